Context: an optimization exercise on an open-source flow, tuned for small area, a short achievable clock period and few clock cycles. The choices shown serve that exercise and are no tape-out recipe. Where RTL was checked, it was by simulation tests only, not by an equivalence proof against the original. Order is by start time. A run may have started before the one above it ended, and the first run may already hold edits. The series may have gaps, and a smaller design here may also do less where the tests do not look. The RTL of run 2 was laid out without a check of its function. Power and IR drop assume default switching activity.

`flow/config.mk`:
```
export PLATFORM = sky130hd
export DESIGN_NAME = mips_mem_stage
export DESIGN_NICKNAME = mips_mem_stage
export VERILOG_FILES = /design/flow/design.v
export SDC_FILE = /design/flow/constraint.sdc
export NUM_CORES = 4
export LEC_CHECK = 0
export CAP_MARGIN = 20
export CORE_MARGIN = 2
export CORE_UTILIZATION = 40
export SLEW_MARGIN = 20
```
`flow/constraint.sdc`:
```
create_clock -name core_clock -period 5.5 [get_ports {clk}]
set_input_delay 1.1000 -clock core_clock [delete_from_list [all_inputs] [get_ports {clk}]]
set_output_delay 1.1000 -clock core_clock [all_outputs]
set_load 0.01 [all_outputs]
```
`flow/design.v`:
```
module mips_mem_stage (
  input  logic             clk,
  input  logic             rst_n,
  input  logic             req_valid,
  output logic             req_ready,
  input  logic [5:0]       opcode,
  input  logic [31:0]      addr,
  input  logic [31:0]      wdata,
  output logic             resp_valid,
  output logic [31:0]      rdata,
  output logic             addr_err,
  output logic             link_valid,
  output logic [31:0]      link_addr
);
  localparam logic [5:0] OP_SB  = 6'h28;
  localparam logic [5:0] OP_SH  = 6'h29;
  localparam logic [5:0] OP_SW  = 6'h2b;
  localparam logic [5:0] OP_LW  = 6'h23;
  localparam logic [5:0] OP_LBU = 6'h24;
  localparam logic [5:0] OP_LHU = 6'h25;
  localparam logic [5:0] OP_LL  = 6'h30;
  logic [31:0] mem [64];
  logic        is_sb, is_sh, is_sw, is_lw, is_lbu, is_lhu, is_ll;
  logic        mis_h, mis_w;
  logic        st_ok, ld_w, ld_h, ld_b, ll_ok, err;
  logic [3:0]  lane_we;      
  logic [31:0] lane_data;
  logic [3:0]  sel_b0;       
  logic [1:0]  sel_b1;       
  logic        sel_hi;       
  always_comb begin
    is_sb  = (opcode == OP_SB);
    is_sh  = (opcode == OP_SH);
    is_sw  = (opcode == OP_SW);
    is_lw  = (opcode == OP_LW);
    is_lbu = (opcode == OP_LBU);
    is_lhu = (opcode == OP_LHU);
    is_ll  = (opcode == OP_LL);
    mis_h  = addr[0];
    mis_w  = (addr[1:0] != 2'b00);
    st_ok = is_sb || (is_sh && !mis_h) || (is_sw && !mis_w);
    ld_w  = (is_lw || is_ll) && !mis_w;
    ld_h  = is_lhu && !mis_h;
    ld_b  = is_lbu;
    ll_ok = is_ll && !mis_w;
    err   = ((is_sh || is_lhu) && mis_h) || ((is_sw || is_lw || is_ll) && mis_w);
    lane_we = 4'b0000;
    if (is_sw) lane_we = 4'b1111;
    else if (is_sh) lane_we = addr[1] ? 4'b1100 : 4'b0011;
    else if (is_sb) lane_we = 4'b0001 << addr[1:0];
    if (is_sb)      lane_data = {4{wdata[7:0]}};
    else if (is_sh) lane_data = {2{wdata[15:0]}};
    else            lane_data = wdata;
    sel_hi = ld_w;
    sel_b1 = {ld_w || (ld_h && addr[1]), ld_h && !addr[1]};
    sel_b0 = {ld_w || (ld_h && addr[1]) || (ld_b && addr[1:0] == 2'd3),
              ld_b && addr[1:0] == 2'd2,
              (ld_h && !addr[1]) || (ld_b && addr[1:0] == 2'd1),
              ld_b && addr[1:0] == 2'd0};
  end
  always_ff @(posedge clk) begin
    if (req_valid && st_ok) begin
      for (int l = 0; l < 4; l++)
        if (lane_we[l]) mem[addr[7:2]][31-8*l -: 8] <= lane_data[31-8*l -: 8];
    end
  end
  logic        v1;
  logic        err1, ll1, st1, hi1;
  logic [1:0]  b1_1;
  logic [3:0]  b0_1;
  logic [31:2] a1;
  always_ff @(posedge clk or negedge rst_n) begin
    if (!rst_n) v1 <= 1'b0;
    else        v1 <= req_valid;
  end
  always_ff @(posedge clk) begin
    if (req_valid) begin
      err1 <= err;
      ll1  <= ll_ok;
      st1  <= st_ok;
      hi1  <= sel_hi;
      b1_1 <= sel_b1;
      b0_1 <= sel_b0;
      a1   <= addr[31:2];
    end
  end
  logic [31:0] word;
  logic [31:0] rd;
  assign word = mem[a1[7:2]];
  always_comb begin
    rd[31:16] = hi1 ? word[31:16] : 16'h0;
    rd[15:8]  = ({8{b1_1[1]}} & word[15:8]) | ({8{b1_1[0]}} & word[31:24]);
    rd[7:0]   = ({8{b0_1[3]}} & word[7:0])   | ({8{b0_1[2]}} & word[15:8]) |
                ({8{b0_1[1]}} & word[23:16]) | ({8{b0_1[0]}} & word[31:24]);
  end
  logic        resp_q, err_q, lv_q;
  logic [31:0] rdata_q;
  logic [31:2] la_q;
  always_ff @(posedge clk or negedge rst_n) begin
    if (!rst_n) begin
      resp_q <= 1'b0;
      lv_q   <= 1'b0;
      la_q   <= '0;
    end else begin
      resp_q <= v1;
      if (v1) begin
        if (ll1) begin
          lv_q <= 1'b1;
          la_q <= a1;
        end else if (st1 && a1[7:2] == la_q[7:2]) begin
          lv_q <= 1'b0;
        end
      end
    end
  end
  always_ff @(posedge clk) begin
    if (v1) begin
      rdata_q <= rd;
      err_q   <= err1;
    end
  end
  assign req_ready  = 1'b1;
  assign resp_valid = resp_q;
  assign rdata      = rdata_q;
  assign addr_err   = err_q;
  assign link_valid = lv_q;
  assign link_addr  = {la_q, 2'b00};
endmodule
```
`flow/run.sh`:
```
#!/bin/bash
# synth_recipe.tcl (not shown) runs the flow's synth.tcl, then flattens the netlist and writes it again
# the make line also repeats each setting of config.mk as NAME=value (left out here)
make -C /OpenROAD-flow-scripts/flow DESIGN_CONFIG=/design/flow/config.mk WORK_HOME=/design/flow/orfs CLKGATE_MAP_FILE= SYNTH_SCRIPT=/design/flow/synth_recipe.tcl finish
```
==> run summary, run 1 <==
vias per std cell=approximately 6.0; RSZ-0062 raised after global routing=false; DR pass1 iterations=11; root buf cell=clkbuf_16; antenna-violating nets left=0; depth of the most critical reg-to-reg path=8; fin nets=between 4000 and 5000; Die H=between 400 and 500 um; Max Clock Freq=approximately 0.24 GHz; Hold Vio Cnt, Final=0; Worst-Margin Slew=between 1 and 1.5 ns; gr usage total=approximately 25%; Reg2Reg Capture Point=rdata_q[5]$_DFFE_PP_; placement row count=168; Startpoint Class=flop; Leak=between 30 and 40 nW; fraction of registers with async set/reset=1.528%; Resize count post-CTS=0; kind of end point of the critical path=flop; via count=about 46000; Mapped Cells=approximately 4100; Die Area=214600 um^2; EDFF count, synth=roughly 2100; dpl ws=around 0.9 ns; largest net degree at the start of global routing=83; Worst slew margin=18.07%; Slew Limit Fails=0; number of top-level pins=141; R2R Setup Slk=between 1 and 1.5 ns; Final GP Congestion=about 1.0; sequential-to-total area share from yosys stat=between 70% and 80%; Residual DRC=0; DP Wirelength=approximately 180 mm; #FFs+latches synth=about 2200; run status=timing/DRC/antenna clean; share of layout cells above drive strength 1=25.80%; WP data required=between 6 and 7 ns; worst path arrival time=a little under 5 ns; clk sinks=between 2000 and 2500; CP endpoint=rdata_q[5]$_DFFE_PP_; Setup CP Type=flop to flop; Final min period=around 4.2 ns; worst-path fanout max=28; post-CTS setup buffer count=0; Num CTS Buffers=around 210; Ys Warns=1; synth top area cells=edfxtp_1 (75%), mux4_2 (12%), mux2i_1 (2.0%); htree depth=4; grt ovf=0; vias in the first global route=44210; Finished Layout Cells=about 7600; Initial DRC Count=approximately 7300; post-synth top area share=about three quarters; input/output buffers=137; # hold bufs at CTS=0; predominant post-synthesis flop cell=edfxtp_1; antenna violations before repair=17; Die X=around 460 um; MaxCap Viol Count=0; PwrDens=~370 nW/um^2; drt wl/cell=35.52 um; Cell variety after synth=80; Final setup viols=0; maximum buffer depth of the clock tree=3; Cells after DPL=about 7200; CORE AREA=about 210000 um^2; worst vdd ir=around 360 uV; first-pass GRT wire length=367.0 mm; area grow syn2layout=16.03%; Worst-path clk slew=0.06 ns; Final Cycle Share=around 77%; HP Class=flop to flop; clk latency of the worst-skew pair=roughly 0.88 ns; Synth Cell Area=84370 um^2; Tot Pwr=36.17 mW; clock skew=~0.055 ns; Synth Area per Inst=about 21 um^2; Final WS setup=between 1 and 1.5 ns; setup_tns=0 ns; largest area contributor in the netlist=edfxtp_1; Starting Density=between 40% and 50%; CTS tree=built; wirelength, routed=269.1 mm; final core occ=around 47%
-- synthesized netlist by cell type (6+ instances only) --
cell type / n
nand4_1: 10
inv_1: 10
a211oi_1: 13
nor3b_1: 8
mux4_2: 452
buf_1: 19
o211ai_1: 8
mux2i_1: 165
o221ai_1: 16
mux4_1: 12
dfxtp_1: 6
o22ai_1: 64
or3_1: 12
buf_4: 41
nand2_1: 159
nand3_1: 42
nor2_1: 307
a22oi_1: 63
o2bb2ai_1: 8
clkbuf_1: 86
and2_1: 21
o2111ai_1: 8
a21oi_1: 52
or2_2: 7
a221oi_1: 18
edfxtp_1: 2121
buf_2: 65
o21ai_0: 23
nand2b_1: 12
dfrtp_1: 33
mux2_2: 72
buf_6: 25
and3_1: 9
nor3_1: 24
nor2b_1: 22
a31oi_1: 9
-- critical path: stages (launching register included) --
cell      delay (ns)
dfxtp_4         0.96
buf_4           0.52
buf_4           0.31
mux4_2          0.58
a22oi_1         0.20
a31oi_1         0.16
a211oi_1        0.61
o21ai_0         0.28
a221o_1         0.31
-- how the worst min path moves through the flow --
stage | from | to | slack, ns | cells past startpoint
2_1_floorplan | err1$_DFFE_PP_ | err_q$_DFFE_PP_ | 0.40 | 0
3_3_place_gp | err1$_DFFE_PP_ | err_q$_DFFE_PP_ | 0.41 | 0
3_5_place_dp | err1$_DFFE_PP_ | err_q$_DFFE_PP_ | 0.41 | 0
4_1_cts | err1$_DFFE_PP_ | err_q$_DFFE_PP_ | 0.42 | 0
5_1_grt | err1$_DFFE_PP_ | err_q$_DFFE_PP_ | 0.43 | 0
6_report | err1$_DFFE_PP_ | err_q$_DFFE_PP_ | 0.42 | 0
-- cell type report --
cell class,count,area [um^2]
fillers,17420,111700
flip-flops and latches,2160,64660
multi-input cells,1702,18490
clock buffers,268,5587
repair buffers,484,4169
well taps,2805,3510
clock inverters,131,1400
inverters,14,53.80
diodes,11,27.53
-- per-layer routing --
layer | vias up | track usage (%) | routed length, um
met1 | 24260 | 32.09 | 98630
met4 | 6 | 11.69 | 14660
met2 | 2889 | 38.55 | 125900
met3 | 615 | 7.003 | 29890
li1 | 17920 | - | -
met5 | - | 0 | 40
-- registers in the layout, indices dropped and copies added, names as in the netlist, named ones only --
signal,flops
st1,1
resp_q,1
ll1,1
hi1,1
la_q,30
a1,30
err_q,1
rdata_q,32
v1,1
lv_q,1
b1_1,2
mem,2048
err1,1
b0_1,4
-- placed cells by master, fill, tap and decap left out, drive strengths merged, types with 6 or more instances in the layout --
cell type and n:
mux2i 165, mux4 464, or2 7, nand2 159, nor2 308, nor2b 22
o211ai 8, mux2 72, dfrtp 33, nor3 24, a221oi 18, diode 11
clkinv 99, nand2b 12, nand4 10, or3 12, a22oi 63, buf 356
o221ai 16, a31oi 9, and2 24, edfxtp 2121, a211oi 13, o21ai 23
and3 9, clkbuf 268, nand3 42, a21oi 52, nor3b 8, bufinv 21
inv 19, clkdlybuf4s50 128, o2111ai 8, clkinvlp 6, o2bb2ai 8, o22ai 64
dfxtp 6
-- cell families (layout without fill, tap and decap cells) --
kind of cell / count (synthesis) / count (layout) / share of synthesized area, %
buffers and inverters: 254 / 897 / 1.673
xor gates and xnor gates: 7 / 7 / 0.07267
and+or+nand+nor: 654 / 654 / 3.438
muxes: 701 / 701 / 15.36
AOI/OAI and AO/OA: 337 / 337 / 2.838
other: 2 / 14 / 0.008901
DFF: 2160 / 2160 / 76.61
-- metrics by stage --
stage / hold slack (ns) / cell area [um^2]
2_1_floorplan: 0.4003 / 84370
3_3_place_gp: 0.4132 / 90860
3_5_place_dp: 0.4063 / 90870
4_1_cts: 0.4217 / 97860
5_1_grt: 0.4257 / 97870
6_report: 0.4192 / 97890
-- report_power, final --
group | total [mW] | switching (mW) | internal [mW]
sequential | 18.3 | 0.118 | 18.2
clock | 14.6 | 6.37 | 8.22
combinational | 3.25 | 2.08 | 1.17
total | 36.2 | 8.57 | 27.6
Testbench counts, summed over its fixed seeds: cycles 24,016.
==> run 2: changes to the inputs <==
--- a/flow/design.v
+++ b/flow/design.v
@@ -74,7 +74,7 @@
     else        v1 <= req_valid;
   end
   always_ff @(posedge clk) begin
-    if (req_valid) begin
+    begin
       err1 <= err;
       ll1  <= ll_ok;
       st1  <= st_ok;
@@ -84,9 +84,34 @@
       a1   <= addr[31:2];
     end
   end
+  logic [31:0] rd;
+  logic [63:0] wsel;
   logic [31:0] word;
-  logic [31:0] rd;
-  assign word = mem[a1[7:2]];
+  logic [7:0]  dhi, dlo;
+  always_comb begin
+    for (int i = 0; i < 8; i++) begin
+      dhi[i] = (a1[7:5] == i[2:0]);
+      dlo[i] = (a1[4:2] == i[2:0]);
+    end
+    for (int w = 0; w < 64; w++) wsel[w] = dhi[w / 8] && dlo[w % 8];
+  end
+  for (genvar b = 0; b < 32; b++) begin : g_rd
+    logic [21:0] g;     
+    logic [5:0]  p;     
+    logic [1:0]  q;
+    for (genvar k = 0; k < 21; k++) begin : g_grp
+      mm_aoi222 u_g (.a0(mem[3*k][b]), .s0(wsel[3*k]), .a1(mem[3*k+1][b]), .s1(wsel[3*k+1]),
+                     .a2(mem[3*k+2][b]), .s2(wsel[3*k+2]), .y(g[k]));
+    end
+    mm_aoi21s u_g21 (.a0(mem[63][b]), .s0(wsel[63]), .y(g[21]));
+    for (genvar k = 0; k < 5; k++) begin : g_n4
+      mm_nand4 u_n (.a(g[4*k]), .b(g[4*k+1]), .c(g[4*k+2]), .d(g[4*k+3]), .y(p[k]));
+    end
+    mm_nand2 u_n5 (.a(g[20]), .b(g[21]), .y(p[5]));
+    mm_nor4 u_q0 (.a(p[0]), .b(p[1]), .c(p[2]), .d(p[3]), .y(q[0]));
+    mm_nor2 u_q1 (.a(p[4]), .b(p[5]), .y(q[1]));
+    mm_nand2 u_w (.a(q[0]), .b(q[1]), .y(word[b]));
+  end
   always_comb begin
     rd[31:16] = hi1 ? word[31:16] : 16'h0;
     rd[15:8]  = ({8{b1_1[1]}} & word[15:8]) | ({8{b1_1[0]}} & word[31:24]);
@@ -114,10 +139,8 @@
     end
   end
   always_ff @(posedge clk) begin
-    if (v1) begin
-      rdata_q <= rd;
-      err_q   <= err1;
-    end
+    rdata_q <= rd;
+    err_q   <= err1;
   end
   assign req_ready  = 1'b1;
   assign resp_valid = resp_q;
@@ -126,3 +149,21 @@
   assign link_valid = lv_q;
   assign link_addr  = {la_q, 2'b00};
 endmodule
+module mm_aoi222 (input logic a0, s0, a1, s1, a2, s2, output logic y);
+  assign y = !((a0 && s0) || (a1 && s1) || (a2 && s2));
+endmodule
+module mm_aoi21s (input logic a0, s0, output logic y);
+  assign y = !(a0 && s0);
+endmodule
+module mm_nand4 (input logic a, b, c, d, output logic y);
+  assign y = !(a && b && c && d);
+endmodule
+module mm_nand2 (input logic a, b, output logic y);
+  assign y = !(a && b);
+endmodule
+module mm_nor4 (input logic a, b, c, d, output logic y);
+  assign y = !(a || b || c || d);
+endmodule
+module mm_nor2 (input logic a, b, output logic y);
+  assign y = !(a || b);
+endmodule
--- a/flow/config.mk
+++ b/flow/config.mk
@@ -8,4 +8,7 @@
 export CAP_MARGIN = 20
 export CORE_MARGIN = 2
 export CORE_UTILIZATION = 40
+export SETUP_SLACK_MARGIN = 3.0
 export SLEW_MARGIN = 20
+export SYNTH_HIERARCHICAL = 1
+export SYNTH_MINIMUM_KEEP_SIZE = 0
==> run 2 against run 1 <==
- global-route usage increased by 0.35 points
- flip-flop and latch count down 6
- die area fell by 9.9%
- sequential share of layout area grew 2.3 points
- total power fell by 7.2%
- register-to-register slack gained 0.76 ns
- fmax increased by 22%
- clock power fell by 3%
==> run summary, run 2 <==
run status=timing/DRC/antenna clean; post-synth top area share=80.98% (+5.5 points); placement row count=159 (-5.4%); sequential-to-total area share from yosys stat=83.99% (+7.4 points); antenna violations before repair=11 (-6); CTS tree=built; Die Area=193400 um^2 (-9.9%); root buf cell=clkbuf_16; Max Clock Freq=0.2878 GHz (+22%); DR pass1 iterations=14 (+3); Worst slew margin=22.63% (+4.6 points); Synth Cell Area=75940 um^2 (-10%); kind of end point of the critical path=flop; vias per std cell=6.441 (+6.8%); Cell variety after synth=50 (-38%); Final WS setup=2.025 ns (+0.7609 ns); worst-path fanout max=7 (-75%); Ys Warns=7 (+6); setup_tns=0 ns (unchanged); vias in the first global route=43150 (-2.4%); clk sinks=2154 (-0.28%); HP Class=flop to flop; wirelength, routed=249.8 mm (-7.2%); Initial DRC Count=9450 (+29%); EDFF count, synth=2048 (-3.4%); predominant post-synthesis flop cell=edfxtp_1; Startpoint Class=flop; antenna-violating nets left=0 (unchanged); commonest cells after routing, fill and taps aside=edfxtp_1 (2048), a222oi_1 (672), nor2_4 (303), clkbuf_16 (212), buf_4 (171); RSZ-0062 raised after global routing=true; drt wl/cell=35.27 um (-0.71%); Worst-path clk slew=0.07 ns (about the same); Starting Density=40.35% (+0.094 points); Hold Vio Cnt, Final=0 (unchanged); Final min period=3.475 ns (-0.7609 ns); fin nets=4480 (-3.6%); Die H=439.7 um (-5.1%); Final GP Congestion=0.9675 (-4.8%); Tot Pwr=33.56 mW (-7.2%); maximum buffer depth of the clock tree=3 (unchanged); worst vdd ir=282.4 uV (-22%); share of layout cells above drive strength 1=28.00% (+2.2 points); Num CTS Buffers=207 (-2.4%); Synth Area per Inst=19.91 um^2 (-2.9%); Final Instance Area=93510 um^2 (-4.5%); PwrDens=358.9 nW/um^2 (-2.9%); first-pass GRT wire length=339.2 mm (-7.6%); largest area contributor in the netlist=edfxtp_1; Final setup viols=0 (unchanged); Residual DRC=0 (unchanged); Post-synth top cells=edfxtp_1 (2048), a222oi_1 (672), nor2_1 (364), nand2_1 (180), nand4_1 (160); largest net degree at the start of global routing=65 (-22%); #FFs+latches synth=2154 (-0.28%); worst path arrival time=4.20 ns (-0.65 ns); final core occ=49.69% (+3.0 points); clock skew=0.05294 ns (-0.002054 ns); Leak=28.86 nW (-7.3%); Post-DP Area=82370 um^2 (-9.4%); via count=45620 (-0.16%); area grow syn2layout=23.13%; MaxCap Viol Count=0 (unchanged); Slew Limit Fails=0 (unchanged); fraction of registers with async set/reset=1.532% (+0.0043 points); most common cell after layout, fill and taps aside=edfxtp_1; gr usage total=25.09% (+0.35 points); R2R Setup Slk=2.02 ns (+0.76 ns); synth top area cells=edfxtp_1 (81%), a222oi_1 (8.9%), dfxtp_1 (1.9%); grt ovf=0 (unchanged); max reg flops=2048 (unchanged); Mapped Cells=3815 (-7.3%); number of top-level pins=141 (unchanged); dpl ws=1.040 ns (+0.1559 ns); WP data required=6.23 ns (+0.12 ns); Die X=439.7 um (-5.1%); Setup CP Type=flop to flop; input/output buffers=137 (unchanged); Worst-Margin Slew=1.161 ns (-0.06285 ns); CORE AREA=188200 um^2 (-10%); DP Wirelength=155.0 mm (-13%); htree depth=4 (unchanged); clk latency of the worst-skew pair=0.90 ns (+0.02 ns); count leader, synth=edfxtp_1; Final Cycle Share=63.18% (-14 points); # hold bufs at CTS=0 (unchanged)
run 2: cell count changes after synthesis, sizes merged, moves of 47 or more:
cell    previous run  this run
mux4             464         0
a222oi             0       672
o22ai             64         0
edfxtp          2121      2048
mux2i            165         8
buf              153        30
clkbuf            87        36
nor2             308       377
dfxtp              6        73
nand4             10       160
a22oi             63        16
run 2: worst max-delay path: stages, from the launching register on:
cell and delay, ns:
dfxtp_4 0.38, buf_6 0.13, nand3b_1 0.15, buf_12 0.15, buf_12 0.10, buf_4 0.10
buf_8 0.12, nor2_4 0.09, a222oi_1 0.53, nand4_1 0.61, nor4_4 0.48, nand2_2 0.15
a22oi_2 0.25, nand2_1 0.09
run 2: path summary, 6_finish.rpt:
check,cells past startpoint,to,startpoint
worst max-delay path,13,rdata_q[3]$_DFF_P_,a1[2]$_DFF_P_
worst min-delay path,0,err_q$_DFF_P_,err1$_DFF_P_
worst max register to register,13,rdata_q[3]$_DFF_P_,a1[2]$_DFF_P_
worst min register to register,0,err_q$_DFF_P_,err1$_DFF_P_
max in group asynchronous,1,la_q[3]$_DFFE_PN0P_,rst_n
min in group asynchronous,1,la_q[16]$_DFFE_PN0P_,rst_n
run 2: where the power goes:
group	internal, mW	switching [mW]
sequential	18.0	0.0261
combinational	0.342	0.981
clock	7.95	6.28
run 2: what timing repair did:
action,CTS,global route
setup buffers,124,38
cloned,22,12
setup endpoints to repair,3430,1197
pin swaps,117,105
endpoints found under the hold margin,0,0
resized for setup,874,115
run 2: final cells by class:
| class | instances | area [um^2] |
|---|---|---|
| repair buffers | 425 | 4642 |
| diodes | 2 | 5.005 |
| multi-input cells | 1616 | 14990 |
| well taps | 2495 | 3122 |
| clock buffers | 251 | 5396 |
| clock inverters | 136 | 1450 |
| fillers | 15120 | 94690 |
| flip-flops and latches | 2154 | 63880 |
| inverters | 3 | 17.52 |
run 2: layer usage:
metal	up-vias	GRT usage (%)	wire, um
li1	18270	-	-
met1	23570	32.32	89650
met2	3229	39.68	117200
met3	542	6.281	29580
met4	4	12.41	13310
met5	-	0	34
run 2: through the flow:
stage | instances | hold WS [ns]
2_1_floorplan | 3816 | 0.3096
3_3_place_gp | 6496 | 0.3133
3_5_place_dp | 6497 | 0.3225
4_1_cts | 7030 | 0.3201
5_1_grt | 7081 | 0.3474
6_report | 7082 | 0.3239
run 2: logic make-up after synthesis:
kind of cell	share of synthesized area, %
other	0.009889
buffers and inverters	0.5421
and+or+nand+nor	5.252
AOI/OAI and AO/OA	9.320
muxes	0.8024
DFF	83.99
xor gates and xnor gates	0.08073
run 2: modules after synthesis (local to each module, per instance):
| module | copies in the design | flip-flops and latches | cell area, um^2 |
|---|---|---|---|
| mm_aoi222 | 672 | 0 | 10.01 |
| mm_nand2 | 64 | 0 | 3.754 |
| mm_nor4 | 32 | 0 | 12.51 |
| mm_aoi21s | 32 | 0 | 3.754 |
| mm_nor2 | 32 | 0 | 3.754 |
| mips_mem_stage | 1 | 2154 | 67330 |
| mm_nand4 | 160 | 0 | 6.256 |
==> run 3: changes to the inputs <==
--- a/flow/design.v
+++ b/flow/design.v
@@ -69,6 +69,7 @@
   logic [1:0]  b1_1;
   logic [3:0]  b0_1;
   logic [31:2] a1;
+  logic [63:0] wsel;         
   always_ff @(posedge clk or negedge rst_n) begin
     if (!rst_n) v1 <= 1'b0;
     else        v1 <= req_valid;
@@ -82,35 +83,23 @@
       b1_1 <= sel_b1;
       b0_1 <= sel_b0;
       a1   <= addr[31:2];
+      for (int w = 0; w < 64; w++) wsel[w] <= (addr[7:2] == w[5:0]);
     end
   end
   logic [31:0] rd;
-  logic [63:0] wsel;
   logic [31:0] word;
-  logic [7:0]  dhi, dlo;
-  always_comb begin
-    for (int i = 0; i < 8; i++) begin
-      dhi[i] = (a1[7:5] == i[2:0]);
-      dlo[i] = (a1[4:2] == i[2:0]);
+  for (genvar b = 0; b < 32; b++) begin : g_rd
+    logic [7:0]  p;     
+    logic [3:0]  q;     
+    for (genvar k = 0; k < 8; k++) begin : g_n4
+      mm_sel8 u_n (.d({mem[8*k+7][b], mem[8*k+6][b], mem[8*k+5][b], mem[8*k+4][b],
+                       mem[8*k+3][b], mem[8*k+2][b], mem[8*k+1][b], mem[8*k][b]}),
+                   .s(wsel[8*k +: 8]), .y(p[k]));
     end
-    for (int w = 0; w < 64; w++) wsel[w] = dhi[w / 8] && dlo[w % 8];
-  end
-  for (genvar b = 0; b < 32; b++) begin : g_rd
-    logic [21:0] g;     
-    logic [5:0]  p;     
-    logic [1:0]  q;
-    for (genvar k = 0; k < 21; k++) begin : g_grp
-      mm_aoi222 u_g (.a0(mem[3*k][b]), .s0(wsel[3*k]), .a1(mem[3*k+1][b]), .s1(wsel[3*k+1]),
-                     .a2(mem[3*k+2][b]), .s2(wsel[3*k+2]), .y(g[k]));
+    for (genvar k = 0; k < 4; k++) begin : g_o2
+      mm_nor2 u_q (.a(p[2*k]), .b(p[2*k+1]), .y(q[k]));
     end
-    mm_aoi21s u_g21 (.a0(mem[63][b]), .s0(wsel[63]), .y(g[21]));
-    for (genvar k = 0; k < 5; k++) begin : g_n4
-      mm_nand4 u_n (.a(g[4*k]), .b(g[4*k+1]), .c(g[4*k+2]), .d(g[4*k+3]), .y(p[k]));
-    end
-    mm_nand2 u_n5 (.a(g[20]), .b(g[21]), .y(p[5]));
-    mm_nor4 u_q0 (.a(p[0]), .b(p[1]), .c(p[2]), .d(p[3]), .y(q[0]));
-    mm_nor2 u_q1 (.a(p[4]), .b(p[5]), .y(q[1]));
-    mm_nand2 u_w (.a(q[0]), .b(q[1]), .y(word[b]));
+    mm_nand4 u_w (.a(q[0]), .b(q[1]), .c(q[2]), .d(q[3]), .y(word[b]));
   end
   always_comb begin
     rd[31:16] = hi1 ? word[31:16] : 16'h0;
@@ -149,21 +138,17 @@
   assign link_valid = lv_q;
   assign link_addr  = {la_q, 2'b00};
 endmodule
-module mm_aoi222 (input logic a0, s0, a1, s1, a2, s2, output logic y);
-  assign y = !((a0 && s0) || (a1 && s1) || (a2 && s2));
-endmodule
-module mm_aoi21s (input logic a0, s0, output logic y);
-  assign y = !(a0 && s0);
+module mm_sel8 (input logic [7:0] d, input logic [7:0] s, output logic y);
+  logic [3:0] g;
+  assign g[0] = !((d[0] && s[0]) || (d[1] && s[1]));
+  assign g[1] = !((d[2] && s[2]) || (d[3] && s[3]));
+  assign g[2] = !((d[4] && s[4]) || (d[5] && s[5]));
+  assign g[3] = !((d[6] && s[6]) || (d[7] && s[7]));
+  assign y = !(g[0] && g[1] && g[2] && g[3]);
 endmodule
 module mm_nand4 (input logic a, b, c, d, output logic y);
   assign y = !(a && b && c && d);
 endmodule
-module mm_nand2 (input logic a, b, output logic y);
-  assign y = !(a && b);
-endmodule
-module mm_nor4 (input logic a, b, c, d, output logic y);
-  assign y = !(a || b || c || d);
-endmodule
 module mm_nor2 (input logic a, b, output logic y);
   assign y = !(a || b);
 endmodule
--- a/flow/config.mk
+++ b/flow/config.mk
@@ -8,6 +8,8 @@
 export CAP_MARGIN = 20
 export CORE_MARGIN = 2
 export CORE_UTILIZATION = 40
+export CTS_CLUSTER_DIAMETER = 80
+export CTS_CLUSTER_SIZE = 24
 export SETUP_SLACK_MARGIN = 3.0
 export SLEW_MARGIN = 20
 export SYNTH_HIERARCHICAL = 1
==> run 3 against run 2 <==
- still clean
- wire length down 1.3%
- area after synthesis up 3.5%
- die area up 3.5%
- final cell count up 7.5%
- critical endpoint is now mem[33][6]$_DFFE_PP_
==> run summary, run 3 <==
met1 Use GR=33.37% (+1.1 points); synth top area cells=edfxtp_1 (78%), a22oi_1 (9.9%), dfxtp_1 (3.5%); Post-synth top cells=edfxtp_1 (2048), a22oi_1 (1040), nand4_1 (288), nor2_1 (214), nor3_1 (202); worst vdd ir=283.2 uV (+0.31%); clk latency of the worst-skew pair=0.81 ns (-0.09 ns); number of top-level pins=141 (unchanged); CTS tree=built; Max Clock Freq=0.3861 GHz (+34%); Starting Density=40.27% (-0.084 points); root buf cell=clkbuf_16; Die Area=200100 um^2 (+3.5%); WP data required=5.99 ns (-0.24 ns); clock skew=0.09370 ns (+0.04075 ns); MaxCap Viol Count=0 (unchanged); EDFF count, synth=2048 (unchanged); Die H=447.3 um (+1.7%); CORE AREA=195200 um^2 (+3.7%); Final GP Congestion=0.9270 (-4.2%); htree depth=3 (-1); Final setup viols=0 (unchanged); Final min period=2.590 ns (-0.8850 ns); Worst-Margin Slew=1.045 ns (-0.1158 ns); worst-path fanout max=8 (+1); largest area contributor in the netlist=edfxtp_1; run status=timing/DRC/antenna clean; post-synth top area share=78.24% (-2.7 points); antenna violations before repair=21 (+10); grt ovf=0 (unchanged); share of layout cells above drive strength 1=22.22% (-5.8 points); first-pass GRT wire length=333.5 mm (-1.7%); fin nets=4955 (+11%); Startpoint Class=input pin; Num CTS Buffers=112 (-46%); Synth Area per Inst=18.19 um^2 (-8.6%); Ys Warns=7 (unchanged); Leak=31.11 nW (+7.8%); vias in the first global route=43340 (+0.45%); area grow syn2layout=20.06%; commonest cells after routing, fill and taps aside=edfxtp_1 (2048), a22oi_1 (1028), nand4_1 (288), buf_4 (250), nor3_4 (166); antenna-violating nets left=0 (unchanged); HP Class=flop to flop; worst path arrival time=3.08 ns (-1.12 ns); RSZ-0062 raised after global routing=true; Final Cycle Share=47.09% (-16 points); clk sinks=2218 (+3.0%); GR peak layer=met2; area occupied by registers=65170 um^2 (+2.0%); Worst-path clk slew=0.09 ns (+0.02 ns); max reg flops=2048 (unchanged); largest net degree at the start of global routing=65 (unchanged); setup_tns=0 ns (unchanged); vias per std cell=6.039 (-6.2%); Setup CP Type=input pin to flop; Mapped Cells=4321 (+13%); Die X=447.3 um (+1.7%); predominant post-synthesis flop cell=edfxtp_1; kind of end point of the critical path=flop; GR Util met2=36.76% (-2.9 points); placement row count=162 (+1.9%); Tot Pwr=29.46 mW (-12%); maximum buffer depth of the clock tree=3 (unchanged); Slew Limit Fails=0 (unchanged); #FFs+latches synth=2218 (+3.0%); Cell variety after synth=43 (-14%); Hold Vio Cnt, Final=0 (unchanged); fraction of registers with async set/reset=1.488% (-0.044 points); DP Wirelength=154.5 mm (-0.28%); PwrDens=312.2 nW/um^2 (-13%); count leader, synth=edfxtp_1; input/output buffers=137 (unchanged); Residual DRC=0 (unchanged); met3 Usage GRT=4.359% (-1.9 points); Multi-input gate area=16830 um^2 (+12%); sequential-to-total area share from yosys stat=82.78% (-1.2 points); Worst slew margin=30.35% (+7.7 points); DR pass1 iterations=6 (-8); via count=45960 (+0.76%); wirelength, routed=246.6 mm (-1.3%); gr usage total=23.70% (-1.4 points); Fillers=16050 (+6.1%); drt wl/cell=32.40 um (-8.1%); Initial DRC Count=7431 (-21%); most common cell after layout, fill and taps aside=edfxtp_1; Synth Cell Area=78600 um^2 (+3.5%)
==> run 3: critical path, stage by stage <==
cell and delay (ns):
clkdlybuf4s15_2 0.32, nand2b_2 0.35, nor3_2 0.35, buf_4 0.26
nand2_2 0.21, nor3_2 0.24, buf_4 0.22
==> run 3: layout make-up <==
class / count / share of cell area, %
Inverter: 66 / 0.2625
Sequential cell: 2218 / 69.06
Antenna cell: 10 / 0.02652
Tap cell: 2624 / 3.479
Multi-Input combinational cell: 1990 / 17.84
Timing Repair Buffer: 494 / 5.529
Clock inverter: 27 / 0.4614
Clock buffer: 182 / 3.347
==> run 3: cell families (layout without fill, tap and decap cells) <==
| logic type | count (synthesis) | count (layout) | share of synthesized area [%] |
|---|---|---|---|
| flip-flops | 2218 | 2218 | 82.78 |
| AO/OA/AOI/OAI | 1070 | 1070 | 10.20 |
| AND/OR/NAND/NOR | 827 | 830 | 5.348 |
| buffers and inverters | 142 | 769 | 0.8070 |
| multiplexers | 55 | 80 | 0.7736 |
| XOR/XNOR | 7 | 7 | 0.07800 |
| other | 2 | 13 | 0.009554 |
==> run 3: modules after synthesis, one instance, submodules excluded <==
module	cell area, um^2	copies in the design	flops+latches	cells
mips_mem_stage	68630	1	2218	2881
mm_nand4	6.256	32	0	1
mm_nor2	3.754	128	0	1
mm_sel8	36.28	256	0	5
==> run 3: path summary, 6_finish.rpt <==
kind	start	to	slack, ns	cells past startpoint
setup / recovery	addr[6]	mem[33][6]$_DFFE_PP_	2.91	7
hold / removal	err1$_DFF_P_	err_q$_DFF_P_	0.34	0
setup reg to reg	wsel[50]$_DFF_P_	rdata_q[0]$_DFF_P_	2.94	7
hold reg to reg	err1$_DFF_P_	err_q$_DFF_P_	0.34	0
max in group asynchronous	rst_n	la_q[6]$_DFFE_PN0P_	4.27	1
min in group asynchronous	rst_n	la_q[9]$_DFFE_PN0P_	0.46	1
==> run 3: per-layer routing <==
layer | routed length, um | vias to the layer above
met4 | 11030 | 6
met2 | 112100 | 2599
met3 | 25390 | 380
li1 | - | 19280
met1 | 98020 | 23690
met5 | 42 | -
==> run 3: stage by stage <==
step                      utilization, %  setup WS (ns)  hold slack [ns]  instance area, um^2  std cells
after global placement             44.10          1.213           0.3199                86080       7159
after global routing               48.34          2.907           0.3584                94360       7607
after floorplan                        -          2.590           0.3096                80910       4322
after detailed placement           44.10          1.128           0.3273                86080       7159
final                              48.34          2.910           0.3426                94370       7611
after CTS                          47.86          2.913           0.3500                93410       7558
==> run 3: timing repair <==
item                       in CTS  in global routing
hold buffers                    0                  0
setup buffers                 169                 27
gates cloned                   21                 16
setup endpoints to repair    3694               1804
pin swaps                     150                 56
gates resized for setup       616                 80
==> run 3: report_power, final <==
part	total, mW	switching [mW]	internal (mW)
logic	1.36	1.05	0.305
clock network	9.63	5.43	4.20
registers	18.5	0.0435	18.4
total	29.5	6.53	22.9
Testbench counts for the RTL of run 3, summed over its fixed seeds: cycles 24,016.
==> run 4: changes to the inputs <==
--- a/flow/design.v
+++ b/flow/design.v
@@ -58,18 +58,14 @@
               (ld_h && !addr[1]) || (ld_b && addr[1:0] == 2'd1),
               ld_b && addr[1:0] == 2'd0};
   end
-  always_ff @(posedge clk) begin
-    if (req_valid && st_ok) begin
-      for (int l = 0; l < 4; l++)
-        if (lane_we[l]) mem[addr[7:2]][31-8*l -: 8] <= lane_data[31-8*l -: 8];
-    end
-  end
   logic        v1;
   logic        err1, ll1, st1, hi1;
   logic [1:0]  b1_1;
   logic [3:0]  b0_1;
   logic [31:2] a1;
   logic [63:0] wsel;         
+  logic [3:0]  lwe1;         
+  logic [31:0] wd1;          
   always_ff @(posedge clk or negedge rst_n) begin
     if (!rst_n) v1 <= 1'b0;
     else        v1 <= req_valid;
@@ -83,8 +79,15 @@
       b1_1 <= sel_b1;
       b0_1 <= sel_b0;
       a1   <= addr[31:2];
+      lwe1 <= st_ok ? lane_we : 4'b0000;
+      wd1  <= lane_data;
       for (int w = 0; w < 64; w++) wsel[w] <= (addr[7:2] == w[5:0]);
     end
+  end
+  always_ff @(posedge clk) begin
+    for (int w = 0; w < 64; w++)
+      for (int l = 0; l < 4; l++)
+        if (v1 && wsel[w] && lwe1[l]) mem[w][31-8*l -: 8] <= wd1[31-8*l -: 8];
   end
   logic [31:0] rd;
   logic [31:0] word;
==> run 4 against run 3 <==
- via count fell by 7.5%
- first-iteration DRC count down 42%
- still clean
- cell area fell by 6.5%
- clock power is 4.5% lower
- sequential power barely moved
- register-to-register slack improved by 0.08 ns
- die area is 1.2% higher
- clock skew fell by 0.055 ns
- fmax is 4.1% higher
- synthesized cell count decreased by 0.51%
- combinational power decreased by 32%
- critical endpoint is now wsel[35]$_DFF_P_
==> run summary, run 4 <==
min-delay src=err1$_DFF_P_; largest area contributor in the netlist=edfxtp_1; maximum buffer depth of the clock tree=3 (unchanged); WP data required=6.11 ns (+0.12 ns); sequential-to-total area share from yosys stat=82.73% (about the same); R2R Setup Slk=3.02 ns (+0.08 ns); max reg flops=2048 (unchanged); Setup CP Type=input pin to flop; Post-synth top cells=edfxtp_1 (2048), a22oi_1 (1040), nand4_1 (289), and3_1 (256), nor2_1 (199); predominant post-synthesis flop cell=edfxtp_1; Tot Pwr=28.92 mW (-1.8%); XOR/XNOR Fraction of Synth Area=0.07710% (-0.00090 points); fin nets=4668 (-5.8%); Slew Limit Fails=0 (unchanged); setup_tns=0 ns (unchanged); Die H=449.9 um (+0.58%); Critical-path top delay cell=clkdlybuf4s50_1; Worst-Margin Slew=0.9685 ns (-0.07625 ns); DR pass1 iterations=5 (-1); area grow syn2layout=10.91%; post-synth top area share=77.34% (-0.90 points); input/output buffers=137 (unchanged); Startpoint Class=input pin; clk latency of the worst-skew pair=0.77 ns (-0.04 ns); sequential share of power=65.0% (+2.3 points); worst hold margin=0.3394 ns (-0.003214 ns); DP Wirelength=129.8 mm (-16%); RSZ-0062 raised after global routing=true; share of layout cells above drive strength 1=9.409% (-13 points); Num CTS Buffers=108 (-3.6%); first-pass GRT wire length=289.1 mm (-13%); largest net degree at the start of global routing=147 (+130%); wirelength, routed=197.8 mm (-20%); Final min period=2.488 ns (-0.1018 ns); Synth Cell Area=79520 um^2 (+1.2%); CP startpoint=addr[7]; fraction of registers with async set/reset=1.464% (-0.024 points); antenna violations before repair=4 (-81%); Worst-path clk slew=0.09 ns (about the same); placement row count=163 (+0.62%); number of top-level pins=141 (unchanged); Die X=449.9 um (+0.58%); Starting Density=40.28% (about the same); CORE AREA=197400 um^2 (+1.1%); Worst slew margin=35.21% (+4.9 points); MaxCap Viol Count=0 (unchanged); vias in the first global route=41730 (-3.7%); grt ovf=0 (unchanged); Mapped Cells=4299 (-0.51%); largest family of logic cells by synthesized area=compound AO/OA/AOI/OAI gates; Final GP Congestion=0.8803 (-5.0%); compound-cell area share of the yosys netlist=10.06% (-0.14 points); count leader, synth=edfxtp_1; Comb pwr share=3.2% (-1.4 points); Final setup viols=0 (unchanged); Initial DRC Count=4330 (-42%); adder-cell share of the synthesized area=0% (unchanged); slowest stage delay, CP=0.88 ns (+0.53 ns); run status=timing/DRC/antenna clean; CTS tree=built; Cell Chain, Critical Path=clkdlybuf4s50_1 > nand2b_1 > nor2_1; kind of end point of the critical path=flop; worst path arrival time=3.09 ns (about the same); antenna-violating nets left=0 (unchanged); synth top area cells=edfxtp_1 (77%), a22oi_1 (9.8%), dfxtp_1 (4.4%); root buf cell=clkbuf_16; PwrDens=327.9 nW/um^2 (+5.1%); gr usage total=19.05% (-4.7 points); final core occ=44.67% (-3.7 points); Clk pwr share=31.8% (-0.9 points); simple-gate share of the synthesized area=5.814% (+0.47 points); EDFF count, synth=2048 (unchanged); Cell variety after synth=47 (+9.3%); vias per std cell=5.804 (-3.9%); HP Class=flop to flop; Synth Area per Inst=18.50 um^2 (+1.7%); Ys Warns=8 (+1); #FFs+latches synth=2254 (+1.6%); Final Cycle Share=45.24% (-1.9 points); commonest cells after routing, fill and taps aside=edfxtp_1 (2048), a22oi_1 (1036), nand4_1 (289), and3_1 (256), nor2_1 (187); # hold bufs at CTS=0 (unchanged); worst-path fanout max=16 (+8); RR Startpoint=wsel[29]$_DFF_P_; htree depth=3 (unchanged); worst vdd ir=262.5 uV (-7.3%); switching power of the nets=5.973 mW (-8.5%); Die Area=202400 um^2 (+1.2%); drt wl/cell=26.99 um (-17%); post-synthesis mux area share=0.8229% (+0.049 points); Residual DRC=0 (unchanged); via count=42540 (-7.5%); sw frac=20.65% (-1.5 points); Max Clock Freq=0.4019 GHz (+4.1%); clk sinks=2254 (+1.6%); Fillers=17100 (+6.5%); Internal=22.95 mW (about the same); most common cell after layout, fill and taps aside=edfxtp_1; Hold Vio Cnt, Final=0 (unchanged); Leak=27.80 nW (-11%); clock skew=0.03905 ns (-0.05465 ns)
-- run 4: final cells by class --
class	count	area, um^2	area share, %
Antenna cell	1	2.502	0.002837
Clock buffer	186	3166	3.589
Clock inverter	16	180.2	0.2043
Inverter	4	15.01	0.01702
Multi-Input combinational cell	1958	13400	15.20
Sequential cell	2254	65900	74.72
Tap cell	2640	3303	3.745
Timing Repair Buffer	269	2226	2.524
-- run 4: metal layers --
metal / track usage, % / vias up / wire (um)
met5: 0 / - / 12
met4: 7.634 / 2 / 8260
li1: - / 18700 / -
met1: 25.51 / 22060 / 81220
met3: 2.466 / 255 / 11670
met2: 31.57 / 1514 / 96610
-- run 4: final timing paths --
kind                                        end  cells after the start
hold reg to reg                   err_q$_DFF_P_                      0
hold / removal                    err_q$_DFF_P_                      0
setup / recovery               wsel[35]$_DFF_P_                      3
setup reg to reg             rdata_q[5]$_DFF_P_                      7
max in group asynchronous          v1$_DFF_PN0_                      2
min in group asynchronous  la_q[17]$_DFFE_PN0P_                      2
-- run 4: modules after synthesis (local to each module, per instance) --
module	flip-flops and latches	times used
mm_nor2	0	128
mm_sel8	0	256
mips_mem_stage	2254	1
mm_nand4	0	32
-- run 4: power by group through the flow --
| stage | Sequential (mW) | Combinational (mW) | Clock (mW) |
|---|---|---|---|
| after floorplan | 19.3 | 0.224 | 0 |
| final | 18.8 | 0.930 | 9.20 |
| after global routing | 18.8 | 0.976 | 9.94 |
| after detailed placement | 19.2 | 0.880 | 0 |
| after global placement | 19.2 | 0.870 | 0 |
| after CTS | 18.8 | 0.925 | 9.38 |
-- run 4: repair_timing --
action | CTS | global route
endpoints found under the setup margin | 128 | 14
gates cloned | 0 | 0
pin swaps | 15 | 1
resized for setup | 249 | 9
setup buffers | 28 | 2
-- run 4: kinds of logic (layout without fill, tap and decap cells) --
kind of cell	Yosys count	count (layout)
AOI/OAI and AO/OA	1068	1068
xor gates and xnor gates	7	7
buffers and inverters	88	475
DFF	2254	2254
muxes	55	55
other	2	4
and+or+nand+nor	825	825
-- run 4: through the flow --
stage                     area [um^2]  cells  setup WS, ns
after CTS                       88130   7324         2.818
final                           88190   7328         3.012
after floorplan                 79520   4300         3.389
after detailed placement        84640   7094         2.270
after global placement          84640   7094         2.239
after global routing            88190   7327         2.985
-- run 4: worst max-delay path: cells and delay by family --
kind | cells | cell delay, ns
buffers and inverters | 1 | 0.88
AND/OR/NAND/NOR | 2 | 1.11
Testbench counts for the RTL of run 4, summed over its fixed seeds: cycles 24,016.
==> run 5: changes to the inputs <==
--- a/flow/design.v
+++ b/flow/design.v
@@ -62,10 +62,14 @@
   logic        err1, ll1, st1, hi1;
   logic [1:0]  b1_1;
   logic [3:0]  b0_1;
-  logic [31:2] a1;
+  logic [7:2]  a1;
   logic [63:0] wsel;         
-  logic [3:0]  lwe1;         
-  logic [31:0] wd1;          
+  logic [3:0]  lwe1_n;       
+  logic [31:0] x1;           
+  always_ff @(posedge clk or negedge rst_n) begin
+    if (!rst_n) lwe1_n <= 4'b1111;
+    else        lwe1_n <= (req_valid && st_ok) ? ~lane_we : 4'b1111;
+  end
   always_ff @(posedge clk or negedge rst_n) begin
     if (!rst_n) v1 <= 1'b0;
     else        v1 <= req_valid;
@@ -78,16 +82,23 @@
       hi1  <= sel_hi;
       b1_1 <= sel_b1;
       b0_1 <= sel_b0;
-      a1   <= addr[31:2];
-      lwe1 <= st_ok ? lane_we : 4'b0000;
-      wd1  <= lane_data;
+      a1   <= addr[7:2];
+      x1   <= {is_ll ? addr[31:8] : lane_data[31:8], lane_data[7:0]};
       for (int w = 0; w < 64; w++) wsel[w] <= (addr[7:2] == w[5:0]);
+    end
+  end
+  logic [63:0] wsel_n;
+  logic [3:0]  we [64];
+  assign wsel_n = ~wsel;
+  for (genvar w = 0; w < 64; w++) begin : g_we
+    for (genvar l = 0; l < 4; l++) begin : g_l
+      mm_nor2 u_we (.a(wsel_n[w]), .b(lwe1_n[l]), .y(we[w][l]));
     end
   end
   always_ff @(posedge clk) begin
     for (int w = 0; w < 64; w++)
       for (int l = 0; l < 4; l++)
-        if (v1 && wsel[w] && lwe1[l]) mem[w][31-8*l -: 8] <= wd1[31-8*l -: 8];
+        if (we[w][l]) mem[w][31-8*l -: 8] <= x1[31-8*l -: 8];
   end
   logic [31:0] rd;
   logic [31:0] word;
@@ -102,7 +113,7 @@
     for (genvar k = 0; k < 4; k++) begin : g_o2
       mm_nor2 u_q (.a(p[2*k]), .b(p[2*k+1]), .y(q[k]));
     end
-    mm_nand4 u_w (.a(q[0]), .b(q[1]), .c(q[2]), .d(q[3]), .y(word[b]));
+    assign word[b] = !(&q);
   end
   always_comb begin
     rd[31:16] = hi1 ? word[31:16] : 16'h0;
@@ -123,8 +134,8 @@
       if (v1) begin
         if (ll1) begin
           lv_q <= 1'b1;
-          la_q <= a1;
-        end else if (st1 && a1[7:2] == la_q[7:2]) begin
+          la_q <= {x1[31:8], a1};
+        end else if (st1 && a1 == la_q[7:2]) begin
           lv_q <= 1'b0;
         end
       end
==> run 5 against run 4 <==
- largest cell class unchanged
- sequential power hardly changed
- clock power about the same
- global-route usage rose by 2.9 points
- core utilization grew 0.16 points
- first-iteration DRC count increased by 31%
- critical path depth up 4
- area after synthesis fell by 0.98%
- non-clock buffer count decreased by 22
- sequential share of layout area rose by 0.11 points
- flip-flop and latch count fell by 24
- clock-buffer cell count is 17 lower
- highest routed layer unchanged
- fmax down 1.8%
==> run summary, run 5 <==
Residual DRC=0 (unchanged); sequential share of power=65.0% (about the same); wirelength, routed=222.4 mm (+12%); simple-gate share of the synthesized area=5.450% (-0.36 points); Final setup viols=0 (unchanged); HP Class=input pin to async pin; MaxCap Viol Count=0 (unchanged); Post-synth top cells=edfxtp_1 (2048), a22oi_1 (1040), nor2_1 (455), nand4_1 (292), dfxtp_1 (145); Final GP Congestion=0.9028 (+2.6%); Final min period=2.534 ns (+0.04591 ns); number of top-level pins=141 (unchanged); maximum buffer depth of the clock tree=3 (unchanged); fin nets=4748 (+1.7%); Synth Area per Inst=18.07 um^2 (-2.3%); worst vdd ir=237.2 uV (-9.7%); area grow syn2layout=11.14%; Clk pwr share=32.0% (+0.2 points); Num CTS Buffers=107 (-0.93%); # hold bufs at CTS=0 (unchanged); CORE AREA=195200 um^2 (-1.1%); Ys Warns=10 (+2); Final Instance Area=87510 um^2 (-0.77%); largest net degree at the start of global routing=66 (-55%); worst path arrival time=3.18 ns (+0.09 ns); Slew Limit Fails=0 (unchanged); adder-cell share of the synthesized area=0% (unchanged); EDFF count, synth=2048 (unchanged); Post-DP Area=84030 um^2 (-0.73%); compound-cell area share of the yosys netlist=10.46% (+0.40 points); root buf cell=clkbuf_16; kind of end point of the critical path=flop; Fillers=16700 (-2.3%); run status=timing/DRC/antenna clean; dpl ws=2.148 ns (-0.1217 ns); Startpoint Class=flop; vias per std cell=5.920 (+2.0%); htree depth=3 (unchanged); grt ovf=0 (unchanged); input/output buffers=137 (unchanged); Final Cycle Share=46.08% (+0.83 points); Die H=447.7 um (-0.48%); PwrDens=329.4 nW/um^2 (+0.45%); Starting Density=40.34% (+0.062 points); Cells after DPL=7182 (+1.2%); Comb pwr share=3.1% (about the same); antenna violations before repair=12 (+8); max reg flops=2048 (unchanged); Synth Cell Area=78740 um^2 (-0.98%); Multi-input gate area=13200 um^2 (-1.5%); #FFs+latches synth=2230 (-1.1%); predominant post-synthesis flop cell=edfxtp_1; Finished Layout Cells=7396 (+0.93%); Leak=26.19 nW (-5.8%); fraction of registers with async set/reset=1.659% (+0.20 points); Worst-path clk slew=0.09 ns (about the same); Setup CP Type=flop to flop; largest area contributor in the netlist=edfxtp_1; vias in the first global route=41970 (+0.57%); setup_tns=0 ns (unchanged); post-synth top area share=78.10% (+0.76 points); Die X=447.7 um (-0.48%); clk latency of the worst-skew pair=0.78 ns (about the same); Worst-Margin Slew=1.083 ns (+0.1144 ns); Worst slew margin=27.54% (-7.7 points); RSZ-0062 raised after global routing=true; most common cell after layout, fill and taps aside=edfxtp_1; antenna-violating nets left=0 (unchanged); Mapped Cells=4357 (+1.3%); first-pass GRT wire length=313.8 mm (+8.5%); switching power of the nets=6.057 mW (+1.4%); largest family of logic cells by synthesized area=compound AO/OA/AOI/OAI gates; gr usage total=21.92% (+2.9 points); area occupied by registers=65490 um^2 (-0.62%); Final WS setup=2.966 ns (-0.04591 ns); post-synthesis mux area share=0.4417% (-0.38 points); sequential-to-total area share from yosys stat=82.97% (+0.24 points); Max Clock Freq=0.3946 GHz (-1.8%); Cell variety after synth=50 (+6.4%); drt wl/cell=30.07 um (+11%); Die Area=200400 um^2 (-0.97%); XOR/XNOR Fraction of Synth Area=0.07786% (+0.00076 points); sw frac=21.01% (+0.36 points); commonest cells after routing, fill and taps aside=edfxtp_1 (2048), a22oi_1 (1036), nor2_1 (403), nand4_1 (292); clock skew=0.05455 ns (+0.01550 ns); DP Wirelength=144.7 mm (+11%); WP data required=6.15 ns (+0.04 ns); placement row count=162 (-0.61%); Internal=22.77 mW (-0.78%); worst-path fanout max=22 (+6); via count=43780 (+2.9%); Tot Pwr=28.83 mW (-0.33%); synth top area cells=edfxtp_1 (78%), a22oi_1 (9.9%), dfxtp_1 (3.7%); count leader, synth=edfxtp_1; clk sinks=2230 (-1.1%); DR pass1 iterations=9 (+4); CTS tree=built; share of layout cells above drive strength 1=9.893% (+0.48 points); Hold Vio Cnt, Final=0 (unchanged); Initial DRC Count=5683 (+31%)
[run 5: cell count changes after synthesis, moves of 7 or more]
cell | before | now
clkbuf_1 | 68 | 21
nand3_1 | 6 | 25
and3_1 | 256 | 26
nor3_1 | 4 | 19
a31oi_1 | 1 | 16
dfxtp_1 | 173 | 145
o21ai_0 | 7 | 18
a2111o_1 | 0 | 8
nor2_1 | 199 | 455
mux2i_1 | 8 | 1
inv_1 | 3 | 66
nand2_1 | 29 | 21
mux2_4 | 12 | 0
[run 5: worst paths after layout]
kind                                   endpoint  slack, ns        startpoint  depth (start not counted)
setup / recovery             rdata_q[6]$_DFF_P_       2.97  wsel[35]$_DFF_P_                          7
hold / removal             la_q[24]$_DFFE_PN0P_       0.42             rst_n                          2
min in group core_clock        resp_q$_DFF_PN0_       0.48      v1$_DFF_PN0_                          0
hold reg to reg                resp_q$_DFF_PN0_       0.48      v1$_DFF_PN0_                          0
max in group asynchronous   la_q[7]$_DFFE_PN0P_       4.60             rst_n                          2
setup reg to reg             rdata_q[6]$_DFF_P_       2.97  wsel[35]$_DFF_P_                          7
[run 5: modules after synthesis, one instance, submodules excluded]
module | times used | cell area (um^2) | cells | flip-flops and latches
mips_mem_stage | 1 | 68010 | 2693 | 2230
mm_nor2 | 384 | 3.754 | 1 | 0
mm_sel8 | 256 | 36.28 | 5 | 0
[run 5: through the flow]
| step | utilization, % | hold slack, ns |
|---|---|---|
| 2_1_floorplan | - | 0.3096 |
| 3_3_place_gp | 43.05 | 0.4389 |
| 3_5_place_dp | 43.05 | 0.4435 |
| 4_1_cts | 44.75 | 0.4265 |
| 5_1_grt | 44.82 | 0.4793 |
| 6_report | 44.83 | 0.4170 |
[run 5: worst max-delay path: stages, from the launching register on]
cell	delay, ns
dfxtp_1	0.51
buf_4	0.34
a22oi_1	0.25
nand4_1	0.28
nor2_4	0.32
nand4_1	0.22
a22oi_2	0.40
nand2_1	0.08
[run 5: power by group through the flow]
stage | clock network, mW | logic (mW) | registers, mW
final | 9.22 | 0.884 | 18.7
after global routing | 9.89 | 0.920 | 18.7
after CTS | 9.34 | 0.868 | 18.7
after detailed placement | 0 | 0.864 | 19.1
after global placement | 0 | 0.850 | 19.1
after floorplan | 0 | 0.212 | 19.1
[run 5: area by class of cell]
cell class / count / share of cell area [%]
antenna: 21 / 0.06005
clock buffer: 169 / 3.444
clock inverter: 16 / 0.3374
inverter: 67 / 0.2874
multi-input combinational: 2022 / 15.08
sequential: 2230 / 74.83
tap: 2624 / 3.752
timing repair buffer: 247 / 2.210
[run 5: routing by layer]
metal  vias up  global-route usage (%)  share of wire (%)
met2      1860                   35.27                 48
met4         2                   8.773                4.2
met5         -                       0             0.0040
met1     22950                   30.16                 41
met3       254                   3.059                7.6
li1      18720                       -                  -
[run 5: kinds of logic (layout without fill, tap and decap cells)]
logic type                after synthesis  in the layout
xor gates and xnor gates                7              7
AOI/OAI and AO/OA                    1102           1102
DFF                                  2230           2230
and+or+nand+nor                       879            879
other                                   2             24
muxes                                  31             31
buffers and inverters                 106            499
[run 5: timing repair]
action	4_1_cts	5_1_grt
gates resized for setup	331	33
setup buffers	7	1
setup endpoints to repair	131	94
pin swaps	2	10
endpoints found under the hold margin	0	0
Testbench counts for the RTL of run 5, summed over its fixed seeds: cycles 24,016.
==> run 6: changes to the inputs <==
--- a/flow/config.mk
+++ b/flow/config.mk
@@ -7,10 +7,10 @@
 export LEC_CHECK = 0
 export CAP_MARGIN = 20
 export CORE_MARGIN = 2
-export CORE_UTILIZATION = 40
+export CORE_UTILIZATION = 55
 export CTS_CLUSTER_DIAMETER = 80
 export CTS_CLUSTER_SIZE = 24
-export SETUP_SLACK_MARGIN = 3.0
+export SETUP_SLACK_MARGIN = 3.1
 export SLEW_MARGIN = 20
 export SYNTH_HIERARCHICAL = 1
 export SYNTH_MINIMUM_KEEP_SIZE = 0
==> run 6 against run 5 <==
- total power grew 0.11%
- critical path depth shrank 6
- core utilization grew 16 points
- first-iteration DRC count grew 4.5%
- die area shrank 27%
- fmax grew 3.5%
- flip-flop and latch count is the same
- wire length grew 0.43%
- final cell count shrank 10%
- combinational power shrank 2.7%
- worst hold slack lost 0.077 ns
- critical endpoint is now link_addr[6]
- largest cell class unchanged
==> run summary, run 6 <==
Ys Warns=10 (unchanged); sink of the worst hold path=err_q$_DFF_P_; via count=44320 (+1.2%); sequential-to-total area share from yosys stat=82.97% (unchanged); Fillers=10390 (-38%); min-delay src=err1$_DFF_P_; gr usage total=30.30% (+8.4 points); Die X=382.4 um (-15%); root buf cell=clkbuf_16; Critical-path top delay cell=dfrtp_1; Hold Vio Cnt, Final=0 (unchanged); Startpoint Class=flop; Post-synth top cells=edfxtp_1 (2048), a22oi_1 (1040), nor2_1 (455), nand4_1 (292), dfxtp_1 (145); DR pass1 iterations=5 (-4); worst-path fanout max=2 (-91%); CTS tree=built; share of layout cells above drive strength 1=10.29% (+0.40 points); CP top delay family=flip-flops; Tot Pwr=28.86 mW (+0.11%); wirelength, routed=223.4 mm (+0.43%); input/output buffers=137 (unchanged); number of top-level pins=141 (unchanged); antenna-violating nets left=0 (unchanged); clk latency of the worst-skew pair=0.77 ns (about the same); WP buf/inv=1 (unchanged); placement row count=138 (-15%); HP Class=flop to flop; Synth Cell Area=78740 um^2 (unchanged); synth top area cells=edfxtp_1 (78%), a22oi_1 (9.9%), dfxtp_1 (3.7%); Residual DRC=0 (unchanged); Synth Area per Inst=18.07 um^2 (unchanged); grt ovf=0 (unchanged); Die H=382.4 um (-15%); EDFF count, synth=2048 (unchanged); maximum buffer depth of the clock tree=3 (unchanged); depth of the most critical reg-to-reg path=7 (unchanged); predominant post-synthesis flop cell=edfxtp_1; antenna violations before repair=4 (-8); first-pass GRT wire length=313.6 mm (about the same); Starting Density=55.55% (+15 points); Final Instance Area=86660 um^2 (-0.97%); worst path arrival time=1.35 ns (-1.83 ns); Worst-path clk slew=0.10 ns (about the same); WP data required=4.40 ns (-1.75 ns); PwrDens=333.0 nW/um^2 (+1.1%); #FFs+latches synth=2230 (unchanged); Initial DRC Count=5939 (+4.5%); slowest stage delay, CP=0.43 ns (-0.08 ns); largest net degree at the start of global routing=66 (unchanged); vias per std cell=6.679 (+13%); Slew Limit Fails=0 (unchanged); worst vdd ir=288.8 uV (+22%); Worst-Margin Slew=1.092 ns (+0.009281 ns); Cells after DPL=6440 (-10%); R2R Setup Slk=3.10 ns (+0.13 ns); CORE AREA=141800 um^2 (-27%); max reg flops=2048 (unchanged); run status=timing/DRC/antenna clean; clock skew=0.03519 ns (-0.01935 ns); Num CTS Buffers=108 (+0.93%); RR Startpoint=wsel[51]$_DFF_P_; count leader, synth=edfxtp_1; htree depth=3 (unchanged); Max Clock Freq=0.4083 GHz (+3.5%); vias in the first global route=41710 (-0.63%); largest area contributor in the netlist=edfxtp_1; commonest cells after routing, fill and taps aside=edfxtp_1 (2048), a22oi_1 (1037), nor2_1 (389), nand4_1 (292), clkbuf_16 (112); Final setup viols=0 (unchanged); most common cell after layout, fill and taps aside=edfxtp_1; MaxCap Viol Count=0 (unchanged); Cell variety after synth=50 (unchanged); fin nets=4740 (-0.17%); Reg2Reg Capture Point=rdata_q[7]$_DFF_P_; WHS Path Cells=0; post-synth top area share=78.10% (unchanged); Mapped Cells=4357 (unchanged); clk sinks=2230 (unchanged); Worst slew margin=26.92% (-0.62 points); DP Wirelength=139.0 mm (-3.9%); Post-DP Area=83080 um^2 (-1.1%); setup_tns=0 ns (unchanged); Cell Chain, Critical Path=buf_2; Final GP Congestion=0.9122 (+1.0%); Final Cycle Share=44.53% (-1.5 points); area grow syn2layout=10.06%; RSZ-0062 raised after global routing=true; drt wl/cell=33.66 um (+12%); Finished Layout Cells=6636 (-10%); Die Area=146200 um^2 (-27%); Final min period=2.449 ns (-0.08489 ns); Setup CP Type=flop to primary output; Leak=26.18 nW (about the same); kind of end point of the critical path=primary output; worst hold margin=0.3399 ns (-0.07707 ns); fraction of registers with async set/reset=1.659% (unchanged)
==> run 6: cell counts after synthesis <==
No cell type changed its count.
==> run 6: per-module statistics from Yosys, one instance, submodules excluded <==
| module | copies in the design | cell area, um^2 | flops+latches |
|---|---|---|---|
| mm_nor2 | 384 | 3.754 | 0 |
| mm_sel8 | 256 | 36.28 | 0 |
| mips_mem_stage | 1 | 68010 | 2230 |
==> run 6: how the worst max path moves through the flow <==
| stage | startpoint | depth (start not counted) | to | slack, ns |
|---|---|---|---|---|
| 2_1_floorplan | opcode[0] | 4 | x1[24]$_DFF_P_ | 3.36 |
| 3_3_place_gp | opcode[1] | 4 | x1[9]$_DFF_P_ | 2.08 |
| 3_5_place_dp | opcode[1] | 4 | x1[14]$_DFF_P_ | 2.24 |
| 4_1_cts | rdata_q[10]$_DFF_P_ | 1 | rdata[10] | 2.88 |
| 5_1_grt | la_q[7]$_DFFE_PN0P_ | 1 | link_addr[7] | 3.04 |
| 6_report | la_q[6]$_DFFE_PN0P_ | 1 | link_addr[6] | 3.05 |
==> run 6: layout make-up <==
type                       count  area (um^2)  share of cell area, %
sequential                  2230        65470                  75.54
multi-input combinational   2022        13230                  15.26
clock buffer                 156         2988                  3.448
tap                         1890         2365                  2.729
timing repair buffer         238         2031                  2.343
clock inverter                28        320.3                 0.3696
inverter                      67        251.5                 0.2902
antenna                        5        12.51                0.01444
==> run 6: repair_timing <==
item,in CTS,in global routing
endpoints found under the hold margin,0,0
hold buffers,0,0
endpoints found under the setup margin,280,122
pin swaps,0,5
setup buffers,3,4
resized for setup,382,62
==> run 6: cells by family after synthesis <==
| kind of cell | count (synthesis) | synth area share (%) |
|---|---|---|
| flops | 2230 | 82.97 |
| other cells | 2 | 0.009537 |
| compound gates | 1102 | 10.46 |
| simple gates | 879 | 5.450 |
| buf+inv | 106 | 0.5895 |
| mux | 31 | 0.4417 |
| xor+xnor | 7 | 0.07786 |
==> run 6: through the flow <==
step / setup WS, ns / util (%)
floorplan: 3.360 / -
global placement: 2.076 / 58.61
detailed placement: 2.236 / 58.61
CTS: 2.884 / 60.97
global route: 3.035 / 61.13
finish: 3.051 / 61.14
==> run 6: layer usage <==
layer | vias up | track usage, % | wire (um)
met5 | - | 0 | 0
met4 | 0 | 7.342 | 5235
met3 | 222 | 4.891 | 21550
met2 | 2290 | 46.17 | 102600
met1 | 23100 | 46.29 | 93960
li1 | 18710 | - | -
==> run 6: power breakdown <==
part	switching [mW]	internal (mW)
sequential	0.196	18.6
clock	5.23	4.02
combinational	0.653	0.207
==> run 7: changes to the inputs <==
--- a/flow/config.mk
+++ b/flow/config.mk
@@ -7,10 +7,10 @@
 export LEC_CHECK = 0
 export CAP_MARGIN = 20
 export CORE_MARGIN = 2
-export CORE_UTILIZATION = 55
+export CORE_UTILIZATION = 70
 export CTS_CLUSTER_DIAMETER = 80
 export CTS_CLUSTER_SIZE = 24
-export SETUP_SLACK_MARGIN = 3.1
+export SETUP_SLACK_MARGIN = 3.2
 export SLEW_MARGIN = 20
 export SYNTH_HIERARCHICAL = 1
 export SYNTH_MINIMUM_KEEP_SIZE = 0
==> run 7 against run 6 <==
- synthesized cell count is the same
- fmax grew 1.3%
- critical path type unchanged
- wire length shrank 5.3%
- clock power shrank 7.3%
- non-clock buffer count grew 3
- largest power group unchanged
- combinational power grew 8.1%
- still clean on timing, DRC and antenna
==> run summary, run 7 <==
run status=timing/DRC/antenna clean; gr usage total=36.77% (+6.5 points); Slew Limit Fails=0 (unchanged); wirelength, routed=211.6 mm (-5.3%); Post-DP Area=82580 um^2 (-0.60%); Final Cycle Share=43.96% (-0.58 points); largest net degree at the start of global routing=66 (unchanged); root buf cell=clkbuf_16; vias per std cell=7.176 (+7.4%); Worst slew margin=30.96% (+4.0 points); EDFF count, synth=2048 (unchanged); Final WS setup=3.082 ns (+0.03168 ns); antenna violations before repair=8 (+4); most common cell after layout, fill and taps aside=edfxtp_1; maximum buffer depth of the clock tree=3 (unchanged); slowest stage delay, CP=0.46 ns (+0.03 ns); fraction of registers with async set/reset=1.659% (unchanged); Leak=26.08 nW (-0.36%); kind of end point of the critical path=primary output; Setup CP Type=flop to primary output; clk latency of the worst-skew pair=0.74 ns (-0.03 ns); CP startpoint=la_q[7]$_DFFE_PN0P_; grt ovf=0 (unchanged); worst hold margin=0.3928 ns (+0.05291 ns); Ys Warns=10 (unchanged); Initial DRC Count=6819 (+15%); Residual DRC=0 (unchanged); CORE AREA=112000 um^2 (-21%); #FFs+latches synth=2230 (unchanged); worst-path fanout max=2 (unchanged); Cell Chain, Critical Path=clkbuf_2; Reg2Reg Capture Point=rdata_q[6]$_DFF_P_; largest area contributor in the netlist=edfxtp_1; CP endpoint=link_addr[7]; clock skew=0.03976 ns (+0.004565 ns); placement row count=123 (-11%); Startpoint Class=flop; share of layout cells above drive strength 1=11.03% (+0.74 points); area grow syn2layout=9.341%; clk sinks=2230 (unchanged); CP top delay family=flip-flops; # hold bufs at CTS=0 (unchanged); CTS tree=built; Final Instance Area=86100 um^2 (-0.65%); Synth Area per Inst=18.07 um^2 (unchanged); Final setup viols=0 (unchanged); Critical-path top delay cell=dfrtp_2; Final min period=2.418 ns (-0.03168 ns); vias in the first global route=42020 (+0.75%); Crit. path cell count=1 (unchanged); synth top area cells=edfxtp_1 (78%), a22oi_1 (9.9%), dfxtp_1 (3.7%); DP Wirelength=133.2 mm (-4.2%); Post-synth top cells=edfxtp_1 (2048), a22oi_1 (1040), nor2_1 (455), nand4_1 (292), dfxtp_1 (145); Synth Cell Area=78740 um^2 (unchanged); Die H=339.4 um (-11%); first-pass GRT wire length=299.3 mm (-4.5%); depth of the most critical reg-to-reg path=7 (unchanged); Num CTS Buffers=103 (-4.6%); PwrDens=327.3 nW/um^2 (-1.7%); WP buf/inv=1 (unchanged); max reg flops=2048 (unchanged); predominant post-synthesis flop cell=edfxtp_1; setup_tns=0 ns (unchanged); Cell variety after synth=50 (unchanged); number of top-level pins=141 (unchanged); Starting Density=70.28% (+15 points); WP data required=4.40 ns (about the same); Die X=339.4 um (-11%); drt wl/cell=33.97 um (+0.91%); fin nets=4738 (-0.042%); antenna-violating nets left=0 (unchanged); Final GP Congestion=0.9570 (+4.9%); Worst-path clk slew=0.10 ns (about the same); RR Startpoint=wsel[16]$_DFF_P_; worst vdd ir=289.3 uV (+0.15%); count leader, synth=edfxtp_1; Finished Layout Cells=6230 (-6.1%); Mapped Cells=4357 (unchanged); worst path arrival time=1.32 ns (-0.03 ns); met1 wire length=77.18 mm (-18%); sequential-to-total area share from yosys stat=82.97% (unchanged); met3 wire length=28.46 mm (+32%); WL met2=97.34 mm (-5.2%); htree depth=3 (unchanged); Tot Pwr=28.18 mW (-2.3%); RSZ-0062 raised after global routing=true; DR top layer=met5; final core occ=76.85% (+16 points); Worst-Margin Slew=1.032 ns (-0.06038 ns); input/output buffers=137 (unchanged); Hold Vio Cnt, Final=0 (unchanged); commonest cells after routing, fill and taps aside=edfxtp_1 (2048), a22oi_1 (1033), nor2_1 (363), nand4_1 (292), clkbuf_16 (109); MaxCap Viol Count=0 (unchanged); via count=44700 (+0.86%); post-synth top area share=78.10% (unchanged); R2R Setup Slk=3.10 ns (about the same); Cells after DPL=6053 (-6.0%); dpl ws=2.123 ns (-0.1131 ns); Die Area=115200 um^2 (-21%); HP Class=flop to flop; DR pass1 iterations=6 (+1); Max Clock Freq=0.4136 GHz (+1.3%)
==> run 7: cell counts after synthesis <==
Identical to the previous run, type by type.
==> run 7: per-layer routing <==
layer  track usage [%]  up-vias
met5                 0        -
met4             12.77        6
met2             55.69     3133
met1             53.56    22490
li1                  -    18680
met3             9.095      393
==> run 7: worst min-delay path by stage <==
stage	from	cells past startpoint	endpoint	slack (ns)
after global placement	err1$_DFF_P_	0	err_q$_DFF_P_	0.38
after floorplan	err1$_DFF_P_	0	err_q$_DFF_P_	0.31
after detailed placement	err1$_DFF_P_	0	err_q$_DFF_P_	0.37
after global routing	err1$_DFF_P_	0	err_q$_DFF_P_	0.39
final	err1$_DFF_P_	0	err_q$_DFF_P_	0.39
after CTS	err1$_DFF_P_	0	err_q$_DFF_P_	0.39
==> run 7: per-module statistics from Yosys, one instance, submodules excluded <==
module          flip-flops and latches  cells  copies in the design  area, um^2
mm_nor2                              0      1                   384       3.754
mm_sel8                              0      5                   256       36.28
mips_mem_stage                    2230   2693                     1       68010
==> run 7: area by class of cell <==
type,count,area (um^2)
Clock inverter,5,55.05
Inverter,67,251.5
Timing Repair Buffer,241,2093
Clock buffer,158,2912
Multi-Input combinational cell,2022,13410
Antenna cell,7,17.52
Tap cell,1500,1877
Sequential cell,2230,65480
Fill cell,6369,25940
==> run 7: power breakdown <==
group	internal, mW	switching (mW)
logic	0.214	0.716
registers	18.6	0.125
clock network	3.67	4.90
==> run 7: repair_timing <==
item	in CTS	in global routing
pin swaps	1	6
setup buffers	6	1
setup endpoints to repair	462	205
gates resized for setup	481	61
==> run 7: cells by family (layout without fill, tap and decap cells) <==
family / after synthesis / in the layout / share of synthesized area, %
other cells: 2 / 10 / 0.009537
buf+inv: 106 / 471 / 0.5895
flops: 2230 / 2230 / 82.97
mux: 31 / 31 / 0.4417
simple gates: 879 / 879 / 5.450
xor+xnor: 7 / 7 / 0.07786
compound gates: 1102 / 1102 / 10.46
==> run 8: changes to the inputs <==
--- a/flow/config.mk
+++ b/flow/config.mk
@@ -7,10 +7,10 @@
 export LEC_CHECK = 0
 export CAP_MARGIN = 20
 export CORE_MARGIN = 2
-export CORE_UTILIZATION = 70
+export CORE_UTILIZATION = 62
 export CTS_CLUSTER_DIAMETER = 80
 export CTS_CLUSTER_SIZE = 24
-export SETUP_SLACK_MARGIN = 3.2
+export SETUP_SLACK_MARGIN = 3.1
 export SLEW_MARGIN = 20
 export SYNTH_HIERARCHICAL = 1
 export SYNTH_MINIMUM_KEEP_SIZE = 0
==> run 8 against run 7 <==
- via count down 0.63%
- final cell count up 3.0%
- non-clock buffer count up 6
- fmax down 3.8%
- still clean on timing, DRC and antenna
- setup slack worse by 0.097 ns
- die area up 13%
- clock skew down 0.014 ns
- wire length up 2.8%
- global-route usage down 3.4 points
- combinational power down 9.6%
- critical path depth up 6
- sequential power about the same
==> run summary, run 8 <==
count leader, synth=edfxtp_1; largest area contributor in the netlist=edfxtp_1; sequential-to-total area share from yosys stat=82.97% (unchanged); Leak=26.17 nW (+0.31%); Synth Cell Area=78740 um^2 (unchanged); slowest stage delay, CP=0.43 ns (-0.03 ns); Worst slew margin=28.93% (-2.0 points); Max Clock Freq=0.3977 GHz (-3.8%); Critical-path top delay cell=a22oi_2; fin nets=4746 (+0.17%); vias in the first global route=41690 (-0.78%); Residual DRC=0 (unchanged); PwrDens=331.6 nW/um^2 (+1.3%); Fillers=8380 (+32%); Synth Area per Inst=18.07 um^2 (unchanged); Setup CP Type=flop to flop; clock skew=0.02604 ns (-0.01372 ns); Slew Limit Fails=0 (unchanged); commonest cells after routing, fill and taps aside=edfxtp_1 (2048), a22oi_1 (1036), nor2_1 (375), nand4_1 (292), buf_4 (114); antenna-violating nets left=0 (unchanged); RSZ-0062 raised after global routing=true; Reg2Reg Capture Point=rdata_q[1]$_DFF_P_; RR Startpoint=wsel[55]$_DFF_P_; clk latency of the worst-skew pair=0.76 ns (+0.02 ns); run status=timing/DRC/antenna clean; Die H=360.4 um (+6.2%); CTS tree=built; Worst-Margin Slew=1.062 ns (+0.03024 ns); DR pass1 iterations=9 (+3); largest net degree at the start of global routing=66 (unchanged); Cell Chain, Critical Path=buf_4 > a22oi_1 > nand4_1 > nor2_4 > nand4_1 > a22oi_2 > nand2_1; synth top area cells=edfxtp_1 (78%), a22oi_1 (9.9%), dfxtp_1 (3.7%); Startpoint Class=flop; worst path arrival time=3.14 ns (+1.82 ns); first-pass GRT wire length=308.0 mm (+2.9%); Final min period=2.514 ns (+0.09676 ns); drt wl/cell=33.90 um (-0.21%); HP Class=flop to flop; number of top-level pins=141 (unchanged); root buf cell=clkbuf_16; Hold Vio Cnt, Final=0 (unchanged); most common cell after layout, fill and taps aside=edfxtp_1; Final setup viols=0 (unchanged); share of layout cells above drive strength 1=10.54% (-0.49 points); Die X=360.4 um (+6.2%); depth of the most critical reg-to-reg path=7 (unchanged); grt ovf=0 (unchanged); worst vdd ir=308.6 uV (+6.7%); input/output buffers=137 (unchanged); Initial DRC Count=7036 (+3.2%); placement row count=130 (+5.7%); #FFs+latches synth=2230 (unchanged); worst-path fanout max=33 (+31); maximum buffer depth of the clock tree=3 (unchanged); gr usage total=33.38% (-3.4 points); predominant post-synthesis flop cell=edfxtp_1; # hold bufs at CTS=0 (unchanged); Tot Pwr=28.64 mW (+1.6%); sequential share of power=65.5% (-0.8 points); max reg flops=2048 (unchanged); Cell variety after synth=50 (unchanged); Die Area=129900 um^2 (+13%); kind of end point of the critical path=flop; clk sinks=2230 (unchanged); antenna violations before repair=6 (-2); Comb pwr share=2.9% (-0.4 points); sink of the worst hold path=err_q$_DFF_P_; Mapped Cells=4357 (unchanged); area occupied by registers=65480 um^2 (about the same); Final GP Congestion=0.9190 (-4.0%); Final Cycle Share=45.72% (+1.8 points); Multi-input gate area=13300 um^2 (-0.85%); switching power of the nets=5.942 mW (+3.6%); setup_tns=0 ns (unchanged); CORE AREA=125900 um^2 (+12%); sw frac=20.75% (+0.39 points); CP most frequent cell=nand4_1; min-delay src=err1$_DFF_P_; via count=44420 (-0.63%); wirelength, routed=217.5 mm (+2.8%); Post-synth top cells=edfxtp_1 (2048), a22oi_1 (1040), nor2_1 (455), nand4_1 (292), dfxtp_1 (145); Num CTS Buffers=105 (+1.9%); R2R Setup Slk=2.99 ns (-0.11 ns); fraction of registers with async set/reset=1.659% (unchanged); htree depth=3 (unchanged); DP Wirelength=139.1 mm (+4.4%); WP data required=6.13 ns (+1.73 ns); post-synth top area share=78.10% (unchanged); WHS Path Cells=0 (unchanged); Starting Density=62.55% (-7.7 points); Ys Warns=10 (unchanged); vias per std cell=6.924 (-3.5%); Clk pwr share=31.5% (+1.1 points); EDFF count, synth=2048 (unchanged); Worst-path clk slew=0.09 ns (about the same); Internal=22.69 mW (+1.1%); area grow syn2layout=9.664%; MaxCap Viol Count=0 (unchanged)
## run 8: cell counts after synthesis
Identical to the previous run, type by type.
## run 8: cell type report
class	instances	share of cell area [%]
tap	1650	2.391
sequential	2230	75.83
clock inverter	14	0.1710
inverter	67	0.2912
antenna	3	0.008694
timing repair buffer	247	2.368
multi-input combinational	2022	15.40
clock buffer	183	3.543
## run 8: per-module statistics from Yosys, one instance, submodules excluded
module          cells inside  cell area, um^2  flops+latches  times used
mm_nor2                    1            3.754              0         384
mips_mem_stage          2693            68010           2230           1
mm_sel8                    5            36.28              0         256
## run 8: cells by family (layout without fill, tap and decap cells)
logic type      after synthesis  after routing  synth area share [%]
buf+inv                     106            511                0.5895
compound gates             1102           1102                 10.46
xor+xnor                      7              7               0.07786
flops                      2230           2230                 82.97
simple gates                879            879                 5.450
mux                          31             31                0.4417
other cells                   2              6              0.009537
## run 8: per-stage QoR
stage	util (%)	instance area, um^2	worst slack, ns	hold slack (ns)	std cells
6_report	68.59	86350	2.986	0.4058	6416
5_1_grt	68.59	86350	3.005	0.4074	6413
4_1_cts	68.45	86170	3.002	0.4001	6410
3_5_place_dp	65.78	82810	2.250	0.3840	6208
3_3_place_gp	65.78	82810	2.267	0.3964	6208
2_1_floorplan	-	78750	3.360	0.3096	4358
## run 8: power groups by stage
stage	clock network [mW]	logic (mW)	registers, mW
after floorplan	0	0.212	19.1
after global placement	0	0.793	19.2
after detailed placement	0	0.805	19.2
after CTS	9.09	0.815	18.8
after global routing	9.64	0.870	18.8
final	9.03	0.841	18.8
## run 8: worst max-delay path: cells and delay by family, from the launching register on
family | cells | cell delay (ns)
buf+inv | 1 | 0.25
flops | 1 | 0.31
simple gates | 4 | 1.02
compound gates | 2 | 0.75
## run 8: worst max path at each step
| stage | start | endpoint | cells after the start |
|---|---|---|---|
| 6_report | wsel[55]$_DFF_P_ | rdata_q[1]$_DFF_P_ | 7 |
| 5_1_grt | wsel[55]$_DFF_P_ | rdata_q[1]$_DFF_P_ | 7 |
| 4_1_cts | wsel[22]$_DFF_P_ | mem[22][3]$_DFFE_PP_ | 3 |
| 3_5_place_dp | opcode[0] | x1[13]$_DFF_P_ | 4 |
| 3_3_place_gp | opcode[0] | x1[9]$_DFF_P_ | 4 |
| 2_1_floorplan | opcode[0] | x1[24]$_DFF_P_ | 4 |
## run 8: what timing repair did
item,CTS,global route
setup endpoints to repair,374,279
pin swaps,0,6
setup buffers,5,3
resized for setup,416,43
## run 8: metal layers
metal	wire length [um]	global-route usage, %
met1	88150	51.49
met2	99730	50.40
met3	23640	5.849
met4	5945	8.286
met5	15	0
==> run 9: changes to the inputs <==
--- a/flow/design.v
+++ b/flow/design.v
@@ -59,9 +59,9 @@
               ld_b && addr[1:0] == 2'd0};
   end
   logic        v1;
-  logic        err1, ll1, st1, hi1;
-  logic [1:0]  b1_1;
-  logic [3:0]  b0_1;
+  logic        err1, ll1, st1, hi1_n;
+  logic [1:0]  b1_n;         
+  logic [3:0]  b0_n;
   logic [7:2]  a1;
   logic [63:0] wsel;         
   logic [3:0]  lwe1_n;       
@@ -79,9 +79,9 @@
       err1 <= err;
       ll1  <= ll_ok;
       st1  <= st_ok;
-      hi1  <= sel_hi;
-      b1_1 <= sel_b1;
-      b0_1 <= sel_b0;
+      hi1_n <= !sel_hi;
+      b1_n  <= ~sel_b1;
+      b0_n  <= ~sel_b0;
       a1   <= addr[7:2];
       x1   <= {is_ll ? addr[31:8] : lane_data[31:8], lane_data[7:0]};
       for (int w = 0; w < 64; w++) wsel[w] <= (addr[7:2] == w[5:0]);
@@ -101,25 +101,34 @@
         if (we[w][l]) mem[w][31-8*l -: 8] <= x1[31-8*l -: 8];
   end
   logic [31:0] rd;
-  logic [31:0] word;
+  logic [3:0]  q [32];
   for (genvar b = 0; b < 32; b++) begin : g_rd
     logic [7:0]  p;     
-    logic [3:0]  q;     
     for (genvar k = 0; k < 8; k++) begin : g_n4
       mm_sel8 u_n (.d({mem[8*k+7][b], mem[8*k+6][b], mem[8*k+5][b], mem[8*k+4][b],
                        mem[8*k+3][b], mem[8*k+2][b], mem[8*k+1][b], mem[8*k][b]}),
                    .s(wsel[8*k +: 8]), .y(p[k]));
     end
     for (genvar k = 0; k < 4; k++) begin : g_o2
-      mm_nor2 u_q (.a(p[2*k]), .b(p[2*k+1]), .y(q[k]));
+      mm_nor2 u_q (.a(p[2*k]), .b(p[2*k+1]), .y(q[b][k]));
     end
-    assign word[b] = !(&q);
   end
-  always_comb begin
-    rd[31:16] = hi1 ? word[31:16] : 16'h0;
-    rd[15:8]  = ({8{b1_1[1]}} & word[15:8]) | ({8{b1_1[0]}} & word[31:24]);
-    rd[7:0]   = ({8{b0_1[3]}} & word[7:0])   | ({8{b0_1[2]}} & word[15:8]) |
-                ({8{b0_1[1]}} & word[23:16]) | ({8{b0_1[0]}} & word[31:24]);
+  for (genvar j = 0; j < 16; j++) begin : g_hi
+    mm_a41oi u_h (.a(q[16+j][0]), .b(q[16+j][1]), .c(q[16+j][2]), .d(q[16+j][3]), .e(hi1_n), .y(rd[16+j]));
+  end
+  for (genvar j = 0; j < 8; j++) begin : g_b1
+    logic [1:0] t;
+    mm_a41o u_t1 (.a(q[8+j][0]),  .b(q[8+j][1]),  .c(q[8+j][2]),  .d(q[8+j][3]),  .e(b1_n[1]), .y(t[1]));
+    mm_a41o u_t0 (.a(q[24+j][0]), .b(q[24+j][1]), .c(q[24+j][2]), .d(q[24+j][3]), .e(b1_n[0]), .y(t[0]));
+    mm_nand2 u_r (.a(t[1]), .b(t[0]), .y(rd[8+j]));
+  end
+  for (genvar j = 0; j < 8; j++) begin : g_b0
+    logic [3:0] t;
+    for (genvar l = 0; l < 4; l++) begin : g_l
+      mm_a41o u_t (.a(q[24-8*l+j][0]), .b(q[24-8*l+j][1]), .c(q[24-8*l+j][2]), .d(q[24-8*l+j][3]),
+                   .e(b0_n[l]), .y(t[l]));
+    end
+    mm_nand4 u_r (.a(t[0]), .b(t[1]), .c(t[2]), .d(t[3]), .y(rd[j]));
   end
   logic        resp_q, err_q, lv_q;
   logic [31:0] rdata_q;
@@ -163,6 +172,15 @@
 module mm_nand4 (input logic a, b, c, d, output logic y);
   assign y = !(a && b && c && d);
 endmodule
+module mm_nand2 (input logic a, b, output logic y);
+  assign y = !(a && b);
+endmodule
+module mm_a41oi (input logic a, b, c, d, e, output logic y);
+  assign y = !((a && b && c && d) || e);
+endmodule
+module mm_a41o (input logic a, b, c, d, e, output logic y);
+  assign y = (a && b && c && d) || e;
+endmodule
 module mm_nor2 (input logic a, b, output logic y);
   assign y = !(a || b);
 endmodule
--- a/flow/config.mk
+++ b/flow/config.mk
@@ -7,7 +7,7 @@
 export LEC_CHECK = 0
 export CAP_MARGIN = 20
 export CORE_MARGIN = 2
-export CORE_UTILIZATION = 62
+export CORE_UTILIZATION = 55
 export CTS_CLUSTER_DIAMETER = 80
 export CTS_CLUSTER_SIZE = 24
 export SETUP_SLACK_MARGIN = 3.1
==> run 9 against run 8 <==
- still clean
- non-clock buffer count fell by 4
- register-to-register slack improved by 0.09 ns
- global-route usage fell by 2.9 points
- setup slack better by 0.045 ns
- clock-buffer cell count down 34
- wire length increased by 3.5%
- worst hold slack worse by 0.038 ns
- critical path type is now flop to primary output
- largest power group unchanged
==> run summary, run 9 <==
number of top-level pins=141 (unchanged); Worst slew margin=22.44% (-6.5 points); largest area contributor in the netlist=edfxtp_1; Fillers=10500 (+25%); Final setup viols=0 (unchanged); Final GP Congestion=0.9026 (-1.8%); clock skew=0.02939 ns (+0.003353 ns); commonest cells after routing, fill and taps aside=edfxtp_1 (2048), a22oi_1 (1024), nor2_1 (383), nand4_1 (265), buf_4 (113); worst path arrival time=1.37 ns (-1.77 ns); fin nets=4741 (-0.11%); Finished Layout Cells=6629 (+3.3%); MaxCap Viol Count=0 (unchanged); gr usage total=30.47% (-2.9 points); count leader, synth=edfxtp_1; antenna-violating nets left=0 (unchanged); EDFF count, synth=2048 (unchanged); setup_tns=0 ns (unchanged); synth top area cells=edfxtp_1 (78%), a22oi_1 (9.7%), dfxtp_1 (3.7%); Synth Area per Inst=18.19 um^2 (+0.62%); Post-synth top cells=edfxtp_1 (2048), a22oi_1 (1024), nor2_1 (478), nand4_1 (265), dfxtp_1 (145); Die Area=146400 um^2 (+13%); Num CTS Buffers=108 (+2.9%); antenna violations before repair=6 (unchanged); kind of end point of the critical path=primary output; DR pass1 iterations=6 (-3); WP buf/inv=1 (unchanged); predominant post-synthesis flop cell=edfxtp_1; Worst-Margin Slew=1.159 ns (+0.09708 ns); HP Class=flop to flop; worst vdd ir=280.1 uV (-9.2%); Slew Limit Fails=0 (unchanged); Final Instance Area=86820 um^2 (+0.53%); Hold Vio Cnt, Final=0 (unchanged); sequential-to-total area share from yosys stat=82.84% (-0.13 points); largest net degree at the start of global routing=66 (unchanged); GR Util met2=46.89% (-3.5 points); Cells after DPL=6439 (+3.7%); Die X=382.7 um (+6.2%); CORE AREA=141900 um^2 (+13%); most common cell after layout, fill and taps aside=edfxtp_1; maximum buffer depth of the clock tree=3 (unchanged); RSZ-0062 raised after global routing=true; wirelength, routed=225.2 mm (+3.5%); Worst-path clk slew=0.10 ns (about the same); Leak=25.99 nW (-0.68%); max reg flops=2048 (unchanged); PwrDens=330.5 nW/um^2 (-0.33%); min-delay src=err1$_DFF_P_; Setup CP Type=flop to primary output; Max Clock Freq=0.4050 GHz (+1.8%); met3 Usage GRT=4.932% (-0.92 points); WP data required=4.40 ns (-1.73 ns); first-pass GRT wire length=314.8 mm (+2.2%); met1 Use GR=46.36% (-5.1 points); root buf cell=clkbuf_16; DP Wirelength=141.1 mm (+1.5%); Initial DRC Count=6143 (-13%); clk latency of the worst-skew pair=0.77 ns (about the same); Final Cycle Share=44.89% (-0.82 points); Post-DP Area=83270 um^2 (+0.56%); slowest stage delay, CP=0.45 ns (+0.02 ns); area grow syn2layout=10.07%; via count=44270 (-0.34%); CTS tree=built; Critical-path top delay cell=dfxtp_4; RR Startpoint=wsel[21]$_DFF_P_; placement row count=138 (+6.2%); Starting Density=55.57% (-7.0 points); post-synth top area share=77.97% (-0.13 points); Synth Cell Area=78870 um^2 (+0.16%); CP startpoint=rdata_q[12]$_DFF_P_; Cell variety after synth=45 (-10%); clk sinks=2230 (unchanged); CP top delay family=flip-flops; fraction of registers with async set/reset=1.659% (unchanged); input/output buffers=137 (unchanged); Ys Warns=11 (+1); worst-path fanout max=1 (-97%); Startpoint Class=flop; drt wl/cell=33.97 um (+0.22%); Mapped Cells=4337 (-0.46%); Residual DRC=0 (unchanged); htree depth=3 (unchanged); share of layout cells above drive strength 1=11.19% (+0.65 points); GR peak layer=met2; Cell Chain, Critical Path=clkbuf_2; grt ovf=0 (unchanged); Final min period=2.469 ns (-0.04528 ns); vias in the first global route=41530 (-0.39%); Die H=382.7 um (+6.2%); vias per std cell=6.678 (-3.5%); #FFs+latches synth=2230 (unchanged); run status=timing/DRC/antenna clean
[run 9: where the power goes]
part	switching (mW)	total, mW	internal (mW)
registers	0.180	18.7	18.6
clock network	5.21	9.12	3.91
logic	0.646	0.838	0.192
[run 9: through the flow]
stage	utilization, %	total power [mW]	hold WS [ns]	worst slack, ns
2_1_floorplan	-	19.34	0.3096	3.366
3_3_place_gp	58.67	19.93	0.3512	1.718
3_5_place_dp	58.67	19.95	0.3353	1.675
4_1_cts	61.05	28.79	0.3678	2.879
5_1_grt	61.16	29.38	0.3690	2.985
6_report	61.17	28.69	0.3679	3.031
[run 9: final timing paths]
path | end | slack, ns | depth (start not counted)
min reg2reg | err_q$_DFF_P_ | 0.37 | 0
min | err_q$_DFF_P_ | 0.37 | 0
max in group asynchronous | la_q[27]$_DFFE_PN0P_ | 4.45 | 1
max | rdata[12] | 3.03 | 1
max reg2reg | rdata_q[14]$_DFF_P_ | 3.08 | 6
min in group asynchronous | la_q[8]$_DFFE_PN0P_ | 0.46 | 1
[run 9: layout make-up]
type	instances	area, um^2	share of cell area (%)
Clock inverter	29	281.5	0.3243
Clock buffer	149	2952	3.400
Inverter	66	247.7	0.2854
Sequential cell	2230	65460	75.40
Timing Repair Buffer	243	2064	2.378
Antenna cell	3	7.507	0.008647
Tap cell	1890	2365	2.724
Multi-Input combinational cell	2019	13440	15.48
[run 9: timing repair]
item,in CTS,in global routing
pin swaps,1,0
resized for setup,402,56
cloned,1,0
hold buffers,0,0
setup buffers,7,1
endpoints found under the setup margin,346,256
[run 9: routing by layer]
metal,share of wire (%),up-vias
met1,42,23140
met5,0.0098,-
met3,9.4,231
li1,-,18720
met2,46,2177
met4,2.2,4
[run 9: kinds of logic (layout without fill, tap and decap cells)]
logic type	after synthesis	after routing	synth area share, %
other	2	6	0.009522
flip-flops	2230	2230	82.84
AO/OA/AOI/OAI	1121	1121	11.01
XOR/XNOR	7	7	0.07773
buffers and inverters	90	487	0.4870
AND/OR/NAND/NOR	852	853	5.075
multiplexers	35	35	0.5013
[run 9: Yosys stat by module, one instance, submodules excluded]
module          cells  flops+latches
mm_a41o             1              0
mips_mem_stage   2593           2230
mm_a41oi            1              0
mm_nand2            1              0
mm_nor2             1              0
mm_sel8             5              0
mm_nand4            1              0
Testbench counts for the RTL of run 9, summed over its fixed seeds: cycles 24,016.
==> run 10: changes to the inputs <==
--- a/flow/config.mk
+++ b/flow/config.mk
@@ -7,10 +7,10 @@
 export LEC_CHECK = 0
 export CAP_MARGIN = 20
 export CORE_MARGIN = 2
-export CORE_UTILIZATION = 55
+export CORE_UTILIZATION = 70
 export CTS_CLUSTER_DIAMETER = 80
 export CTS_CLUSTER_SIZE = 24
-export SETUP_SLACK_MARGIN = 3.1
+export SETUP_SLACK_MARGIN = 3.2
 export SLEW_MARGIN = 20
 export SYNTH_HIERARCHICAL = 1
 export SYNTH_MINIMUM_KEEP_SIZE = 0
==> run 10 against run 9 <==
- die area fell by 21%
- highest routed layer unchanged
- largest cell class unchanged
- cell area fell by 0.71%
- fmax rose by 1.6%
==> run summary, run 10 <==
drt wl/cell=33.89 um (-0.25%); worst path arrival time=2.77 ns (+1.40 ns); Worst slew margin=30.70% (+8.3 points); fin nets=4737 (-0.084%); Die Area=115400 um^2 (-21%); Hold Vio Cnt, Final=0 (unchanged); Slew Limit Fails=0 (unchanged); Synth Area per Inst=18.19 um^2 (unchanged); CTS tree=built; largest family of logic cells by synthesized area=compound AO/OA/AOI/OAI gates; Final GP Congestion=0.9656 (+7.0%); Final min period=2.430 ns (-0.03950 ns); Setup CP Type=flop to flop; Mapped Cells=4337 (unchanged); Die H=339.7 um (-11%); via count=44770 (+1.1%); CP top delay family=flip-flops; final core occ=76.83% (+16 points); setup_tns=0 ns (unchanged); Synth Cell Area=78870 um^2 (unchanged); area grow syn2layout=9.290%; DR pass1 iterations=6 (unchanged); CORE AREA=112200 um^2 (-21%); #FFs+latches synth=2230 (unchanged); htree depth=3 (unchanged); Starting Density=70.30% (+15 points); Worst-path clk slew=0.10 ns (about the same); Die X=339.7 um (-11%); worst vdd ir=330.9 uV (+18%); min-delay src=err1$_DFF_P_; max reg flops=2048 (unchanged); DP Wirelength=134.1 mm (-5.0%); vias per std cell=7.196 (+7.8%); WP buf/inv=1 (unchanged); wirelength, routed=210.8 mm (-6.4%); RR Startpoint=wsel[29]$_DFF_P_; adder-cell share of the synthesized area=0% (unchanged); antenna-violating nets left=0 (unchanged); most common cell after layout, fill and taps aside=edfxtp_1; grt ovf=0 (unchanged); largest net degree at the start of global routing=66 (unchanged); MaxCap Viol Count=0 (unchanged); Cell variety after synth=45 (unchanged); predominant post-synthesis flop cell=edfxtp_1; sink of the worst hold path=err_q$_DFF_P_; root buf cell=clkbuf_16; simple-gate share of the synthesized area=5.075% (unchanged); Final setup viols=0 (unchanged); WP data required=5.84 ns (+1.44 ns); HP Class=flop to flop; Residual DRC=0 (unchanged); worst-path fanout max=33 (+32); kind of end point of the critical path=flop; Startpoint Class=flop; Post-synth top cells=edfxtp_1 (2048), a22oi_1 (1024), nor2_1 (478), nand4_1 (265), dfxtp_1 (145); largest area contributor in the netlist=edfxtp_1; Tot Pwr=27.94 mW (-2.6%); PwrDens=324.1 nW/um^2 (-1.9%); clock skew=0.03198 ns (+0.002594 ns); Final Cycle Share=44.18% (-0.72 points); post-synth top area share=77.97% (unchanged); synth top area cells=edfxtp_1 (78%), a22oi_1 (9.7%), dfxtp_1 (3.7%); vias in the first global route=42080 (+1.3%); number of top-level pins=141 (unchanged); fraction of registers with async set/reset=1.659% (unchanged); # hold bufs at CTS=0 (unchanged); slowest stage delay, CP=0.90 ns (+0.45 ns); count leader, synth=edfxtp_1; Cell Chain, Critical Path=inv_1 > nor2_1; XOR/XNOR Fraction of Synth Area=0.07773% (unchanged); input/output buffers=137 (unchanged); sequential-to-total area share from yosys stat=82.84% (unchanged); share of layout cells above drive strength 1=12.06% (+0.87 points); Num CTS Buffers=102 (-5.6%); Critical-path top delay cell=dfxtp_2; Max Clock Freq=0.4116 GHz (+1.6%); RSZ-0062 raised after global routing=true; first-pass GRT wire length=299.0 mm (-5.0%); Reg2Reg Capture Point=mem[29][18]$_DFFE_PP_; compound-cell area share of the yosys netlist=11.01% (unchanged); Initial DRC Count=7023 (+14%); post-synthesis mux area share=0.5013% (unchanged); depth of the most critical reg-to-reg path=2 (-4); clk sinks=2230 (unchanged); Worst-Margin Slew=1.039 ns (-0.1197 ns); maximum buffer depth of the clock tree=3 (unchanged); run status=timing/DRC/antenna clean; R2R Setup Slk=3.07 ns (about the same); placement row count=123 (-11%); commonest cells after routing, fill and taps aside=edfxtp_1 (2048), a22oi_1 (1024), nor2_1 (349), nand4_1 (265), nor2_2 (112); EDFF count, synth=2048 (unchanged); Ys Warns=11 (unchanged); gr usage total=36.59% (+6.1 points); Leak=25.85 nW (-0.54%); antenna violations before repair=9 (+3); clk latency of the worst-skew pair=0.72 ns (-0.05 ns); WHS Path Cells=0 (unchanged)
[run 10: cell counts after synthesis]
Identical to the previous run, type by type.
[run 10: power by group]
part           internal, mW  switching (mW)
clock                  3.55            4.82
sequential             18.6           0.146
combinational         0.198           0.659
[run 10: per-stage QoR]
| stage | cell area [um^2] | hold WS (ns) | instances | worst slack, ns |
|---|---|---|---|---|
| 6_report | 86200 | 0.3378 | 6221 | 3.070 |
| 4_1_cts | 85930 | 0.3406 | 6212 | 2.967 |
| 2_1_floorplan | 78870 | 0.3096 | 4338 | 3.366 |
| 3_3_place_gp | 82790 | 0.3164 | 6050 | 1.977 |
| 3_5_place_dp | 82790 | 0.3229 | 6050 | 1.941 |
| 5_1_grt | 86190 | 0.3406 | 6217 | 3.070 |
[run 10: timing repair]
| action | 4_1_cts | 5_1_grt |
|---|---|---|
| setup endpoints to repair | 615 | 499 |
| gates resized for setup | 457 | 73 |
| setup buffers | 4 | 5 |
| endpoints found under the hold margin | 0 | 0 |
| gates cloned | 1 | 0 |
| pin swaps | 1 | 2 |
[run 10: routing by layer]
layer,up-vias,part of all wire (%),track usage (%),routed length (um)
met5,-,0.0081,0,17
met4,4,3.4,11.18,7156
met3,352,13,7.549,28130
met2,3162,46,55.34,96890
met1,22570,37,55.15,78610
li1,18680,-,-,-
[run 10: modules after synthesis, one instance, submodules excluded]
module,times used,cell area (um^2),flip-flops and latches
mips_mem_stage,1,67320,2230
mm_a41o,48,10.01,0
mm_a41oi,16,16.27,0
mm_nand2,8,3.754,0
mm_nand4,8,6.256,0
mm_nor2,384,3.754,0
mm_sel8,256,36.28,0
[run 10: cells by family after synthesis]
logic type      after synthesis
compound gates             1121
mux                          35
buf+inv                      90
flops                      2230
xor+xnor                      7
simple gates                852
other cells                   2
[run 10: how the worst max path moves through the flow]
stage / start / endpoint / cells after the start
2_1_floorplan: opcode[1] / x1[31]$_DFF_P_ / 5
3_3_place_gp: opcode[1] / x1[31]$_DFF_P_ / 4
3_5_place_dp: opcode[1] / x1[31]$_DFF_P_ / 4
4_1_cts: rdata_q[22]$_DFF_P_ / rdata[22] / 1
5_1_grt: la_q[7]$_DFFE_PN0P_ / link_addr[7] / 1
6_report: wsel[29]$_DFF_P_ / mem[29][18]$_DFFE_PP_ / 2
[run 10: layout make-up]
| cell class | instances | area (um^2) |
|---|---|---|
| Antenna cell | 4 | 10.01 |
| Clock buffer | 157 | 2833 |
| Sequential cell | 2230 | 65480 |
| Inverter | 66 | 247.7 |
| Fill cell | 6298 | 25990 |
| Tap cell | 1500 | 1877 |
| Timing Repair Buffer | 245 | 2146 |
| Multi-Input combinational cell | 2019 | 13600 |
==> run 11: changes to the inputs <==
--- a/flow/design.v
+++ b/flow/design.v
@@ -59,16 +59,16 @@
               ld_b && addr[1:0] == 2'd0};
   end
   logic        v1;
-  logic        err1, ll1, st1, hi1_n;
-  logic [1:0]  b1_n;         
-  logic [3:0]  b0_n;
+  logic        err1, ll1, st1, hi1;
+  logic [1:0]  b1_1;         
+  logic [3:0]  b0_1;
   logic [7:2]  a1;
   logic [63:0] wsel;         
-  logic [3:0]  lwe1_n;       
+  logic [3:0]  lwe1;         
   logic [31:0] x1;           
   always_ff @(posedge clk or negedge rst_n) begin
-    if (!rst_n) lwe1_n <= 4'b1111;
-    else        lwe1_n <= (req_valid && st_ok) ? ~lane_we : 4'b1111;
+    if (!rst_n) lwe1 <= 4'b0000;
+    else        lwe1 <= (req_valid && st_ok) ? lane_we : 4'b0000;
   end
   always_ff @(posedge clk or negedge rst_n) begin
     if (!rst_n) v1 <= 1'b0;
@@ -79,29 +79,21 @@
       err1 <= err;
       ll1  <= ll_ok;
       st1  <= st_ok;
-      hi1_n <= !sel_hi;
-      b1_n  <= ~sel_b1;
-      b0_n  <= ~sel_b0;
+      hi1  <= sel_hi;
+      b1_1 <= sel_b1;
+      b0_1 <= sel_b0;
       a1   <= addr[7:2];
       x1   <= {is_ll ? addr[31:8] : lane_data[31:8], lane_data[7:0]};
       for (int w = 0; w < 64; w++) wsel[w] <= (addr[7:2] == w[5:0]);
     end
   end
-  logic [63:0] wsel_n;
-  logic [3:0]  we [64];
-  assign wsel_n = ~wsel;
-  for (genvar w = 0; w < 64; w++) begin : g_we
-    for (genvar l = 0; l < 4; l++) begin : g_l
-      mm_nor2 u_we (.a(wsel_n[w]), .b(lwe1_n[l]), .y(we[w][l]));
-    end
-  end
   always_ff @(posedge clk) begin
     for (int w = 0; w < 64; w++)
       for (int l = 0; l < 4; l++)
-        if (we[w][l]) mem[w][31-8*l -: 8] <= x1[31-8*l -: 8];
+        if (wsel[w] && lwe1[l]) mem[w][31-8*l -: 8] <= x1[31-8*l -: 8];
   end
   logic [31:0] rd;
-  logic [3:0]  q [32];
+  logic [3:0]  u [32];
   for (genvar b = 0; b < 32; b++) begin : g_rd
     logic [7:0]  p;     
     for (genvar k = 0; k < 8; k++) begin : g_n4
@@ -110,23 +102,23 @@
                    .s(wsel[8*k +: 8]), .y(p[k]));
     end
     for (genvar k = 0; k < 4; k++) begin : g_o2
-      mm_nor2 u_q (.a(p[2*k]), .b(p[2*k+1]), .y(q[b][k]));
+      mm_or2 u_q (.a(p[2*k]), .b(p[2*k+1]), .y(u[b][k]));
     end
   end
   for (genvar j = 0; j < 16; j++) begin : g_hi
-    mm_a41oi u_h (.a(q[16+j][0]), .b(q[16+j][1]), .c(q[16+j][2]), .d(q[16+j][3]), .e(hi1_n), .y(rd[16+j]));
+    mm_o41a u_h (.a(u[16+j][0]), .b(u[16+j][1]), .c(u[16+j][2]), .d(u[16+j][3]), .e(hi1), .y(rd[16+j]));
   end
   for (genvar j = 0; j < 8; j++) begin : g_b1
     logic [1:0] t;
-    mm_a41o u_t1 (.a(q[8+j][0]),  .b(q[8+j][1]),  .c(q[8+j][2]),  .d(q[8+j][3]),  .e(b1_n[1]), .y(t[1]));
-    mm_a41o u_t0 (.a(q[24+j][0]), .b(q[24+j][1]), .c(q[24+j][2]), .d(q[24+j][3]), .e(b1_n[0]), .y(t[0]));
+    mm_o41ai u_t1 (.a(u[8+j][0]),  .b(u[8+j][1]),  .c(u[8+j][2]),  .d(u[8+j][3]),  .e(b1_1[1]), .y(t[1]));
+    mm_o41ai u_t0 (.a(u[24+j][0]), .b(u[24+j][1]), .c(u[24+j][2]), .d(u[24+j][3]), .e(b1_1[0]), .y(t[0]));
     mm_nand2 u_r (.a(t[1]), .b(t[0]), .y(rd[8+j]));
   end
   for (genvar j = 0; j < 8; j++) begin : g_b0
     logic [3:0] t;
     for (genvar l = 0; l < 4; l++) begin : g_l
-      mm_a41o u_t (.a(q[24-8*l+j][0]), .b(q[24-8*l+j][1]), .c(q[24-8*l+j][2]), .d(q[24-8*l+j][3]),
-                   .e(b0_n[l]), .y(t[l]));
+      mm_o41ai u_t (.a(u[24-8*l+j][0]), .b(u[24-8*l+j][1]), .c(u[24-8*l+j][2]), .d(u[24-8*l+j][3]),
+                    .e(b0_1[l]), .y(t[l]));
     end
     mm_nand4 u_r (.a(t[0]), .b(t[1]), .c(t[2]), .d(t[3]), .y(rd[j]));
   end
@@ -175,12 +167,12 @@
 module mm_nand2 (input logic a, b, output logic y);
   assign y = !(a && b);
 endmodule
-module mm_a41oi (input logic a, b, c, d, e, output logic y);
-  assign y = !((a && b && c && d) || e);
+module mm_o41a (input logic a, b, c, d, e, output logic y);
+  assign y = (a || b || c || d) && e;
 endmodule
-module mm_a41o (input logic a, b, c, d, e, output logic y);
-  assign y = (a && b && c && d) || e;
+module mm_o41ai (input logic a, b, c, d, e, output logic y);
+  assign y = !((a || b || c || d) && e);
 endmodule
-module mm_nor2 (input logic a, b, output logic y);
-  assign y = !(a || b);
+module mm_or2 (input logic a, b, output logic y);
+  assign y = a || b;
 endmodule
--- a/flow/config.mk
+++ b/flow/config.mk
@@ -7,10 +7,10 @@
 export LEC_CHECK = 0
 export CAP_MARGIN = 20
 export CORE_MARGIN = 2
-export CORE_UTILIZATION = 70
+export CORE_UTILIZATION = 55
 export CTS_CLUSTER_DIAMETER = 80
 export CTS_CLUSTER_SIZE = 24
-export SETUP_SLACK_MARGIN = 3.2
+export SETUP_SLACK_MARGIN = 3.1
 export SLEW_MARGIN = 20
 export SYNTH_HIERARCHICAL = 1
 export SYNTH_MINIMUM_KEEP_SIZE = 0
==> run 11 against run 10 <==
- area after synthesis rose by 1.3%
- combinational power increased by 3.0%
- largest power group unchanged
- global-route usage is 10 points lower
- flip-flop and latch count unchanged
- worst hold slack better by 0.046 ns
- die area is 29% higher
- setup slack got worse by 0.026 ns
- still clean
==> run summary, run 11 <==
CTS tree=built; wirelength, routed=195.3 mm (-7.3%); CORE AREA=143800 um^2 (+28%); kind of end point of the critical path=primary output; Worst-path clk slew=0.10 ns (about the same); placement row count=139 (+13%); Ys Warns=10 (-1); most common cell after layout, fill and taps aside=edfxtp_1; setup_tns=0 ns (unchanged); sequential-to-total area share from yosys stat=81.75% (-1.1 points); Mapped Cells=4303 (-0.78%); clock skew=0.03343 ns (+0.001441 ns); number of top-level pins=141 (unchanged); final core occ=61.08% (-16 points); Residual DRC=0 (unchanged); depth of the most critical reg-to-reg path=6 (+4); clk sinks=2230 (unchanged); largest area contributor in the netlist=edfxtp_1; antenna violations before repair=3 (-6); Internal=22.63 mW (+1.4%); synth top area cells=edfxtp_1 (77%), a22oi_1 (9.6%), dfxtp_1 (3.6%); Final GP Congestion=0.8394 (-13%); Final setup viols=0 (unchanged); max reg flops=2048 (unchanged); maximum buffer depth of the clock tree=3 (unchanged); Critical-path top delay cell=dfxtp_4; sw frac=20.38% (+0.24 points); count leader, synth=edfxtp_1; sequential share of power=65.4% (-1.6 points); WP buf/inv=1 (unchanged); CP top delay family=flip-flops; Die X=385.2 um (+13%); largest net degree at the start of global routing=66 (unchanged); Slew Limit Fails=0 (unchanged); antenna-violating nets left=0 (unchanged); PwrDens=323.5 nW/um^2 (-0.18%); Max Clock Freq=0.4073 GHz (-1.0%); DR pass1 iterations=6 (unchanged); slowest stage delay, CP=0.44 ns (-0.46 ns); via count=42210 (-5.7%); MaxCap Viol Count=0 (unchanged); Crit. path cell count=1 (-1); Synth Area per Inst=18.57 um^2 (+2.1%); input/output buffers=137 (unchanged); worst-path fanout max=1 (-97%); area grow syn2layout=9.935%; Synth Cell Area=79910 um^2 (+1.3%); Final Cycle Share=44.64% (+0.47 points); switching power of the nets=5.791 mW (+3.0%); Starting Density=55.56% (-15 points); gr usage total=26.25% (-10 points); worst vdd ir=254.1 uV (-23%); WP data required=4.40 ns (-1.44 ns); Clk pwr share=31.5% (+1.5 points); CP startpoint=rdata_q[12]$_DFF_P_; RSZ-0062 raised after global routing=true; run status=timing/DRC/antenna clean; fin nets=4685 (-1.1%); min-delay src=err1$_DFF_P_; Die Area=148400 um^2 (+29%); vias per std cell=6.399 (-11%); post-synth top area share=76.96% (-1.0 points); htree depth=3 (unchanged); Hold Vio Cnt, Final=0 (unchanged); Worst slew margin=24.00% (-6.7 points); worst path arrival time=1.36 ns (-1.41 ns); predominant post-synthesis flop cell=edfxtp_1; commonest cells after routing, fill and taps aside=edfxtp_1 (2048), a22oi_1 (1022), nand4_1 (266), and2_1 (256), or2_1 (124); Startpoint Class=flop; share of layout cells above drive strength 1=10.25% (-1.8 points); Num CTS Buffers=105 (+2.9%); Cell variety after synth=47 (+4.4%); HP Class=flop to flop; #FFs+latches synth=2230 (unchanged); RR Startpoint=wsel[17]$_DFF_P_; Initial DRC Count=4441 (-37%); fraction of registers with async set/reset=1.659% (unchanged); Setup CP Type=flop to primary output; Die H=385.2 um (+13%); Final WS setup=3.045 ns (-0.02565 ns); Tot Pwr=28.42 mW (+1.7%); drt wl/cell=29.61 um (-13%); Cell Chain, Critical Path=clkbuf_2; Post-synth top cells=edfxtp_1 (2048), a22oi_1 (1024), nand4_1 (266), and2_1 (256), dfxtp_1 (145); grt ovf=0 (unchanged); clk latency of the worst-skew pair=0.76 ns (+0.04 ns); DP Wirelength=127.0 mm (-5.3%); Leak=27.42 nW (+6.1%); root buf cell=clkbuf_16; vias in the first global route=40670 (-3.3%); dpl ws=1.687 ns (-0.2541 ns); antenna diode count=0 (-4); Comb pwr share=3.1% (about the same); Final min period=2.455 ns (+0.02565 ns); WHS Path Cells=0 (unchanged); EDFF count, synth=2048 (unchanged); first-pass GRT wire length=283.5 mm (-5.2%); Worst-Margin Slew=1.140 ns (+0.1006 ns)
run 11: changes by cell type in the layout (fill, tap and decap cells not counted), sizes merged, moves of 17 or more:
| cell | change |
|---|---|
| or2 | +129 |
| inv | -58 |
| o41ai | +48 |
| clkbuf | +17 |
| a41o | -48 |
| nor2 | -379 |
| and2 | +252 |
run 11: logic make-up after synthesis:
family	share of synthesized area [%]
flops	81.75
compound gates	11.16
simple gates	6.207
buf+inv	0.3116
mux	0.4885
xor+xnor	0.07672
other cells	0.009398
run 11: modules after synthesis, one instance, submodules excluded:
module,times used,cells inside
mm_o41ai,48,1
mm_nand4,8,1
mips_mem_stage,1,2815
mm_o41a,16,1
mm_sel8,256,5
mm_nand2,8,1
mm_or2,128,1
run 11: power groups by stage:
stage | combinational [mW] | sequential [mW] | clock [mW]
5_1_grt | 0.946 | 18.6 | 9.64
3_3_place_gp | 0.849 | 19.0 | 0
6_report | 0.883 | 18.6 | 8.95
4_1_cts | 0.880 | 18.6 | 9.08
3_5_place_dp | 0.865 | 19.0 | 0
2_1_floorplan | 0.212 | 19.1 | 0
run 11: routing by layer:
layer	vias up	GRT usage (%)	wire [um]
li1	18680	-	-
met1	22030	39.31	86190
met2	1342	42.30	94580
met3	160	3.357	11970
met4	2	4.590	2550
met5	-	0	20
run 11: stage by stage:
stage | instances | area [um^2] | hold slack (ns)
2_1_floorplan | 4304 | 79910 | 0.3096
3_3_place_gp | 6399 | 84310 | 0.3615
3_5_place_dp | 6399 | 84310 | 0.3662
4_1_cts | 6593 | 87750 | 0.3826
5_1_grt | 6597 | 87850 | 0.3752
6_report | 6597 | 87850 | 0.3837
run 11: final timing paths:
path	to	slack, ns
hold / removal	err_q$_DFF_P_	0.38
setup / recovery	rdata[12]	3.04
min in group asynchronous	la_q[23]$_DFFE_PN0P_	0.52
max in group asynchronous	lwe1[2]$_DFF_PN0_	4.30
hold reg to reg	err_q$_DFF_P_	0.38
setup reg to reg	rdata_q[11]$_DFF_P_	3.12
run 11: final cells by class:
cell class                 count  area, um^2
sequential                  2230       65470
fill                       10510       55980
multi-input combinational   2020       14610
clock buffer                 174        3028
tap                         1903        2381
timing repair buffer         253        2228
clock inverter                15       128.9
inverter                       2       7.507
run 11: repair_timing:
item | CTS | global route
gates cloned | 0 | 1
endpoints found under the setup margin | 103 | 71
hold buffers | 0 | 0
pin swaps | 6 | 6
resized for setup | 390 | 16
setup buffers | 5 | 3
Testbench counts for the RTL of run 11, summed over its fixed seeds: cycles 24,016.
==> run 12: changes to the inputs <==
--- a/flow/config.mk
+++ b/flow/config.mk
@@ -7,10 +7,10 @@
 export LEC_CHECK = 0
 export CAP_MARGIN = 20
 export CORE_MARGIN = 2
-export CORE_UTILIZATION = 55
+export CORE_UTILIZATION = 70
 export CTS_CLUSTER_DIAMETER = 80
 export CTS_CLUSTER_SIZE = 24
-export SETUP_SLACK_MARGIN = 3.1
+export SETUP_SLACK_MARGIN = 3.2
 export SLEW_MARGIN = 20
 export SYNTH_HIERARCHICAL = 1
 export SYNTH_MINIMUM_KEEP_SIZE = 0
==> run 12 against run 11 <==
- flip-flop and latch count is the same
- combinational power grew 3.4%
- cell area shrank 0.47%
- fmax grew 0.98%
- die area shrank 21%
- largest cell class unchanged
- still clean on timing, DRC and antenna
==> run summary, run 12 <==
run status=timing/DRC/antenna clean; worst vdd ir=332.6 uV (+31%); WP data required=4.40 ns (about the same); number of top-level pins=141 (unchanged); Die Area=116900 um^2 (-21%); WL met2=94.48 mm (about the same); PwrDens=320.6 nW/um^2 (-0.91%); drt wl/cell=31.08 um (+5.0%); Ys Warns=10 (unchanged); Post-DP Area=83760 um^2 (-0.65%); slowest stage delay, CP=0.44 ns (about the same); worst path arrival time=1.33 ns (-0.03 ns); antenna-violating nets left=0 (unchanged); DR pass1 iterations=6 (unchanged); vias in the first global route=41250 (+1.4%); largest net degree at the start of global routing=66 (unchanged); Final min period=2.432 ns (-0.02379 ns); Worst slew margin=26.95% (+3.0 points); synth top area cells=edfxtp_1 (77%), a22oi_1 (9.6%), dfxtp_1 (3.6%); area grow syn2layout=9.415%; grt ovf=0 (unchanged); Cell Chain, Critical Path=buf_6; Worst-Margin Slew=1.094 ns (-0.04582 ns); clk sinks=2230 (unchanged); Post-synth top cells=edfxtp_1 (2048), a22oi_1 (1024), nand4_1 (266), and2_1 (256), dfxtp_1 (145); DP Wirelength=124.4 mm (-2.0%); setup_tns=0 ns (unchanged); WP buf/inv=1 (unchanged); Setup CP Type=flop to primary output; Initial DRC Count=5823 (+31%); input/output buffers=137 (unchanged); Final setup viols=0 (unchanged); Synth Area per Inst=18.57 um^2 (unchanged); CTS tree=built; Num CTS Buffers=102 (-2.9%); share of layout cells above drive strength 1=10.70% (+0.45 points); RSZ-0062 raised after global routing=true; fraction of registers with async set/reset=1.659% (unchanged); HP Class=flop to flop; largest area contributor in the netlist=edfxtp_1; Multi-input gate area=14810 um^2 (+1.4%); Finished Layout Cells=6202 (-6.0%); Max Clock Freq=0.4113 GHz (+0.98%); CP top delay family=flip-flops; Tot Pwr=28.03 mW (-1.4%); most common cell after layout, fill and taps aside=edfxtp_1; EDFF count, synth=2048 (unchanged); htree depth=3 (unchanged); maximum buffer depth of the clock tree=3 (unchanged); Synth Cell Area=79910 um^2 (unchanged); Die H=341.9 um (-11%); placement row count=123 (-12%); area occupied by registers=65510 um^2 (about the same); Critical-path top delay cell=dfxtp_4; post-synth top area share=76.96% (unchanged); Starting Density=70.84% (+15 points); clock skew=0.03061 ns (-0.002814 ns); via count=43360 (+2.7%); worst-path fanout max=1 (unchanged); Final GP Congestion=0.8790 (+4.7%); Mapped Cells=4303 (unchanged); Cell variety after synth=47 (unchanged); kind of end point of the critical path=primary output; antenna violations before repair=5 (+2); wirelength, routed=192.8 mm (-1.3%); # hold bufs at CTS=0 (unchanged); max reg flops=2048 (unchanged); R2R Setup Slk=3.19 ns (+0.07 ns); predominant post-synthesis flop cell=edfxtp_1; vias per std cell=6.991 (+9.3%); root buf cell=clkbuf_16; met3 wire length=18.87 mm (+58%); first-pass GRT wire length=279.0 mm (-1.6%); gr usage total=33.20% (+6.9 points); fin nets=4695 (+0.21%); Fillers=6186 (-41%); clk latency of the worst-skew pair=0.75 ns (about the same); CORE AREA=112800 um^2 (-22%); Worst-path clk slew=0.10 ns (about the same); Final Cycle Share=44.21% (-0.43 points); Final Instance Area=87430 um^2 (-0.47%); Startpoint Class=flop; Slew Limit Fails=0 (unchanged); commonest cells after routing, fill and taps aside=edfxtp_1 (2048), a22oi_1 (1009), nand4_1 (266), and2_1 (256), buf_4 (120); count leader, synth=edfxtp_1; #FFs+latches synth=2230 (unchanged); MaxCap Viol Count=0 (unchanged); Cells after DPL=5994 (-6.3%); Leak=27.44 nW (about the same); met1 wire length=73.94 mm (-14%); Hold Vio Cnt, Final=0 (unchanged); DR top layer=met5; Die X=341.9 um (-11%); Residual DRC=0 (unchanged); sequential-to-total area share from yosys stat=81.75% (unchanged)
## run 12: cell counts after synthesis
No cell type changed its count.
## run 12: power breakdown
part / switching [mW] / leakage (nW) / internal (mW)
Combinational: 0.701 / 5.93 / 0.212
Sequential: 0.0376 / 20.1 / 18.6
Clock: 4.88 / 1.41 / 3.64
Total: 5.62 / 27.4 / 22.4
## run 12: final timing paths
kind	end	startpoint	depth (start not counted)
worst min register to register	err_q$_DFF_P_	err1$_DFF_P_	0
worst max register to register	rdata_q[9]$_DFF_P_	wsel[27]$_DFF_P_	6
worst min-delay path	err_q$_DFF_P_	err1$_DFF_P_	0
min in group asynchronous	la_q[30]$_DFFE_PN0P_	rst_n	1
max in group asynchronous	lwe1[3]$_DFF_PN0_	rst_n	1
worst max-delay path	rdata[12]	rdata_q[12]$_DFF_P_	1
## run 12: modules after synthesis, one instance, submodules excluded
module	cells inside	flip-flops and latches
mm_sel8	5	0
mm_or2	1	0
mm_o41ai	1	0
mm_nand4	1	0
mm_o41a	1	0
mips_mem_stage	2815	2230
mm_nand2	1	0
## run 12: kinds of logic after synthesis
kind of cell / after synthesis / synth area share (%)
AOI/OAI and AO/OA: 1125 / 11.16
xor gates and xnor gates: 7 / 0.07672
buffers and inverters: 55 / 0.3116
DFF: 2230 / 81.75
muxes: 35 / 0.4885
other: 2 / 0.009398
and+or+nand+nor: 849 / 6.207
## run 12: metrics by stage
stage | util, % | hold slack (ns) | setup slack [ns]
floorplan | - | 0.3096 | 3.464
detailed placement | 74.25 | 0.3191 | 2.016
finish | 77.51 | 0.3395 | 3.068
CTS | 77.21 | 0.3414 | 3.053
global placement | 74.25 | 0.3233 | 2.057
global route | 77.51 | 0.3486 | 3.048
## run 12: area by class of cell
class / count / share of cell area (%)
Clock buffer: 179 / 3.347
Clock inverter: 4 / 0.04293
Inverter: 2 / 0.008586
Sequential cell: 2230 / 74.92
Timing Repair Buffer: 266 / 2.590
Tap cell: 1500 / 2.147
Antenna cell: 1 / 0.002862
Multi-Input combinational cell: 2020 / 16.94
## run 12: timing repair
action                                  CTS  global route
resized for setup                       399            48
pin swaps                                20            18
endpoints found under the setup margin  121            97
gates cloned                              1             0
setup buffers                             7            16
## run 12: metal layers
| layer | vias to the layer above | global-route usage (%) |
|---|---|---|
| met5 | - | 0 |
| met2 | 2397 | 53.74 |
| met1 | 22040 | 48.16 |
| li1 | 18670 | - |
| met4 | 6 | 9.040 |
| met3 | 244 | 5.287 |
==> run 13: changes to the inputs <==
--- a/flow/design.v
+++ b/flow/design.v
@@ -125,20 +125,26 @@
   logic        resp_q, err_q, lv_q;
   logic [31:0] rdata_q;
   logic [31:2] la_q;
+  logic        up_q;           
   always_ff @(posedge clk or negedge rst_n) begin
     if (!rst_n) begin
       resp_q <= 1'b0;
-      lv_q   <= 1'b0;
-      la_q   <= '0;
+      up_q   <= 1'b0;
     end else begin
       resp_q <= v1;
-      if (v1) begin
-        if (ll1) begin
-          lv_q <= 1'b1;
-          la_q <= {x1[31:8], a1};
-        end else if (st1 && a1 == la_q[7:2]) begin
-          lv_q <= 1'b0;
-        end
+      up_q   <= 1'b1;
+    end
+  end
+  always_ff @(posedge clk) begin
+    if (!up_q) begin
+      lv_q <= 1'b0;
+      la_q <= '0;
+    end else if (v1) begin
+      if (ll1) begin
+        lv_q <= 1'b1;
+        la_q <= {x1[31:8], a1};
+      end else if (st1 && a1 == la_q[7:2]) begin
+        lv_q <= 1'b0;
       end
     end
   end
==> run 13 against run 12 <==
- clock-buffer cell count grew 11
- wire length shrank 1.0%
- final cell count grew 1.3%
- total power shrank 0.31%
- fmax grew 2.9%
- sequential power is essentially flat
- sequential share of layout area shrank 0.34 points
- clock skew shrank 0.0066 ns
- first-iteration DRC count shrank 8.9%
- cell area grew 0.30%
- synthesized cell count grew 1.9%
- critical path type unchanged
==> run summary, run 13 <==
met1 Use GR=48.55% (+0.39 points); met3 Usage GRT=4.905% (-0.38 points); Die X=342.1 um (about the same); Final Instance Area=87690 um^2 (+0.30%); Final setup viols=0 (unchanged); EDFF count, synth=2048 (unchanged); Post-synth top cells=edfxtp_1 (2048), a22oi_1 (1024), nand4_1 (273), and2_1 (256), dfxtp_1 (176); Final min period=2.364 ns (-0.06793 ns); Cell Chain, Critical Path=buf_6; slowest stage delay, CP=0.42 ns (-0.02 ns); Cell variety after synth=48 (+2.1%); synth top area cells=edfxtp_1 (77%), a22oi_1 (9.6%), dfxtp_1 (4.4%); Reg2Reg Capture Point=rdata_q[7]$_DFF_P_; Initial DRC Count=5307 (-8.9%); gr usage total=32.69% (-0.51 points); antenna diode count=0 (-1); min-delay src=err1$_DFF_P_; post-synth top area share=76.84% (-0.12 points); antenna violations before repair=1 (-4); input/output buffers=137 (unchanged); Leak=27.06 nW (-1.4%); #FFs+latches synth=2231 (+0.045%); DR pass1 iterations=5 (-1); DP Wirelength=122.6 mm (-1.5%); # hold bufs at CTS=0 (unchanged); setup_tns=0 ns (unchanged); count leader, synth=edfxtp_1; Critical-path top delay cell=dfxtp_4; max reg flops=2048 (unchanged); CTS tree=built; Final GP Congestion=0.8996 (+2.3%); Post-DP Area=83850 um^2 (+0.11%); run status=timing/DRC/antenna clean; most common cell after layout, fill and taps aside=edfxtp_1; Final Cycle Share=42.97% (-1.2 points); number of top-level pins=141 (unchanged); Fillers=6352 (+2.7%); MaxCap Viol Count=0 (unchanged); root buf cell=clkbuf_16; Worst-Margin Slew=1.190 ns (+0.09578 ns); first-pass GRT wire length=277.5 mm (-0.52%); RR Startpoint=wsel[35]$_DFF_P_; GR peak layer=met2; worst path arrival time=1.26 ns (-0.07 ns); htree depth=3 (unchanged); Synth Cell Area=80030 um^2 (+0.15%); maximum buffer depth of the clock tree=3 (unchanged); WP data required=4.40 ns (about the same); largest area contributor in the netlist=edfxtp_1; Setup CP Type=flop to primary output; placement row count=124 (+0.81%); HP Class=flop to flop; commonest cells after routing, fill and taps aside=edfxtp_1 (2048), a22oi_1 (994), nand4_1 (273), and2_1 (256), buf_4 (115); Startpoint Class=flop; Max Clock Freq=0.4231 GHz (+2.9%); drt wl/cell=30.37 um (-2.3%); CORE AREA=113900 um^2 (+0.95%); worst-path fanout max=1 (unchanged); RSZ-0062 raised after global routing=true; CP top delay family=flip-flops; clk latency of the worst-skew pair=0.72 ns (-0.03 ns); clk sinks=2231 (+0.045%); depth of the most critical reg-to-reg path=6 (unchanged); Worst-path clk slew=0.10 ns (about the same); Slew Limit Fails=0 (unchanged); fraction of registers with async set/reset=0.3138% (-1.3 points); Comb pwr share=3.1% (-0.2 points); fin nets=4757 (+1.3%); wirelength, routed=190.8 mm (-1.0%); WP buf/inv=1 (unchanged); R2R Setup Slk=3.14 ns (-0.05 ns); sequential-to-total area share from yosys stat=81.47% (-0.29 points); GR Util met2=52.15% (-1.6 points); Mapped Cells=4386 (+1.9%); Num CTS Buffers=102 (unchanged); Die H=342.1 um (about the same); clock skew=0.02401 ns (-0.006600 ns); Internal=22.38 mW (-0.11%); switching power of the nets=5.558 mW (-1.1%); area grow syn2layout=9.576%; Synth Area per Inst=18.25 um^2 (-1.7%); sequential share of power=66.6% (+0.3 points); Die Area=117100 um^2 (+0.15%); Clk pwr share=30.4% (about the same); Residual DRC=0 (unchanged); Hold Vio Cnt, Final=0 (unchanged); Starting Density=70.28% (-0.56 points); via count=43610 (+0.59%); worst vdd ir=291.7 uV (-12%); grt ovf=0 (unchanged); PwrDens=318.6 nW/um^2 (-0.61%); sw frac=19.89% (-0.16 points); share of layout cells above drive strength 1=10.96% (+0.26 points); Ys Warns=10 (unchanged); kind of end point of the critical path=primary output; predominant post-synthesis flop cell=edfxtp_1; antenna-violating nets left=0 (unchanged); sink of the worst hold path=err_q$_DFF_P_; largest net degree at the start of global routing=66 (unchanged); vias per std cell=6.942 (-0.69%); Worst slew margin=20.56% (-6.4 points); WHS Path Cells=0 (unchanged); vias in the first global route=41380 (+0.32%)
## run 13: how the worst max path moves through the flow
stage,from,to,slack (ns),depth (start not counted)
after CTS,rdata_q[4]$_DFF_P_,rdata[4],3.09,1
after global routing,wsel[39]$_DFF_P_,rdata_q[2]$_DFF_P_,3.07,6
final,rdata_q[4]$_DFF_P_,rdata[4],3.14,1
after detailed placement,opcode[1],x1[24]$_DFF_P_,2.07,6
after floorplan,opcode[1],x1[27]$_DFF_P_,3.20,7
after global placement,opcode[1],x1[24]$_DFF_P_,2.07,6
## run 13: kinds of logic (layout without fill, tap and decap cells)
kind of cell / after synthesis / after routing / synth area share (%)
flops: 2231 / 2231 / 81.47
compound gates: 1180 / 1180 / 11.61
simple gates: 891 / 892 / 6.416
buf+inv: 73 / 454 / 0.3987
xor+xnor: 7 / 7 / 0.07661
other cells: 2 / 4 / 0.009384
mux: 2 / 2 / 0.02502
## run 13: final cells by class
type                            instances  area (um^2)  share of cell area, %
Clock buffer                          190         2947                  3.360
Inverter                                4        18.77                0.02140
Multi-Input combinational cell       2085        15060                  17.17
Sequential cell                      2231        65400                  74.58
Tap cell                             1512         1892                  2.157
Timing Repair Buffer                  260         2375                  2.708
## run 13: timing repair
| action | CTS | global route |
|---|---|---|
| gates cloned | 0 | 1 |
| setup buffers | 13 | 4 |
| gates resized for setup | 476 | 67 |
| endpoints found under the setup margin | 114 | 75 |
| pin swaps | 17 | 18 |
## run 13: power groups by stage
stage,clock network (mW),registers (mW),logic (mW)
3_3_place_gp,0,19.0,0.785
4_1_cts,8.54,18.6,0.828
2_1_floorplan,0,19.1,0.214
5_1_grt,9.07,18.6,0.898
6_report,8.49,18.6,0.853
3_5_place_dp,0,19.0,0.802
## run 13: per-module statistics from Yosys, one instance, submodules excluded
module,area [um^2],cells inside,times used,flip-flops and latches
mips_mem_stage,68900,2898,1,2231
mm_nand2,3.754,1,8,0
mm_nand4,6.256,1,8,0
mm_o41a,11.26,1,16,0
mm_o41ai,16.27,1,48,0
mm_or2,6.256,1,128,0
mm_sel8,36.28,5,256,0
## run 13: metal layers
layer	wire [um]	vias to the layer above
met1	74430	22090
li1	-	18940
met5	0	-
met4	4635	0
met2	92780	2352
met3	18920	232
## run 13: stage by stage
| step | utilization (%) | power (mW) | cells | setup WS (ns) | hold slack [ns] |
|---|---|---|---|---|---|
| after global placement | 73.63 | 19.78 | 6074 | 2.065 | 0.3139 |
| after floorplan | - | 19.34 | 4388 | 3.200 | 0.3096 |
| after detailed placement | 73.63 | 19.80 | 6074 | 2.068 | 0.3164 |
| after global routing | 77.01 | 28.58 | 6282 | 3.067 | 0.3403 |
| final | 77.01 | 27.94 | 6282 | 3.136 | 0.3335 |
| after CTS | 76.75 | 27.97 | 6277 | 3.088 | 0.3349 |
Testbench counts for the RTL of run 13, summed over its fixed seeds: cycles 24,016.
==> run 14: changes to the inputs <==
--- a/flow/config.mk
+++ b/flow/config.mk
@@ -7,7 +7,7 @@
 export LEC_CHECK = 0
 export CAP_MARGIN = 20
 export CORE_MARGIN = 2
-export CORE_UTILIZATION = 70
+export CORE_UTILIZATION = 80
 export CTS_CLUSTER_DIAMETER = 80
 export CTS_CLUSTER_SIZE = 24
 export SETUP_SLACK_MARGIN = 3.2
==> run 14 against run 13 <==
- total power increased by 0.33%
- global-route usage up 5.8 points
- via count is 4.9% higher
- combinational power shrank 2.3%
- die area shrank 12%
- sequential power is essentially flat
- register-to-register slack worse by 0.02 ns
- flip-flop and latch count stayed put
- setup slack got worse by 0.016 ns
- cell area decreased by 0.39%
- clock skew up 0.025 ns
- core utilization grew 11 points
==> run summary, run 14 <==
Finished Layout Cells=6060 (-3.5%); final core occ=87.73% (+11 points); Hold Vio Cnt, Final=0 (unchanged); Starting Density=80.38% (+10 points); Worst-path clk slew=0.10 ns (about the same); post-synth top area share=76.84% (unchanged); PwrDens=320.9 nW/um^2 (+0.72%); largest net degree at the start of global routing=66 (unchanged); Synth Area per Inst=18.25 um^2 (unchanged); most common cell after layout, fill and taps aside=edfxtp_1; EDFF count, synth=2048 (unchanged); Mapped Cells=4386 (unchanged); gr usage total=38.47% (+5.8 points); commonest cells after routing, fill and taps aside=edfxtp_1 (2048), a22oi_1 (991), nand4_1 (273), and2_1 (257), or2_1 (112); Cell variety after synth=48 (unchanged); Initial DRC Count=7782 (+47%); CP top delay family=flip-flops; fin nets=4745 (-0.25%); CTS tree=built; # hold bufs at CTS=0 (unchanged); kind of end point of the critical path=primary output; antenna violations before repair=0 (-1); Num CTS Buffers=102 (unchanged); CORE AREA=99570 um^2 (-13%); worst path arrival time=1.28 ns (+0.02 ns); WP buf/inv=1 (unchanged); Die Area=102600 um^2 (-12%); antenna-violating nets left=0 (unchanged); clock skew=0.04912 ns (+0.02511 ns); Synth Cell Area=80030 um^2 (unchanged); Ys Warns=10 (unchanged); Worst slew margin=19.22% (-1.3 points); DR pass1 iterations=8 (+3); Die X=320.3 um (-6.4%); max reg flops=2048 (unchanged); clk sinks=2231 (unchanged); RSZ-0062 raised after global routing=true; Die H=320.3 um (-6.4%); run status=timing/DRC/antenna clean; drt wl/cell=32.61 um (+7.4%); Final GP Congestion=0.8849 (-1.6%); fraction of registers with async set/reset=0.3138% (unchanged); Startpoint Class=flop; Post-synth top cells=edfxtp_1 (2048), a22oi_1 (1024), nand4_1 (273), and2_1 (256), dfxtp_1 (176); via count=45750 (+4.9%); slowest stage delay, CP=0.42 ns (about the same); Residual DRC=0 (unchanged); Final Cycle Share=43.26% (+0.29 points); clk latency of the worst-skew pair=0.76 ns (+0.04 ns); share of layout cells above drive strength 1=10.44% (-0.52 points); Final setup viols=0 (unchanged); htree depth=3 (unchanged); Fillers=3816 (-40%); wirelength, routed=197.6 mm (+3.6%); worst hold margin=0.3355 ns (+0.001959 ns); Slew Limit Fails=0 (unchanged); vias in the first global route=44350 (+7.2%); sequential-to-total area share from yosys stat=81.47% (unchanged); vias per std cell=7.549 (+8.7%); MaxCap Viol Count=0 (unchanged); Worst-Margin Slew=1.212 ns (+0.02166 ns); Final min period=2.379 ns (+0.01584 ns); worst-path fanout max=1 (unchanged); Cells after DPL=5854 (-3.6%); Cell Chain, Critical Path=buf_6; placement row count=116 (-6.5%); setup_tns=0 ns (unchanged); root buf cell=clkbuf_16; HP Class=flop to flop; predominant post-synthesis flop cell=edfxtp_1; #FFs+latches synth=2231 (unchanged); Leak=27.02 nW (-0.15%); WP data required=4.40 ns (about the same); synth top area cells=edfxtp_1 (77%), a22oi_1 (9.6%), dfxtp_1 (4.4%); DP Wirelength=122.4 mm (-0.16%); grt ovf=0 (unchanged); maximum buffer depth of the clock tree=3 (unchanged); Max Clock Freq=0.4203 GHz (-0.67%); Tot Pwr=28.03 mW (+0.33%); worst vdd ir=322.8 uV (+11%); input/output buffers=137 (unchanged); count leader, synth=edfxtp_1; area grow syn2layout=9.149%; number of top-level pins=141 (unchanged); first-pass GRT wire length=285.5 mm (+2.9%); Critical-path top delay cell=dfxtp_4; largest area contributor in the netlist=edfxtp_1; Setup CP Type=flop to primary output
==> run 14: cell counts after synthesis <==
No cell type changed its count.
==> run 14: worst reg2reg max path: stages (launching register included) <==
cell and delay [ns]:
dfxtp_1 0.45, buf_6 0.25, a22oi_1 0.25, nand4_1 0.21, or2_1 0.35, o41ai_4 0.58
nand4_1 0.14
==> run 14: modules after synthesis (local to each module, per instance) <==
module	flops+latches	cell area, um^2	cells inside
mm_sel8	0	36.28	5
mm_or2	0	6.256	1
mm_o41a	0	11.26	1
mm_o41ai	0	16.27	1
mm_nand2	0	3.754	1
mm_nand4	0	6.256	1
mips_mem_stage	2231	68900	2898
==> run 14: logic make-up after synthesis <==
kind of cell	after synthesis	synth area share (%)
DFF	2231	81.47
AOI/OAI and AO/OA	1180	11.61
and+or+nand+nor	891	6.416
buffers and inverters	73	0.3987
xor gates and xnor gates	7	0.07661
muxes	2	0.02502
other	2	0.009384
==> run 14: per-stage QoR <==
step	worst slack (ns)	cell area, um^2
2_1_floorplan	3.200	80040
3_3_place_gp	1.803	83540
3_5_place_dp	1.769	83540
4_1_cts	3.051	87020
5_1_grt	3.089	87350
6_report	3.121	87350
==> run 14: power by group <==
part / internal (mW) / switching [mW]
sequential: 18.6 / 0.0729
combinational: 0.193 / 0.640
clock: 3.67 / 4.91
total: 22.4 / 5.62
==> run 14: cell type report <==
cell class / count / area, um^2 / area share (%)
Antenna cell: 3 / 7.507 / 0.008594
Clock buffer: 188 / 2960 / 3.389
Clock inverter: 3 / 33.78 / 0.03867
Inverter: 4 / 18.77 / 0.02149
Multi-Input combinational cell: 2086 / 15100 / 17.29
Sequential cell: 2231 / 65370 / 74.84
Tap cell: 1298 / 1624 / 1.859
Timing Repair Buffer: 247 / 2233 / 2.557
==> run 14: final timing paths <==
check / slack, ns / depth (start not counted) / start / end
min in group asynchronous: 0.66 / 1 / rst_n / up_q$_DFF_PN0_
max in group asynchronous: 4.54 / 1 / rst_n / lwe1[2]$_DFF_PN0_
hold / removal: 0.34 / 0 / err1$_DFF_P_ / err_q$_DFF_P_
hold reg to reg: 0.34 / 0 / err1$_DFF_P_ / err_q$_DFF_P_
setup / recovery: 3.12 / 1 / rdata_q[4]$_DFF_P_ / rdata[4]
setup reg to reg: 3.12 / 6 / wsel[14]$_DFF_P_ / rdata_q[2]$_DFF_P_
==> run 14: timing repair <==
action | 4_1_cts | 5_1_grt
gates cloned | 1 | 1
setup buffers | 9 | 1
pin swaps | 9 | 16
resized for setup | 431 | 61
endpoints found under the setup margin | 113 | 99
==> run 14: metal layers <==
metal	GRT usage [%]	vias to the layer above	part of all wire [%]
met5	0	-	0
met4	14.76	0	4.0
met3	6.990	410	12
met2	62.49	3667	49
met1	53.46	22760	34
li1	-	18910	-
==> run 15: changes to the inputs <==
--- a/flow/design.v
+++ b/flow/design.v
@@ -109,18 +109,16 @@
     mm_o41a u_h (.a(u[16+j][0]), .b(u[16+j][1]), .c(u[16+j][2]), .d(u[16+j][3]), .e(hi1), .y(rd[16+j]));
   end
   for (genvar j = 0; j < 8; j++) begin : g_b1
-    logic [1:0] t;
-    mm_o41ai u_t1 (.a(u[8+j][0]),  .b(u[8+j][1]),  .c(u[8+j][2]),  .d(u[8+j][3]),  .e(b1_1[1]), .y(t[1]));
-    mm_o41ai u_t0 (.a(u[24+j][0]), .b(u[24+j][1]), .c(u[24+j][2]), .d(u[24+j][3]), .e(b1_1[0]), .y(t[0]));
-    mm_nand2 u_r (.a(t[1]), .b(t[0]), .y(rd[8+j]));
+    mm_sel8 u_r (.d({u[8+j][3], u[8+j][2], u[8+j][1], u[8+j][0], u[24+j][3], u[24+j][2], u[24+j][1], u[24+j][0]}),
+                 .s({{4{b1_1[1]}}, {4{b1_1[0]}}}), .y(rd[8+j]));
   end
   for (genvar j = 0; j < 8; j++) begin : g_b0
-    logic [3:0] t;
-    for (genvar l = 0; l < 4; l++) begin : g_l
-      mm_o41ai u_t (.a(u[24-8*l+j][0]), .b(u[24-8*l+j][1]), .c(u[24-8*l+j][2]), .d(u[24-8*l+j][3]),
-                    .e(b0_1[l]), .y(t[l]));
-    end
-    mm_nand4 u_r (.a(t[0]), .b(t[1]), .c(t[2]), .d(t[3]), .y(rd[j]));
+    logic [1:0] h;
+    mm_sel8 u_h1 (.d({u[j][3], u[j][2], u[j][1], u[j][0], u[8+j][3], u[8+j][2], u[8+j][1], u[8+j][0]}),
+                  .s({{4{b0_1[3]}}, {4{b0_1[2]}}}), .y(h[1]));
+    mm_sel8 u_h0 (.d({u[16+j][3], u[16+j][2], u[16+j][1], u[16+j][0], u[24+j][3], u[24+j][2], u[24+j][1], u[24+j][0]}),
+                  .s({{4{b0_1[1]}}, {4{b0_1[0]}}}), .y(h[0]));
+    mm_or2 u_r (.a(h[1]), .b(h[0]), .y(rd[j]));
   end
   logic        resp_q, err_q, lv_q;
   logic [31:0] rdata_q;
@@ -176,9 +174,6 @@
 module mm_o41a (input logic a, b, c, d, e, output logic y);
   assign y = (a || b || c || d) && e;
 endmodule
-module mm_o41ai (input logic a, b, c, d, e, output logic y);
-  assign y = !((a || b || c || d) && e);
-endmodule
 module mm_or2 (input logic a, b, output logic y);
   assign y = a || b;
 endmodule
--- a/flow/config.mk
+++ b/flow/config.mk
@@ -7,7 +7,7 @@
 export LEC_CHECK = 0
 export CAP_MARGIN = 20
 export CORE_MARGIN = 2
-export CORE_UTILIZATION = 80
+export CORE_UTILIZATION = 70
 export CTS_CLUSTER_DIAMETER = 80
 export CTS_CLUSTER_SIZE = 24
 export SETUP_SLACK_MARGIN = 3.2
==> run 15 against run 14 <==
- still clean on timing, DRC and antenna
- via count down 1.4%
- area after synthesis barely moved
- clock skew down 0.025 ns
- final cell count increased by 4.4%
- fmax rose by 0.10%
- flip-flop and latch count is the same
- wire length grew 3.4%
- highest routed layer is now met5
==> run summary, run 15 <==
run status=timing/DRC/antenna clean; Startpoint Class=flop; synth top area cells=edfxtp_1 (77%), a22oi_1 (10%), dfxtp_1 (4.4%); count leader, synth=edfxtp_1; Clk pwr share=30.1% (-0.5 points); worst hold margin=0.3408 ns (+0.005268 ns); CP startpoint=rdata_q[20]$_DFF_P_; Critical-path top delay cell=dfxtp_4; number of top-level pins=141 (unchanged); worst vdd ir=337.4 uV (+4.5%); maximum buffer depth of the clock tree=3 (unchanged); CTS tree=built; Residual DRC=0 (unchanged); clock skew=0.02443 ns (-0.02468 ns); WP data required=4.40 ns (about the same); EDFF count, synth=2048 (unchanged); Synth Cell Area=80090 um^2 (about the same); Die Area=117100 um^2 (+14%); Synth Area per Inst=18.00 um^2 (-1.4%); Final setup viols=0 (unchanged); wirelength, routed=204.4 mm (+3.4%); min-delay src=err1$_DFF_P_; CORE AREA=113900 um^2 (+14%); Multi-input gate area=14860 um^2 (-1.6%); Hold Vio Cnt, Final=0 (unchanged); Ys Warns=10 (unchanged); compound-cell area share of the yosys netlist=11.52% (-0.084 points); input/output buffers=137 (unchanged); Final min period=2.377 ns (-0.002470 ns); sequential-to-total area share from yosys stat=81.40% (about the same); Setup CP Type=flop to primary output; post-synthesis mux area share=0.02500% (about the same); Max Clock Freq=0.4207 GHz (+0.10%); sw frac=20.25% (+0.20 points); RSZ-0062 raised after global routing=true; setup_tns=0 ns (unchanged); XOR/XNOR Fraction of Synth Area=0.07655% (about the same); slowest stage delay, CP=0.42 ns (about the same); Cell variety after synth=47 (-2.1%); worst path arrival time=1.28 ns (about the same); Internal=22.30 mW (-0.51%); area grow syn2layout=9.242% (about the same); Fillers=6411 (+68%); Mapped Cells=4450 (+1.5%); kind of end point of the critical path=primary output; Initial DRC Count=6451 (-17%); CP top delay family=flip-flops; DR pass1 iterations=6 (-2); clk sinks=2231 (unchanged); share of layout cells above drive strength 1=10.48% (+0.037 points); Worst slew margin=30.90% (+12 points); fraction of registers with async set/reset=0.3138% (unchanged); via count=45090 (-1.4%); Leak=26.76 nW (-0.99%); Comb pwr share=3.2% (+0.2 points); gr usage total=34.89% (-3.6 points); fin nets=4826 (+1.7%); #FFs+latches synth=2231 (unchanged); Final Cycle Share=43.22% (-0.045 points); Die X=342.3 um (+6.9%); grt ovf=0 (unchanged); vias in the first global route=41980 (-5.3%); largest area contributor in the netlist=edfxtp_1; # hold bufs at CTS=0 (unchanged); worst-path fanout max=1 (unchanged); MaxCap Viol Count=0 (unchanged); largest net degree at the start of global routing=66 (unchanged); adder-cell share of the synthesized area=0% (unchanged); largest family of logic cells by synthesized area=compound AO/OA/AOI/OAI gates; Starting Density=70.33% (-10 points); Die H=342.3 um (+6.9%); antenna-violating nets left=0 (unchanged); DP Wirelength=129.5 mm (+5.8%); root buf cell=clkbuf_16; Worst-path clk slew=0.10 ns (about the same); antenna violations before repair=4 (+4); Num CTS Buffers=102 (unchanged); commonest cells after routing, fill and taps aside=edfxtp_1 (2048), a22oi_1 (1094), nand4_1 (289), and2_1 (257), buf_4 (123); post-synth top area share=76.79% (about the same); vias per std cell=7.130 (-5.6%); max reg flops=2048 (unchanged); first-pass GRT wire length=291.4 mm (+2.1%); sequential share of power=66.7% (+0.3 points); placement row count=124 (+6.9%); Final GP Congestion=0.9380 (+6.0%); RR Startpoint=wsel[24]$_DFF_P_; predominant post-synthesis flop cell=edfxtp_1; simple-gate share of the synthesized area=6.561% (+0.15 points); htree depth=3 (unchanged); Post-synth top cells=edfxtp_1 (2048), a22oi_1 (1120), nand4_1 (289), and2_1 (256), dfxtp_1 (176); most common cell after layout, fill and taps aside=edfxtp_1; WP buf/inv=1 (unchanged); clk latency of the worst-skew pair=0.74 ns (-0.02 ns); drt wl/cell=32.31 um (-0.89%); switching power of the nets=5.661 mW (+0.73%); PwrDens=319.6 nW/um^2 (-0.42%); Worst-Margin Slew=1.037 ns (-0.1751 ns); Slew Limit Fails=0 (unchanged); Cell Chain, Critical Path=buf_6; area occupied by registers=65460 um^2 (+0.13%); HP Class=flop to flop
run 15: cell type report:
class                           count  area share [%]
Tap cell                         1512           2.162
Clock inverter                      4         0.04004
Clock buffer                      156           3.222
Sequential cell                  2231           74.82
Multi-Input combinational cell   2150           16.99
Timing Repair Buffer              264           2.739
Inverter                            4         0.02145
Antenna cell                        3        0.008580
run 15: final timing paths:
| kind | endpoint | slack (ns) | cells after the start |
|---|---|---|---|
| worst max-delay path | rdata[20] | 3.12 | 1 |
| worst min-delay path | err_q$_DFF_P_ | 0.34 | 0 |
| worst max register to register | rdata_q[0]$_DFF_P_ | 3.17 | 7 |
| worst min register to register | err_q$_DFF_P_ | 0.34 | 0 |
| max in group asynchronous | lwe1[2]$_DFF_PN0_ | 4.47 | 1 |
| min in group asynchronous | lwe1[0]$_DFF_PN0_ | 0.68 | 1 |
run 15: per-module statistics from Yosys, one instance, submodules excluded:
module / flops+latches / cells inside / copies in the design
mips_mem_stage: 2231 / 2898 / 1
mm_sel8: 0 / 5 / 280
mm_o41a: 0 / 1 / 16
mm_or2: 0 / 1 / 136
run 15: power by group through the flow:
stage | sequential [mW] | clock [mW] | combinational, mW
floorplan | 19.1 | 0 | 0.197
global placement | 19.0 | 0 | 0.831
detailed placement | 19.0 | 0 | 0.848
CTS | 18.6 | 8.46 | 0.865
global route | 18.6 | 8.99 | 0.922
finish | 18.6 | 8.43 | 0.894
run 15: layer usage:
layer / track usage [%] / vias to the layer above / part of all wire (%)
li1: - / 19200 / -
met5: 0 / - / 0.0064
met2: 53.25 / 2803 / 47
met3: 5.787 / 310 / 12
met4: 10.11 / 2 / 3.1
met1: 53.24 / 22780 / 39
run 15: logic make-up (layout without fill, tap and decap cells):
group           count (synthesis)  after routing
other cells                     2              7
simple gates                  907            909
buf+inv                        73            428
xor+xnor                        7              7
mux                             2              2
flops                        2231           2231
compound gates               1228           1228
run 15: stage by stage:
stage          instances  area, um^2  setup WS [ns]  power, mW  utilization, %
2_1_floorplan       4452       80100          3.200      19.33               -
3_3_place_gp        6144       83960          1.774      19.87           73.73
3_5_place_dp        6144       83960          1.754      19.89           73.73
4_1_cts             6310       87170          3.110      27.96           76.55
5_1_grt             6321       87490          3.108      28.55           76.82
6_report            6324       87490          3.123      27.96           76.83
run 15: timing repair:
item	in CTS	in global routing
endpoints found under the setup margin	123	66
pin swaps	3	14
gates resized for setup	483	64
setup buffers	5	10
cloned	1	1
endpoints found under the hold margin	0	0
run 15: worst reg2reg max path: cells and delay by family (launching register included):
| family | cells | cell delay (ns) |
|---|---|---|
| compound gates | 2 | 0.65 |
| buf+inv | 1 | 0.26 |
| simple gates | 4 | 1.01 |
| flops | 1 | 0.31 |
Testbench counts for the RTL of run 15, summed over its fixed seeds: cycles 24,016.
==> run 16: changes to the inputs <==
--- a/flow/config.mk
+++ b/flow/config.mk
@@ -7,10 +7,10 @@
 export LEC_CHECK = 0
 export CAP_MARGIN = 20
 export CORE_MARGIN = 2
-export CORE_UTILIZATION = 70
+export CORE_UTILIZATION = 65
 export CTS_CLUSTER_DIAMETER = 80
 export CTS_CLUSTER_SIZE = 24
-export SETUP_SLACK_MARGIN = 3.2
+export SETUP_SLACK_MARGIN = 3.3
 export SLEW_MARGIN = 20
 export SYNTH_HIERARCHICAL = 1
 export SYNTH_MINIMUM_KEEP_SIZE = 0
==> run 16 against run 15 <==
- still clean
- flip-flop and latch count unchanged
- cell area is 1.5% higher
- total power increased by 0.74%
- non-clock buffer count is 41 higher
- combinational power grew 7.0%
- register-to-register slack improved by 0.06 ns
- via count is 1.4% higher
- worst hold slack better by 0.0096 ns
- setup slack got worse by 0.018 ns
- area after synthesis stayed put
- sequential share of layout area fell by 1.1 points
==> run summary, run 16 <==
run status=timing/DRC/antenna clean; Setup CP Type=flop to primary output; Initial DRC Count=7274 (+13%); Reg2Reg Capture Point=rdata_q[7]$_DFF_P_; Synth Area per Inst=18.00 um^2 (unchanged); Hold Vio Cnt, Final=0 (unchanged); Startpoint Class=flop; Die X=355.0 um (+3.7%); Cell variety after synth=47 (unchanged); Leak=27.17 nW (+1.6%); vias per std cell=7.052 (-1.1%); sequential share of power=66.1% (-0.6 points); Critical-path top delay cell=dfxtp_4; root buf cell=clkbuf_16; input/output buffers=137 (unchanged); antenna-violating nets left=0 (unchanged); largest net degree at the start of global routing=66 (unchanged); worst path arrival time=1.30 ns (+0.02 ns); Mapped Cells=4450 (unchanged); fraction of registers with async set/reset=0.3138% (unchanged); clk latency of the worst-skew pair=0.73 ns (about the same); slowest stage delay, CP=0.44 ns (+0.02 ns); synth top area cells=edfxtp_1 (77%), a22oi_1 (10%), dfxtp_1 (4.4%); gr usage total=34.09% (-0.80 points); WP buf/inv=1 (unchanged); antenna violations before repair=13 (+9); most common cell after layout, fill and taps aside=edfxtp_1; Cell Chain, Critical Path=buf_6; Ys Warns=10 (unchanged); htree depth=3 (unchanged); largest area contributor in the netlist=edfxtp_1; CORE AREA=122000 um^2 (+7.2%); setup_tns=0 ns (unchanged); Final GP Congestion=0.9358 (-0.23%); Clk pwr share=30.5% (+0.4 points); placement row count=128 (+3.2%); Final Instance Area=88820 um^2 (+1.5%); depth of the most critical reg-to-reg path=7 (unchanged); area grow syn2layout=10.90%; wirelength, routed=217.9 mm (+6.6%); Crit. path cell count=1 (unchanged); vias in the first global route=42070 (+0.20%); R2R Setup Slk=3.23 ns (+0.06 ns); Worst-path clk slew=0.10 ns (about the same); Max Clock Freq=0.4175 GHz (-0.76%); final core occ=72.78% (-4.0 points); Starting Density=65.63% (-4.7 points); Final setup viols=0 (unchanged); Cells after DPL=6261 (+1.9%); commonest cells after routing, fill and taps aside=edfxtp_1 (2048), a22oi_1 (1021), nand4_1 (289), and2_1 (257), buf_4 (116); HP Class=flop to flop; number of top-level pins=141 (unchanged); MaxCap Viol Count=0 (unchanged); Comb pwr share=3.4% (+0.2 points); fin nets=4869 (+0.89%); EDFF count, synth=2048 (unchanged); RR Startpoint=wsel[60]$_DFF_P_; worst vdd ir=285.7 uV (-15%); share of layout cells above drive strength 1=13.40% (+2.9 points); clk sinks=2231 (unchanged); CP top delay family=flip-flops; Slew Limit Fails=0 (unchanged); first-pass GRT wire length=305.4 mm (+4.8%); Num CTS Buffers=103 (+0.98%); Post-DP Area=84130 um^2 (+0.21%); WP data required=4.40 ns (about the same); maximum buffer depth of the clock tree=3 (unchanged); drt wl/cell=33.59 um (+3.9%); Residual DRC=0 (unchanged); Die Area=126000 um^2 (+7.6%); Finished Layout Cells=6486 (+2.6%); worst hold margin=0.3503 ns (+0.009571 ns); #FFs+latches synth=2231 (unchanged); Worst slew margin=27.48% (-3.4 points); CP endpoint=rdata[10]; grt ovf=0 (unchanged); CTS tree=built; CP startpoint=rdata_q[10]$_DFF_P_; Worst-Margin Slew=1.088 ns (+0.05130 ns); clock skew=0.02757 ns (+0.003135 ns); PwrDens=317.1 nW/um^2 (-0.76%); count leader, synth=edfxtp_1; sequential-to-total area share from yosys stat=81.40% (unchanged); RSZ-0062 raised after global routing=true; Synth Cell Area=80090 um^2 (unchanged); Final Cycle Share=43.55% (+0.33 points); via count=45740 (+1.4%); worst-path fanout max=1 (unchanged); Final min period=2.395 ns (+0.01816 ns); DR pass1 iterations=6 (unchanged); Internal=22.40 mW (+0.47%); kind of end point of the critical path=primary output; post-synth top area share=76.79% (unchanged); predominant post-synthesis flop cell=edfxtp_1; switching power of the nets=5.764 mW (+1.8%); DP Wirelength=134.4 mm (+3.8%); Die H=355.0 um (+3.7%); Post-synth top cells=edfxtp_1 (2048), a22oi_1 (1120), nand4_1 (289), and2_1 (256), dfxtp_1 (176); max reg flops=2048 (unchanged); sw frac=20.46% (+0.22 points)
## run 16: cell counts after synthesis
No cell type changed its count.
## run 16: worst min-delay path by stage
stage	startpoint	to	slack, ns	cells past startpoint
2_1_floorplan	err1$_DFF_P_	err_q$_DFF_P_	0.31	0
3_3_place_gp	err1$_DFF_P_	err_q$_DFF_P_	0.34	0
5_1_grt	err1$_DFF_P_	err_q$_DFF_P_	0.36	0
4_1_cts	err1$_DFF_P_	err_q$_DFF_P_	0.36	0
6_report	err1$_DFF_P_	err_q$_DFF_P_	0.35	0
3_5_place_dp	err1$_DFF_P_	err_q$_DFF_P_	0.34	0
## run 16: per-module statistics from Yosys, one instance, submodules excluded
| module | copies in the design | flops+latches | cells | area [um^2] |
|---|---|---|---|---|
| mips_mem_stage | 1 | 2231 | 2898 | 68900 |
| mm_or2 | 136 | 0 | 1 | 6.256 |
| mm_o41a | 16 | 0 | 1 | 11.26 |
| mm_sel8 | 280 | 0 | 5 | 36.28 |
## run 16: what timing repair did
item	in CTS	in global routing
setup endpoints to repair	292	101
setup buffers	25	21
pin swaps	56	67
gates resized for setup	566	144
gates cloned	4	5
hold buffers	0	0
## run 16: per-layer routing
metal	GRT usage, %	vias up	part of all wire, %
li1	-	19280	-
met1	51.56	23470	39
met2	53.06	2691	47
met3	5.841	289	11
met4	7.805	10	2.4
met5	0	-	0.021
## run 16: area by class of cell
cell class	count	area [um^2]
Tap cell	1625	2033
Multi-Input combinational cell	2151	15320
Inverter	4	16.27
Clock buffer	164	2870
Sequential cell	2231	65450
Antenna cell	2	5.005
Clock inverter	4	43.79
Timing Repair Buffer	305	3079
Fill cell	7518	33220
## run 16: power groups by stage
stage	clock, mW	combinational (mW)	sequential, mW
after floorplan	0	0.198	19.1
after global placement	0	0.864	19.0
after detailed placement	0	0.875	19.0
after CTS	8.61	0.912	18.6
after global routing	9.19	0.982	18.6
final	8.58	0.957	18.6
## run 16: kinds of logic (layout without fill, tap and decap cells)
logic type                count (synthesis)  count (layout)  synth area share, %
AOI/OAI and AO/OA                      1228            1228                11.52
xor gates and xnor gates                  7               7              0.07655
buffers and inverters                    73             477               0.3984
DFF                                    2231            2231                81.40
muxes                                     2               2              0.02500
other                                     2               6             0.009377
and+or+nand+nor                         907             910                6.561
## run 16: per-stage QoR
stage,setup slack (ns),total power [mW]
5_1_grt,3.092,28.80
6_report,3.105,28.17
3_3_place_gp,1.669,19.89
2_1_floorplan,3.203,19.33
3_5_place_dp,1.648,19.91
4_1_cts,3.096,28.15
==> run 17: changes to the inputs <==
--- a/flow/config.mk
+++ b/flow/config.mk
@@ -7,10 +7,11 @@
 export LEC_CHECK = 0
 export CAP_MARGIN = 20
 export CORE_MARGIN = 2
-export CORE_UTILIZATION = 65
+export CORE_UTILIZATION = 70
 export CTS_CLUSTER_DIAMETER = 80
 export CTS_CLUSTER_SIZE = 24
-export SETUP_SLACK_MARGIN = 3.3
+export SETUP_SLACK_MARGIN = 3.2
 export SLEW_MARGIN = 20
 export SYNTH_HIERARCHICAL = 1
 export SYNTH_MINIMUM_KEEP_SIZE = 0
+export TNS_END_PERCENT = 20
==> run 17 against run 16 <==
- combinational power decreased by 6.9%
- fmax increased by 0.83%
- area after synthesis unchanged
- first-iteration DRC count decreased by 8.6%
- clock power decreased by 2%
- critical path depth unchanged
- total power decreased by 0.70%
- via count decreased by 1.4%
- final cell count decreased by 2.4%
==> run summary, run 17 <==
worst path arrival time=1.28 ns (-0.02 ns); DR pass1 iterations=6 (unchanged); Post-synth top cells=edfxtp_1 (2048), a22oi_1 (1120), nand4_1 (289), and2_1 (256), dfxtp_1 (176); most common cell after layout, fill and taps aside=edfxtp_1; sink of the worst hold path=err_q$_DFF_P_; Cell variety after synth=47 (unchanged); synth top area cells=edfxtp_1 (77%), a22oi_1 (10%), dfxtp_1 (4.4%); clock skew=0.02840 ns (+0.0008286 ns); RSZ-0062 raised after global routing=true; Die H=342.3 um (-3.6%); wirelength, routed=204.2 mm (-6.3%); Final WS setup=3.125 ns (+0.01982 ns); antenna violations before repair=6 (-7); CORE AREA=113900 um^2 (-6.7%); clk sinks=2231 (unchanged); Residual DRC=0 (unchanged); max reg flops=2048 (unchanged); run status=timing/DRC/antenna clean; Initial DRC Count=6652 (-8.6%); Hold Vio Cnt, Final=0 (unchanged); sequential share of power=66.6% (+0.5 points); gr usage total=34.82% (+0.72 points); Worst-Margin Slew=1.028 ns (-0.05949 ns); Die Area=117100 um^2 (-7.1%); setup_tns=0 ns (unchanged); PwrDens=320.6 nW/um^2 (+1.1%); Final min period=2.375 ns (-0.01982 ns); post-synth top area share=76.79% (unchanged); EDFF count, synth=2048 (unchanged); Slew Limit Fails=0 (unchanged); R2R Setup Slk=3.18 ns (-0.05 ns); placement row count=124 (-3.1%); Internal=22.30 mW (-0.46%); Critical-path top delay cell=dfxtp_2; count leader, synth=edfxtp_1; largest net degree at the start of global routing=66 (unchanged); worst vdd ir=344.3 uV (+21%); Final Instance Area=87240 um^2 (-1.8%); predominant post-synthesis flop cell=edfxtp_1; vias in the first global route=41880 (-0.45%); grt ovf=0 (unchanged); root buf cell=clkbuf_16; number of top-level pins=141 (unchanged); Cell Chain, Critical Path=buf_2; fin nets=4831 (-0.78%); WHS Path Cells=0 (unchanged); Reg2Reg Capture Point=rdata_q[0]$_DFF_P_; Die X=342.3 um (-3.6%); Worst-path clk slew=0.11 ns (about the same); Clk pwr share=30.2% (-0.3 points); drt wl/cell=32.27 um (-3.9%); min-delay src=err1$_DFF_P_; largest area contributor in the netlist=edfxtp_1; htree depth=3 (unchanged); WP data required=4.40 ns (about the same); sequential-to-total area share from yosys stat=81.40% (unchanged); Worst slew margin=31.45% (+4.0 points); area grow syn2layout=8.930%; Comb pwr share=3.2% (-0.2 points); share of layout cells above drive strength 1=10.20% (-3.2 points); Synth Area per Inst=18.00 um^2 (unchanged); MaxCap Viol Count=0 (unchanged); Post-DP Area=83960 um^2 (-0.21%); Max Clock Freq=0.4210 GHz (+0.83%); maximum buffer depth of the clock tree=3 (unchanged); Final Cycle Share=43.19% (-0.36 points); commonest cells after routing, fill and taps aside=edfxtp_1 (2048), a22oi_1 (1093), nand4_1 (289), and2_1 (257), buf_4 (119); worst hold margin=0.3455 ns (-0.004870 ns); Final GP Congestion=0.9380 (+0.24%); Ys Warns=10 (unchanged); Finished Layout Cells=6328 (-2.4%); Final setup viols=0 (unchanged); Synth Cell Area=80090 um^2 (unchanged); area occupied by registers=65420 um^2 (about the same); Num CTS Buffers=102 (-0.97%); CP top delay family=flip-flops; Startpoint Class=flop; sw frac=20.28% (-0.19 points); Fillers=6463 (-14%); Starting Density=70.33% (+4.7 points); HP Class=flop to flop; RR Startpoint=wsel[24]$_DFF_P_; Multi-input gate area=14850 um^2 (-3.1%); worst-path fanout max=1 (unchanged); switching power of the nets=5.671 mW (-1.6%); kind of end point of the critical path=primary output; DP Wirelength=129.5 mm (-3.7%); fraction of registers with async set/reset=0.3138% (unchanged); clk latency of the worst-skew pair=0.74 ns (about the same); slowest stage delay, CP=0.39 ns (-0.05 ns); via count=45080 (-1.4%); Setup CP Type=flop to primary output; WP buf/inv=1 (unchanged); dpl ws=1.754 ns (+0.1065 ns); Cells after DPL=6144 (-1.9%); first-pass GRT wire length=290.8 mm (-4.8%); CTS tree=built; Mapped Cells=4450 (unchanged); vias per std cell=7.125 (+1.0%); antenna-violating nets left=0 (unchanged); depth of the most critical reg-to-reg path=7 (unchanged); #FFs+latches synth=2231 (unchanged); Leak=26.76 nW (-1.5%); input/output buffers=137 (unchanged)
==> run 17: cell count changes in the layout (fill, tap and decap cells not counted), sizes merged <==
cell / change
or2: -1
or3: -1
buf: -32
clkbuf: -11
bufbuf: -1
clkdlybuf4s50: +5
clkinv: -3
inv: +4
dlygate4sd2: -1
bufinv: -1
dlymetal6s2s: -4
clkdlybuf4s15: +1
==> run 17: modules after synthesis (local to each module, per instance) <==
module          flops+latches  cell area [um^2]  times used  cells inside
mm_o41a                     0             11.26          16             1
mips_mem_stage           2231             68900           1          2898
mm_or2                      0             6.256         136             1
mm_sel8                     0             36.28         280             5
==> run 17: cell type report <==
| cell class | instances | share of cell area [%] |
|---|---|---|
| antenna | 2 | 0.005737 |
| clock buffer | 156 | 3.231 |
| clock inverter | 4 | 0.04016 |
| inverter | 4 | 0.01721 |
| multi-input combinational | 2149 | 17.02 |
| sequential | 2231 | 74.99 |
| tap | 1512 | 2.168 |
| timing repair buffer | 270 | 2.528 |
==> run 17: power groups by stage <==
stage               sequential [mW]  clock (mW)  combinational [mW]
global placement               19.0           0               0.831
detailed placement             19.0           0               0.848
CTS                            18.6        8.46               0.855
finish                         18.6        8.44               0.891
global route                   18.6        8.98               0.918
floorplan                      19.1           0               0.197
==> run 17: logic make-up after synthesis <==
group,count (synthesis),synth area share [%]
AOI/OAI and AO/OA,1228,11.52
xor gates and xnor gates,7,0.07655
buffers and inverters,73,0.3984
DFF,2231,81.40
muxes,2,0.02500
other,2,0.009377
and+or+nand+nor,907,6.561
==> run 17: metal layers <==
layer  up-vias  track usage, %  share of wire (%)
li1      19200               -                  -
met1     22780           53.15                 39
met2      2831           53.39                 47
met3       277           5.881                 12
met4         4           9.320                2.7
met5         -               0              0.011
==> run 17: repair_timing <==
item,CTS,global route
gates cloned,1,0
pin swaps,3,13
resized for setup,380,94
hold buffers,0,0
endpoints found under the setup margin,123,85
setup buffers,4,17
==> run 17: worst max path at each step <==
stage / slack [ns] / startpoint / depth (start not counted) / endpoint
floorplan: 3.20 / opcode[1] / 7 / x1[27]$_DFF_P_
global placement: 1.77 / opcode[1] / 5 / x1[26]$_DFF_P_
detailed placement: 1.75 / opcode[1] / 5 / x1[26]$_DFF_P_
CTS: 3.11 / resp_q$_DFF_PN0_ / 1 / resp_valid
global route: 3.12 / resp_q$_DFF_PN0_ / 1 / resp_valid
finish: 3.12 / rdata_q[25]$_DFF_P_ / 1 / rdata[25]
==> run 17: stage by stage <==
stage	util [%]	total power, mW
after global routing	76.61	28.55
final	76.61	27.97
after floorplan	-	19.33
after detailed placement	73.73	19.89
after CTS	76.22	27.96
after global placement	73.73	19.87
==> run 18: changes to the inputs <==
--- a/flow/config.mk
+++ b/flow/config.mk
@@ -14,4 +14,4 @@
 export SLEW_MARGIN = 20
 export SYNTH_HIERARCHICAL = 1
 export SYNTH_MINIMUM_KEEP_SIZE = 0
-export TNS_END_PERCENT = 20
+export TNS_END_PERCENT = 5
==> run 18 against run 17 <==
- combinational power decreased by 0.7%
- clock skew barely moved
- final cell count about the same
- die area stayed put
- worst hold slack worse by 0.00087 ns
- critical path depth rose by 5
- via count about the same
- total power barely moved
- setup slack lost 0.12 ns
==> run summary, run 18 <==
drt wl/cell=32.30 um (about the same); #FFs+latches synth=2231 (unchanged); Worst-Margin Slew=1.044 ns (+0.01561 ns); Setup CP Type=flop to flop; fin nets=4828 (-0.062%); Ys Warns=10 (unchanged); Final WS setup=3.004 ns (-0.1205 ns); GR Util met2=53.35% (about the same); Final Cycle Share=45.38% (+2.2 points); Post-DP Area=83960 um^2 (unchanged); post-synth top area share=76.79% (unchanged); met1 Use GR=53.50% (+0.34 points); RSZ-0062 raised after global routing=true; largest net degree at the start of global routing=66 (unchanged); clk latency of the worst-skew pair=0.74 ns (about the same); dpl ws=1.754 ns (unchanged); vias in the first global route=41820 (-0.15%); share of layout cells above drive strength 1=9.603% (-0.60 points); Die H=342.3 um (unchanged); sw frac=20.24% (-0.032 points); most common cell after layout, fill and taps aside=edfxtp_1; number of top-level pins=141 (unchanged); Mapped Cells=4450 (unchanged); # hold bufs at CTS=0 (unchanged); htree depth=3 (unchanged); Multi-input gate area=14780 um^2 (-0.48%); Initial DRC Count=6865 (+3.2%); PwrDens=321.1 nW/um^2 (+0.16%); commonest cells after routing, fill and taps aside=edfxtp_1 (2048), a22oi_1 (1104), nand4_1 (289), and2_1 (257), buf_4 (125); Synth Cell Area=80090 um^2 (unchanged); EDFF count, synth=2048 (unchanged); Synth Area per Inst=18.00 um^2 (unchanged); setup_tns=0 ns (unchanged); Starting Density=70.33% (unchanged); Final min period=2.496 ns (+0.1205 ns); Leak=26.71 nW (-0.19%); MaxCap Viol Count=0 (unchanged); root buf cell=clkbuf_16; worst-path fanout max=17 (+16); count leader, synth=edfxtp_1; synth top area cells=edfxtp_1 (77%), a22oi_1 (10%), dfxtp_1 (4.4%); Worst-path clk slew=0.09 ns (-0.02 ns); Residual DRC=0 (unchanged); HP Class=flop to flop; max reg flops=2048 (unchanged); Worst slew margin=30.41% (-1.0 points); Internal=22.30 mW (about the same); first-pass GRT wire length=291.1 mm (about the same); sequential-to-total area share from yosys stat=81.40% (unchanged); worst hold margin=0.3446 ns (-0.0008650 ns); kind of end point of the critical path=flop; Num CTS Buffers=102 (unchanged); WP data required=5.95 ns (+1.55 ns); Final Instance Area=87050 um^2 (-0.22%); area grow syn2layout=8.689%; Hold Vio Cnt, Final=0 (unchanged); clk sinks=2231 (unchanged); Comb pwr share=3.2% (about the same); CORE AREA=113900 um^2 (unchanged); Max Clock Freq=0.4007 GHz (-4.8%); area occupied by registers=65410 um^2 (about the same); placement row count=124 (unchanged); DR pass1 iterations=6 (unchanged); maximum buffer depth of the clock tree=3 (unchanged); fraction of registers with async set/reset=0.3138% (unchanged); wirelength, routed=204.3 mm (about the same); Slew Limit Fails=0 (unchanged); input/output buffers=137 (unchanged); Fillers=6483 (+0.31%); met3 Usage GRT=5.532% (-0.35 points); antenna violations before repair=8 (+2); predominant post-synthesis flop cell=edfxtp_1; Die X=342.3 um (unchanged); antenna-violating nets left=0 (unchanged); Cell variety after synth=47 (unchanged); run status=timing/DRC/antenna clean; CTS tree=built; Die Area=117100 um^2 (unchanged); sequential share of power=66.7% (about the same); GR peak layer=met1; Clk pwr share=30.2% (about the same); gr usage total=34.85% (+0.036 points); switching power of the nets=5.659 mW (-0.21%); worst vdd ir=345.2 uV (+0.25%); grt ovf=0 (unchanged); Startpoint Class=flop; Final GP Congestion=0.9380 (unchanged); via count=45080 (-0.020%); Final setup viols=0 (unchanged); Post-synth top cells=edfxtp_1 (2048), a22oi_1 (1120), nand4_1 (289), and2_1 (256), dfxtp_1 (176); DP Wirelength=129.5 mm (unchanged); largest area contributor in the netlist=edfxtp_1; final core occ=76.44% (-0.17 points); clock skew=0.02856 ns (+0.0001591 ns); vias per std cell=7.128 (about the same); worst path arrival time=2.94 ns (+1.66 ns)
run 18: cells by family after synthesis:
family / share of synthesized area, %
buffers and inverters: 0.3984
and+or+nand+nor: 6.561
xor gates and xnor gates: 0.07655
DFF: 81.40
muxes: 0.02500
AOI/OAI and AO/OA: 11.52
other: 0.009377
run 18: timing repair:
item | in CTS | in global routing
resized for setup | 363 | 59
setup buffers | 3 | 14
endpoints found under the setup margin | 123 | 108
endpoints found under the hold margin | 0 | 0
gates cloned | 1 | 1
pin swaps | 3 | 12
run 18: worst paths after layout:
kind,from,to,slack (ns),cells after the start
max,wsel[11]$_DFF_P_,rdata_q[11]$_DFF_P_,3.00,6
min,err1$_DFF_P_,err_q$_DFF_P_,0.34,0
max reg2reg,wsel[11]$_DFF_P_,rdata_q[11]$_DFF_P_,3.00,6
min reg2reg,err1$_DFF_P_,err_q$_DFF_P_,0.34,0
max in group asynchronous,rst_n,lwe1[2]$_DFF_PN0_,4.48,1
min in group asynchronous,rst_n,lwe1[3]$_DFF_PN0_,0.68,1
run 18: critical path, cell delays in order, from the launching register on:
cell and delay (ns):
dfxtp_4 0.43, buf_4 0.23, a22oi_2 0.25, nand4_1 0.21, or2_1 0.38, a22oi_1 0.28, nand4_1 0.42
run 18: routing by layer:
metal / share of wire [%] / vias up
met5: 0.025 / -
met4: 2.8 / 6
met3: 12 / 285
met2: 47 / 2858
met1: 39 / 22740
li1: - / 19190
run 18: layout make-up:
type                       count  share of cell area, %
antenna                        1               0.002875
clock buffer                 156                  3.238
clock inverter                 4                0.04025
inverter                       4                0.01725
multi-input combinational   2150                  16.98
sequential                  2231                  75.14
tap                         1512                  2.173
timing repair buffer         266                  2.418
run 18: power groups by stage:
stage          combinational [mW]  clock, mW  sequential [mW]
6_report                    0.885       8.43             18.6
5_1_grt                     0.911       8.98             18.6
4_1_cts                     0.853       8.46             18.6
3_5_place_dp                0.848          0             19.0
3_3_place_gp                0.831          0             19.0
2_1_floorplan               0.197          0             19.1
run 18: modules after synthesis (local to each module, per instance):
module / cells inside / flip-flops and latches
mips_mem_stage: 2898 / 2231
mm_or2: 1 / 0
mm_sel8: 5 / 0
mm_o41a: 1 / 0
run 18: metrics by stage:
step	instances	power, mW
floorplan	4452	19.33
global placement	6144	19.87
detailed placement	6144	19.89
CTS	6308	27.96
global route	6323	28.54
finish	6324	27.96
==> run 19: changes to the inputs <==
--- a/flow/design.v
+++ b/flow/design.v
@@ -109,16 +109,18 @@
     mm_o41a u_h (.a(u[16+j][0]), .b(u[16+j][1]), .c(u[16+j][2]), .d(u[16+j][3]), .e(hi1), .y(rd[16+j]));
   end
   for (genvar j = 0; j < 8; j++) begin : g_b1
-    mm_sel8 u_r (.d({u[8+j][3], u[8+j][2], u[8+j][1], u[8+j][0], u[24+j][3], u[24+j][2], u[24+j][1], u[24+j][0]}),
-                 .s({{4{b1_1[1]}}, {4{b1_1[0]}}}), .y(rd[8+j]));
+    logic [1:0] t;
+    mm_o41ai u_t1 (.a(u[8+j][0]),  .b(u[8+j][1]),  .c(u[8+j][2]),  .d(u[8+j][3]),  .e(b1_1[1]), .y(t[1]));
+    mm_o41ai u_t0 (.a(u[24+j][0]), .b(u[24+j][1]), .c(u[24+j][2]), .d(u[24+j][3]), .e(b1_1[0]), .y(t[0]));
+    mm_nand2 u_r (.a(t[1]), .b(t[0]), .y(rd[8+j]));
   end
   for (genvar j = 0; j < 8; j++) begin : g_b0
-    logic [1:0] h;
-    mm_sel8 u_h1 (.d({u[j][3], u[j][2], u[j][1], u[j][0], u[8+j][3], u[8+j][2], u[8+j][1], u[8+j][0]}),
-                  .s({{4{b0_1[3]}}, {4{b0_1[2]}}}), .y(h[1]));
-    mm_sel8 u_h0 (.d({u[16+j][3], u[16+j][2], u[16+j][1], u[16+j][0], u[24+j][3], u[24+j][2], u[24+j][1], u[24+j][0]}),
-                  .s({{4{b0_1[1]}}, {4{b0_1[0]}}}), .y(h[0]));
-    mm_or2 u_r (.a(h[1]), .b(h[0]), .y(rd[j]));
+    logic [3:0] t;
+    for (genvar l = 0; l < 4; l++) begin : g_l
+      mm_o41ai u_t (.a(u[24-8*l+j][0]), .b(u[24-8*l+j][1]), .c(u[24-8*l+j][2]), .d(u[24-8*l+j][3]),
+                    .e(b0_1[l]), .y(t[l]));
+    end
+    mm_nand4 u_r (.a(t[0]), .b(t[1]), .c(t[2]), .d(t[3]), .y(rd[j]));
   end
   logic        resp_q, err_q, lv_q;
   logic [31:0] rdata_q;
@@ -174,6 +176,9 @@
 module mm_o41a (input logic a, b, c, d, e, output logic y);
   assign y = (a || b || c || d) && e;
 endmodule
+module mm_o41ai (input logic a, b, c, d, e, output logic y);
+  assign y = !((a || b || c || d) && e);
+endmodule
 module mm_or2 (input logic a, b, output logic y);
   assign y = a || b;
 endmodule
--- a/flow/config.mk
+++ b/flow/config.mk
@@ -14,4 +14,4 @@
 export SLEW_MARGIN = 20
 export SYNTH_HIERARCHICAL = 1
 export SYNTH_MINIMUM_KEEP_SIZE = 0
-export TNS_END_PERCENT = 5
+export TNS_END_PERCENT = 20
==> run 19 against run 18 <==
- still clean
- fmax rose by 0.15%
- non-clock buffer count decreased by 13
- die area barely moved
- area after synthesis hardly changed
- sequential share of layout area shrank 0.41 points
- largest power group unchanged
==> run summary, run 19 <==
run status=timing/DRC/antenna clean; post-synth top area share=76.84% (about the same); predominant post-synthesis flop cell=edfxtp_1; EDFF count, synth=2048 (unchanged); clock skew=0.02607 ns (-0.002488 ns); most common cell after layout, fill and taps aside=edfxtp_1; clk latency of the worst-skew pair=0.72 ns (-0.02 ns); dpl ws=2.068 ns (+0.3134 ns); Starting Density=70.28% (about the same); setup_tns=0 ns (unchanged); largest area contributor in the netlist=edfxtp_1; clk sinks=2231 (unchanged); Die Area=117100 um^2 (about the same); CORE AREA=113900 um^2 (unchanged); sw frac=19.89% (-0.36 points); sequential share of power=66.6% (about the same); GR peak layer=met2; Clk pwr share=30.4% (+0.2 points); antenna diode count=0 (-1); Synth Area per Inst=18.25 um^2 (+1.4%); input/output buffers=137 (unchanged); final core occ=76.83% (+0.39 points); synth top area cells=edfxtp_1 (77%), a22oi_1 (9.6%), dfxtp_1 (4.4%); Final GP Congestion=0.8996 (-4.1%); grt ovf=0 (unchanged); Mapped Cells=4386 (-1.4%); Num CTS Buffers=102 (unchanged); maximum buffer depth of the clock tree=3 (unchanged); wirelength, routed=190.7 mm (-6.7%); Hold Vio Cnt, Final=0 (unchanged); CTS tree=built; worst vdd ir=291.9 uV (-15%); Die H=342.1 um (about the same); Max Clock Freq=0.4013 GHz (+0.15%); worst path arrival time=3.06 ns (+0.12 ns); CP startpoint=wsel[35]$_DFF_P_; Initial DRC Count=5315 (-23%); kind of end point of the critical path=flop; Post-synth top cells=edfxtp_1 (2048), a22oi_1 (1024), nand4_1 (273), and2_1 (256), dfxtp_1 (176); largest net degree at the start of global routing=66 (unchanged); root buf cell=clkbuf_16; Synth Cell Area=80030 um^2 (about the same); min-delay src=err1$_DFF_P_; vias in the first global route=41370 (-1.1%); Cell variety after synth=48 (+2.1%); Final setup viols=0 (unchanged); via count=43650 (-3.2%); Die X=342.1 um (about the same); Worst-path clk slew=0.10 ns (about the same); Leak=26.97 nW (+0.96%); worst-path fanout max=36 (+19); WP data required=6.07 ns (+0.12 ns); Internal=22.38 mW (+0.38%); Final Cycle Share=45.31% (-0.067 points); Final WS setup=3.008 ns (+0.003700 ns); #FFs+latches synth=2231 (unchanged); commonest cells after routing, fill and taps aside=edfxtp_1 (2048), a22oi_1 (995), nand4_1 (273), and2_1 (256), or2_1 (107); Setup CP Type=flop to flop; fraction of registers with async set/reset=0.3138% (unchanged); DP Wirelength=122.6 mm (-5.3%); met3 Usage GRT=5.171% (-0.36 points); Ys Warns=10 (unchanged); drt wl/cell=30.39 um (-5.9%); placement row count=124 (unchanged); antenna violations before repair=4 (-4); MaxCap Viol Count=0 (unchanged); Worst slew margin=27.24% (-3.2 points); # hold bufs at CTS=0 (unchanged); Tot Pwr=27.93 mW (about the same); Slew Limit Fails=0 (unchanged); PwrDens=319.3 nW/um^2 (-0.58%); sequential-to-total area share from yosys stat=81.47% (about the same); RSZ-0062 raised after global routing=true; GR Util met2=51.87% (-1.5 points); switching power of the nets=5.555 mW (-1.8%); max reg flops=2048 (unchanged); Startpoint Class=flop; DR pass1 iterations=5 (-1); count leader, synth=edfxtp_1; Finished Layout Cells=6274 (-0.79%); RR Startpoint=wsel[35]$_DFF_P_; Comb pwr share=3.0% (-0.2 points); gr usage total=32.62% (-2.2 points); antenna-violating nets left=0 (unchanged); fin nets=4749 (-1.6%); vias per std cell=6.956 (-2.4%); Final min period=2.492 ns (-0.003700 ns); Worst-Margin Slew=1.090 ns (+0.04594 ns); first-pass GRT wire length=276.9 mm (-4.9%); htree depth=3 (unchanged); number of top-level pins=141 (unchanged); Residual DRC=0 (unchanged); HP Class=flop to flop; met1 Use GR=48.16% (-5.3 points); depth of the most critical reg-to-reg path=6 (unchanged); area grow syn2layout=9.323%; WHS Path Cells=0 (unchanged); Cells after DPL=6074 (-1.1%); share of layout cells above drive strength 1=10.10% (+0.50 points)
-- run 19: cell types whose count changed in the layout (fill, tap and decap cells not counted), sizes merged, moves of 8 or more --
cell	delta
clkbuf	+34
nand4	-16
nand2	+8
a22oi	-96
buf	-27
o41ai	+48
clkdlybuf4s15	+13
or2	-9
-- run 19: routing by layer --
layer  part of all wire [%]  vias up  wire length, um
met4                    2.7        4             5123
met5                  0.014        -               27
met1                     39    22200            74650
met2                     48     2258            92120
li1                       -    18920                -
met3                    9.8      268            18740
-- run 19: final timing paths --
| path | to | slack (ns) |
|---|---|---|
| min | err_q$_DFF_P_ | 0.34 |
| max in group asynchronous | lwe1[2]$_DFF_PN0_ | 4.49 |
| max reg2reg | rdata_q[7]$_DFF_P_ | 3.01 |
| min reg2reg | err_q$_DFF_P_ | 0.34 |
| max | rdata_q[7]$_DFF_P_ | 3.01 |
| min in group asynchronous | lwe1[1]$_DFF_PN0_ | 0.67 |
-- run 19: what timing repair did --
action                                  4_1_cts  5_1_grt
pin swaps                                     3       16
setup buffers                                10        0
endpoints found under the hold margin         0        0
endpoints found under the setup margin      114      105
gates resized for setup                     340      106
-- run 19: layout make-up --
cell class | count | area [um^2]
inverters | 4 | 18.77
clock buffers | 190 | 2947
repair buffers | 253 | 2220
well taps | 1512 | 1892
fillers | 6385 | 26390
multi-input cells | 2084 | 15030
flip-flops and latches | 2231 | 65380
-- run 19: through the flow --
step	hold slack [ns]	instance area, um^2
after CTS	0.3399	87150
after global routing	0.3472	87490
after floorplan	0.3096	80040
after detailed placement	0.3164	83850
final	0.3390	87490
after global placement	0.3139	83850
-- run 19: power by group through the flow --
stage,Combinational [mW],Sequential (mW),Clock [mW]
after detailed placement,0.802,19.0,0
after global placement,0.785,19.0,0
final,0.849,18.6,8.49
after floorplan,0.214,19.1,0
after CTS,0.821,18.6,8.54
after global routing,0.896,18.6,9.07
-- run 19: kinds of logic (layout without fill, tap and decap cells) --
logic type	count (synthesis)	after routing	synth area share [%]
and+or+nand+nor	891	891	6.416
xor gates and xnor gates	7	7	0.07661
buffers and inverters	73	447	0.3987
muxes	2	2	0.02502
AOI/OAI and AO/OA	1180	1180	11.61
DFF	2231	2231	81.47
other	2	4	0.009384
-- run 19: per-module statistics from Yosys, one instance, submodules excluded --
module / times used / area (um^2)
mm_nand2: 8 / 3.754
mm_or2: 128 / 6.256
mm_sel8: 256 / 36.28
mm_o41a: 16 / 11.26
mips_mem_stage: 1 / 68900
mm_o41ai: 48 / 16.27
mm_nand4: 8 / 6.256
-- run 19: critical path: stages (launching register included) --
cell and delay [ns]:
dfxtp_1 0.32, buf_4 0.28, a22oi_1 0.36, nand4_1 0.22
or2_1 0.37, o41ai_4 0.58, nand4_1 0.18
Testbench counts for the RTL of run 19, summed over its fixed seeds: cycles 24,016.

re-timing with driven ports:
How much do the figures lean on ideal ports? The routed layouts below were timed once more, with nothing changed but the port constraints. Step 1: set_driving_cell puts a clkbuf_16 on clk and a buf_2 on each other input, an assumption about the parent block. Step 2 moves the port delays by t, midway between the first and last clock arrival at a register: inputs arrive t later, outputs are due t later. That takes back most of the time a late clock gives input paths. a / b / c = no drivers / after step 1 / after step 2; a / b = the first two.
| run | t (ns) | slack for setup (ns) | hold WS [ns] | clock arrival spread, ns | slew at the worst register clock pin (ns) |
|---|---|---|---|---|---|
| run 1 | 0.949 | 1.264 / 1.264 / 0.784 | 0.419 / 0.419 / 0.419 | 0.062 / 0.062 | 0.07 / 0.07 |
| run 2 | 0.949 | 2.025 / 2.025 / 1.906 | 0.324 / 0.297 / 0.324 | 0.069 / 0.069 | 0.07 / 0.07 |
| run 3 | 0.839 | 2.910 / 2.864 / 2.025 | 0.343 / 0.343 / 0.343 | 0.094 / 0.094 | 0.10 / 0.10 |
| run 4 | 0.834 | 3.012 / 2.935 / 2.239 | 0.339 / 0.339 / 0.339 | 0.043 / 0.043 | 0.10 / 0.10 |
| run 5 | 0.834 | 2.966 / 2.966 / 2.365 | 0.417 / 0.360 / 0.482 | 0.059 / 0.059 | 0.10 / 0.10 |
| run 6 | 0.843 | 3.051 / 2.959 / 2.490 | 0.340 / 0.340 / 0.340 | 0.036 / 0.036 | 0.10 / 0.10 |
| run 7 | 0.807 | 3.082 / 2.998 / 2.517 | 0.393 / 0.393 / 0.393 | 0.042 / 0.042 | 0.10 / 0.10 |
| run 8 | 0.829 | 2.986 / 2.986 / 2.383 | 0.406 / 0.406 / 0.406 | 0.027 / 0.027 | 0.10 / 0.10 |
| run 9 | 0.841 | 3.031 / 2.944 / 2.447 | 0.368 / 0.368 / 0.368 | 0.036 / 0.037 | 0.10 / 0.10 |
| run 10 | 0.785 | 3.070 / 3.013 / 2.491 | 0.338 / 0.338 / 0.338 | 0.032 / 0.032 | 0.10 / 0.10 |
| run 11 | 0.818 | 3.045 / 2.964 / 2.460 | 0.384 / 0.384 / 0.384 | 0.037 / 0.036 | 0.10 / 0.10 |
| run 12 | 0.808 | 3.068 / 2.990 / 2.506 | 0.340 / 0.340 / 0.340 | 0.032 / 0.033 | 0.10 / 0.10 |
| run 13 | 0.790 | 3.136 / 3.055 / 2.497 | 0.334 / 0.334 / 0.334 | 0.028 / 0.027 | 0.10 / 0.10 |
| run 14 | 0.805 | 3.121 / 3.048 / 2.437 | 0.336 / 0.336 / 0.336 | 0.057 / 0.058 | 0.12 / 0.12 |
| run 15 | 0.802 | 3.123 / 3.046 / 2.483 | 0.341 / 0.341 / 0.341 | 0.027 / 0.027 | 0.10 / 0.10 |
| run 16 | 0.801 | 3.105 / 3.021 / 2.512 | 0.350 / 0.350 / 0.350 | 0.029 / 0.028 | 0.10 / 0.10 |
| run 17 | 0.805 | 3.125 / 3.047 / 2.462 | 0.345 / 0.345 / 0.345 | 0.031 / 0.031 | 0.11 / 0.11 |
| run 18 | 0.804 | 3.004 / 3.004 / 2.469 | 0.345 / 0.345 / 0.345 | 0.031 / 0.032 | 0.10 / 0.10 |
| run 19 | 0.790 | 3.008 / 3.008 / 2.469 | 0.339 / 0.339 / 0.339 | 0.030 / 0.030 | 0.10 / 0.10 |
After both steps every run listed still meets setup and hold. For run 3, which loses most, drivers alone change the setup slack by -0.046 ns; drivers and shift together by -0.885 ns.
